Source: an optimization exercise on an open RTL-to-GDS flow (aim: a short achievable clock period and few clock cycles). Production flows keep margins and buffers that such runs may drop.
Function was checked by simulation only, so behaviour that the tests miss may differ from the original.
Runs are listed by start time; runs that overlapped did not see each other's results, and the first one shown may already differ from the original design.
Some runs may be left out. An edit can pass the tests and still lose a function that they never use.
Power and IR drop assume default switching activity.

===== flow/run.sh =====
#!/bin/bash
# synth_recipe.tcl (not shown) runs the flow's synth.tcl, then flattens the netlist and writes it again
# the make line also repeats each setting of config.mk as NAME=value (left out here)
make -C /OpenROAD-flow-scripts/flow DESIGN_CONFIG=/design/flow/config.mk WORK_HOME=/design/flow/orfs CLKGATE_MAP_FILE= SYNTH_SCRIPT=/design/flow/synth_recipe.tcl finish

===== flow/config.mk =====
export PLATFORM = sky130hd
export DESIGN_NAME = rv_core_top
export DESIGN_NICKNAME = rv_core_top
export VERILOG_FILES = /design/flow/design.v
export SDC_FILE = /design/flow/constraint.sdc
export NUM_CORES = 4
export LEC_CHECK = 0
export CAP_MARGIN = 20
export CORE_MARGIN = 2
export CORE_UTILIZATION = 40
export SLEW_MARGIN = 20

===== flow/constraint.sdc =====
create_clock -name core_clock -period 5.2 [get_ports {clk}]
set_input_delay 1.0400 -clock core_clock [delete_from_list [all_inputs] [get_ports {clk}]]
set_output_delay 1.0400 -clock core_clock [all_outputs]
set_load 0.01 [all_outputs]

===== flow/design.v =====
package rv_core_pkg;
    typedef logic [32-1:0] word_t;
    typedef logic [$clog2(32)-1:0] reg_idx_t;
    typedef logic [3:0] funct_t;
    typedef enum logic [3:0] {
        ALU_ADD  = 4'b0000,
        ALU_SUB  = 4'b0001,
        ALU_SLT  = 4'b0010,   
        ALU_SLTU = 4'b0011,   
        ALU_SLL  = 4'b0100,
        ALU_SRL  = 4'b0101,
        ALU_XOR  = 4'b0110,
        ALU_OR   = 4'b0111,
        ALU_AND  = 4'b1000,
        ALU_SRA  = 4'b1001    
    } alu_op_t;
endpackage
`timescale 1ns/1ps
module rv_fetch_stage (
    input  logic  clk,
    input  logic  rst_n,
    input  logic  stall,       
    input  rv_core_pkg::word_t imem_insn,   
    output rv_core_pkg::word_t imem_addr,
    output rv_core_pkg::word_t if_pc,
    output rv_core_pkg::word_t if_insn
);
    rv_core_pkg::word_t pc;
    assign imem_addr = pc;
    always_ff @(posedge clk or negedge rst_n) begin
        if (!rst_n) begin
            pc      <= 32'h0000_0000;
            if_insn <= '0;
        end else if (!stall) begin
            pc      <= pc + 32'd4;   
            if_insn <= imem_insn;
        end
    end
    always_ff @(posedge clk) begin
        if (!stall) begin
            if_pc <= pc;
        end
    end
endmodule
`timescale 1ns/1ps
module rv_regfile (
    input  logic     clk,
    input  logic     rst_n,
    input  rv_core_pkg::reg_idx_t rs1,       
    input  rv_core_pkg::reg_idx_t rs2,       
    input  rv_core_pkg::reg_idx_t wr_rd,     
    input  rv_core_pkg::word_t    wr_data,
    output rv_core_pkg::word_t    rs1_val,
    output rv_core_pkg::word_t    rs2_val
);
    rv_core_pkg::word_t regs [32];
    always_ff @(posedge clk or negedge rst_n) begin
        if (!rst_n) begin
            for (int i = 0; i < 32; i++) begin
                regs[i] <= '0;   
            end
        end else if (wr_rd != '0) begin
            regs[wr_rd] <= wr_data;
        end
    end
    always_comb begin
        if (rs1 == '0) begin
            rs1_val = '0;
        end else if (rs1 == wr_rd) begin
            rs1_val = wr_data;   
        end else begin
            rs1_val = regs[rs1];
        end
    end
    always_comb begin
        if (rs2 == '0) begin
            rs2_val = '0;
        end else if (rs2 == wr_rd) begin
            rs2_val = wr_data;   
        end else begin
            rs2_val = regs[rs2];
        end
    end
endmodule
`timescale 1ns/1ps
module rv_decode_stage (
    input  logic     clk,
    input  logic     rst_n,
    input  rv_core_pkg::word_t    if_pc,
    input  rv_core_pkg::word_t    if_insn,
    input  rv_core_pkg::reg_idx_t ex_rd,          
    input  rv_core_pkg::reg_idx_t wb_rd,          
    input  rv_core_pkg::word_t    wb_data,
    output logic     stall,
    output rv_core_pkg::word_t    id_pc,
    output rv_core_pkg::word_t    id_rs1_val,
    output rv_core_pkg::word_t    id_rs2_val,
    output rv_core_pkg::word_t    id_imm,
    output logic     id_use_imm,     
    output logic     id_is_reg_op,   
    output rv_core_pkg::funct_t   id_funct,
    output rv_core_pkg::reg_idx_t id_rd
);
    logic [7-1:0] opcode;
    logic                 is_op;
    logic                 is_op_imm;
    rv_core_pkg::reg_idx_t             rs1;
    rv_core_pkg::reg_idx_t             rs2;
    rv_core_pkg::reg_idx_t             dec_rd;
    rv_core_pkg::word_t                dec_imm;
    rv_core_pkg::word_t                rs1_val;
    rv_core_pkg::word_t                rs2_val;
    logic                 hit_ex;
    logic                 hit_mem;
    assign opcode    = if_insn[6:0];
    assign is_op     = (opcode == 7'b0110011);
    assign is_op_imm = (opcode == 7'b0010011);
    assign rs1 = if_insn[19:15];
    assign rs2 = if_insn[24:20];   
    assign dec_rd = (is_op || is_op_imm) ? if_insn[11:7] : '0;
    assign dec_imm = {{(32-12){if_insn[31]}}, if_insn[31:20]};
    rv_regfile regfile_i (
        .clk     (clk),
        .rst_n   (rst_n),
        .rs1     (rs1),
        .rs2     (rs2),
        .wr_rd   (wb_rd),
        .wr_data (wb_data),
        .rs1_val (rs1_val),
        .rs2_val (rs2_val)
    );
    assign hit_ex  = (id_rd != '0) && ((id_rd == rs1) || (id_rd == rs2));
    assign hit_mem = (ex_rd != '0) && ((ex_rd == rs1) || (ex_rd == rs2));
    assign stall   = hit_ex || hit_mem;
    always_ff @(posedge clk or negedge rst_n) begin
        if (!rst_n) begin
            id_rd        <= '0;
            id_use_imm   <= 1'b0;
            id_is_reg_op <= 1'b0;
        end else if (stall) begin
            id_rd        <= '0;   
            id_use_imm   <= 1'b0;
            id_is_reg_op <= 1'b0;
        end else begin
            id_rd        <= dec_rd;
            id_use_imm   <= is_op_imm;
            id_is_reg_op <= is_op;
        end
    end
    always_ff @(posedge clk) begin
        id_pc      <= if_pc;
        id_rs1_val <= rs1_val;
        id_rs2_val <= rs2_val;
        id_imm     <= dec_imm;
        id_funct   <= {if_insn[30], if_insn[14:12]};   
    end
endmodule
`timescale 1ns/1ps
module rv_execute_stage (
    input  logic     clk,
    input  logic     rst_n,
    input  rv_core_pkg::word_t    id_rs1_val,
    input  rv_core_pkg::word_t    id_rs2_val,
    input  rv_core_pkg::word_t    id_imm,
    input  logic     id_use_imm,     
    input  logic     id_is_reg_op,   
    input  rv_core_pkg::funct_t   id_funct,
    input  rv_core_pkg::reg_idx_t id_rd,
    output rv_core_pkg::reg_idx_t ex_rd,          
    output rv_core_pkg::reg_idx_t wb_rd,          
    output rv_core_pkg::word_t    wb_data
);
    rv_core_pkg::alu_op_t                     alu_op;
    rv_core_pkg::word_t                       op_b;
    logic [$clog2(32)-1:0] shamt;
    rv_core_pkg::word_t                       alu_res;
    rv_core_pkg::word_t                       ex_result;   
    always_comb begin
        alu_op = rv_core_pkg::ALU_ADD;   
        if (id_is_reg_op) begin
            case (id_funct)
                4'b0000: alu_op = rv_core_pkg::ALU_ADD;
                4'b1000: alu_op = rv_core_pkg::ALU_SUB;
                4'b0001: alu_op = rv_core_pkg::ALU_SLL;
                4'b0010: alu_op = rv_core_pkg::ALU_SLT;
                4'b0011: alu_op = rv_core_pkg::ALU_SLTU;
                4'b0100: alu_op = rv_core_pkg::ALU_XOR;
                4'b0101: alu_op = rv_core_pkg::ALU_SRL;
                4'b1101: alu_op = rv_core_pkg::ALU_SRA;
                4'b0110: alu_op = rv_core_pkg::ALU_OR;
                4'b0111: alu_op = rv_core_pkg::ALU_AND;
                default: alu_op = rv_core_pkg::ALU_ADD;
            endcase
        end else begin
            case (id_funct[2:0])
                3'b000:  alu_op = rv_core_pkg::ALU_ADD;
                3'b001:  alu_op = rv_core_pkg::ALU_SLL;
                3'b010:  alu_op = rv_core_pkg::ALU_SLT;
                3'b011:  alu_op = rv_core_pkg::ALU_SLTU;
                3'b100:  alu_op = rv_core_pkg::ALU_XOR;
                3'b101:  alu_op = id_funct[3] ? rv_core_pkg::ALU_SRA : rv_core_pkg::ALU_SRL;
                3'b110:  alu_op = rv_core_pkg::ALU_OR;
                3'b111:  alu_op = rv_core_pkg::ALU_AND;
                default: alu_op = rv_core_pkg::ALU_ADD;
            endcase
        end
    end
    assign op_b  = id_use_imm ? id_imm : id_rs2_val;
    assign shamt = op_b[4:0];   
    always_comb begin
        case (alu_op)
            rv_core_pkg::ALU_ADD:  alu_res = id_rs1_val + op_b;
            rv_core_pkg::ALU_SUB:  alu_res = id_rs1_val - op_b;
            rv_core_pkg::ALU_SLT:  alu_res = rv_core_pkg::word_t'($signed(id_rs1_val) < $signed(op_b));
            rv_core_pkg::ALU_SLTU: alu_res = rv_core_pkg::word_t'(id_rs1_val < op_b);   
            rv_core_pkg::ALU_XOR:  alu_res = id_rs1_val ^ op_b;
            rv_core_pkg::ALU_OR:   alu_res = id_rs1_val | op_b;
            rv_core_pkg::ALU_AND:  alu_res = id_rs1_val & op_b;
            rv_core_pkg::ALU_SLL:  alu_res = id_rs1_val << shamt;
            rv_core_pkg::ALU_SRL:  alu_res = id_rs1_val >> shamt;
            rv_core_pkg::ALU_SRA:  alu_res = rv_core_pkg::word_t'($signed(id_rs1_val) >>> shamt);   
            default:  alu_res = id_rs1_val + op_b;
        endcase
    end
    always_ff @(posedge clk or negedge rst_n) begin
        if (!rst_n) begin
            ex_rd <= '0;
            wb_rd <= '0;
        end else begin
            ex_rd <= id_rd;
            wb_rd <= ex_rd;   
        end
    end
    always_ff @(posedge clk) begin
        ex_result <= alu_res;
        wb_data   <= ex_result;
    end
endmodule
`timescale 1ns/1ps
module rv_core_top (
    input  logic     clk,
    input  logic     rst_n,
    input  rv_core_pkg::word_t    imem_insn,      
    output rv_core_pkg::word_t    imem_addr,
    output logic     retire_valid,   
    output rv_core_pkg::reg_idx_t retire_rd,
    output rv_core_pkg::word_t    retire_data
);
    logic     stall;
    rv_core_pkg::word_t    if_pc;
    rv_core_pkg::word_t    if_insn;
    rv_core_pkg::word_t    id_rs1_val;
    rv_core_pkg::word_t    id_rs2_val;
    rv_core_pkg::word_t    id_imm;
    logic     id_use_imm;
    logic     id_is_reg_op;
    rv_core_pkg::funct_t   id_funct;
    rv_core_pkg::reg_idx_t id_rd;
    rv_core_pkg::reg_idx_t ex_rd;
    rv_core_pkg::reg_idx_t wb_rd;
    rv_core_pkg::word_t    wb_data;
    rv_fetch_stage fetch_i (
        .clk       (clk),
        .rst_n     (rst_n),
        .stall     (stall),
        .imem_insn (imem_insn),
        .imem_addr (imem_addr),
        .if_pc     (if_pc),
        .if_insn   (if_insn)
    );
    rv_decode_stage decode_i (
        .clk          (clk),
        .rst_n        (rst_n),
        .if_pc        (if_pc),
        .if_insn      (if_insn),
        .ex_rd        (ex_rd),
        .wb_rd        (wb_rd),
        .wb_data      (wb_data),
        .stall        (stall),
        .id_pc        (),
        .id_rs1_val   (id_rs1_val),
        .id_rs2_val   (id_rs2_val),
        .id_imm       (id_imm),
        .id_use_imm   (id_use_imm),
        .id_is_reg_op (id_is_reg_op),
        .id_funct     (id_funct),
        .id_rd        (id_rd)
    );
    rv_execute_stage execute_i (
        .clk          (clk),
        .rst_n        (rst_n),
        .id_rs1_val   (id_rs1_val),
        .id_rs2_val   (id_rs2_val),
        .id_imm       (id_imm),
        .id_use_imm   (id_use_imm),
        .id_is_reg_op (id_is_reg_op),
        .id_funct     (id_funct),
        .id_rd        (id_rd),
        .ex_rd        (ex_rd),
        .wb_rd        (wb_rd),
        .wb_data      (wb_data)
    );
    assign retire_valid = (wb_rd != '0);
    assign retire_rd    = wb_rd;
    assign retire_data  = wb_data;
endmodule

==> results of run 1 <==
[cell type report]
type                            instances  area (um2)
Antenna cell                            6       15.01
Clock buffer                          199        4098
Clock inverter                         53       641.9
Fill cell                           14700       86300
Inverter                              103       391.6
Multi-Input combinational cell       3951       32700
Sequential cell                      1218       29750
Tap cell                             2086        2610
Timing Repair Buffer                  366        3511
[sequential cells by signal, summed over array words and instances (netlist names), 3 cells and up, named ones only]
register,flops
decode_i.id_funct,3
decode_i.id_imm,12
decode_i.id_rd,5
decode_i.id_rs1_val,32
decode_i.id_rs2_val,32
decode_i.regfile_i.regs,992
execute_i.ex_rd,5
execute_i.ex_result,32
execute_i.wb_data,32
execute_i.wb_rd,5
fetch_i.if_insn,32
fetch_i.pc,30
[layer usage]
layer / vias up / track usage [%]
met4: 14 / 22.77
li1: 22280 / -
met3: 1583 / 16.46
met5: - / 0.2081
met2: 4867 / 52.92
met1: 28630 / 45.38
[cell usage in the layout, fill, tap and decap left out, types with 142 or more instances in the layout]
cell type / instances
dfrtp_1: 1071
mux2_2: 1030
a22oi_1: 548
a21oi_1: 263
buf_4: 227
nand2_1: 210
nand3_1: 171
nor2_1: 169
a221oi_1: 164
a22o_1: 148
dfxtp_1: 144
clkbuf_16: 142
[kinds of logic after synthesis]
group	count (synthesis)
flip-flops	1218
AO/OA/AOI/OAI	1591
multiplexers	1169
other	1
XOR/XNOR	70
AND/OR/NAND/NOR	1015
adder cells (fa/ha/maj)	104
buffers and inverters	643
[path summary, 6_finish.rpt]
path / from / end / slack, ps
worst max-delay path: decode_i.id_use_imm / execute_i.ex_result[29] / 590
worst min-delay path: rst_n / decode_i.regfile_i.regs[2][26] / 240
worst max register to register: decode_i.id_use_imm / execute_i.ex_result[29] / 590
worst min register to register: execute_i.ex_result[22] / execute_i.wb_data[22] / 320
max in group asynchronous: rst_n / decode_i.regfile_i.regs[22][4] / 3620
min in group core_clock: execute_i.ex_result[22] / execute_i.wb_data[22] / 320
[critical path, cell delays in order, from the launching register on]
cell	delay (ps)
dfrtp_1	380
buf_4	330
mux2i_1	340
ha_1	410
nor4_1	490
a21boi_0	530
o31ai_1	330
a2111oi_2	580
nor2_1	180
o311a_1	330
a2111oi_0	410
a22oi_1	140
[power breakdown]
part	internal, mW	switching [mW]	total (mW)
combinational	0.766	1.84	2.60
clock	5.94	4.35	10.3
sequential	9.75	0.352	10.1
==> out/results.txt, run 1 <==
status -> no timing/DRC/antenna violations
pre-CTS WS -> 696.3 ps
Power Dens Cells -> 312.0 nW/um2
first-pass GRT wire length -> 430600 um
total gr overflow -> 0
# DRC -> 0
Period Utilization, post-route -> 88.74%
cell type with the largest total area after synthesis -> dfrtp_1
Ys Warns -> 5
Cell Area, Synth -> 64200 um2
full die area -> 163700 um2
Non-Filler Instances -> 7982
Simple-Gate Fraction of Synth Area -> 7.749%
post-synthesis mux area share -> 20.78%
nets -> 5917
predominant post-synthesis flop cell -> dfrtp_1
final core occ -> 46.07%
via count -> 57370
crit end category -> register
Mean Syn Cell Area -> 11.05 um2
CTS clk-pin slew, worst paths -> 70 ps
FMAX -> 216.7 MHz
worst setup path category -> reg2reg
postcts setup bufs -> 0
drt wl/cell -> 38.79 um
top cells by area, synth -> dfrtp_1, mux2_2, a22oi_1, dfxtp_1, clkbuf_1
Clock Path Buffers -> 3
vias in the first global route -> 55040
cts hold-fix bufs -> 0
Pwr Total -> 23.00 mW
Syn-to-layout area delta -> 14.82%
Die Wd -> 404.6 um
WP data arrival -> 5290 ps
worst-path fanout max -> 13
GRT Overall Usage -> 36.97%
final hold slack -> 241.9 ps
EDFF count, synth -> 0
First DRT Iteration DRCs -> 9167
Leakage Power -> 33.07 nW
Clock Tree Root -> clkbuf_16
WP data required -> 5880 ps
compound-gate portion of the synthesized area -> 18.28%
routability cong. -> 0.9930
Cells after DPL -> 7720
DRT Pass-1 Iters -> 9
Die Ht -> 404.6 um
routed length on met2 -> 127000 um
CTS H-Tree Depth -> 4
Hold Path Class -> in2async
setup TNS -> 0 ps
remaining antenna violation count -> 0
Least-Margin Pin Slew -> 1308 ps
fraction of layout cells with a size suffix above 1 -> 28.61%
I/O pin count -> 104
Max Slew Vio Count -> 0
CTS tree -> done
Clock Sinks -> 1218
VDD IR max -> 0.3312 mV
met3 WL -> 45710 um
clock skew -> 43.08 ps
post-cts sizing count -> 0
vias per cell -> 7.187
core footprint -> 160000 um2
ys async rst share -> 87.93%
Synth Instances -> 5811
CP startpoint kind -> register
Slew HR -> 12.78%
port buffer count -> 101
worst setup margin -> 585.7 ps
synth cell count leaders -> dfrtp_1, mux2_2, a22oi_1
Finished Cell Area -> 73710 um2
XOR/XNOR Fraction of Synth Area -> 0.9550%
Worst-Skew Late Latency -> 820 ps
max cap viols -> 0
Yosys reg bits -> 1218
Seq/Total Area, Yosys -> 46.33%
met1 wire length -> 111500 um
top cell type's share of synthesized area -> 41.75%
Synth cell types -> 91
Final Hold Viols -> 0
adder-cell share of the synthesized area -> 2.050%
TritonCTS Buffers -> 139
initial antenna violation count -> 13
post-layout min period -> 4614 ps
pin count of the biggest net entering global routing -> 149
RSZ-0062 raised after global routing -> false
row cnt -> 147
largest family of logic cells by synthesized area -> multiplexers
Final setup violation count -> 0
placed cell area -> 68850 um2
Top Layer Used -> met5
reg2reg path depth -> 11
Initial Utilization -> 40.12%
count leader, synth -> dfrtp_1
Total Wirelength -> 309600 um
Post-DP HPWL -> 191500 um
Testbench counts, summed over its fixed seeds: cycles 22,614.
==> run 2, diff against run 1 <==
==> flow/design.v (replaced) <==
package rv_core_pkg;
    typedef logic [32-1:0] word_t;
    typedef logic [$clog2(32)-1:0] reg_idx_t;
    typedef logic [3:0] funct_t;
    typedef enum logic [3:0] {
        ALU_ADD  = 4'b0000,
        ALU_SUB  = 4'b0001,
        ALU_SLT  = 4'b0010,   
        ALU_SLTU = 4'b0011,   
        ALU_SLL  = 4'b0100,
        ALU_SRL  = 4'b0101,
        ALU_XOR  = 4'b0110,
        ALU_OR   = 4'b0111,
        ALU_AND  = 4'b1000,
        ALU_SRA  = 4'b1001    
    } alu_op_t;
endpackage
`timescale 1ns/1ps
module rv_fetch_stage (
    input  logic                  clk,
    input  logic                  rst_n,
    input  rv_core_pkg::word_t    imem_insn,
    input  logic [31:1]           rf_valid,    
    input  logic [31:1]           wb_oh,       
    input  rv_core_pkg::reg_idx_t e_rd,        
    output rv_core_pkg::word_t    imem_addr,
    output rv_core_pkg::reg_idx_t d_rd,        
    output logic [8:0]            d_sel,       
    output rv_core_pkg::word_t    d_imm,       
    output logic [31:1]           d_rs1_sel,   
    output logic [31:1]           d_rs2_sel,
    output logic                  d_byp_a,     
    output logic                  d_byp_b,     
    output logic                  pre_fwd_a,   
    output logic                  pre_fwd_b,   
    output logic                  pre_sll,     
    output logic                  pre_sr,      
    output logic                  pre_arith    
);
    logic [29:0]           pc;    
    rv_core_pkg::reg_idx_t rs1;
    rv_core_pkg::reg_idx_t rs2;
    logic                  is_op;
    logic                  is_op_imm;
    logic [3:0]            funct;
    logic [8:0]            sel;
    logic                  byp_a;
    logic                  byp_b;
    logic [31:1]           rs1_sel;
    logic [31:1]           rs2_sel;
    logic [31:1]           rf_read;   
    assign imem_addr = {pc, 2'b00};
    assign rs1       = imem_insn[19:15];
    assign rs2       = imem_insn[24:20];
    assign is_op     = (imem_insn[6:0] == 7'b0110011);
    assign is_op_imm = (imem_insn[6:0] == 7'b0010011);
    assign funct     = {imem_insn[30], imem_insn[14:12]};
    assign pre_fwd_a = (d_rd != '0) && (d_rd == rs1);
    assign pre_fwd_b = (d_rd != '0) && (d_rd == rs2) && is_op;
    assign pre_sll   = sel[4];
    assign pre_sr    = sel[5];
    assign pre_arith = sel[5] && imem_insn[30];
    assign byp_a = (e_rd != '0) && (e_rd == rs1);
    assign byp_b = (e_rd != '0) && (e_rd == rs2) && is_op;
    always_comb begin
        for (int i = 1; i < 32; i++) begin
            rf_read[i] = (rf_valid[i] || wb_oh[i]) && (e_rd != i[4:0]);
            rs1_sel[i] = (rs1 == i[4:0]) && rf_read[i];
            rs2_sel[i] = (rs2 == i[4:0]) && rf_read[i] && is_op;
        end
    end
    always_comb begin
        sel = '0;
        if (is_op) begin
            case (funct)
                4'b1000: sel[1] = 1'b1;
                4'b0001: sel[4] = 1'b1;
                4'b0010: sel[2] = 1'b1;
                4'b0011: sel[3] = 1'b1;
                4'b0100: sel[6] = 1'b1;
                4'b0101: sel[5] = 1'b1;
                4'b1101: sel[5] = 1'b1;
                4'b0110: sel[7] = 1'b1;
                4'b0111: sel[8] = 1'b1;
                default: sel[0] = 1'b1;
            endcase
        end else if (is_op_imm) begin
            case (funct[2:0])
                3'b001:  sel[4] = 1'b1;
                3'b010:  sel[2] = 1'b1;
                3'b011:  sel[3] = 1'b1;
                3'b100:  sel[6] = 1'b1;
                3'b101:  sel[5] = 1'b1;
                3'b110:  sel[7] = 1'b1;
                3'b111:  sel[8] = 1'b1;
                default: sel[0] = 1'b1;
            endcase
        end
    end
    always_ff @(posedge clk or negedge rst_n) begin
        if (!rst_n) begin
            pc    <= '0;
            d_rd  <= '0;
        end else begin
            pc    <= pc + 30'd1;
            d_rd  <= (is_op || is_op_imm) ? imem_insn[11:7] : '0;
        end
    end
    always_ff @(posedge clk) begin
        d_sel     <= sel;
        d_imm     <= is_op_imm ? {{(32-12){imem_insn[31]}}, imem_insn[31:20]} : '0;
        d_rs1_sel <= rs1_sel;
        d_rs2_sel <= rs2_sel;
        d_byp_a   <= byp_a;
        d_byp_b   <= byp_b;
    end
endmodule
`timescale 1ns/1ps
module rv_regfile (
    input  logic               clk,
    input  logic               rst_n,
    input  logic [31:1]        rs1_sel,
    input  logic [31:1]        rs2_sel,
    input  logic               byp1_sel,
    input  logic               byp2_sel,
    input  rv_core_pkg::word_t byp1,
    input  rv_core_pkg::word_t byp2,
    input  rv_core_pkg::word_t imm2,      
    input  logic [31:1]        wr_oh,     
    input  rv_core_pkg::word_t wr_data,
    output logic [31:1]        valid,
    output rv_core_pkg::word_t rs1_val,
    output rv_core_pkg::word_t rs2_val
);
    rv_core_pkg::word_t regs [1:32-1];
    always_ff @(posedge clk or negedge rst_n) begin
        if (!rst_n) begin
            valid <= '0;
        end else begin
            valid <= valid | wr_oh;
        end
    end
    always_ff @(posedge clk) begin
        for (int i = 1; i < 32; i++) begin
            if (wr_oh[i]) begin
                regs[i] <= wr_data;
            end
        end
    end
    for (genvar j = 0; j < 32; j++) begin : rd
        logic [31:0] v;
        for (genvar i = 1; i < 32; i++) begin : r
            assign v[i] = regs[i][j];
        end
        assign v[0] = 1'b0;
        rv_rf_mux32 m1 (.s({rs1_sel, byp1_sel}), .v({v[31:1], byp1[j]}), .y(rs1_val[j]));
        rv_rf_mux32x m2 (.s({rs2_sel, byp2_sel}), .v({v[31:1], byp2[j]}), .x(imm2[j]), .y(rs2_val[j]));
    end
endmodule
module rv_rf_mux32 (
    input  logic [31:0] s,
    input  logic [31:0] v,
    output logic        y
);
    logic [15:0] l1;
    logic [3:0]  l2;
    logic        l3;
    for (genvar i = 0; i < 16; i++) begin : a
        rv_g_aoi22 u (.a1(s[2*i]), .a2(v[2*i]), .b1(s[2*i+1]), .b2(v[2*i+1]), .y(l1[i]));
    end
    for (genvar i = 0; i < 4; i++) begin : n
        rv_g_nand4 u (.a(l1[4*i]), .b(l1[4*i+1]), .c(l1[4*i+2]), .d(l1[4*i+3]), .y(l2[i]));
    end
    rv_g_nor4 o (.a(l2[0]), .b(l2[1]), .c(l2[2]), .d(l2[3]), .y(l3));
    rv_g_inv  i (.a(l3), .y(y));
endmodule
module rv_rf_mux32x (
    input  logic [31:0] s,
    input  logic [31:0] v,
    input  logic        x,
    output logic        y
);
    logic [15:0] l1;
    logic [3:0]  l2;
    logic        l3;
    rv_g_a221oi u0 (.a1(s[0]), .a2(v[0]), .b1(s[1]), .b2(v[1]), .c(x), .y(l1[0]));
    for (genvar i = 1; i < 16; i++) begin : a
        rv_g_aoi22 u (.a1(s[2*i]), .a2(v[2*i]), .b1(s[2*i+1]), .b2(v[2*i+1]), .y(l1[i]));
    end
    for (genvar i = 0; i < 4; i++) begin : n
        rv_g_nand4 u (.a(l1[4*i]), .b(l1[4*i+1]), .c(l1[4*i+2]), .d(l1[4*i+3]), .y(l2[i]));
    end
    rv_g_nor4 o (.a(l2[0]), .b(l2[1]), .c(l2[2]), .d(l2[3]), .y(l3));
    rv_g_inv  i (.a(l3), .y(y));
endmodule
module rv_g_a221oi (input logic a1, input logic a2, input logic b1, input logic b2, input logic c,
                    output logic y);
    assign y = ~((a1 & a2) | (b1 & b2) | c);
endmodule
module rv_g_aoi22 (input logic a1, input logic a2, input logic b1, input logic b2, output logic y);
    assign y = ~((a1 & a2) | (b1 & b2));
endmodule
module rv_g_nand4 (input logic a, input logic b, input logic c, input logic d, output logic y);
    assign y = ~(a & b & c & d);
endmodule
module rv_g_nor4 (input logic a, input logic b, input logic c, input logic d, output logic y);
    assign y = ~(a | b | c | d);
endmodule
`timescale 1ns/1ps
module rv_decode_stage (
    input  logic                  clk,
    input  logic                  rst_n,
    input  rv_core_pkg::word_t    d_imm,      
    input  logic [31:1]           d_rs1_sel,
    input  logic [31:1]           d_rs2_sel,
    input  logic                  d_byp_a,
    input  logic                  d_byp_b,
    input  logic [31:1]           wb_oh,      
    input  rv_core_pkg::word_t    wb_data,
    output logic [31:1]           rf_valid,
    output rv_core_pkg::word_t    d_a,        
    output rv_core_pkg::word_t    d_b         
);
    rv_regfile regfile_i (
        .clk      (clk),
        .rst_n    (rst_n),
        .rs1_sel  (d_rs1_sel),
        .rs2_sel  (d_rs2_sel),
        .byp1_sel (d_byp_a),
        .byp2_sel (d_byp_b),
        .byp1     (wb_data),
        .byp2     (wb_data),
        .imm2     (d_imm),
        .wr_oh    (wb_oh),
        .wr_data  (wb_data),
        .valid    (rf_valid),
        .rs1_val  (d_a),
        .rs2_val  (d_b)
    );
endmodule
`timescale 1ns/1ps
module rv_execute_stage (
    input  logic                  clk,
    input  logic                  rst_n,
    input  rv_core_pkg::word_t    d_a,        
    input  rv_core_pkg::word_t    d_b,        
    input  logic [8:0]            d_sel,      
    input  logic                  pre_fwd_a,  
    input  logic                  pre_fwd_b,  
    input  logic                  pre_sll,    
    input  logic                  pre_sr,     
    input  logic                  pre_arith,  
    input  rv_core_pkg::reg_idx_t d_rd,
    output rv_core_pkg::reg_idx_t e_rd,       
    output logic [31:1]           wb_oh,      
    output rv_core_pkg::word_t    wb_data,
    output logic                  ret_valid,
    output rv_core_pkg::reg_idx_t ret_rd,
    output rv_core_pkg::word_t    ret_data
);
    localparam int W = 32;
    rv_core_pkg::word_t a;
    rv_core_pkg::word_t b;
    logic [4:0]         sl_n;      
    logic [4:0]         sr_n;      
    logic               sr_fill;   
    logic               l_xor, l_or, l_and;
    rv_core_pkg::word_t sum;
    rv_core_pkg::word_t diff;
    rv_core_pkg::word_t p;         
    rv_core_pkg::word_t t;         
    rv_core_pkg::word_t g;         
    logic               cout_sub;  
    rv_alu_add #(.SUB(0)) add_i (.a(a), .b(b), .s(sum),  .p(p), .t(t), .g(g), .cout());
    rv_alu_add #(.SUB(1)) sub_i (.a(a), .b(b), .s(diff), .p(),  .t(),  .g(),  .cout(cout_sub));
    rv_core_pkg::word_t lg;
    for (genvar i = 0; i < W; i++) begin : lgc
        rv_g_logic u (.p(p[i]), .t(t[i]), .g(g[i]), .lx(l_xor), .lo(l_or), .la(l_and), .y(lg[i]));
    end
    rv_core_pkg::word_t sl4;       
    rv_core_pkg::word_t sr4;       
    rv_alu_shift4 #(.LEFT(1)) sll_i (.x(a), .n(sl_n[3:0]), .fill(1'b0),    .y(sl4));
    rv_alu_shift4 #(.LEFT(0)) srl_i (.x(a), .n(sr_n[3:0]), .fill(sr_fill), .y(sr4));
    logic [7:0] ws, as, bs, ls, rs, fs;
    function automatic logic [7:0] term_sel(input logic [7:0] s, input logic n4_l, input logic n4_r);
        term_sel[0] = s[0];
        term_sel[1] = s[1];
        term_sel[2] = s[2];
        term_sel[3] = s[3];
        term_sel[4] = s[4] & n4_l;
        term_sel[5] = s[4] & ~n4_l;
        term_sel[6] = s[5] & n4_r;
        term_sel[7] = s[5] & ~n4_r;
    endfunction
    logic       x31;    
    assign x31 = a[W-1] ^ b[W-1];
    function automatic logic [1:0] cmp_sel(input logic [7:0] s);
        cmp_sel[0] = s[7] | (s[6] & ~x31);      
        cmp_sel[1] = s[6] & x31 & a[W-1];       
    endfunction
    rv_core_pkg::word_t alu_res;
    rv_core_pkg::word_t nxt_a;
    rv_core_pkg::word_t nxt_b;
    rv_core_pkg::word_t nxt_l;
    rv_core_pkg::word_t nxt_r;
    rv_core_pkg::word_t nxt_f;
    rv_alu_pick pick_w (.ts(term_sel(ws, sl_n[4], sr_n[4])), .cs(cmp_sel(ws)), .sum(sum), .diff(diff),
                        .lg(lg), .dv('0),  .sl4(sl4), .sr4(sr4), .fill(sr_fill), .ltu_n(cout_sub), .y(alu_res));
    rv_alu_pick pick_a (.ts(term_sel(as, sl_n[4], sr_n[4])), .cs(cmp_sel(as)), .sum(sum), .diff(diff),
                        .lg(lg), .dv(d_a), .sl4(sl4), .sr4(sr4), .fill(sr_fill), .ltu_n(cout_sub), .y(nxt_a));
    rv_alu_pick pick_b (.ts(term_sel(bs, sl_n[4], sr_n[4])), .cs(cmp_sel(bs)), .sum(sum), .diff(diff),
                        .lg(lg), .dv(d_b), .sl4(sl4), .sr4(sr4), .fill(sr_fill), .ltu_n(cout_sub), .y(nxt_b));
    rv_alu_pick pick_l (.ts(term_sel(ls, sl_n[4], sr_n[4])), .cs(cmp_sel(ls)), .sum(sum), .diff(diff),
                        .lg(lg), .dv(d_b), .sl4(sl4), .sr4(sr4), .fill(sr_fill), .ltu_n(cout_sub), .y(nxt_l));
    rv_alu_pick pick_r (.ts(term_sel(rs, sl_n[4], sr_n[4])), .cs(cmp_sel(rs)), .sum(sum), .diff(diff),
                        .lg(lg), .dv(d_b), .sl4(sl4), .sr4(sr4), .fill(sr_fill), .ltu_n(cout_sub), .y(nxt_r));
    rv_alu_pick pick_f (.ts(term_sel(fs, sl_n[4], sr_n[4])), .cs(cmp_sel(fs)), .sum(sum), .diff(diff),
                        .lg(lg), .dv(d_a), .sl4(sl4), .sr4(sr4), .fill(sr_fill), .ltu_n(cout_sub), .y(nxt_f));
    always_ff @(posedge clk) begin
        a       <= nxt_a;
        b       <= nxt_b;
        sl_n    <= nxt_l[4:0];
        sr_n    <= nxt_r[4:0];
        sr_fill <= nxt_f[W-1];
        l_xor   <= d_sel[6];
        l_or    <= d_sel[7];
        l_and   <= d_sel[8];
        wb_data <= alu_res;
    end
    function automatic logic [7:0] sel_of(input logic [8:0] s, input logic fw, input logic dv);
        sel_of[0] = fw & s[0];
        sel_of[1] = fw & s[1];
        sel_of[2] = fw;                 
        sel_of[3] = dv;
        sel_of[4] = fw & s[4];
        sel_of[5] = fw & s[5];
        sel_of[6] = fw & s[2];
        sel_of[7] = fw & s[3];
    endfunction
    logic pre_shift;
    assign pre_shift = pre_sll | pre_sr;
    always_ff @(posedge clk) begin
        ws <= sel_of(d_sel, 1'b1, 1'b0);
        as <= sel_of(d_sel, pre_fwd_a, ~pre_fwd_a);
        bs <= sel_of(d_sel, pre_fwd_b, ~pre_fwd_b);
        ls <= sel_of(d_sel, pre_fwd_b & pre_sll, ~pre_fwd_b & pre_sll);
        rs <= sel_of(d_sel, pre_fwd_b & pre_sr, ~pre_fwd_b & pre_sr);
        fs <= sel_of(d_sel, pre_fwd_a & pre_sr & pre_arith, ~pre_fwd_a & pre_sr & pre_arith);
    end
    logic [31:1] e_oh;
    always_comb begin
        for (int i = 1; i < 32; i++) begin
            e_oh[i] = (e_rd == i[4:0]);
        end
    end
    logic                  wb_valid;
    rv_core_pkg::reg_idx_t wb_rd;
    always_ff @(posedge clk or negedge rst_n) begin
        if (!rst_n) begin
            e_rd      <= '0;
            wb_oh     <= '0;
            wb_valid  <= 1'b0;
            ret_valid <= 1'b0;
        end else begin
            e_rd      <= d_rd;
            wb_oh     <= e_oh;
            wb_valid  <= (e_rd != '0);
            ret_valid <= wb_valid;
        end
    end
    always_ff @(posedge clk) begin
        wb_rd <= e_rd;
        if (wb_valid) begin
            ret_rd   <= wb_rd;
            ret_data <= wb_data;
        end
    end
endmodule
module rv_alu_add #(
    parameter bit SUB = 0
) (
    input  logic [31:0] a,
    input  logic [31:0] b,
    output logic [31:0] s,
    output logic [31:0] p,      
    output logic [31:0] t,      
    output logic [31:0] g,      
    output logic        cout
);
    logic [31:0] gg [0:5];   
    logic [31:0] tt [0:5];
    for (genvar i = 0; i < 32; i++) begin : l0
        if (SUB == 0) begin : add
            rv_g_nand2 gi (.a(a[i]), .b(b[i]), .y(gg[0][i]));
            rv_g_nor2  ti (.a(a[i]), .b(b[i]), .y(tt[0][i]));
            rv_g_xor2  pi (.a(a[i]), .b(b[i]), .y(p[i]));
            rv_g_inv   gt (.a(gg[0][i]), .y(g[i]));
            rv_g_inv   tg (.a(tt[0][i]), .y(t[i]));
        end else begin : sub
            if (i == 0) begin : c0
                rv_g_nor2b  gi (.a(a[i]), .bn(b[i]), .y(gg[0][i]));
            end else begin : cn
                rv_g_nand2b gi (.a(a[i]), .bn(b[i]), .y(gg[0][i]));
            end
            rv_g_nor2b  ti (.a(a[i]), .bn(b[i]), .y(tt[0][i]));
            rv_g_xnor2  pi (.a(a[i]), .b(b[i]), .y(p[i]));
            assign g[i] = 1'b0;
            assign t[i] = 1'b0;
        end
    end
    for (genvar l = 0; l < 5; l++) begin : lv
        for (genvar i = 0; i < 32; i++) begin : bt
            if (i >= (1 << l)) begin : c
                if (l % 2 == 0) begin : n2p
                    rv_g_pre_n2p u (.gn_hi(gg[l][i]), .tn_hi(tt[l][i]), .gn_lo(gg[l][i-(1<<l)]),
                                    .tn_lo(tt[l][i-(1<<l)]), .g(gg[l+1][i]), .t(tt[l+1][i]));
                end else begin : p2n
                    rv_g_pre_p2n u (.g_hi(gg[l][i]), .t_hi(tt[l][i]), .g_lo(gg[l][i-(1<<l)]),
                                    .t_lo(tt[l][i-(1<<l)]), .gn(gg[l+1][i]), .tn(tt[l+1][i]));
                end
            end else begin : w
                rv_g_inv ig (.a(gg[l][i]), .y(gg[l+1][i]));
                assign tt[l+1][i] = 1'b0;   
            end
        end
    end
    if (SUB == 0) begin : s0
        assign s[0] = p[0];
    end else begin : s1
        rv_g_inv s0i (.a(p[0]), .y(s[0]));
    end
    for (genvar i = 1; i < 32; i++) begin : sx
        rv_g_xor2 si (.a(p[i]), .b(gg[5][i-1]), .y(s[i]));
    end
    assign cout = gg[5][31];
endmodule
module rv_alu_shift4 #(
    parameter bit LEFT = 1
) (
    input  logic [31:0] x,
    input  logic [3:0]  n,
    input  logic        fill,
    output logic [31:0] y
);
    logic [31:0] v [0:4];   
    logic        fill_n;
    assign v[0] = x;
    rv_g_inv fi (.a(fill), .y(fill_n));
    for (genvar k = 0; k < 4; k++) begin : st
        for (genvar i = 0; i < 32; i++) begin : bt
            localparam int SRC = LEFT ? i - (1 << k) : i + (1 << k);
            if (SRC >= 0 && SRC < 32) begin : m
                rv_g_mux2i u (.s(n[k]), .a1(v[k][SRC]), .a0(v[k][i]), .y(v[k+1][i]));
            end else if (LEFT) begin : z
                if (k % 2 == 0) begin : t2n
                    rv_g_zf_t2n u (.s(n[k]), .x(v[k][i]), .y(v[k+1][i]));
                end else begin : n2t
                    rv_g_nor2 u (.a(n[k]), .b(v[k][i]), .y(v[k+1][i]));
                end
            end else begin : f
                if (k % 2 == 0) begin : t2n
                    rv_g_mux2i u (.s(n[k]), .a1(fill), .a0(v[k][i]), .y(v[k+1][i]));
                end else begin : n2t
                    rv_g_mux2i u (.s(n[k]), .a1(fill_n), .a0(v[k][i]), .y(v[k+1][i]));
                end
            end
        end
    end
    assign y = v[4];
endmodule
module rv_alu_pick (
    input  logic [7:0]  ts,
    input  logic [1:0]  cs,
    input  logic [31:0] sum,
    input  logic [31:0] diff,
    input  logic [31:0] lg,
    input  logic [31:0] dv,
    input  logic [31:0] sl4,
    input  logic [31:0] sr4,
    input  logic        fill,
    input  logic        ltu_n,
    output logic [31:0] y
);
    for (genvar i = 0; i < 32; i++) begin : bt
        if (i == 0) begin : b0
            logic lt;
            rv_g_inv ci (.a(ltu_n), .y(lt));
            rv_g_ao8 u (.s0(ts[0]), .v0(sum[i]), .s1(ts[1]), .v1(diff[i]), .s2(ts[2]), .v2(lg[i] | cs[1]),
                        .s3(ts[3]), .v3(dv[i]), .s4(ts[5]), .v4(sl4[i]), .s5(ts[6]), .v5(sr4[i+16]),
                        .s6(ts[7]), .v6(sr4[i]), .s7(cs[0]), .v7(lt), .y(y[i]));
        end else if (i < 16) begin : lo
            rv_g_ao7 u (.s0(ts[0]), .v0(sum[i]), .s1(ts[1]), .v1(diff[i]), .s2(ts[2]), .v2(lg[i]),
                        .s3(ts[3]), .v3(dv[i]), .s4(ts[5]), .v4(sl4[i]), .s5(ts[6]), .v5(sr4[i+16]),
                        .s6(ts[7]), .v6(sr4[i]), .y(y[i]));
        end else begin : hi
            rv_g_ao8 u (.s0(ts[0]), .v0(sum[i]), .s1(ts[1]), .v1(diff[i]), .s2(ts[2]), .v2(lg[i]),
                        .s3(ts[3]), .v3(dv[i]), .s4(ts[4]), .v4(sl4[i-16]), .s5(ts[5]), .v5(sl4[i]),
                        .s6(ts[6]), .v6(fill), .s7(ts[7]), .v7(sr4[i]), .y(y[i]));
        end
    end
endmodule
module rv_g_inv   (input logic a, output logic y);                 assign y = ~a;        endmodule
module rv_g_nand2 (input logic a, input logic b, output logic y);  assign y = ~(a & b);  endmodule
module rv_g_nor2  (input logic a, input logic b, output logic y);  assign y = ~(a | b);  endmodule
module rv_g_xor2  (input logic a, input logic b, output logic y);  assign y = a ^ b;     endmodule
module rv_g_xnor2 (input logic a, input logic b, output logic y);  assign y = ~(a ^ b);  endmodule
module rv_g_nand2b (input logic a, input logic bn, output logic y); assign y = ~(a & ~bn); endmodule
module rv_g_nor2b  (input logic a, input logic bn, output logic y); assign y = ~(a | ~bn); endmodule
module rv_g_zf_t2n (input logic s, input logic x, output logic y); assign y = ~(~s & x); endmodule
module rv_g_mux2i (input logic s, input logic a1, input logic a0, output logic y);
    assign y = ~(s ? a1 : a0);
endmodule
module rv_g_pre_n2p (input logic gn_hi, input logic tn_hi, input logic gn_lo, input logic tn_lo,
                     output logic g, output logic t);
    assign g = ~(gn_hi & (tn_hi | gn_lo));
    assign t = ~(tn_hi | tn_lo);
endmodule
module rv_g_pre_p2n (input logic g_hi, input logic t_hi, input logic g_lo, input logic t_lo,
                     output logic gn, output logic tn);
    assign gn = ~(g_hi | (t_hi & g_lo));
    assign tn = ~(t_hi & t_lo);
endmodule
module rv_g_logic (input logic p, input logic t, input logic g, input logic lx, input logic lo,
                   input logic la, output logic y);
    assign y = (lx & p) | (lo & t) | (la & g);
endmodule
module rv_g_ao7 (input logic s0, v0, s1, v1, s2, v2, s3, v3, s4, v4, s5, v5, s6, v6,
                 output logic y);
    assign y = (s0 & v0) | (s1 & v1) | (s2 & v2) | (s3 & v3) | (s4 & v4) | (s5 & v5) | (s6 & v6);
endmodule
module rv_g_ao8 (input logic s0, v0, s1, v1, s2, v2, s3, v3, s4, v4, s5, v5, s6, v6, s7, v7,
                 output logic y);
    assign y = (s0 & v0) | (s1 & v1) | (s2 & v2) | (s3 & v3) | (s4 & v4) | (s5 & v5) | (s6 & v6)
             | (s7 & v7);
endmodule
`timescale 1ns/1ps
module rv_core_top (
    input  logic                  clk,
    input  logic                  rst_n,
    input  rv_core_pkg::word_t    imem_insn,      
    output rv_core_pkg::word_t    imem_addr,
    output logic                  retire_valid,   
    output rv_core_pkg::reg_idx_t retire_rd,
    output rv_core_pkg::word_t    retire_data
);
    rv_core_pkg::reg_idx_t d_rd;
    logic [8:0]            d_sel;
    rv_core_pkg::word_t    d_imm;
    logic [31:1]           d_rs1_sel;
    logic [31:1]           d_rs2_sel;
    logic                  d_byp_a;
    logic                  d_byp_b;
    logic                  pre_fwd_a;
    logic                  pre_fwd_b;
    logic                  pre_sll;
    logic                  pre_sr;
    logic                  pre_arith;
    logic [31:1]           rf_valid;
    rv_core_pkg::word_t    d_a;
    rv_core_pkg::word_t    d_b;
    rv_core_pkg::reg_idx_t e_rd;
    logic [31:1]           wb_oh;
    rv_core_pkg::word_t    wb_data;
    rv_fetch_stage fetch_i (
        .clk       (clk),
        .rst_n     (rst_n),
        .imem_insn (imem_insn),
        .rf_valid  (rf_valid),
        .wb_oh     (wb_oh),
        .e_rd      (e_rd),
        .imem_addr (imem_addr),
        .d_rd      (d_rd),
        .d_sel     (d_sel),
        .d_imm     (d_imm),
        .d_rs1_sel (d_rs1_sel),
        .d_rs2_sel (d_rs2_sel),
        .d_byp_a   (d_byp_a),
        .d_byp_b   (d_byp_b),
        .pre_fwd_a (pre_fwd_a),
        .pre_fwd_b (pre_fwd_b),
        .pre_sll   (pre_sll),
        .pre_sr    (pre_sr),
        .pre_arith (pre_arith)
    );
    rv_decode_stage decode_i (
        .clk       (clk),
        .rst_n     (rst_n),
        .d_imm     (d_imm),
        .d_rs1_sel (d_rs1_sel),
        .d_rs2_sel (d_rs2_sel),
        .d_byp_a   (d_byp_a),
        .d_byp_b   (d_byp_b),
        .wb_oh     (wb_oh),
        .wb_data   (wb_data),
        .rf_valid  (rf_valid),
        .d_a       (d_a),
        .d_b       (d_b)
    );
    rv_execute_stage execute_i (
        .clk       (clk),
        .rst_n     (rst_n),
        .d_a       (d_a),
        .d_b       (d_b),
        .d_sel     (d_sel),
        .pre_fwd_a (pre_fwd_a),
        .pre_fwd_b (pre_fwd_b),
        .pre_sll   (pre_sll),
        .pre_sr    (pre_sr),
        .pre_arith (pre_arith),
        .d_rd      (d_rd),
        .e_rd      (e_rd),
        .wb_oh     (wb_oh),
        .wb_data   (wb_data),
        .ret_valid (retire_valid),
        .ret_rd    (retire_rd),
        .ret_data  (retire_data)
    );
endmodule
--- a/flow/config.mk
+++ b/flow/config.mk
@@ -8,4 +8,8 @@
 export CAP_MARGIN = 20
 export CORE_MARGIN = 2
-export CORE_UTILIZATION = 40
+export CORE_UTILIZATION = 50
+export SETUP_SLACK_MARGIN = 3.0
 export SLEW_MARGIN = 20
+export SYNTH_HIERARCHICAL = 1
+export SYNTH_MINIMUM_KEEP_SIZE = 0
+export TNS_END_PERCENT = 100
==> out/results.txt, run 2 <==
status -> no timing/DRC/antenna violations
leading cell types in the layout, fill and taps excluded -> a22oi_2, edfxtp_1, nand4_1, a22oi_1, buf_4
routability cong. -> 1.034 (+4.1%)
Pint -> 18.01 mW (+9.4%)
Most flops, register -> decode_i.regfile_i.regs
WP data required -> 5870 ps (about the same)
Ys Warns -> 24 (+19)
reg2reg setup slack -> 2660 ps (+2070 ps)
crit end category -> register
Sequential Power Share -> 51.1% (+7.2 points)
worst-path fanout max -> 5 (-8)
I/O pin count -> 104 (unchanged)
CTS clk-pin slew, worst paths -> 60 ps (about the same)
first-pass GRT wire length -> 395700 um (-8.1%)
switching part of the total -> 23.07% (-5.4 points)
CTS tree -> done
VDD IR max -> 0.3292 mV (-0.61%)
Die Ht -> 375.3 um (-7.2%)
DRT Pass-1 Iters -> 9 (unchanged)
vias in the first global route -> 51530 (-6.4%)
Buf/Inv on CP -> 3 (+2)
CP top delay family -> simple AND/OR/NAND/NOR gates
Mean Syn Cell Area -> 13.97 um2 (+26%)
number of flip-flops under the largest register name -> 992 (unchanged)
critical path's largest stage delay -> 620 ps (+40 ps)
Synth Instances -> 4936 (-15%)
post-layout min period -> 2543 ps (-2071 ps)
vias per cell -> 7.076 (-1.6%)
Critical Path Slowest Stage Cell -> nor4_4
reg2reg path depth -> 8 (-3)
Max Slew Vio Count -> 0 (unchanged)
Slew HR -> 12.77% (-0.013 points)
Clock Sinks -> 1377 (+13%)
clock skew -> 48.77 ps (+5.692 ps)
switching power -> 5.399 mW (-17%)
RSZ-0062 raised after global routing -> true
remaining antenna violation count -> 0 (unchanged)
Period Utilization, post-route -> 48.91% (-40 points)
Least-Margin Pin Slew -> 1308 ps (+0.1920 ps)
clock network power share -> 44.0% (-0.7 points)
final core occ -> 62.41% (+16 points)
drt wl/cell -> 38.21 um (-1.5%)
total gr overflow -> 0 (unchanged)
Worst Hold Depth -> 0
max cap viols -> 0 (unchanged)
cts hold-fix bufs -> 0 (unchanged)
Clock Tree Root -> clkbuf_16
Final Hold Viols -> 0 (unchanged)
fraction of layout cells with a size suffix above 1 -> 46.76% (+18 points)
pin count of the biggest net entering global routing -> 68 (-54%)
Syn-to-layout area delta -> 24.15%
CP startpoint kind -> register
Hold Path Class -> reg2reg
min-delay src -> fetch_i.d_sel[8]
First DRT Iteration DRCs -> 7849 (-14%)
Total Wirelength -> 289400 um (-6.5%)
Power Dens Cells -> 273.4 nW/um2 (-12%)
Die Wd -> 375.3 um (-7.2%)
row cnt -> 136 (-7.5%)
worst flop-to-flop path startpoint -> fetch_i.d_rs2_sel[8]
Clock Path Buffers -> 3 (unchanged)
worst path cell trace -> buf_6, buf_16, a22oi_2, nand4_1, nor4_4, inv_1, a22oi_2, nand4_1
commonest non-fill, non-tap cell in the layout -> a22oi_2
worst setup path category -> reg2reg
Initial Utilization -> 50.27% (+10 points)
setup TNS -> 0 ps (unchanged)
# DRC -> 0 (unchanged)
Cell Area, Synth -> 68940 um2 (+7.4%)
Final setup violation count -> 0 (unchanged)
Leakage Power -> 27.33 nW (-17%)
GRT Overall Usage -> 39.94% (+3.0 points)
Hold Crit Endpoint -> execute_i.l_and
TritonCTS Buffers -> 150 (+7.9%)
CTS H-Tree Depth -> 4 (unchanged)
Worst-Skew Late Latency -> 820 ps (about the same)
core footprint -> 137200 um2 (-14%)
full die area -> 140900 um2 (-14%)
FMAX -> 393.2 MHz (+81%)
port buffer count -> 101 (unchanged)
initial antenna violation count -> 6 (-7)
Logic pwr share -> 4.9% (-6.4 points)
Post-DP HPWL -> 179300 um (-6.4%)
nets -> 5695 (-3.8%)
WP data arrival -> 3210 ps (-2080 ps)
FF-to-FF End -> execute_i.b[25]
via count -> 53590 (-6.6%)
==> run 2: worst reg2reg max path, cell delays in order, from the launching register on <==
cell     delay (ps)
dfxtp_4         430
buf_6           160
buf_16          140
a22oi_2         180
nand4_1         430
nor4_4          630
inv_1           120
a22oi_2         190
nand4_1         130
==> run 2: metal layers <==
layer,vias to the layer above,share of wire [%],track usage (%)
li1,21800,-,-
met1,27310,39,53.51
met2,3602,44,60.39
met3,877,11,9.854
met4,8,6.3,20.39
met5,-,0.016,0
==> run 2: final cells by class <==
class,count,area (um2)
repair buffers,528,5784
clock buffers,217,4198
multi-input cells,3367,33120
clock inverters,53,475.5
flip-flops and latches,1377,38850
well taps,1794,2245
inverters,236,917.1
fillers,10510,51560
diodes,2,5.005
==> run 2: worst max-delay path by stage <==
stage	start	to	slack, ps	cells past startpoint
after global placement	imem_insn[22]	execute_i.rs[1]	1660	5
after floorplan	imem_insn[3]	execute_i.ls[0]	2770	7
after detailed placement	imem_insn[22]	execute_i.ls[7]	1610	5
final	fetch_i.d_rs2_sel[8]	execute_i.b[25]	2660	8
after CTS	execute_i.ret_data[31]	retire_data[31]	2680	1
after global routing	fetch_i.d_rs1_sel[8]	execute_i.a[1]	2610	7
==> run 2: power by group through the flow <==
stage / registers, mW / clock network, mW / logic [mW]
6_report: 12.0 / 10.3 / 1.16
5_1_grt: 12.0 / 10.8 / 1.20
4_1_cts: 12.0 / 10.4 / 1.02
3_5_place_dp: 12.2 / 0 / 0.871
3_3_place_gp: 12.2 / 0 / 0.867
2_1_floorplan: 12.2 / 0 / 0.460
==> run 2: timing repair <==
action,in CTS,in global routing
cloned,27,3
setup endpoints to repair,224,208
setup buffers,162,90
resized for setup,1051,294
pin swaps,343,252
hold endpoints to repair,0,0
==> run 2: metrics by stage <==
step,cell area (um2),cells,setup slack [ps],hold slack (ps),total power [mW]
floorplan,69390,5031,2768,309.6,12.67
global placement,73620,7020,1656,369.2,13.07
detailed placement,73620,7020,1606,364.3,13.08
CTS,83420,7479,2679,340.3,23.33
global route,85590,7572,2610,341.4,23.98
finish,85590,7574,2657,331.9,23.40
Testbench counts for the RTL of run 2, summed over its fixed seeds: cycles 12,032.
==> run 3, diff against run 2 <==
--- a/flow/design.v
+++ b/flow/design.v
@@ -23,20 +23,25 @@
     input  logic [31:1]           rf_valid,    
     input  logic [31:1]           wb_oh,       
+    input  rv_core_pkg::reg_idx_t d_rd,        
     input  rv_core_pkg::reg_idx_t e_rd,        
     output rv_core_pkg::word_t    imem_addr,
-    output rv_core_pkg::reg_idx_t d_rd,        
-    output logic [8:0]            d_sel,       
-    output rv_core_pkg::word_t    d_imm,       
-    output logic [31:1]           d_rs1_sel,   
-    output logic [31:1]           d_rs2_sel,
-    output logic                  d_byp_a,     
-    output logic                  d_byp_b,     
-    output logic                  pre_fwd_a,   
-    output logic                  pre_fwd_b,   
-    output logic                  pre_sll,     
-    output logic                  pre_sr,      
-    output logic                  pre_arith    
+    output rv_core_pkg::reg_idx_t r_rd,        
+    output logic [8:0]            r_sel,       
+    output rv_core_pkg::word_t    r_imm,       
+    output logic [31:1]           r_rs1_sel,   
+    output logic [31:1]           r_rs2_sel,
+    output logic                  r_bypr_a,    
+    output logic                  r_bypr_b,    
+    output logic                  r_bypd_a,    
+    output logic                  r_bypd_b,    
+    output logic                  r_fwd_a,     
+    output logic                  r_fwd_b,     
+    output logic                  r_sll,       
+    output logic                  r_sr,        
+    output logic                  r_arith      
 );
-    logic [29:0]           pc;    
+    logic [29:0]           pc;       
+    logic [29:0]           addr_q;   
+    logic                  r_wr;     
     rv_core_pkg::reg_idx_t rs1;
     rv_core_pkg::reg_idx_t rs2;
@@ -45,10 +50,9 @@
     logic [3:0]            funct;
     logic [8:0]            sel;
-    logic                  byp_a;
-    logic                  byp_b;
+    logic                  fwd_a, fwd_b, bypd_a, bypd_b, bypr_a, bypr_b;
     logic [31:1]           rs1_sel;
     logic [31:1]           rs2_sel;
     logic [31:1]           rf_read;   
-    assign imem_addr = {pc, 2'b00};
+    assign imem_addr = {addr_q, 2'b00};
     assign rs1       = imem_insn[19:15];
     assign rs2       = imem_insn[24:20];
@@ -56,11 +60,10 @@
     assign is_op_imm = (imem_insn[6:0] == 7'b0010011);
     assign funct     = {imem_insn[30], imem_insn[14:12]};
-    assign pre_fwd_a = (d_rd != '0) && (d_rd == rs1);
-    assign pre_fwd_b = (d_rd != '0) && (d_rd == rs2) && is_op;
-    assign pre_sll   = sel[4];
-    assign pre_sr    = sel[5];
-    assign pre_arith = sel[5] && imem_insn[30];
-    assign byp_a = (e_rd != '0) && (e_rd == rs1);
-    assign byp_b = (e_rd != '0) && (e_rd == rs2) && is_op;
+    rv_eq5 fwd_a_i  (.a(rs1), .b(r_rd), .en(r_wr),                   .y(fwd_a));
+    rv_eq5 fwd_b_i  (.a(rs2), .b(r_rd), .en(r_wr & is_op),           .y(fwd_b));
+    rv_eq5 bypd_a_i (.a(rs1), .b(d_rd), .en(d_rd != '0),             .y(bypd_a));
+    rv_eq5 bypd_b_i (.a(rs2), .b(d_rd), .en((d_rd != '0) & is_op),   .y(bypd_b));
+    rv_eq5 bypr_a_i (.a(rs1), .b(e_rd), .en(e_rd != '0),             .y(bypr_a));
+    rv_eq5 bypr_b_i (.a(rs2), .b(e_rd), .en((e_rd != '0) & is_op),   .y(bypr_b));
     always_comb begin
         for (int i = 1; i < 32; i++) begin
@@ -100,19 +103,39 @@
     always_ff @(posedge clk or negedge rst_n) begin
         if (!rst_n) begin
-            pc    <= '0;
-            d_rd  <= '0;
+            pc   <= '0;
+            r_rd <= '0;
+            r_wr <= 1'b0;
         end else begin
-            pc    <= pc + 30'd1;
-            d_rd  <= (is_op || is_op_imm) ? imem_insn[11:7] : '0;
+            pc   <= pc + 30'd1;
+            r_rd <= (is_op || is_op_imm) ? imem_insn[11:7] : '0;
+            r_wr <= (is_op || is_op_imm) && (imem_insn[11:7] != '0);
         end
     end
     always_ff @(posedge clk) begin
-        d_sel     <= sel;
-        d_imm     <= is_op_imm ? {{(32-12){imem_insn[31]}}, imem_insn[31:20]} : '0;
-        d_rs1_sel <= rs1_sel;
-        d_rs2_sel <= rs2_sel;
-        d_byp_a   <= byp_a;
-        d_byp_b   <= byp_b;
+        addr_q <= rst_n ? pc + 30'd1 : '0;
     end
+    always_ff @(posedge clk) begin
+        r_sel     <= sel;
+        r_imm     <= is_op_imm ? {{(32-12){imem_insn[31]}}, imem_insn[31:20]} : '0;
+        r_rs1_sel <= rs1_sel;
+        r_rs2_sel <= rs2_sel;
+        r_bypr_a  <= bypr_a;
+        r_bypr_b  <= bypr_b;
+        r_bypd_a  <= bypd_a & ~fwd_a;
+        r_bypd_b  <= bypd_b & ~fwd_b;
+        r_fwd_a   <= fwd_a;
+        r_fwd_b   <= fwd_b;
+        r_sll     <= sel[4];
+        r_sr      <= sel[5];
+        r_arith   <= sel[5] & imem_insn[30];
+    end
+endmodule
+module rv_eq5 (
+    input  logic [4:0] a,
+    input  logic [4:0] b,
+    input  logic       en,
+    output logic       y
+);
+    assign y = en && (a == b);
 endmodule
 `timescale 1ns/1ps
@@ -211,31 +234,59 @@
     input  logic                  clk,
     input  logic                  rst_n,
-    input  rv_core_pkg::word_t    d_imm,      
-    input  logic [31:1]           d_rs1_sel,
-    input  logic [31:1]           d_rs2_sel,
-    input  logic                  d_byp_a,
-    input  logic                  d_byp_b,
+    input  rv_core_pkg::reg_idx_t r_rd,
+    input  logic [8:0]            r_sel,
+    input  rv_core_pkg::word_t    r_imm,      
+    input  logic [31:1]           r_rs1_sel,
+    input  logic [31:1]           r_rs2_sel,
+    input  logic                  r_bypr_a,
+    input  logic                  r_bypr_b,
+    input  logic                  r_bypd_a,
+    input  logic                  r_bypd_b,
     input  logic [31:1]           wb_oh,      
     input  rv_core_pkg::word_t    wb_data,
     output logic [31:1]           rf_valid,
+    output rv_core_pkg::reg_idx_t d_rd,       
+    output logic [8:0]            d_sel,      
     output rv_core_pkg::word_t    d_a,        
     output rv_core_pkg::word_t    d_b         
 );
+    rv_core_pkg::word_t rf_a;
+    rv_core_pkg::word_t rf_b;
+    rv_core_pkg::word_t ra;
+    rv_core_pkg::word_t rb;
+    logic               bypd_a;
+    logic               bypd_b;
     rv_regfile regfile_i (
         .clk      (clk),
         .rst_n    (rst_n),
-        .rs1_sel  (d_rs1_sel),
-        .rs2_sel  (d_rs2_sel),
-        .byp1_sel (d_byp_a),
-        .byp2_sel (d_byp_b),
+        .rs1_sel  (r_rs1_sel),
+        .rs2_sel  (r_rs2_sel),
+        .byp1_sel (r_bypr_a),
+        .byp2_sel (r_bypr_b),
         .byp1     (wb_data),
         .byp2     (wb_data),
-        .imm2     (d_imm),
+        .imm2     (r_imm),
         .wr_oh    (wb_oh),
         .wr_data  (wb_data),
         .valid    (rf_valid),
-        .rs1_val  (d_a),
-        .rs2_val  (d_b)
+        .rs1_val  (rf_a),
+        .rs2_val  (rf_b)
     );
+    always_ff @(posedge clk or negedge rst_n) begin
+        if (!rst_n) begin
+            d_rd <= '0;
+        end else begin
+            d_rd <= r_rd;
+        end
+    end
+    always_ff @(posedge clk) begin
+        ra     <= rf_a;
+        rb     <= rf_b;
+        bypd_a <= r_bypd_a;
+        bypd_b <= r_bypd_b;
+        d_sel  <= r_sel;
+    end
+    assign d_a = bypd_a ? wb_data : ra;
+    assign d_b = bypd_b ? wb_data : rb;
 endmodule
 `timescale 1ns/1ps
@@ -282,5 +333,5 @@
     rv_alu_shift4 #(.LEFT(1)) sll_i (.x(a), .n(sl_n[3:0]), .fill(1'b0),    .y(sl4));
     rv_alu_shift4 #(.LEFT(0)) srl_i (.x(a), .n(sr_n[3:0]), .fill(sr_fill), .y(sr4));
-    logic [7:0] ws, as, bs, ls, rs, fs;
+    logic [7:0] ws, as, bs, ls, rs, fs;   
     function automatic logic [7:0] term_sel(input logic [7:0] s, input logic n4_l, input logic n4_r);
         term_sel[0] = s[0];
@@ -338,14 +389,25 @@
         sel_of[7] = fw & s[3];
     endfunction
-    logic pre_shift;
-    assign pre_shift = pre_sll | pre_sr;
+    logic [8:0] e_sel;
+    logic       fa, na, fb, nb, fl, nl, fr, nr, ff, nf;
     always_ff @(posedge clk) begin
-        ws <= sel_of(d_sel, 1'b1, 1'b0);
-        as <= sel_of(d_sel, pre_fwd_a, ~pre_fwd_a);
-        bs <= sel_of(d_sel, pre_fwd_b, ~pre_fwd_b);
-        ls <= sel_of(d_sel, pre_fwd_b & pre_sll, ~pre_fwd_b & pre_sll);
-        rs <= sel_of(d_sel, pre_fwd_b & pre_sr, ~pre_fwd_b & pre_sr);
-        fs <= sel_of(d_sel, pre_fwd_a & pre_sr & pre_arith, ~pre_fwd_a & pre_sr & pre_arith);
-    end
+        e_sel <= d_sel;
+        fa    <= pre_fwd_a;
+        na    <= ~pre_fwd_a;
+        fb    <= pre_fwd_b;
+        nb    <= ~pre_fwd_b;
+        fl    <= pre_fwd_b & pre_sll;
+        nl    <= ~pre_fwd_b & pre_sll;
+        fr    <= pre_fwd_b & pre_sr;
+        nr    <= ~pre_fwd_b & pre_sr;
+        ff    <= pre_fwd_a & pre_arith;
+        nf    <= ~pre_fwd_a & pre_arith;
+    end
+    assign ws = sel_of(e_sel, 1'b1, 1'b0);
+    assign as = sel_of(e_sel, fa, na);
+    assign bs = sel_of(e_sel, fb, nb);
+    assign ls = sel_of(e_sel, fl, nl);
+    assign rs = sel_of(e_sel, fr, nr);
+    assign fs = sel_of(e_sel, ff, nf);
     logic [31:1] e_oh;
     always_comb begin
@@ -361,18 +423,15 @@
             wb_oh     <= '0;
             wb_valid  <= 1'b0;
-            ret_valid <= 1'b0;
         end else begin
             e_rd      <= d_rd;
             wb_oh     <= e_oh;
             wb_valid  <= (e_rd != '0);
-            ret_valid <= wb_valid;
         end
     end
     always_ff @(posedge clk) begin
-        wb_rd <= e_rd;
-        if (wb_valid) begin
-            ret_rd   <= wb_rd;
-            ret_data <= wb_data;
-        end
+        wb_rd     <= e_rd;
+        ret_valid <= rst_n & wb_valid;
+        ret_rd    <= wb_rd;
+        ret_data  <= wb_data;
     end
 endmodule
@@ -544,17 +603,21 @@
     output rv_core_pkg::word_t    retire_data
 );
+    rv_core_pkg::reg_idx_t r_rd;
+    logic [8:0]            r_sel;
+    rv_core_pkg::word_t    r_imm;
+    logic [31:1]           r_rs1_sel;
+    logic [31:1]           r_rs2_sel;
+    logic                  r_bypr_a;
+    logic                  r_bypr_b;
+    logic                  r_bypd_a;
+    logic                  r_bypd_b;
+    logic                  r_fwd_a;
+    logic                  r_fwd_b;
+    logic                  r_sll;
+    logic                  r_sr;
+    logic                  r_arith;
+    logic [31:1]           rf_valid;
     rv_core_pkg::reg_idx_t d_rd;
     logic [8:0]            d_sel;
-    rv_core_pkg::word_t    d_imm;
-    logic [31:1]           d_rs1_sel;
-    logic [31:1]           d_rs2_sel;
-    logic                  d_byp_a;
-    logic                  d_byp_b;
-    logic                  pre_fwd_a;
-    logic                  pre_fwd_b;
-    logic                  pre_sll;
-    logic                  pre_sr;
-    logic                  pre_arith;
-    logic [31:1]           rf_valid;
     rv_core_pkg::word_t    d_a;
     rv_core_pkg::word_t    d_b;
@@ -568,30 +631,39 @@
         .rf_valid  (rf_valid),
         .wb_oh     (wb_oh),
+        .d_rd      (d_rd),
         .e_rd      (e_rd),
         .imem_addr (imem_addr),
-        .d_rd      (d_rd),
-        .d_sel     (d_sel),
-        .d_imm     (d_imm),
-        .d_rs1_sel (d_rs1_sel),
-        .d_rs2_sel (d_rs2_sel),
-        .d_byp_a   (d_byp_a),
-        .d_byp_b   (d_byp_b),
-        .pre_fwd_a (pre_fwd_a),
-        .pre_fwd_b (pre_fwd_b),
-        .pre_sll   (pre_sll),
-        .pre_sr    (pre_sr),
-        .pre_arith (pre_arith)
+        .r_rd      (r_rd),
+        .r_sel     (r_sel),
+        .r_imm     (r_imm),
+        .r_rs1_sel (r_rs1_sel),
+        .r_rs2_sel (r_rs2_sel),
+        .r_bypr_a  (r_bypr_a),
+        .r_bypr_b  (r_bypr_b),
+        .r_bypd_a  (r_bypd_a),
+        .r_bypd_b  (r_bypd_b),
+        .r_fwd_a   (r_fwd_a),
+        .r_fwd_b   (r_fwd_b),
+        .r_sll     (r_sll),
+        .r_sr      (r_sr),
+        .r_arith   (r_arith)
     );
     rv_decode_stage decode_i (
         .clk       (clk),
         .rst_n     (rst_n),
-        .d_imm     (d_imm),
-        .d_rs1_sel (d_rs1_sel),
-        .d_rs2_sel (d_rs2_sel),
-        .d_byp_a   (d_byp_a),
-        .d_byp_b   (d_byp_b),
+        .r_rd      (r_rd),
+        .r_sel     (r_sel),
+        .r_imm     (r_imm),
+        .r_rs1_sel (r_rs1_sel),
+        .r_rs2_sel (r_rs2_sel),
+        .r_bypr_a  (r_bypr_a),
+        .r_bypr_b  (r_bypr_b),
+        .r_bypd_a  (r_bypd_a),
+        .r_bypd_b  (r_bypd_b),
         .wb_oh     (wb_oh),
         .wb_data   (wb_data),
         .rf_valid  (rf_valid),
+        .d_rd      (d_rd),
+        .d_sel     (d_sel),
         .d_a       (d_a),
         .d_b       (d_b)
@@ -603,9 +675,9 @@
         .d_b       (d_b),
         .d_sel     (d_sel),
-        .pre_fwd_a (pre_fwd_a),
-        .pre_fwd_b (pre_fwd_b),
-        .pre_sll   (pre_sll),
-        .pre_sr    (pre_sr),
-        .pre_arith (pre_arith),
+        .pre_fwd_a (r_fwd_a),
+        .pre_fwd_b (r_fwd_b),
+        .pre_sll   (r_sll),
+        .pre_sr    (r_sr),
+        .pre_arith (r_arith),
         .d_rd      (d_rd),
         .e_rd      (e_rd),
--- a/flow/config.mk
+++ b/flow/config.mk
@@ -8,6 +8,6 @@
 export CAP_MARGIN = 20
 export CORE_MARGIN = 2
-export CORE_UTILIZATION = 50
-export SETUP_SLACK_MARGIN = 3.0
+export CORE_UTILIZATION = 65
+export SETUP_SLACK_MARGIN = 3.5
 export SLEW_MARGIN = 20
 export SYNTH_HIERARCHICAL = 1
==> out/results.txt, run 3 <==
Cells after DPL -> 6924 (-1.4%)
worst path cell trace -> nor2_4, o21ai_4, buf_6, a21oi_4, inv_2, a21oi_4, inv_2, xor2_4, a222oi_1, nand3_1
initial antenna violation count -> 15 (+9)
leading cell types in the layout, fill and taps excluded -> a22oi_2, edfxtp_1, nand4_1, a22oi_1, buf_4
Clock Path Buffers -> 3 (unchanged)
WP data required -> 5780 ps (-90 ps)
Cell Area, Synth -> 71900 um2 (+4.3%)
Syn-to-layout area delta -> 24.08% (about the same)
Buf/Inv on CP -> 3 (unchanged)
Pwr Total -> 24.14 mW (+3.2%)
cts hold-fix bufs -> 0 (unchanged)
First DRT Iteration DRCs -> 10210 (+30%)
pre-CTS WS -> 2342 ps (+735.2 ps)
port buffer count -> 101 (unchanged)
Clock Sinks -> 1465 (+6.4%)
reg2reg setup slack -> 2380 ps (-270 ps)
max cap viols -> 0 (unchanged)
Finished Cell Area -> 89210 um2 (+4.2%)
total gr overflow -> 0 (unchanged)
pin count of the biggest net entering global routing -> 54 (-21%)
Total Wirelength -> 287200 um (-0.76%)
worst flop-to-flop path startpoint -> execute_i.a[3]
critical path's largest stage delay -> 540 ps (-80 ps)
VDD IR max -> 0.3613 mV (+9.7%)
Non-Filler Instances -> 7536 (-0.50%)
via count -> 57860 (+8.0%)
Post-DP HPWL -> 169600 um (-5.4%)
full die area -> 113300 um2 (-20%)
crit path capture -> execute_i.b[12]
Leakage Power -> 30.75 nW (+13%)
worst-path fanout max -> 5 (unchanged)
status -> no timing/DRC/antenna violations
number of flip-flops under the largest register name -> 992 (unchanged)
setup TNS -> 0 ps (unchanged)
Initial Utilization -> 65.24% (+15 points)
Die Wd -> 336.6 um (-10%)
CTS H-Tree Depth -> 4 (unchanged)
register area -> 40310 um2 (+3.8%)
GRT Overall Usage -> 49.36% (+9.4 points)
vias per cell -> 7.677 (+8.5%)
Synth Instances -> 5166 (+4.7%)
remaining antenna violation count -> 0 (unchanged)
placed cell area -> 76120 um2 (+3.4%)
CP startpoint kind -> register
FF-to-FF End -> execute_i.b[12]
# DRC -> 0 (unchanged)
commonest non-fill, non-tap cell in the layout -> a22oi_2
Slew HR -> 8.402% (-4.4 points)
CTS clk-pin slew, worst paths -> 70 ps (about the same)
fraction of layout cells with a size suffix above 1 -> 48.58% (+1.8 points)
worst setup margin -> 2385 ps (-271.9 ps)
post-layout min period -> 2815 ps (+271.9 ps)
Clock Tree Root -> clkbuf_16
Most flops, register -> decode_i.regfile_i.regs
Die Ht -> 336.6 um (-10%)
routability cong. -> 1.089 (+5.3%)
Final Hold Viols -> 0 (unchanged)
Final setup violation count -> 0 (unchanged)
origin of the worst setup path -> execute_i.a[3]
Hold Path Class -> in2async
worst setup path category -> reg2reg
Worst-Skew Late Latency -> 780 ps (-40 ps)
Least-Margin Pin Slew -> 1374 ps (+65.48 ps)
TritonCTS Buffers -> 149 (-0.67%)
FMAX -> 355.2 MHz (-9.7%)
crit end category -> register
drt wl/cell -> 38.11 um (-0.26%)
WP data arrival -> 3400 ps (+190 ps)
Max Slew Vio Count -> 0 (unchanged)
reg2reg path depth -> 10 (+2)
core footprint -> 110200 um2 (-20%)
Multi-input gate area -> 35110 um2 (+6.0%)
I/O pin count -> 104 (unchanged)
first-pass GRT wire length -> 397700 um (+0.50%)
RSZ-0062 raised after global routing -> true
Levels on crit path -> 10 (+2)
Ys Warns -> 25 (+4.2%)
DRT Pass-1 Iters -> 14 (+5)
Filler Cell Count -> 6068 (-42%)
Critical Path Slowest Stage Cell -> a21oi_4
vias in the first global route -> 55320 (+7.4%)
Period Utilization, post-route -> 54.14% (+5.2 points)
CTS tree -> done
CP top delay family -> compound AO/OA/AOI/OAI gates
nets -> 5953 (+4.5%)
clock skew -> 25.60 ps (-23.17 ps)
Mean Syn Cell Area -> 13.92 um2 (-0.35%)
Power Dens Cells -> 270.6 nW/um2 (-1.0%)
row cnt -> 122 (-10%)
[run 3: worst min path at each step]
| stage | cells after the start | start | slack, ps | endpoint |
|---|---|---|---|---|
| 6_report | 1 | rst_n | 190 | decode_i.d_rd[2] |
| 5_1_grt | 1 | rst_n | 200 | decode_i.regfile_i.valid[18] |
| 3_3_place_gp | 0 | fetch_i.r_sel[1] | 310 | decode_i.d_sel[1] |
| 3_5_place_dp | 0 | fetch_i.r_sel[2] | 310 | decode_i.d_sel[2] |
| 2_1_floorplan | 0 | fetch_i.r_bypd_a | 310 | decode_i.bypd_a |
| 4_1_cts | 1 | rst_n | 260 | decode_i.d_rd[2] |
[run 3: final cells by class]
type / count / area share (%)
clock buffers: 215 / 4.826
inverters: 239 / 1.024
clock inverters: 59 / 0.5315
diodes: 7 / 0.01963
well taps: 1488 / 2.087
flip-flops and latches: 1465 / 45.19
multi-input cells: 3506 / 39.35
repair buffers: 557 / 6.973
[run 3: per-stage QoR]
step / util (%) / hold slack (ps)
floorplan: - / 309.6
detailed placement: 69.07 / 312.1
finish: 80.95 / 191.8
global route: 80.93 / 201.4
CTS: 78.76 / 259.2
global placement: 69.07 / 310.2
[run 3: routing by layer]
layer | up-vias | part of all wire [%] | GRT usage, %
li1 | 22640 | - | -
met1 | 28180 | 33 | 60.16
met2 | 5414 | 42 | 70.40
met3 | 1599 | 16 | 22.47
met4 | 24 | 8.9 | 33.05
met5 | - | 0.14 | 0
[run 3: what timing repair did]
action	in CTS	in global routing
setup buffers	190	107
resized for setup	1144	313
pin swaps	325	225
cloned	31	2
setup endpoints to repair	350	317
[run 3: power by group]
part           internal [mW]  total [mW]  switching, mW
combinational          0.320       0.980          0.660
clock                   5.95        10.6           4.67
sequential              12.5        12.5         0.0907
Testbench counts for the RTL of run 3, summed over its fixed seeds: cycles 12,040.
==> run 4, diff against run 3 <==
--- a/flow/design.v
+++ b/flow/design.v
@@ -315,14 +315,18 @@
     logic [4:0]         sl_n;      
     logic [4:0]         sr_n;      
+    logic [15:0]        sl_nq;     
+    logic [15:0]        sr_nq;     
+    rv_core_pkg::word_t sa;        
     logic               sr_fill;   
     logic               l_xor, l_or, l_and;
-    rv_core_pkg::word_t sum;
-    rv_core_pkg::word_t diff;
     rv_core_pkg::word_t p;         
+    rv_core_pkg::word_t pn;        
+    rv_core_pkg::word_t c;         
+    rv_core_pkg::word_t cd;        
     rv_core_pkg::word_t t;         
     rv_core_pkg::word_t g;         
     logic               cout_sub;  
-    rv_alu_add #(.SUB(0)) add_i (.a(a), .b(b), .s(sum),  .p(p), .t(t), .g(g), .cout());
-    rv_alu_add #(.SUB(1)) sub_i (.a(a), .b(b), .s(diff), .p(),  .t(),  .g(),  .cout(cout_sub));
+    rv_alu_add #(.SUB(0)) add_i (.a(a), .b(b), .p(p), .pn(pn), .c(c),  .t(t), .g(g), .cout());
+    rv_alu_add #(.SUB(1)) sub_i (.a(a), .b(b), .p(),  .pn(),   .c(cd), .t(),  .g(),  .cout(cout_sub));
     rv_core_pkg::word_t lg;
     for (genvar i = 0; i < W; i++) begin : lgc
@@ -331,22 +335,26 @@
     rv_core_pkg::word_t sl4;       
     rv_core_pkg::word_t sr4;       
-    rv_alu_shift4 #(.LEFT(1)) sll_i (.x(a), .n(sl_n[3:0]), .fill(1'b0),    .y(sl4));
-    rv_alu_shift4 #(.LEFT(0)) srl_i (.x(a), .n(sr_n[3:0]), .fill(sr_fill), .y(sr4));
+    for (genvar k = 0; k < 4; k++) begin : amt
+        rv_reg4 sl_q (.clk(clk), .d(nxt_l[3:0]), .q(sl_nq[4*k +: 4]));
+        rv_reg4 sr_q (.clk(clk), .d(nxt_r[3:0]), .q(sr_nq[4*k +: 4]));
+    end
+    rv_reg32 sa_q (.clk(clk), .d(nxt_a), .q(sa));
+    rv_alu_shift4 #(.LEFT(1)) sll_i (.x(sa), .n(sl_nq), .fill(1'b0),    .y(sl4));
+    rv_alu_shift4 #(.LEFT(0)) srl_i (.x(sa), .n(sr_nq), .fill(sr_fill), .y(sr4));
     logic [7:0] ws, as, bs, ls, rs, fs;   
-    function automatic logic [7:0] term_sel(input logic [7:0] s, input logic n4_l, input logic n4_r);
-        term_sel[0] = s[0];
-        term_sel[1] = s[1];
-        term_sel[2] = s[2];
-        term_sel[3] = s[3];
-        term_sel[4] = s[4] & n4_l;
-        term_sel[5] = s[4] & ~n4_l;
-        term_sel[6] = s[5] & n4_r;
-        term_sel[7] = s[5] & ~n4_r;
-    endfunction
     logic       x31;    
     assign x31 = a[W-1] ^ b[W-1];
-    function automatic logic [1:0] cmp_sel(input logic [7:0] s);
-        cmp_sel[0] = s[7] | (s[6] & ~x31);      
-        cmp_sel[1] = s[6] & x31 & a[W-1];       
+    function automatic logic [10:0] term_sel(input logic [7:0] s, input logic n4_l, input logic n4_r);
+        term_sel[0]  = s[0];
+        term_sel[1]  = s[1];
+        term_sel[2]  = s[0] | s[1];
+        term_sel[3]  = s[2];
+        term_sel[4]  = s[3];
+        term_sel[5]  = s[4] & n4_l;
+        term_sel[6]  = s[4] & ~n4_l;
+        term_sel[7]  = s[5] & n4_r;
+        term_sel[8]  = s[5] & ~n4_r;
+        term_sel[9]  = s[7] | (s[6] & ~x31);
+        term_sel[10] = s[6] & x31 & a[W-1];
     endfunction
     rv_core_pkg::word_t alu_res;
@@ -356,16 +364,16 @@
     rv_core_pkg::word_t nxt_r;
     rv_core_pkg::word_t nxt_f;
-    rv_alu_pick pick_w (.ts(term_sel(ws, sl_n[4], sr_n[4])), .cs(cmp_sel(ws)), .sum(sum), .diff(diff),
-                        .lg(lg), .dv('0),  .sl4(sl4), .sr4(sr4), .fill(sr_fill), .ltu_n(cout_sub), .y(alu_res));
-    rv_alu_pick pick_a (.ts(term_sel(as, sl_n[4], sr_n[4])), .cs(cmp_sel(as)), .sum(sum), .diff(diff),
-                        .lg(lg), .dv(d_a), .sl4(sl4), .sr4(sr4), .fill(sr_fill), .ltu_n(cout_sub), .y(nxt_a));
-    rv_alu_pick pick_b (.ts(term_sel(bs, sl_n[4], sr_n[4])), .cs(cmp_sel(bs)), .sum(sum), .diff(diff),
-                        .lg(lg), .dv(d_b), .sl4(sl4), .sr4(sr4), .fill(sr_fill), .ltu_n(cout_sub), .y(nxt_b));
-    rv_alu_pick pick_l (.ts(term_sel(ls, sl_n[4], sr_n[4])), .cs(cmp_sel(ls)), .sum(sum), .diff(diff),
-                        .lg(lg), .dv(d_b), .sl4(sl4), .sr4(sr4), .fill(sr_fill), .ltu_n(cout_sub), .y(nxt_l));
-    rv_alu_pick pick_r (.ts(term_sel(rs, sl_n[4], sr_n[4])), .cs(cmp_sel(rs)), .sum(sum), .diff(diff),
-                        .lg(lg), .dv(d_b), .sl4(sl4), .sr4(sr4), .fill(sr_fill), .ltu_n(cout_sub), .y(nxt_r));
-    rv_alu_pick pick_f (.ts(term_sel(fs, sl_n[4], sr_n[4])), .cs(cmp_sel(fs)), .sum(sum), .diff(diff),
-                        .lg(lg), .dv(d_a), .sl4(sl4), .sr4(sr4), .fill(sr_fill), .ltu_n(cout_sub), .y(nxt_f));
+    rv_alu_pick pick_w (.ts(term_sel(ws, sl_n[4], sr_n[4])), .p(p), .pn(pn), .c(c), .cd(cd), .lg(lg),
+                        .dv('0),  .sl4(sl4), .sr4(sr4), .fill(sr_fill), .cout_sub(cout_sub), .y(alu_res));
+    rv_alu_pick pick_a (.ts(term_sel(as, sl_n[4], sr_n[4])), .p(p), .pn(pn), .c(c), .cd(cd), .lg(lg),
+                        .dv(d_a), .sl4(sl4), .sr4(sr4), .fill(sr_fill), .cout_sub(cout_sub), .y(nxt_a));
+    rv_alu_pick pick_b (.ts(term_sel(bs, sl_n[4], sr_n[4])), .p(p), .pn(pn), .c(c), .cd(cd), .lg(lg),
+                        .dv(d_b), .sl4(sl4), .sr4(sr4), .fill(sr_fill), .cout_sub(cout_sub), .y(nxt_b));
+    rv_alu_pick pick_l (.ts(term_sel(ls, sl_n[4], sr_n[4])), .p(p), .pn(pn), .c(c), .cd(cd), .lg(lg),
+                        .dv(d_b), .sl4(sl4), .sr4(sr4), .fill(sr_fill), .cout_sub(cout_sub), .y(nxt_l));
+    rv_alu_pick pick_r (.ts(term_sel(rs, sl_n[4], sr_n[4])), .p(p), .pn(pn), .c(c), .cd(cd), .lg(lg),
+                        .dv(d_b), .sl4(sl4), .sr4(sr4), .fill(sr_fill), .cout_sub(cout_sub), .y(nxt_r));
+    rv_alu_pick pick_f (.ts(term_sel(fs, sl_n[4], sr_n[4])), .p(p), .pn(pn), .c(c), .cd(cd), .lg(lg),
+                        .dv(d_a), .sl4(sl4), .sr4(sr4), .fill(sr_fill), .cout_sub(cout_sub), .y(nxt_f));
     always_ff @(posedge clk) begin
         a       <= nxt_a;
@@ -441,6 +449,7 @@
     input  logic [31:0] a,
     input  logic [31:0] b,
-    output logic [31:0] s,
     output logic [31:0] p,      
+    output logic [31:0] pn,     
+    output logic [31:0] c,      
     output logic [31:0] t,      
     output logic [31:0] g,      
@@ -454,4 +463,5 @@
             rv_g_nor2  ti (.a(a[i]), .b(b[i]), .y(tt[0][i]));
             rv_g_xor2  pi (.a(a[i]), .b(b[i]), .y(p[i]));
+            rv_g_xnor2 ni (.a(a[i]), .b(b[i]), .y(pn[i]));
             rv_g_inv   gt (.a(gg[0][i]), .y(g[i]));
             rv_g_inv   tg (.a(tt[0][i]), .y(t[i]));
@@ -464,4 +474,5 @@
             rv_g_nor2b  ti (.a(a[i]), .bn(b[i]), .y(tt[0][i]));
             rv_g_xnor2  pi (.a(a[i]), .b(b[i]), .y(p[i]));
+            rv_g_xor2   ni (.a(a[i]), .b(b[i]), .y(pn[i]));
             assign g[i] = 1'b0;
             assign t[i] = 1'b0;
@@ -478,18 +489,14 @@
                                     .t_lo(tt[l][i-(1<<l)]), .gn(gg[l+1][i]), .tn(tt[l+1][i]));
                 end
-            end else begin : w
+            end else if (i >= (1 << l) / 2 || l == 0) begin : w
                 rv_g_inv ig (.a(gg[l][i]), .y(gg[l+1][i]));
                 assign tt[l+1][i] = 1'b0;   
+            end else begin : w2
+                assign gg[l+1][i] = gg[l-1][i];
+                assign tt[l+1][i] = 1'b0;
             end
         end
     end
-    if (SUB == 0) begin : s0
-        assign s[0] = p[0];
-    end else begin : s1
-        rv_g_inv s0i (.a(p[0]), .y(s[0]));
-    end
-    for (genvar i = 1; i < 32; i++) begin : sx
-        rv_g_xor2 si (.a(p[i]), .b(gg[5][i-1]), .y(s[i]));
-    end
+    assign c    = {gg[5][30:0], SUB ? 1'b1 : 1'b0};
     assign cout = gg[5][31];
 endmodule
@@ -498,5 +505,5 @@
 ) (
     input  logic [31:0] x,
-    input  logic [3:0]  n,
+    input  logic [15:0] n,      
     input  logic        fill,
     output logic [31:0] y
@@ -509,17 +516,19 @@
         for (genvar i = 0; i < 32; i++) begin : bt
             localparam int SRC = LEFT ? i - (1 << k) : i + (1 << k);
+            logic s;
+            assign s = n[4*(i/8) + k];
             if (SRC >= 0 && SRC < 32) begin : m
-                rv_g_mux2i u (.s(n[k]), .a1(v[k][SRC]), .a0(v[k][i]), .y(v[k+1][i]));
+                rv_g_mux2i u (.s(s), .a1(v[k][SRC]), .a0(v[k][i]), .y(v[k+1][i]));
             end else if (LEFT) begin : z
                 if (k % 2 == 0) begin : t2n
-                    rv_g_zf_t2n u (.s(n[k]), .x(v[k][i]), .y(v[k+1][i]));
+                    rv_g_zf_t2n u (.s(s), .x(v[k][i]), .y(v[k+1][i]));
                 end else begin : n2t
-                    rv_g_nor2 u (.a(n[k]), .b(v[k][i]), .y(v[k+1][i]));
+                    rv_g_nor2 u (.a(s), .b(v[k][i]), .y(v[k+1][i]));
                 end
             end else begin : f
                 if (k % 2 == 0) begin : t2n
-                    rv_g_mux2i u (.s(n[k]), .a1(fill), .a0(v[k][i]), .y(v[k+1][i]));
+                    rv_g_mux2i u (.s(s), .a1(fill), .a0(v[k][i]), .y(v[k+1][i]));
                 end else begin : n2t
-                    rv_g_mux2i u (.s(n[k]), .a1(fill_n), .a0(v[k][i]), .y(v[k+1][i]));
+                    rv_g_mux2i u (.s(s), .a1(fill_n), .a0(v[k][i]), .y(v[k+1][i]));
                 end
             end
@@ -529,8 +538,9 @@
 endmodule
 module rv_alu_pick (
-    input  logic [7:0]  ts,
-    input  logic [1:0]  cs,
-    input  logic [31:0] sum,
-    input  logic [31:0] diff,
+    input  logic [10:0] ts,
+    input  logic [31:0] p,         
+    input  logic [31:0] pn,        
+    input  logic [31:0] c,         
+    input  logic [31:0] cd,        
     input  logic [31:0] lg,
     input  logic [31:0] dv,
@@ -538,25 +548,43 @@
     input  logic [31:0] sr4,
     input  logic        fill,
-    input  logic        ltu_n,
+    input  logic        cout_sub,  
     output logic [31:0] y
 );
-    for (genvar i = 0; i < 32; i++) begin : bt
-        if (i == 0) begin : b0
-            logic lt;
-            rv_g_inv ci (.a(ltu_n), .y(lt));
-            rv_g_ao8 u (.s0(ts[0]), .v0(sum[i]), .s1(ts[1]), .v1(diff[i]), .s2(ts[2]), .v2(lg[i] | cs[1]),
-                        .s3(ts[3]), .v3(dv[i]), .s4(ts[5]), .v4(sl4[i]), .s5(ts[6]), .v5(sr4[i+16]),
-                        .s6(ts[7]), .v6(sr4[i]), .s7(cs[0]), .v7(lt), .y(y[i]));
-        end else if (i < 16) begin : lo
-            rv_g_ao7 u (.s0(ts[0]), .v0(sum[i]), .s1(ts[1]), .v1(diff[i]), .s2(ts[2]), .v2(lg[i]),
-                        .s3(ts[3]), .v3(dv[i]), .s4(ts[5]), .v4(sl4[i]), .s5(ts[6]), .v5(sr4[i+16]),
-                        .s6(ts[7]), .v6(sr4[i]), .y(y[i]));
+    logic x0a, x0b, x0c, t0;
+    rv_g_a221oi u0a (.a1(ts[2]), .a2(p[0]), .b1(ts[3]), .b2(lg[0]), .c(ts[10]), .y(x0a));
+    rv_g_aoi22  u0b (.a1(ts[4]), .a2(dv[0]), .b1(ts[6]), .b2(sl4[0]), .y(x0b));
+    rv_g_aoi22  u0c (.a1(ts[7]), .a2(sr4[16]), .b1(ts[8]), .b2(sr4[0]), .y(x0c));
+    rv_g_nand2b u0d (.a(ts[9]), .bn(cout_sub), .y(t0));
+    rv_g_nand4  u0y (.a(x0a), .b(x0b), .c(x0c), .d(t0), .y(y[0]));
+    for (genvar i = 1; i < 32; i++) begin : bt
+        logic x_lg, q1, q0, d1, d0, t_s;
+        logic x_s1, x_s2, r1, r0, f1, f0, t_d;
+        rv_g_aoi22 ul (.a1(ts[3]), .a2(lg[i]), .b1(ts[4]), .b2(dv[i]), .y(x_lg));
+        rv_g_nand2 uq1 (.a(ts[0]), .b(pn[i]), .y(q1));
+        rv_g_nand2 uq0 (.a(ts[0]), .b(p[i]),  .y(q0));
+        rv_g_nand2 ud1 (.a(x_lg), .b(q1), .y(d1));
+        rv_g_nand2 ud0 (.a(x_lg), .b(q0), .y(d0));
+        rv_g_mux2i us  (.s(c[i]), .a1(d1), .a0(d0), .y(t_s));
+        if (i < 16) begin : lo
+            rv_g_aoi22 u1 (.a1(ts[6]), .a2(sl4[i]), .b1(ts[8]), .b2(sr4[i]), .y(x_s1));
+            rv_g_nand2 u2 (.a(ts[7]), .b(sr4[i+16]), .y(x_s2));
         end else begin : hi
-            rv_g_ao8 u (.s0(ts[0]), .v0(sum[i]), .s1(ts[1]), .v1(diff[i]), .s2(ts[2]), .v2(lg[i]),
-                        .s3(ts[3]), .v3(dv[i]), .s4(ts[4]), .v4(sl4[i-16]), .s5(ts[5]), .v5(sl4[i]),
-                        .s6(ts[6]), .v6(fill), .s7(ts[7]), .v7(sr4[i]), .y(y[i]));
+            rv_g_aoi22 u1 (.a1(ts[5]), .a2(sl4[i-16]), .b1(ts[6]), .b2(sl4[i]), .y(x_s1));
+            rv_g_aoi22 u2 (.a1(ts[7]), .a2(fill), .b1(ts[8]), .b2(sr4[i]), .y(x_s2));
         end
+        rv_g_nand2 ur1 (.a(ts[1]), .b(p[i]),  .y(r1));    
+        rv_g_nand2 ur0 (.a(ts[1]), .b(pn[i]), .y(r0));    
+        rv_g_nand3 uf1 (.a(x_s1), .b(x_s2), .c(r1), .y(f1));
+        rv_g_nand3 uf0 (.a(x_s1), .b(x_s2), .c(r0), .y(f0));
+        rv_g_mux2i ud  (.s(cd[i]), .a1(f1), .a0(f0), .y(t_d));
+        rv_g_nand2 uy (.a(t_s), .b(t_d), .y(y[i]));
     end
 endmodule
+module rv_reg4 (input logic clk, input logic [3:0] d, output logic [3:0] q);
+    always_ff @(posedge clk) q <= d;
+endmodule
+module rv_reg32 (input logic clk, input logic [31:0] d, output logic [31:0] q);
+    always_ff @(posedge clk) q <= d;
+endmodule
 module rv_g_inv   (input logic a, output logic y);                 assign y = ~a;        endmodule
 module rv_g_nand2 (input logic a, input logic b, output logic y);  assign y = ~(a & b);  endmodule
@@ -566,4 +594,5 @@
 module rv_g_nand2b (input logic a, input logic bn, output logic y); assign y = ~(a & ~bn); endmodule
 module rv_g_nor2b  (input logic a, input logic bn, output logic y); assign y = ~(a | ~bn); endmodule
+module rv_g_nand3 (input logic a, input logic b, input logic c, output logic y); assign y = ~(a & b & c); endmodule
 module rv_g_zf_t2n (input logic s, input logic x, output logic y); assign y = ~(~s & x); endmodule
 module rv_g_mux2i (input logic s, input logic a1, input logic a0, output logic y);
@@ -584,13 +613,4 @@
     assign y = (lx & p) | (lo & t) | (la & g);
 endmodule
-module rv_g_ao7 (input logic s0, v0, s1, v1, s2, v2, s3, v3, s4, v4, s5, v5, s6, v6,
-                 output logic y);
-    assign y = (s0 & v0) | (s1 & v1) | (s2 & v2) | (s3 & v3) | (s4 & v4) | (s5 & v5) | (s6 & v6);
-endmodule
-module rv_g_ao8 (input logic s0, v0, s1, v1, s2, v2, s3, v3, s4, v4, s5, v5, s6, v6, s7, v7,
-                 output logic y);
-    assign y = (s0 & v0) | (s1 & v1) | (s2 & v2) | (s3 & v3) | (s4 & v4) | (s5 & v5) | (s6 & v6)
-             | (s7 & v7);
-endmodule
 `timescale 1ns/1ps
 module rv_core_top (
--- a/flow/config.mk
+++ b/flow/config.mk
@@ -8,5 +8,5 @@
 export CAP_MARGIN = 20
 export CORE_MARGIN = 2
-export CORE_UTILIZATION = 65
+export CORE_UTILIZATION = 50
 export SETUP_SLACK_MARGIN = 3.5
 export SLEW_MARGIN = 20
==> out/results.txt, run 4 <==
Final Hold Viols -> 0 (unchanged)
cts hold-fix bufs -> 0 (unchanged)
worst flop-to-flop path startpoint -> execute_i.sa_q.q[21]
via count -> 59970 (+3.7%)
Worst-Skew Late Latency -> 820 ps (+40 ps)
status -> no timing/DRC/antenna violations
vias in the first global route -> 58090 (+5.0%)
Die Ht -> 399.6 um (+19%)
pre-CTS WS -> 2167 ps (-175.1 ps)
RSZ-0062 raised after global routing -> true
Slew HR -> 27.89% (+19 points)
crit end category -> register
row cnt -> 145 (+19%)
Final setup violation count -> 0 (unchanged)
FMAX -> 406.0 MHz (+14%)
FF-to-FF End -> execute_i.sa_q.q[30]
Clock Tree Root -> clkbuf_16
drt wl/cell -> 34.09 um (-11%)
setup TNS -> 0 ps (unchanged)
fraction of layout cells with a size suffix above 1 -> 44.38% (-4.2 points)
WP data arrival -> 3190 ps (-210 ps)
port buffer count -> 101 (unchanged)
clock skew -> 53.25 ps (+27.65 ps)
Most flops, register -> decode_i.regfile_i.regs
placed cell area -> 83220 um2 (+9.3%)
Period Utilization, post-route -> 47.37% (-6.8 points)
Non-Filler Instances -> 9005 (+19%)
remaining antenna violation count -> 0 (unchanged)
Post-DP HPWL -> 192100 um (+13%)
CTS H-Tree Depth -> 4 (unchanged)
reg2reg setup slack -> 2740 ps (+350 ps)
core footprint -> 155800 um2 (+41%)
initial antenna violation count -> 8 (-7)
nets -> 6835 (+15%)
Critical Path Slowest Stage Cell -> mux2i_2
CP startpoint kind -> register
first-pass GRT wire length -> 428900 um (+7.9%)
Initial Utilization -> 50.22% (-15 points)
most frequent CP cell -> mux2i_1
Pwr Total -> 26.37 mW (+9.2%)
Ys Warns -> 29 (+16%)
critical path's largest stage delay -> 680 ps (+140 ps)
GRT Overall Usage -> 37.72% (-12 points)
worst setup path category -> reg2reg
vias per cell -> 6.660 (-13%)
total gr overflow -> 0 (unchanged)
Hold Path Class -> in2async
Least-Margin Pin Slew -> 1074 ps (-300.0 ps)
VDD IR max -> 0.3735 mV (+3.4%)
Mean Syn Cell Area -> 12.81 um2 (-8.0%)
Leakage Power -> 34.88 nW (+13%)
Die Wd -> 399.6 um (+19%)
CTS clk-pin slew, worst paths -> 60 ps (about the same)
Synth Instances -> 6110 (+18%)
I/O pin count -> 104 (unchanged)
Filler Cell Count -> 12030 (+98%)
pin count of the biggest net entering global routing -> 111 (+110%)
reg2reg path depth -> 8 (-2)
worst-path fanout max -> 4 (-1)
Cells after DPL -> 8448 (+22%)
commonest non-fill, non-tap cell in the layout -> a22oi_2
post-layout min period -> 2463 ps (-352.1 ps)
worst setup margin -> 2737 ps (+352.1 ps)
DRT Pass-1 Iters -> 8 (-6)
full die area -> 159700 um2 (+41%)
Total Wirelength -> 307000 um (+6.9%)
CTS tree -> done
max cap viols -> 0 (unchanged)
# DRC -> 0 (unchanged)
Clock Path Buffers -> 3 (unchanged)
Cell Area, Synth -> 78270 um2 (+8.9%)
WP data required -> 5920 ps (+140 ps)
Power Dens Cells -> 275.2 nW/um2 (+1.7%)
Finished Cell Area -> 95800 um2 (+7.4%)
worst path cell trace -> mux2i_1, mux2i_1, mux2i_1, mux2i_2, a22oi_2, nand3_1, mux2i_1, nand2_1
TritonCTS Buffers -> 167 (+12%)
Syn-to-layout area delta -> 22.40%
number of flip-flops under the largest register name -> 992 (unchanged)
Clock Sinks -> 1521 (+3.8%)
leading cell types in the layout, fill and taps excluded -> a22oi_2, edfxtp_1, nand2_1, mux2i_1, nand4_1
First DRT Iteration DRCs -> 7022 (-31%)
Max Slew Vio Count -> 0 (unchanged)
routability cong. -> 1.031 (-5.3%)
## run 4: repair_timing
item / CTS / global route
setup endpoints to repair: 404 / 362
cloned: 32 / 2
pin swaps: 340 / 179
setup buffers: 139 / 68
resized for setup: 1107 / 214
## run 4: worst max path at each step
stage                    startpoint                    to  slack, ps  cells after the start
2_1_floorplan     execute_i.sr_fill       execute_i.a[10]       3030                      8
3_3_place_gp           imem_insn[5]  fetch_i.r_rs2_sel[3]       2170                      4
3_5_place_dp           imem_insn[5]  fetch_i.r_rs2_sel[3]       2170                      4
4_1_cts           fetch_i.addr_q[8]         imem_addr[10]       2840                      1
5_1_grt        execute_i.sa_q.q[20]  execute_i.sa_q.q[30]       2700                      8
6_report       execute_i.sa_q.q[21]  execute_i.sa_q.q[30]       2740                      8
## run 4: cell type report
type / count / area, um2 / share of cell area [%]
sequential: 1521 / 41380 / 43.19
multi-input combinational: 4417 / 39600 / 41.34
timing repair buffer: 489 / 5667 / 5.915
clock buffer: 238 / 4710 / 4.916
tap: 2058 / 2575 / 2.688
clock inverter: 75 / 1075 / 1.122
inverter: 204 / 784.5 / 0.8189
antenna: 3 / 7.507 / 0.007836
## run 4: critical path: cells and delay by family, from the launching register on
kind / cells / cell delay [ps]
multiplexers: 5 / 1430
flip-flops: 1 / 610
AND/OR/NAND/NOR: 2 / 230
AO/OA/AOI/OAI: 1 / 120
## run 4: per-stage QoR
stage / hold slack, ps / util [%]
6_report: 323.9 / 61.47
5_1_grt: 327.8 / 61.47
4_1_cts: 326.3 / 60.47
3_5_place_dp: 312.1 / 53.40
3_3_place_gp: 309.9 / 53.39
2_1_floorplan: 309.5 / -
## run 4: layer usage
layer | track usage [%] | routed length (um) | vias to the layer above | share of wire (%)
met2 | 57.90 | 137400 | 3434 | 45
met3 | 9.012 | 30030 | 885 | 9.8
met4 | 21.59 | 20660 | 2 | 6.7
met5 | 0 | 13 | - | 0.0042
li1 | - | - | 25390 | -
met1 | 48.83 | 118900 | 30270 | 39
## run 4: power by group
part           internal (mW)  total [mW]  switching, mW
logic                  0.298       0.904          0.606
registers               12.9        13.0          0.116
clock network           7.31        12.4           5.13
total                   20.5        26.4           5.85
Testbench counts for the RTL of run 4, summed over its fixed seeds: cycles 12,040.
==> run 5, diff against run 4 <==
--- a/flow/config.mk
+++ b/flow/config.mk
@@ -7,4 +7,5 @@
 export LEC_CHECK = 0
 export CAP_MARGIN = 20
+export CORE_ASPECT_RATIO = 0.5
 export CORE_MARGIN = 2
 export CORE_UTILIZATION = 50
==> out/results.txt, run 5 <==
Ys Warns -> 29 (unchanged)
Die Ht -> 283.8 um (-29%)
drt wl/cell -> 36.46 um (+6.9%)
Mean Syn Cell Area -> 12.81 um2 (unchanged)
Top Layer Used -> met4
vias per cell -> 6.796 (+2.0%)
pin count of the biggest net entering global routing -> 85 (-23%)
Max Slew Vio Count -> 0 (unchanged)
full die area -> 159900 um2 (+0.12%)
remaining antenna violation count -> 0 (unchanged)
First DRT Iteration DRCs -> 8715 (+24%)
cts hold-fix bufs -> 0 (unchanged)
routed length on met2 -> 133500 um (-2.8%)
Period Utilization, post-route -> 46.65% (-0.71 points)
status -> no timing/DRC/antenna violations
VDD IR max -> 0.3430 mV (-8.2%)
Synth Instances -> 6110 (unchanged)
crit end category -> register
leading cell types in the layout, fill and taps excluded -> a22oi_2, edfxtp_1, nand2_1, mux2i_1, nand4_1
Clock Tree Root -> clkbuf_16
Final setup violation count -> 0 (unchanged)
met1 wire length -> 133600 um (+12%)
Power Dens Cells -> 262.8 nW/um2 (-4.5%)
GRT Overall Usage -> 39.94% (+2.2 points)
origin of the worst setup path -> fetch_i.r_rs2_sel[12]
Final Hold Viols -> 0 (unchanged)
Cell Area, Synth -> 78270 um2 (unchanged)
worst-path fanout max -> 4 (unchanged)
first-pass GRT wire length -> 451100 um (+5.2%)
Pint -> 19.39 mW (-5.5%)
commonest non-fill, non-tap cell in the layout -> a22oi_2
CTS tree -> done
worst flop-to-flop path startpoint -> fetch_i.r_rs2_sel[12]
met3 WL -> 44520 um (+48%)
Clock Sinks -> 1521 (unchanged)
Post-DP HPWL -> 206600 um (+7.5%)
post-layout min period -> 2426 ps (-37.13 ps)
Hold Path Class -> in2async
initial antenna violation count -> 8 (unchanged)
switching power -> 5.651 mW (-3.5%)
antenna cell count -> 0 (-3)
max cap viols -> 0 (unchanged)
total gr overflow -> 0 (unchanged)
Slew HR -> 21.33% (-6.6 points)
I/O pin count -> 104 (unchanged)
Worst-Skew Late Latency -> 830 ps (about the same)
Non-Filler Instances -> 9000 (-0.056%)
port buffer count -> 101 (unchanged)
Cells after DPL -> 8461 (+0.15%)
CTS H-Tree Depth -> 4 (unchanged)
Total Wirelength -> 328100 um (+6.9%)
switching part of the total -> 22.57% (+0.36 points)
fraction of layout cells with a size suffix above 1 -> 45.17% (+0.79 points)
worst path cell trace -> buf_16, buf_12, buf_4, a22oi_2, nand4_1, nor4_4, inv_1
Logic pwr share -> 3.9% (+0.5 points)
CTS clk-pin slew, worst paths -> 70 ps (about the same)
routability cong. -> 1.025 (-0.57%)
via count -> 61170 (+2.0%)
number of flip-flops under the largest register name -> 992 (unchanged)
RSZ-0062 raised after global routing -> true
WP data required -> 5840 ps (-80 ps)
Die Wd -> 563.5 um (+41%)
Syn-to-layout area delta -> 21.77%
clock skew -> 111.9 ps (+58.61 ps)
core footprint -> 155100 um2 (-0.50%)
critical path's largest stage delay -> 640 ps (-40 ps)
Least-Margin Pin Slew -> 1172 ps (+97.68 ps)
# DRC -> 0 (unchanged)
Pwr Total -> 25.04 mW (-5.0%)
WP data arrival -> 3070 ps (-120 ps)
Leakage Power -> 34.57 nW (-0.88%)
row cnt -> 102 (-30%)
Initial Utilization -> 50.48% (+0.25 points)
vias in the first global route -> 57960 (-0.21%)
clock network power share -> 44.2% (-3.0 points)
Critical Path Slowest Stage Cell -> nor4_4
worst setup path category -> reg2reg
DRT Pass-1 Iters -> 8 (unchanged)
FMAX -> 412.2 MHz (+1.5%)
Clock Path Buffers -> 4 (+1)
nets -> 6847 (+0.18%)
Most flops, register -> decode_i.regfile_i.regs
CP startpoint kind -> register
TritonCTS Buffers -> 149 (-11%)
setup TNS -> 0 ps (unchanged)
Sequential Power Share -> 51.9% (+2.5 points)
run 5: cell count changes in the layout (fill, tap and decap cells not counted), sizes merged:
cell / delta
diode: -3
clkinvlp: +1
dlymetal6s2s: +3
dlygate4sd2: +1
clkbuf: -46
clkinv: -5
clkdlybuf4s50: -4
and2: +5
bufinv: -7
buf: +28
run 5: critical path: cells and delay by family, from the launching register on:
| family | cells | cell delay [ps] |
|---|---|---|
| AOI/OAI and AO/OA | 1 | 160 |
| buffers and inverters | 4 | 540 |
| DFF | 1 | 410 |
| and+or+nand+nor | 2 | 1100 |
run 5: path summary, 6_finish.rpt:
| path | to | slack, ps | depth (start not counted) |
|---|---|---|---|
| hold reg to reg | execute_i.l_and | 330 | 0 |
| setup / recovery | decode_i.rb[22] | 2770 | 7 |
| setup reg to reg | decode_i.rb[22] | 2770 | 7 |
| max in group asynchronous | execute_i.wb_oh[27] | 3860 | 2 |
| min in group core_clock | execute_i.l_and | 330 | 0 |
| hold / removal | execute_i.wb_valid | 260 | 1 |
run 5: metal layers:
| layer | GRT usage [%] | vias to the layer above |
|---|---|---|
| met5 | 0 | - |
| met4 | 16.62 | 0 |
| met3 | 13.58 | 893 |
| met2 | 55.94 | 4071 |
| met1 | 56.19 | 30810 |
| li1 | - | 25390 |
run 5: layout make-up:
cell class	instances	area [um2]
Tap cell	2080	2603
Clock buffer	195	4124
Sequential cell	1521	41460
Fill cell	11790	59760
Inverter	204	792.0
Timing Repair Buffer	514	5693
Clock inverter	64	673.1
Multi-Input combinational cell	4422	39960
run 5: what timing repair did:
item	in CTS	in global routing
cloned	38	0
setup buffers	157	85
pin swaps	348	144
resized for setup	1146	232
endpoints found under the setup margin	425	361
run 5: power groups by stage:
stage               registers [mW]  clock network [mW]  logic [mW]
floorplan                     13.3                   0       0.375
global placement              13.3                   0       0.812
detailed placement            13.3                   0       0.819
CTS                           13.0                11.1       0.906
global route                  13.0                11.6        1.00
finish                        13.0                11.1       0.967
run 5: per-stage QoR:
| stage | util (%) | setup slack [ps] | hold WS [ps] | instance area, um2 |
|---|---|---|---|---|
| after floorplan | - | 3029 | 309.5 | 78870 |
| after global placement | 53.65 | 2228 | 312.5 | 83190 |
| after detailed placement | 53.67 | 2122 | 312.1 | 83220 |
| after CTS | 60.39 | 2842 | 240.9 | 93640 |
| after global routing | 61.46 | 2782 | 265.8 | 95300 |
| final | 61.46 | 2774 | 256.8 | 95300 |
==> run 6, diff against run 5 <==
--- a/flow/design.v
+++ b/flow/design.v
@@ -317,5 +317,6 @@
     logic [15:0]        sl_nq;     
     logic [15:0]        sr_nq;     
-    rv_core_pkg::word_t sa;        
+    rv_core_pkg::word_t sa_l;      
+    rv_core_pkg::word_t sa_r;
     logic               sr_fill;   
     logic               l_xor, l_or, l_and;
@@ -336,14 +337,15 @@
     rv_core_pkg::word_t sr4;       
     for (genvar k = 0; k < 4; k++) begin : amt
-        rv_reg4 sl_q (.clk(clk), .d(nxt_l[3:0]), .q(sl_nq[4*k +: 4]));
-        rv_reg4 sr_q (.clk(clk), .d(nxt_r[3:0]), .q(sr_nq[4*k +: 4]));
+        rv_reg4 sl_q (.clk(clk), .d(nxt_l[4:1]), .q(sl_nq[4*k +: 4]));
+        rv_reg4 sr_q (.clk(clk), .d(nxt_r[4:1]), .q(sr_nq[4*k +: 4]));
     end
-    rv_reg32 sa_q (.clk(clk), .d(nxt_a), .q(sa));
-    rv_alu_shift4 #(.LEFT(1)) sll_i (.x(sa), .n(sl_nq), .fill(1'b0),    .y(sl4));
-    rv_alu_shift4 #(.LEFT(0)) srl_i (.x(sa), .n(sr_nq), .fill(sr_fill), .y(sr4));
+    rv_reg32 sa_lq (.clk(clk), .d(nxt_a), .q(sa_l));
+    rv_reg32 sa_rq (.clk(clk), .d(nxt_a), .q(sa_r));
+    rv_alu_shift4 #(.LEFT(1)) sll_i (.x(sa_l), .n(sl_nq), .fill(1'b0),    .y(sl4));
+    rv_alu_shift4 #(.LEFT(0)) srl_i (.x(sa_r), .n(sr_nq), .fill(sr_fill), .y(sr4));
     logic [7:0] ws, as, bs, ls, rs, fs;   
     logic       x31;    
     assign x31 = a[W-1] ^ b[W-1];
-    function automatic logic [10:0] term_sel(input logic [7:0] s, input logic n4_l, input logic n4_r);
+    function automatic logic [10:0] term_sel(input logic [7:0] s, input logic n0_l, input logic n0_r);
         term_sel[0]  = s[0];
         term_sel[1]  = s[1];
@@ -351,8 +353,8 @@
         term_sel[3]  = s[2];
         term_sel[4]  = s[3];
-        term_sel[5]  = s[4] & n4_l;
-        term_sel[6]  = s[4] & ~n4_l;
-        term_sel[7]  = s[5] & n4_r;
-        term_sel[8]  = s[5] & ~n4_r;
+        term_sel[5]  = s[4] & n0_l;
+        term_sel[6]  = s[4] & ~n0_l;
+        term_sel[7]  = s[5] & n0_r;
+        term_sel[8]  = s[5] & ~n0_r;
         term_sel[9]  = s[7] | (s[6] & ~x31);
         term_sel[10] = s[6] & x31 & a[W-1];
@@ -364,15 +366,15 @@
     rv_core_pkg::word_t nxt_r;
     rv_core_pkg::word_t nxt_f;
-    rv_alu_pick pick_w (.ts(term_sel(ws, sl_n[4], sr_n[4])), .p(p), .pn(pn), .c(c), .cd(cd), .lg(lg),
+    rv_alu_pick pick_w (.ts(term_sel(ws, sl_n[0], sr_n[0])), .p(p), .pn(pn), .c(c), .cd(cd), .lg(lg),
                         .dv('0),  .sl4(sl4), .sr4(sr4), .fill(sr_fill), .cout_sub(cout_sub), .y(alu_res));
-    rv_alu_pick pick_a (.ts(term_sel(as, sl_n[4], sr_n[4])), .p(p), .pn(pn), .c(c), .cd(cd), .lg(lg),
+    rv_alu_pick pick_a (.ts(term_sel(as, sl_n[0], sr_n[0])), .p(p), .pn(pn), .c(c), .cd(cd), .lg(lg),
                         .dv(d_a), .sl4(sl4), .sr4(sr4), .fill(sr_fill), .cout_sub(cout_sub), .y(nxt_a));
-    rv_alu_pick pick_b (.ts(term_sel(bs, sl_n[4], sr_n[4])), .p(p), .pn(pn), .c(c), .cd(cd), .lg(lg),
+    rv_alu_pick pick_b (.ts(term_sel(bs, sl_n[0], sr_n[0])), .p(p), .pn(pn), .c(c), .cd(cd), .lg(lg),
                         .dv(d_b), .sl4(sl4), .sr4(sr4), .fill(sr_fill), .cout_sub(cout_sub), .y(nxt_b));
-    rv_alu_pick pick_l (.ts(term_sel(ls, sl_n[4], sr_n[4])), .p(p), .pn(pn), .c(c), .cd(cd), .lg(lg),
+    rv_alu_pick pick_l (.ts(term_sel(ls, sl_n[0], sr_n[0])), .p(p), .pn(pn), .c(c), .cd(cd), .lg(lg),
                         .dv(d_b), .sl4(sl4), .sr4(sr4), .fill(sr_fill), .cout_sub(cout_sub), .y(nxt_l));
-    rv_alu_pick pick_r (.ts(term_sel(rs, sl_n[4], sr_n[4])), .p(p), .pn(pn), .c(c), .cd(cd), .lg(lg),
+    rv_alu_pick pick_r (.ts(term_sel(rs, sl_n[0], sr_n[0])), .p(p), .pn(pn), .c(c), .cd(cd), .lg(lg),
                         .dv(d_b), .sl4(sl4), .sr4(sr4), .fill(sr_fill), .cout_sub(cout_sub), .y(nxt_r));
-    rv_alu_pick pick_f (.ts(term_sel(fs, sl_n[4], sr_n[4])), .p(p), .pn(pn), .c(c), .cd(cd), .lg(lg),
+    rv_alu_pick pick_f (.ts(term_sel(fs, sl_n[0], sr_n[0])), .p(p), .pn(pn), .c(c), .cd(cd), .lg(lg),
                         .dv(d_a), .sl4(sl4), .sr4(sr4), .fill(sr_fill), .cout_sub(cout_sub), .y(nxt_f));
     always_ff @(posedge clk) begin
@@ -515,7 +517,7 @@
     for (genvar k = 0; k < 4; k++) begin : st
         for (genvar i = 0; i < 32; i++) begin : bt
-            localparam int SRC = LEFT ? i - (1 << k) : i + (1 << k);
+            localparam int SRC = LEFT ? i - (16 >> k) : i + (16 >> k);
             logic s;
-            assign s = n[4*(i/8) + k];
+            assign s = n[4*(i/8) + 3 - k];
             if (SRC >= 0 && SRC < 32) begin : m
                 rv_g_mux2i u (.s(s), .a1(v[k][SRC]), .a0(v[k][i]), .y(v[k+1][i]));
@@ -554,5 +556,5 @@
     rv_g_a221oi u0a (.a1(ts[2]), .a2(p[0]), .b1(ts[3]), .b2(lg[0]), .c(ts[10]), .y(x0a));
     rv_g_aoi22  u0b (.a1(ts[4]), .a2(dv[0]), .b1(ts[6]), .b2(sl4[0]), .y(x0b));
-    rv_g_aoi22  u0c (.a1(ts[7]), .a2(sr4[16]), .b1(ts[8]), .b2(sr4[0]), .y(x0c));
+    rv_g_aoi22  u0c (.a1(ts[7]), .a2(sr4[1]), .b1(ts[8]), .b2(sr4[0]), .y(x0c));
     rv_g_nand2b u0d (.a(ts[9]), .bn(cout_sub), .y(t0));
     rv_g_nand4  u0y (.a(x0a), .b(x0b), .c(x0c), .d(t0), .y(y[0]));
@@ -566,9 +568,8 @@
         rv_g_nand2 ud0 (.a(x_lg), .b(q0), .y(d0));
         rv_g_mux2i us  (.s(c[i]), .a1(d1), .a0(d0), .y(t_s));
-        if (i < 16) begin : lo
-            rv_g_aoi22 u1 (.a1(ts[6]), .a2(sl4[i]), .b1(ts[8]), .b2(sr4[i]), .y(x_s1));
-            rv_g_nand2 u2 (.a(ts[7]), .b(sr4[i+16]), .y(x_s2));
+        rv_g_aoi22 u1 (.a1(ts[5]), .a2(sl4[i-1]), .b1(ts[6]), .b2(sl4[i]), .y(x_s1));
+        if (i < 31) begin : lo
+            rv_g_aoi22 u2 (.a1(ts[7]), .a2(sr4[i+1]), .b1(ts[8]), .b2(sr4[i]), .y(x_s2));
         end else begin : hi
-            rv_g_aoi22 u1 (.a1(ts[5]), .a2(sl4[i-16]), .b1(ts[6]), .b2(sl4[i]), .y(x_s1));
             rv_g_aoi22 u2 (.a1(ts[7]), .a2(fill), .b1(ts[8]), .b2(sr4[i]), .y(x_s2));
         end
--- a/flow/config.mk
+++ b/flow/config.mk
@@ -7,5 +7,4 @@
 export LEC_CHECK = 0
 export CAP_MARGIN = 20
-export CORE_ASPECT_RATIO = 0.5
 export CORE_MARGIN = 2
 export CORE_UTILIZATION = 50
==> out/results.txt, run 6 <==
worst path cell trace -> buf_12, mux2i_4, mux2i_4, buf_6, mux2i_4, mux2i_4, a22oi_2, nand3_1, mux2i_1, nand2_2
total gr overflow -> 0 (unchanged)
Final setup violation count -> 0 (unchanged)
CTS H-Tree Depth -> 4 (unchanged)
Max Slew Vio Count -> 0 (unchanged)
CP top delay family -> multiplexers
initial antenna violation count -> 11 (+3)
FMAX -> 406.2 MHz (-1.5%)
worst-path fanout max -> 6 (+2)
VDD IR max -> 0.3435 mV (+0.15%)
Die Ht -> 402.3 um (+42%)
DRT Pass-1 Iters -> 7 (-1)
port buffer count -> 101 (unchanged)
CP startpoint kind -> register
clock skew -> 49.60 ps (-62.26 ps)
Filler Cell Count -> 12080 (+2.4%)
Slew HR -> 20.00% (-1.3 points)
CTS tree -> done
Critical Path Slowest Stage Cell -> dfxtp_4
grt met3 use -> 8.382% (-5.2 points)
commonest non-fill, non-tap cell in the layout -> a22oi_2
WP data arrival -> 3140 ps (+70 ps)
most frequent CP cell -> mux2i_4
post-layout min period -> 2462 ps (+36.21 ps)
full die area -> 161900 um2 (+1.2%)
Most flops, register -> decode_i.regfile_i.regs
CTS clk-pin slew, worst paths -> 60 ps (about the same)
GRT met2 Usage -> 59.82% (+3.9 points)
via count -> 61220 (+0.096%)
routability cong. -> 1.046 (+2.0%)
# DRC -> 0 (unchanged)
Leakage Power -> 36.06 nW (+4.3%)
Total Wirelength -> 318200 um (-3.0%)
crit end category -> register
GRT busiest layer -> met2
drt wl/cell -> 34.48 um (-5.4%)
vias per cell -> 6.632 (-2.4%)
met1 Resource Use GR -> 49.98% (-6.2 points)
I/O pin count -> 104 (unchanged)
pin count of the biggest net entering global routing -> 99 (+16%)
row cnt -> 146 (+43%)
register area -> 42010 um2 (+1.3%)
placed cell area -> 84660 um2 (+1.7%)
Clock Tree Root -> clkbuf_16
setup TNS -> 0 ps (unchanged)
TritonCTS Buffers -> 169 (+13%)
Hold Path Class -> in2async
antenna cell count -> 0 (unchanged)
Cell Area, Synth -> 79330 um2 (+1.4%)
Clock Path Buffers -> 3 (-1)
First DRT Iteration DRCs -> 7225 (-17%)
Die Wd -> 402.3 um (-29%)
leading cell types in the layout, fill and taps excluded -> a22oi_2, edfxtp_1, nand2_1, buf_4, nand4_1
Finished Cell Area -> 98890 um2 (+3.8%)
Mean Syn Cell Area -> 12.91 um2 (+0.79%)
GRT Overall Usage -> 38.48% (-1.5 points)
number of flip-flops under the largest register name -> 992 (unchanged)
critical path's largest stage delay -> 390 ps (-250 ps)
Period Utilization, post-route -> 47.35% (+0.70 points)
Clock Sinks -> 1553 (+2.1%)
final hold slack -> 204.8 ps (-52.02 ps)
max cap viols -> 0 (unchanged)
Ys Warns -> 29 (unchanged)
fraction of layout cells with a size suffix above 1 -> 45.26% (+0.084 points)
Non-Filler Instances -> 9231 (+2.6%)
FF-to-FF End -> execute_i.sa_rq.q[9]
core footprint -> 158000 um2 (+1.9%)
Cells after DPL -> 8502 (+0.48%)
Worst-Skew Late Latency -> 840 ps (about the same)
first-pass GRT wire length -> 444000 um (-1.6%)
reg2reg setup slack -> 2740 ps (-40 ps)
RSZ-0062 raised after global routing -> true
worst flop-to-flop path startpoint -> execute_i.amt[3].sr_q.q[3]
Final Hold Viols -> 0 (unchanged)
Least-Margin Pin Slew -> 1191 ps (+19.77 ps)
vias in the first global route -> 58780 (+1.4%)
status -> no timing/DRC/antenna violations
worst setup path category -> reg2reg
reg2reg path depth -> 10 (+3)
Syn-to-layout area delta -> 24.66%
nets -> 7060 (+3.1%)
Multi-input gate area -> 39800 um2 (-0.39%)
Initial Utilization -> 50.20% (-0.27 points)
Synth Instances -> 6144 (+0.56%)
remaining antenna violation count -> 0 (unchanged)
WP data required -> 5880 ps (+40 ps)
Post-DP HPWL -> 197200 um (-4.5%)
Buf/Inv on CP -> 2 (-2)
Power Dens Cells -> 265.5 nW/um2 (+1.0%)
## run 6: worst max-delay path by stage
stage	startpoint	to	depth (start not counted)
detailed placement	execute_i.a[0]	execute_i.sa_rq.q[23]	8
finish	execute_i.amt[3].sr_q.q[3]	execute_i.sa_rq.q[9]	10
global route	execute_i.amt[3].sr_q.q[3]	execute_i.a[15]	11
floorplan	imem_insn[3]	fetch_i.r_rs2_sel[3]	4
CTS	execute_i.b[8]	execute_i.a[10]	8
global placement	execute_i.a[0]	execute_i.sa_rq.q[23]	8
## run 6: cell type report
class                   instances  share of cell area, %
repair buffers                677                  8.241
inverters                     204                 0.8009
multi-input cells            4419                  40.24
flip-flops and latches       1553                  42.48
repair inverters                1               0.007591
well taps                    2072                  2.622
clock buffers                 234                  4.764
clock inverters                71                 0.8427
## run 6: metal layers
| metal | part of all wire (%) | vias up |
|---|---|---|
| met5 | 0.013 | - |
| met4 | 6.6 | 6 |
| met3 | 8.9 | 851 |
| met2 | 45 | 3326 |
| met1 | 39 | 31090 |
| li1 | - | 25950 |
## run 6: timing repair
item / CTS / global route
pin swaps: 326 / 158
resized for setup: 1080 / 199
setup endpoints to repair: 451 / 435
cloned: 44 / 3
setup buffers: 294 / 83
endpoints found under the hold margin: 0 / 0
hold buffers: 0 / 0
## run 6: power breakdown
| part | internal (mW) | switching, mW | leakage (nW) |
|---|---|---|---|
| Clock | 6.88 | 5.20 | 2.69 |
| Combinational | 0.314 | 0.631 | 18.5 |
| Sequential | 13.1 | 0.0904 | 14.9 |
| Total | 20.3 | 5.92 | 36.1 |
## run 6: per-stage QoR
stage	setup slack [ps]	total power [mW]	util, %
2_1_floorplan	3120	13.94	-
4_1_cts	2799	26.30	61.54
3_3_place_gp	1839	14.31	53.58
5_1_grt	2658	26.89	62.58
3_5_place_dp	1820	14.31	53.58
6_report	2738	26.26	62.58
Testbench counts for the RTL of run 6, summed over its fixed seeds: cycles 12,040.
==> run 7, diff against run 6 <==
--- a/flow/design.v
+++ b/flow/design.v
@@ -319,4 +319,6 @@
     rv_core_pkg::word_t sa_l;      
     rv_core_pkg::word_t sa_r;
+    logic [3:0]         fill_q;    
+    logic [3:0]         fill_nq;   
     logic               sr_fill;   
     logic               l_xor, l_or, l_and;
@@ -340,8 +342,10 @@
         rv_reg4 sr_q (.clk(clk), .d(nxt_r[4:1]), .q(sr_nq[4*k +: 4]));
     end
+    rv_reg4 fl_q  (.clk(clk), .d({4{nxt_f[W-1]}}),  .q(fill_q));
+    rv_reg4 fln_q (.clk(clk), .d({4{~nxt_f[W-1]}}), .q(fill_nq));
     rv_reg32 sa_lq (.clk(clk), .d(nxt_a), .q(sa_l));
     rv_reg32 sa_rq (.clk(clk), .d(nxt_a), .q(sa_r));
-    rv_alu_shift4 #(.LEFT(1)) sll_i (.x(sa_l), .n(sl_nq), .fill(1'b0),    .y(sl4));
-    rv_alu_shift4 #(.LEFT(0)) srl_i (.x(sa_r), .n(sr_nq), .fill(sr_fill), .y(sr4));
+    rv_alu_shift4 #(.LEFT(1)) sll_i (.x(sa_l), .n(sl_nq), .fill('0),     .fill_n('1),      .y(sl4));
+    rv_alu_shift4 #(.LEFT(0)) srl_i (.x(sa_r), .n(sr_nq), .fill(fill_q), .fill_n(fill_nq), .y(sr4));
     logic [7:0] ws, as, bs, ls, rs, fs;   
     logic       x31;    
@@ -508,11 +512,10 @@
     input  logic [31:0] x,
     input  logic [15:0] n,      
-    input  logic        fill,
+    input  logic [3:0]  fill,     
+    input  logic [3:0]  fill_n,   
     output logic [31:0] y
 );
     logic [31:0] v [0:4];   
-    logic        fill_n;
     assign v[0] = x;
-    rv_g_inv fi (.a(fill), .y(fill_n));
     for (genvar k = 0; k < 4; k++) begin : st
         for (genvar i = 0; i < 32; i++) begin : bt
@@ -530,7 +533,7 @@
             end else begin : f
                 if (k % 2 == 0) begin : t2n
-                    rv_g_mux2i u (.s(s), .a1(fill), .a0(v[k][i]), .y(v[k+1][i]));
+                    rv_g_mux2i u (.s(s), .a1(fill[i/8]), .a0(v[k][i]), .y(v[k+1][i]));
                 end else begin : n2t
-                    rv_g_mux2i u (.s(s), .a1(fill_n), .a0(v[k][i]), .y(v[k+1][i]));
+                    rv_g_mux2i u (.s(s), .a1(fill_n[i/8]), .a0(v[k][i]), .y(v[k+1][i]));
                 end
             end
--- a/flow/config.mk
+++ b/flow/config.mk
@@ -7,4 +7,5 @@
 export LEC_CHECK = 0
 export CAP_MARGIN = 20
+export CORE_ASPECT_RATIO = 0.5
 export CORE_MARGIN = 2
 export CORE_UTILIZATION = 50
==> out/results.txt, run 7 <==
status -> no timing/DRC/antenna violations
DRT Pass-1 Iters -> 11 (+4)
Total Wirelength -> 330300 um (+3.8%)
Die Wd -> 567.5 um (+41%)
leading cell types in the layout, fill and taps excluded -> a22oi_2, edfxtp_1, nand2_1, nand4_1, dfxtp_1
Period Utilization, post-route -> 49.32% (+2.0 points)
number of flip-flops under the largest register name -> 992 (unchanged)
clock skew -> 62.71 ps (+13.11 ps)
First DRT Iteration DRCs -> 9514 (+32%)
crit end category -> register
via count -> 62350 (+1.8%)
Worst-Skew Late Latency -> 820 ps (-20 ps)
Cells after DPL -> 8522 (+0.24%)
critical path's largest stage delay -> 480 ps (+90 ps)
Clock Sinks -> 1556 (+0.19%)
worst setup path category -> reg2reg
worst-path fanout max -> 7 (+1)
Power Dens Cells -> 264.6 nW/um2 (-0.35%)
first-pass GRT wire length -> 453600 um (+2.2%)
Mean Syn Cell Area -> 12.92 um2 (about the same)
VDD IR max -> 0.2521 mV (-27%)
I/O pin count -> 104 (unchanged)
total gr overflow -> 0 (unchanged)
Syn-to-layout area delta -> 22.51%
Die Ht -> 285.8 um (-29%)
Initial Utilization -> 50.33% (+0.12 points)
# DRC -> 0 (unchanged)
max cap viols -> 0 (unchanged)
CTS clk-pin slew, worst paths -> 70 ps (about the same)
WP data arrival -> 3220 ps (+80 ps)
final core occ -> 61.66% (-0.93 points)
Clock Path Buffers -> 4 (+1)
initial antenna violation count -> 17 (+6)
Most flops, register -> decode_i.regfile_i.regs
Critical Path Slowest Stage Cell -> dfxtp_4
Cell Area, Synth -> 79390 um2 (about the same)
Clock Tree Root -> clkbuf_16
final hold slack -> 291.9 ps (+87.04 ps)
pin count of the biggest net entering global routing -> 107 (+8.1%)
worst path cell trace -> buf_6, mux2i_4, mux2i_4, mux2i_2, buf_4, mux2i_4, buf_4, a22oi_2, nand3_2, mux2i_4, nand2_2
nets -> 6952 (-1.5%)
cts hold-fix bufs -> 0 (unchanged)
pre-CTS WS -> 2060 ps (+240.4 ps)
RSZ-0062 raised after global routing -> true
Final Hold Viols -> 0 (unchanged)
CP startpoint kind -> register
TritonCTS Buffers -> 152 (-10%)
GRT Overall Usage -> 39.47% (+0.99 points)
drt wl/cell -> 36.16 um (+4.9%)
Least-Margin Pin Slew -> 1119 ps (-72.71 ps)
worst setup margin -> 2635 ps (-102.4 ps)
Hold Path Class -> in2async
Max Slew Vio Count -> 0 (unchanged)
Synth Instances -> 6147 (+0.049%)
Post-DP HPWL -> 206000 um (+4.4%)
CTS tree -> done
FMAX -> 389.9 MHz (-4.0%)
Slew HR -> 25.32% (+5.3 points)
row cnt -> 103 (-29%)
Final setup violation count -> 0 (unchanged)
post-layout min period -> 2565 ps (+102.4 ps)
setup TNS -> 0 ps (unchanged)
WP data required -> 5850 ps (-30 ps)
Non-Filler Instances -> 9135 (-1.0%)
CTS H-Tree Depth -> 4 (unchanged)
core footprint -> 157700 um2 (-0.17%)
Leakage Power -> 35.23 nW (-2.3%)
vias in the first global route -> 59070 (+0.49%)
most frequent CP cell -> mux2i_4
Ys Warns -> 29 (unchanged)
commonest non-fill, non-tap cell in the layout -> a22oi_2
full die area -> 162200 um2 (+0.20%)
port buffer count -> 101 (unchanged)
routability cong. -> 1.011 (-3.4%)
fraction of layout cells with a size suffix above 1 -> 45.36% (+0.11 points)
vias per cell -> 6.825 (+2.9%)
remaining antenna violation count -> 0 (unchanged)
run 7: cell count changes in the layout (fill, tap and decap cells not counted), sizes merged, moves of 4 or more:
cell           delta
buf              -97
clkdlybuf4s50     -4
and2              +4
clkinv           -17
inv               +5
clkbuf           -29
clkdlybuf4s15     -4
run 7: stage by stage:
stage | instance area [um2] | power (mW)
global placement | 84670 | 14.36
global route | 97250 | 26.34
detailed placement | 84680 | 14.37
finish | 97260 | 25.73
CTS | 95100 | 25.69
floorplan | 80310 | 13.96
run 7: final timing paths:
check                                           startpoint                     to  slack [ps]  cells after the start
worst max-delay path            execute_i.amt[3].sr_q.q[3]  execute_i.wb_data[21]        2640                     11
worst min-delay path                                 rst_n     execute_i.wb_valid         290                      1
worst max register to register  execute_i.amt[3].sr_q.q[3]  execute_i.wb_data[21]        2640                     11
worst min register to register           decode_i.d_sel[0]     execute_i.e_sel[0]         320                      0
max in group asynchronous                            rst_n    execute_i.wb_oh[24]        3710                      2
min in group core_clock                  decode_i.d_sel[0]     execute_i.e_sel[0]         320                      0
run 7: where the power goes:
part           switching, mW  total (mW)  internal [mW]  leakage, nW
Combinational          0.651       0.966          0.315         17.9
Sequential             0.126        13.3           13.2         14.9
Clock                   5.07        11.5           6.41         2.44
run 7: area by class of cell:
type                    count  area, um2
flip-flops and latches   1556      42070
repair buffers            574       6402
clock buffers             205       4324
fillers                 12070      60480
diodes                      3      7.507
multi-input cells        4429      40380
clock inverters            64      658.1
inverters                 204      788.3
well taps                2100       2628
run 7: metal layers:
metal | wire length [um] | share of wire [%] | vias up | GRT usage (%)
met5 | 40 | 0.012 | - | 0
met4 | 16800 | 5.1 | 6 | 16.73
met3 | 43240 | 13 | 878 | 12.44
met2 | 135500 | 41 | 4271 | 55.58
met1 | 134700 | 41 | 31460 | 55.92
li1 | - | - | 25730 | -
run 7: critical path, delay by kind of cell (launching register included):
kind / cells / cell delay [ps]
buffers and inverters: 3 / 560
DFF: 1 / 480
AOI/OAI and AO/OA: 1 / 200
muxes: 5 / 950
and+or+nand+nor: 2 / 250
run 7: timing repair:
item,4_1_cts,5_1_grt
gates cloned,43,2
pin swaps,364,144
endpoints found under the setup margin,447,417
resized for setup,985,282
setup buffers,195,101
Testbench counts for the RTL of run 7, summed over its fixed seeds: cycles 12,040.
==> run 8, diff against run 7 <==
--- a/flow/design.v
+++ b/flow/design.v
@@ -315,11 +315,10 @@
     logic [4:0]         sl_n;      
     logic [4:0]         sr_n;      
-    logic [15:0]        sl_nq;     
-    logic [15:0]        sr_nq;     
+    logic [19:0]        sl_nq;     
+    logic [19:0]        sr_nq;     
     rv_core_pkg::word_t sa_l;      
     rv_core_pkg::word_t sa_r;
     logic [3:0]         fill_q;    
     logic [3:0]         fill_nq;   
-    logic               sr_fill;   
     logic               l_xor, l_or, l_and;
     rv_core_pkg::word_t p;         
@@ -336,9 +335,9 @@
         rv_g_logic u (.p(p[i]), .t(t[i]), .g(g[i]), .lx(l_xor), .lo(l_or), .la(l_and), .y(lg[i]));
     end
-    rv_core_pkg::word_t sl4;       
-    rv_core_pkg::word_t sr4;       
+    rv_core_pkg::word_t sl_n_out;  
+    rv_core_pkg::word_t sr_n_out;  
     for (genvar k = 0; k < 4; k++) begin : amt
-        rv_reg4 sl_q (.clk(clk), .d(nxt_l[4:1]), .q(sl_nq[4*k +: 4]));
-        rv_reg4 sr_q (.clk(clk), .d(nxt_r[4:1]), .q(sr_nq[4*k +: 4]));
+        rv_reg5 sl_q (.clk(clk), .d(nxt_l[4:0]), .q(sl_nq[5*k +: 5]));
+        rv_reg5 sr_q (.clk(clk), .d(nxt_r[4:0]), .q(sr_nq[5*k +: 5]));
     end
     rv_reg4 fl_q  (.clk(clk), .d({4{nxt_f[W-1]}}),  .q(fill_q));
@@ -346,10 +345,10 @@
     rv_reg32 sa_lq (.clk(clk), .d(nxt_a), .q(sa_l));
     rv_reg32 sa_rq (.clk(clk), .d(nxt_a), .q(sa_r));
-    rv_alu_shift4 #(.LEFT(1)) sll_i (.x(sa_l), .n(sl_nq), .fill('0),     .fill_n('1),      .y(sl4));
-    rv_alu_shift4 #(.LEFT(0)) srl_i (.x(sa_r), .n(sr_nq), .fill(fill_q), .fill_n(fill_nq), .y(sr4));
+    rv_alu_shift5 #(.LEFT(1)) sll_i (.x(sa_l), .n(sl_nq), .fill('0),     .fill_n('1),      .yn(sl_n_out));
+    rv_alu_shift5 #(.LEFT(0)) srl_i (.x(sa_r), .n(sr_nq), .fill(fill_q), .fill_n(fill_nq), .yn(sr_n_out));
     logic [7:0] ws, as, bs, ls, rs, fs;   
     logic       x31;    
     assign x31 = a[W-1] ^ b[W-1];
-    function automatic logic [10:0] term_sel(input logic [7:0] s, input logic n0_l, input logic n0_r);
+    function automatic logic [10:0] term_sel(input logic [7:0] s);
         term_sel[0]  = s[0];
         term_sel[1]  = s[1];
@@ -357,8 +356,8 @@
         term_sel[3]  = s[2];
         term_sel[4]  = s[3];
-        term_sel[5]  = s[4] & n0_l;
-        term_sel[6]  = s[4] & ~n0_l;
-        term_sel[7]  = s[5] & n0_r;
-        term_sel[8]  = s[5] & ~n0_r;
+        term_sel[5]  = ~s[4];
+        term_sel[6]  = ~s[5];
+        term_sel[7]  = 1'b0;
+        term_sel[8]  = 1'b0;
         term_sel[9]  = s[7] | (s[6] & ~x31);
         term_sel[10] = s[6] & x31 & a[W-1];
@@ -370,16 +369,16 @@
     rv_core_pkg::word_t nxt_r;
     rv_core_pkg::word_t nxt_f;
-    rv_alu_pick pick_w (.ts(term_sel(ws, sl_n[0], sr_n[0])), .p(p), .pn(pn), .c(c), .cd(cd), .lg(lg),
-                        .dv('0),  .sl4(sl4), .sr4(sr4), .fill(sr_fill), .cout_sub(cout_sub), .y(alu_res));
-    rv_alu_pick pick_a (.ts(term_sel(as, sl_n[0], sr_n[0])), .p(p), .pn(pn), .c(c), .cd(cd), .lg(lg),
-                        .dv(d_a), .sl4(sl4), .sr4(sr4), .fill(sr_fill), .cout_sub(cout_sub), .y(nxt_a));
-    rv_alu_pick pick_b (.ts(term_sel(bs, sl_n[0], sr_n[0])), .p(p), .pn(pn), .c(c), .cd(cd), .lg(lg),
-                        .dv(d_b), .sl4(sl4), .sr4(sr4), .fill(sr_fill), .cout_sub(cout_sub), .y(nxt_b));
-    rv_alu_pick pick_l (.ts(term_sel(ls, sl_n[0], sr_n[0])), .p(p), .pn(pn), .c(c), .cd(cd), .lg(lg),
-                        .dv(d_b), .sl4(sl4), .sr4(sr4), .fill(sr_fill), .cout_sub(cout_sub), .y(nxt_l));
-    rv_alu_pick pick_r (.ts(term_sel(rs, sl_n[0], sr_n[0])), .p(p), .pn(pn), .c(c), .cd(cd), .lg(lg),
-                        .dv(d_b), .sl4(sl4), .sr4(sr4), .fill(sr_fill), .cout_sub(cout_sub), .y(nxt_r));
-    rv_alu_pick pick_f (.ts(term_sel(fs, sl_n[0], sr_n[0])), .p(p), .pn(pn), .c(c), .cd(cd), .lg(lg),
-                        .dv(d_a), .sl4(sl4), .sr4(sr4), .fill(sr_fill), .cout_sub(cout_sub), .y(nxt_f));
+    rv_alu_pick pick_w (.ts(term_sel(ws)), .p(p), .pn(pn), .c(c), .cd(cd), .lg(lg),
+                        .dv('0),  .sln(sl_n_out), .srn(sr_n_out), .cout_sub(cout_sub), .y(alu_res));
+    rv_alu_pick pick_a (.ts(term_sel(as)), .p(p), .pn(pn), .c(c), .cd(cd), .lg(lg),
+                        .dv(d_a), .sln(sl_n_out), .srn(sr_n_out), .cout_sub(cout_sub), .y(nxt_a));
+    rv_alu_pick pick_b (.ts(term_sel(bs)), .p(p), .pn(pn), .c(c), .cd(cd), .lg(lg),
+                        .dv(d_b), .sln(sl_n_out), .srn(sr_n_out), .cout_sub(cout_sub), .y(nxt_b));
+    rv_alu_pick pick_l (.ts(term_sel(ls)), .p(p), .pn(pn), .c(c), .cd(cd), .lg(lg),
+                        .dv(d_b), .sln(sl_n_out), .srn(sr_n_out), .cout_sub(cout_sub), .y(nxt_l));
+    rv_alu_pick pick_r (.ts(term_sel(rs)), .p(p), .pn(pn), .c(c), .cd(cd), .lg(lg),
+                        .dv(d_b), .sln(sl_n_out), .srn(sr_n_out), .cout_sub(cout_sub), .y(nxt_r));
+    rv_alu_pick pick_f (.ts(term_sel(fs)), .p(p), .pn(pn), .c(c), .cd(cd), .lg(lg),
+                        .dv(d_a), .sln(sl_n_out), .srn(sr_n_out), .cout_sub(cout_sub), .y(nxt_f));
     always_ff @(posedge clk) begin
         a       <= nxt_a;
@@ -387,5 +386,4 @@
         sl_n    <= nxt_l[4:0];
         sr_n    <= nxt_r[4:0];
-        sr_fill <= nxt_f[W-1];
         l_xor   <= d_sel[6];
         l_or    <= d_sel[7];
@@ -507,20 +505,20 @@
     assign cout = gg[5][31];
 endmodule
-module rv_alu_shift4 #(
+module rv_alu_shift5 #(
     parameter bit LEFT = 1
 ) (
     input  logic [31:0] x,
-    input  logic [15:0] n,      
+    input  logic [19:0] n,        
     input  logic [3:0]  fill,     
     input  logic [3:0]  fill_n,   
-    output logic [31:0] y
+    output logic [31:0] yn
 );
-    logic [31:0] v [0:4];   
+    logic [31:0] v [0:5];   
     assign v[0] = x;
-    for (genvar k = 0; k < 4; k++) begin : st
+    for (genvar k = 0; k < 5; k++) begin : st
         for (genvar i = 0; i < 32; i++) begin : bt
             localparam int SRC = LEFT ? i - (16 >> k) : i + (16 >> k);
             logic s;
-            assign s = n[4*(i/8) + 3 - k];
+            assign s = n[5*(i/8) + 4 - k];
             if (SRC >= 0 && SRC < 32) begin : m
                 rv_g_mux2i u (.s(s), .a1(v[k][SRC]), .a0(v[k][i]), .y(v[k+1][i]));
@@ -540,5 +538,5 @@
         end
     end
-    assign y = v[4];
+    assign yn = v[5];
 endmodule
 module rv_alu_pick (
@@ -550,19 +548,20 @@
     input  logic [31:0] lg,
     input  logic [31:0] dv,
-    input  logic [31:0] sl4,
-    input  logic [31:0] sr4,
-    input  logic        fill,
+    input  logic [31:0] sln,       
+    input  logic [31:0] srn,       
     input  logic        cout_sub,  
     output logic [31:0] y
 );
-    logic x0a, x0b, x0c, t0;
+    logic x0a, x0b, x0c, t0, h0l, h0r;
     rv_g_a221oi u0a (.a1(ts[2]), .a2(p[0]), .b1(ts[3]), .b2(lg[0]), .c(ts[10]), .y(x0a));
-    rv_g_aoi22  u0b (.a1(ts[4]), .a2(dv[0]), .b1(ts[6]), .b2(sl4[0]), .y(x0b));
-    rv_g_aoi22  u0c (.a1(ts[7]), .a2(sr4[1]), .b1(ts[8]), .b2(sr4[0]), .y(x0c));
+    rv_g_nor2   u0l (.a(ts[5]), .b(sln[0]), .y(h0l));    
+    rv_g_nor2   u0r (.a(ts[6]), .b(srn[0]), .y(h0r));    
+    rv_g_nor2   u0b (.a(h0l), .b(h0r), .y(x0b));
+    rv_g_nand2  u0c (.a(ts[4]), .b(dv[0]), .y(x0c));
     rv_g_nand2b u0d (.a(ts[9]), .bn(cout_sub), .y(t0));
     rv_g_nand4  u0y (.a(x0a), .b(x0b), .c(x0c), .d(t0), .y(y[0]));
     for (genvar i = 1; i < 32; i++) begin : bt
         logic x_lg, q1, q0, d1, d0, t_s;
-        logic x_s1, x_s2, r1, r0, f1, f0, t_d;
+        logic h_l, h_r, x_s1, r1, r0, f1, f0, t_d;
         rv_g_aoi22 ul (.a1(ts[3]), .a2(lg[i]), .b1(ts[4]), .b2(dv[i]), .y(x_lg));
         rv_g_nand2 uq1 (.a(ts[0]), .b(pn[i]), .y(q1));
@@ -571,14 +570,11 @@
         rv_g_nand2 ud0 (.a(x_lg), .b(q0), .y(d0));
         rv_g_mux2i us  (.s(c[i]), .a1(d1), .a0(d0), .y(t_s));
-        rv_g_aoi22 u1 (.a1(ts[5]), .a2(sl4[i-1]), .b1(ts[6]), .b2(sl4[i]), .y(x_s1));
-        if (i < 31) begin : lo
-            rv_g_aoi22 u2 (.a1(ts[7]), .a2(sr4[i+1]), .b1(ts[8]), .b2(sr4[i]), .y(x_s2));
-        end else begin : hi
-            rv_g_aoi22 u2 (.a1(ts[7]), .a2(fill), .b1(ts[8]), .b2(sr4[i]), .y(x_s2));
-        end
+        rv_g_nor2 u1 (.a(ts[5]), .b(sln[i]), .y(h_l));    
+        rv_g_nor2 u2 (.a(ts[6]), .b(srn[i]), .y(h_r));    
+        rv_g_nor2 u3 (.a(h_l), .b(h_r), .y(x_s1));
         rv_g_nand2 ur1 (.a(ts[1]), .b(p[i]),  .y(r1));    
         rv_g_nand2 ur0 (.a(ts[1]), .b(pn[i]), .y(r0));    
-        rv_g_nand3 uf1 (.a(x_s1), .b(x_s2), .c(r1), .y(f1));
-        rv_g_nand3 uf0 (.a(x_s1), .b(x_s2), .c(r0), .y(f0));
+        rv_g_nand2 uf1 (.a(x_s1), .b(r1), .y(f1));
+        rv_g_nand2 uf0 (.a(x_s1), .b(r0), .y(f0));
         rv_g_mux2i ud  (.s(cd[i]), .a1(f1), .a0(f0), .y(t_d));
         rv_g_nand2 uy (.a(t_s), .b(t_d), .y(y[i]));
@@ -588,4 +584,7 @@
     always_ff @(posedge clk) q <= d;
 endmodule
+module rv_reg5 (input logic clk, input logic [4:0] d, output logic [4:0] q);
+    always_ff @(posedge clk) q <= d;
+endmodule
 module rv_reg32 (input logic clk, input logic [31:0] d, output logic [31:0] q);
     always_ff @(posedge clk) q <= d;
==> out/results.txt, run 8 <==
total gr overflow -> 0 (unchanged)
number of flip-flops under the largest register name -> 992 (unchanged)
Post-DP HPWL -> 202100 um (-1.9%)
CTS clk-pin slew, worst paths -> 70 ps (about the same)
final core occ -> 61.71% (about the same)
WP data arrival -> 3410 ps (+190 ps)
Buf/Inv on CP -> 2 (-1)
Period Utilization, post-route -> 53.65% (+4.3 points)
Clock Path Buffers -> 4 (unchanged)
FMAX -> 358.4 MHz (-8.1%)
Synth Instances -> 6315 (+2.7%)
CP startpoint kind -> register
commonest non-fill, non-tap cell in the layout -> a22oi_2
worst setup path category -> reg2reg
Total Wirelength -> 326000 um (-1.3%)
Final setup violation count -> 0 (unchanged)
remaining antenna violation count -> 0 (unchanged)
crit end category -> register
First DRT Iteration DRCs -> 8375 (-12%)
Die Wd -> 563.7 um (-0.68%)
status -> no timing/DRC/antenna violations
via count -> 61620 (-1.2%)
Die Ht -> 283.8 um (-0.67%)
worst path cell trace -> mux2i_2, mux2i_2, mux2i_1, mux2i_2, mux2i_4, buf_12, buf_4, nor2_1, nor2_1, nand2_1, mux2i_1, nand2_1
Leakage Power -> 33.82 nW (-4.0%)
Most flops, register -> decode_i.regfile_i.regs
vias per cell -> 6.653 (-2.5%)
nets -> 7102 (+2.2%)
Final Hold Viols -> 0 (unchanged)
GRT Overall Usage -> 39.46% (about the same)
Mean Syn Cell Area -> 12.40 um2 (-4.0%)
clock skew -> 73.98 ps (+11.27 ps)
Clock Sinks -> 1561 (+0.32%)
# DRC -> 0 (unchanged)
drt wl/cell -> 35.20 um (-2.7%)
DRT Pass-1 Iters -> 8 (-3)
Syn-to-layout area delta -> 22.30%
port buffer count -> 101 (unchanged)
routed length on met2 -> 134300 um (-0.91%)
WP data required -> 5820 ps (-30 ps)
Least-Margin Pin Slew -> 1275 ps (+156.2 ps)
setup TNS -> 0 ps (unchanged)
met1 wire length -> 132600 um (-1.6%)
placed cell area -> 82970 um2 (-2.0%)
row cnt -> 102 (-0.97%)
max cap viols -> 0 (unchanged)
core footprint -> 155200 um2 (-1.6%)
RSZ-0062 raised after global routing -> true
first-pass GRT wire length -> 445900 um (-1.7%)
Initial Utilization -> 50.46% (+0.13 points)
Non-Filler Instances -> 9262 (+1.4%)
I/O pin count -> 104 (unchanged)
Hold Path Class -> in2async
initial antenna violation count -> 11 (-6)
Clock Tree Root -> clkbuf_16
Max Slew Vio Count -> 0 (unchanged)
Slew HR -> 15.01% (-10 points)
most frequent CP cell -> mux2i_2
pin count of the biggest net entering global routing -> 115 (+7.5%)
routability cong. -> 1.036 (+2.5%)
Cell Area, Synth -> 78310 um2 (-1.4%)
leading cell types in the layout, fill and taps excluded -> a22oi_2, nand2_1, edfxtp_1, nor2_1, mux2i_1
full die area -> 160000 um2 (-1.3%)
Finished Cell Area -> 95770 um2 (-1.5%)
TritonCTS Buffers -> 154 (+1.3%)
Top Layer Used -> met5
Critical Path Slowest Stage Cell -> dfxtp_4
Power Dens Cells -> 274.1 nW/um2 (+3.6%)
CTS tree -> done
vias in the first global route -> 57880 (-2.0%)
Ys Warns -> 30 (+3.4%)
VDD IR max -> 0.2691 mV (+6.8%)
worst-path fanout max -> 8 (+1)
met3 WL -> 43190 um (-0.11%)
post-layout min period -> 2790 ps (+225.4 ps)
critical path's largest stage delay -> 490 ps (about the same)
fraction of layout cells with a size suffix above 1 -> 41.62% (-3.7 points)
Worst-Skew Late Latency -> 810 ps (about the same)
CP top delay family -> multiplexers
CTS H-Tree Depth -> 4 (unchanged)
Cells after DPL -> 8642 (+1.4%)
final hold slack -> 246.9 ps (-44.97 ps)
run 8: cell type report:
cell class              instances  area [um2]
well taps                    2080        2603
fillers                     12060       59410
inverters                     206       795.8
flip-flops and latches       1561       42210
multi-input cells            4584       38810
clock inverters                69       779.5
clock buffers                 199        4282
diodes                          3       7.507
repair buffers                560        6286
run 8: worst register-to-register path: stages, from the launching register on:
cell     delay (ps)
dfxtp_4         490
mux2i_2         330
mux2i_2         140
mux2i_1         340
mux2i_2         210
mux2i_4         230
buf_12          150
buf_4           110
nor2_1           40
nor2_1          180
nand2_1          70
mux2i_1         210
nand2_1         180
run 8: final timing paths:
kind / startpoint / to / slack [ps] / cells after the start
worst max-delay path: execute_i.amt[3].sr_q.q[4] / execute_i.wb_data[23] / 2410 / 12
worst min-delay path: rst_n / fetch_i.pc[25] / 250 / 1
worst max register to register: execute_i.amt[3].sr_q.q[4] / execute_i.wb_data[23] / 2410 / 12
worst min register to register: decode_i.d_sel[8] / execute_i.l_and / 330 / 0
max in group asynchronous: rst_n / execute_i.wb_oh[16] / 3900 / 2
min in group core_clock: decode_i.d_sel[8] / execute_i.l_and / 330 / 0
run 8: metrics by stage:
stage	power, mW	worst slack, ps
after CTS	26.17	2672
after detailed placement	14.66	1899
after floorplan	14.18	3120
after global placement	14.64	1909
final	26.25	2410
after global routing	26.87	2395
run 8: what timing repair did:
item,4_1_cts,5_1_grt
cloned,34,1
setup buffers,202,112
hold buffers,0,0
resized for setup,972,399
setup endpoints to repair,471,405
pin swaps,275,233
run 8: per-layer routing:
metal,track usage (%),vias to the layer above
li1,-,25610
met1,55.28,31180
met2,55.48,4059
met3,13.29,761
met4,16.47,12
met5,0.8631,-
run 8: where the power goes:
group | internal, mW | switching, mW | total (mW) | leakage (nW)
Combinational | 0.423 | 0.824 | 1.25 | 18.3
Sequential | 13.2 | 0.146 | 13.4 | 13.0
Clock | 6.62 | 5.03 | 11.6 | 2.49
Total | 20.3 | 6.00 | 26.3 | 33.8
Testbench counts for the RTL of run 8, summed over its fixed seeds: cycles 12,040.

-- afterwards: timing with drivers on the ports --
No port has a modelled driver above. Below, the same layouts with a new extraction and two added sets of constraints.
Step 1: set_driving_cell puts a clkbuf_16 on clk and a buf_2 on each other input, an assumption about the parent block.
Step 2, shift: input delay + t, output delay - t, t = (earliest + latest rising clock arrival at the registers) / 2. This alone moves slack from input paths to output paths.
Three values: no drivers, after step 1, after step 2; two values: the first two.
run	shift t [ns]	slack for setup (ns)	worst slew at a driven data input, ns
run 1	0.890	0.586 / 0.586 / 0.586	0.07
run 2	0.881	2.657 / 2.653 / 2.230	0.05
run 3	0.846	2.385 / 2.385 / 2.385	0.05
run 4	0.883	2.737 / 2.737 / 2.675	0.04
run 5	0.862	2.774 / 2.774 / 2.740	0.10
run 6	0.903	2.738 / 2.738 / 2.657	0.05
run 7	0.885	2.635 / 2.635 / 2.635	0.06
run 8	0.873	2.410 / 2.410 / 2.410	0.05
After both steps every run listed still meets setup and hold. For run 2, which loses most, drivers alone change the setup slack by -0.004 ns; drivers and shift together by -0.427 ns.
